From an optimization exercise on the open Yosys and OpenROAD flow, aimed at small area, a short achievable clock period and few clock cycles per item; shortcuts taken in it are not production practice.
At most, simulation tests tie the RTL to the original design; equivalence was not proved.
Runs are listed by start time; runs that overlapped did not see each other's results, and the first one shown may already differ from the original design.
Some runs may be left out. An edit can pass the tests and still lose a function that they never use.
No functional check of the RTL was part of run 3.
Power and IR drop assume default switching activity.

==> flow/config.mk <==
export PLATFORM = sky130hd
export DESIGN_NAME = cpu6_mmu
export DESIGN_NICKNAME = cpu6_mmu
export VERILOG_FILES = /design/flow/design.v
export SDC_FILE = /design/flow/constraint.sdc
export NUM_CORES = 4
export LEC_CHECK = 0
export CAP_MARGIN = 20
export CORE_MARGIN = 2
export CORE_UTILIZATION = 30
export SLEW_MARGIN = 20
==> flow/run.sh <==
#!/bin/bash
# synth_recipe.tcl (not shown) runs the flow's synth.tcl, then flattens the netlist and writes it again
# the make line also repeats each setting of config.mk as NAME=value (left out here)
make -C /OpenROAD-flow-scripts/flow DESIGN_CONFIG=/design/flow/config.mk WORK_HOME=/design/flow/orfs CLKGATE_MAP_FILE= SYNTH_SCRIPT=/design/flow/synth_recipe.tcl finish
==> flow/design.v <==
`default_nettype none
package mmu_pkg;
    localparam int page_base_width = 3;
    localparam int page_index_width = 8;
    localparam int offset_width = 11;
    localparam int logical_width = 16;
    localparam int physical_width = 19;
    localparam int frame_width = 8;
    localparam int data_width = 8;
    localparam int bus_op_width = 1 + physical_width + data_width + 1;  
    typedef logic [logical_width-1:0] logical_addr_t;
    typedef logic [physical_width-1:0] physical_addr_t;
    typedef logic [frame_width-1:0] frame_t;  
    typedef logic [data_width-1:0] data_t;
    typedef enum logic [1:0] {
        op_read = 2'b00,
        op_write = 2'b01,
        op_load_page = 2'b10
    } opcode_t;
    typedef struct packed {
        logic [page_index_width-1:0] index;
        frame_t frame;
    } page_load_t;
    typedef union packed {
        logical_addr_t address;
        page_load_t load;
    } request_payload_u;
    typedef struct packed {
        opcode_t opcode;
        request_payload_u payload;
        data_t write_data;  
    } request_t;
    typedef struct packed {
        logic write;
        physical_addr_t address;
        data_t data;
        logic bad_page;
    } bus_op_t;
    typedef struct packed {
        data_t read_data;
        logic write;
        logic bad_page;
    } response_t;
endpackage
`default_nettype wire
`default_nettype none
module page_translator (
    input logic clock,
    input logic reset,
    input logic [mmu_pkg::page_base_width-1:0] page_base,
    input mmu_pkg::request_t request,
    input logic request_valid,
    output logic request_ready,
    output mmu_pkg::bus_op_t translated,
    output logic translated_valid,
    input logic translated_ready
);
    localparam int table_entries = 1 << mmu_pkg::page_index_width;
    localparam int page_bits = mmu_pkg::page_index_width - mmu_pkg::page_base_width;
    logic [mmu_pkg::frame_width-1:0] page_table [table_entries];
    logic request_fire;
    logic is_load;
    logic [mmu_pkg::page_index_width-1:0] table_index;
    mmu_pkg::frame_t table_entry;
    mmu_pkg::physical_addr_t physical;
    logic bad_page;
    mmu_pkg::logical_addr_t logical;
    assign request_ready = !(translated_valid && !translated_ready);
    assign request_fire = request_valid && request_ready;
    assign is_load = (request.opcode == mmu_pkg::op_load_page);
    assign logical = request.payload.address;
    assign table_index = {page_base, logical[mmu_pkg::logical_width-1 -: page_bits]};
    assign table_entry = page_table[table_index];
    assign physical = {table_entry, logical[mmu_pkg::offset_width-1:0]};
    assign bad_page = (&physical[18:13]) && physical[11];
    always_ff @(posedge clock or posedge reset) begin
        if (reset) begin
            for (int i = 0; i < table_entries; i++) begin
                page_table[i] <= '0;
            end
            translated_valid <= 1'b0;
        end else begin
            if (translated_ready) begin
                translated_valid <= 1'b0;
            end
            if (request_fire) begin
                if (is_load) begin
                    page_table[request.payload.load.index] <= request.payload.load.frame;
                end else begin
                    translated_valid <= 1'b1;  
                end
            end
        end
    end
    always_ff @(posedge clock) begin
        if (request_fire && !is_load) begin
            translated.write <= (request.opcode == mmu_pkg::op_write);
            translated.address <= physical;
            translated.data <= request.write_data;
            translated.bad_page <= bad_page;
        end
    end
endmodule
`default_nettype wire
`default_nettype none
module op_queue #(
    parameter int queue_depth = 4
) (
    input logic clock,
    input logic reset,
    input mmu_pkg::bus_op_t translated,
    input logic translated_valid,
    output logic translated_ready,
    output mmu_pkg::bus_op_t head,
    output logic head_valid,
    input logic head_ready
);
    localparam int pointer_width = $clog2(queue_depth);
    localparam int count_width = $clog2(queue_depth + 1);
    logic [mmu_pkg::bus_op_width-1:0] entries [queue_depth];
    logic [pointer_width-1:0] write_ptr;
    logic [pointer_width-1:0] read_ptr;
    logic [count_width-1:0] count;
    logic push;
    logic pop;
    assign translated_ready = (count != count_width'(queue_depth));
    assign head_valid = (count != '0);
    assign head = entries[read_ptr];
    assign push = translated_valid && translated_ready;
    assign pop = head_valid && head_ready;
    always_ff @(posedge clock or posedge reset) begin
        if (reset) begin
            write_ptr <= '0;
            read_ptr <= '0;
            count <= '0;
        end else begin
            if (push) begin
                write_ptr <= write_ptr + 1'b1;
            end
            if (pop) begin
                read_ptr <= read_ptr + 1'b1;
            end
            if (push && !pop) begin
                count <= count + 1'b1;
            end else if (pop && !push) begin
                count <= count - 1'b1;
            end
        end
    end
    always_ff @(posedge clock) begin
        if (push) begin
            entries[write_ptr] <= translated;
        end
    end
endmodule
`default_nettype wire
`default_nettype none
module bus_cycle_unit (
    input logic clock,
    input logic reset,
    input mmu_pkg::bus_op_t head,
    input logic head_valid,
    output logic head_ready,
    output mmu_pkg::physical_addr_t address_bus,
    output mmu_pkg::data_t data_out,
    input mmu_pkg::data_t data_in,
    output logic write_en,
    output mmu_pkg::response_t response,
    output logic response_valid,
    input logic response_ready
);
    typedef enum logic [1:0] {
        st_idle,
        st_address,  
        st_strobe,   
        st_respond
    } state_t;
    state_t state;
    mmu_pkg::bus_op_t op;  
    logic take;
    logic write_delayed;
    logic register_space;
    mmu_pkg::data_t read_byte;
    assign head_ready = (state == st_idle);
    assign take = head_valid && head_ready;
    assign register_space = (address_bus[18:8] == '0);
    assign read_byte = register_space ? data_out : data_in;
    always_ff @(posedge clock or posedge reset) begin
        if (reset) begin
            state <= st_idle;
            address_bus <= '0;
            data_out <= '0;
            write_delayed <= 1'b0;
            write_en <= 1'b0;
            response_valid <= 1'b0;
        end else begin
            write_en <= write_delayed;  
            write_delayed <= 1'b0;
            case (state)
                st_idle: begin
                    if (take) begin
                        address_bus <= head.address;
                        if (head.write) begin
                            data_out <= head.data;
                            write_delayed <= 1'b1;
                        end
                        state <= st_address;
                    end
                end
                st_address: begin
                    if (op.write) begin
                        state <= st_strobe;
                    end else begin
                        response_valid <= 1'b1;
                        state <= st_respond;
                    end
                end
                st_strobe: begin
                    response_valid <= 1'b1;
                    state <= st_respond;
                end
                st_respond: begin
                    if (response_ready) begin
                        response_valid <= 1'b0;
                        state <= st_idle;
                    end
                end
                default: state <= st_idle;
            endcase
        end
    end
    always_ff @(posedge clock) begin
        if (take) begin
            op <= head;
        end
        if (state == st_address) begin
            response.read_data <= op.write ? op.data : read_byte;
            response.write <= op.write;
            response.bad_page <= op.bad_page;
        end
    end
endmodule
`default_nettype wire
`default_nettype none
module cpu6_mmu #(
    parameter int queue_depth = 4
) (
    input logic clock,
    input logic reset,
    input logic [mmu_pkg::page_base_width-1:0] page_base,
    input mmu_pkg::request_t request,
    input logic request_valid,
    output logic request_ready,
    output mmu_pkg::response_t response,
    output logic response_valid,
    input logic response_ready,
    output mmu_pkg::physical_addr_t address_bus,
    output mmu_pkg::data_t data_out,
    input mmu_pkg::data_t data_in,
    output logic write_en
);
    mmu_pkg::bus_op_t translated;
    logic translated_valid;
    logic translated_ready;
    mmu_pkg::bus_op_t head;
    logic head_valid;
    logic head_ready;
    page_translator u_translator (
        .clock(clock),
        .reset(reset),
        .page_base(page_base),
        .request(request),
        .request_valid(request_valid),
        .request_ready(request_ready),
        .translated(translated),
        .translated_valid(translated_valid),
        .translated_ready(translated_ready)
    );
    op_queue #(
        .queue_depth(queue_depth)
    ) u_queue (
        .clock(clock),
        .reset(reset),
        .translated(translated),
        .translated_valid(translated_valid),
        .translated_ready(translated_ready),
        .head(head),
        .head_valid(head_valid),
        .head_ready(head_ready)
    );
    bus_cycle_unit u_bus (
        .clock(clock),
        .reset(reset),
        .head(head),
        .head_valid(head_valid),
        .head_ready(head_ready),
        .address_bus(address_bus),
        .data_out(data_out),
        .data_in(data_in),
        .write_en(write_en),
        .response(response),
        .response_valid(response_valid),
        .response_ready(response_ready)
    );
endmodule
`default_nettype wire
==> flow/constraint.sdc <==
create_clock -name core_clock -period 8.0 [get_ports {clock}]
set_input_delay 1.6000 -clock core_clock [delete_from_list [all_inputs] [get_ports {clock}]]
set_output_delay 1.6000 -clock core_clock [all_outputs]
set_load 0.01 [all_outputs]
==> results.sh, run 1 <==
export IMPL_route_vias_total=87131
export IMPL_synth_top_flop_cell="dfrtp_1"
export IMPL_slew_violations=0
export IMPL_grt_ovfl_total=0
export IMPL_initial_core_util_pct=30.1
export IMPL_cts_made_buffers=284
export IMPL_drtIter0Drc=14994
export IMPL_postRouteAntennaNets=0
export IMPL_end_kind="register"
export IMPL_pin_count=81
export IMPL_core_area_um2=333000
export IMPL_syn2layout_area_growth_pct=22.6
export IMPL_cts_tree="done"
export IMPL_irDropWorstVdd_uv=169
export IMPL_die_width_um=582
export IMPL_drive_gt1_share_pct=44.1
export IMPL_fin_crit_sh_pct=80.4
export IMPL_grt_total_usage_pct=47.2
export IMPL_die_height_um=582
export IMPL_whs_path_depth=0
export IMPL_cts_sinks=2253
export IMPL_ys_async_sr_fraction_pct=92.7
export IMPL_grt_pass1_vias=79033
export IMPL_post_cts_setup_buffer_count=0
export IMPL_clockRootBuffer="clkbuf_16"
export IMPL_grt_max_degree=157
export IMPL_cts_repair_resized=0
export IMPL_fmax_ghz=0.156
export IMPL_crit_required_ps=8740
export IMPL_wl_met2_um=323000
export IMPL_drt_wl_total_um=817000
export IMPL_top_layer="met5"
export IMPL_clock_latency_ps=980
export IMPL_finClkSkew_ps=46.1
export IMPL_fillerInstances=32077
export IMPL_final_setup_viol_count=0
export IMPL_fin_util_pct=36.9
export IMPL_netlist_area_um2=100000
export IMPL_clk_pin_slew_worst_paths_ps=60
export IMPL_p_per_area_nw_per_um2=233
export IMPL_drc_errors=0
export IMPL_avgViaCountPerCell=6.80
export IMPL_wl_met1_um=323000
export IMPL_synth_distinct_cells=69
export IMPL_ys_seq_area_share_pct=57.2
export IMPL_rsz0062_at_grt="false"
export IMPL_wl_per_cell_um=63.7
export IMPL_synth_cells=7616
export IMPL_start_kind="primary input"
export IMPL_r2r_cells=7
export IMPL_final_nets=8133
export IMPL_portBuffers=80
export IMPL_placedCellCount=12177
export IMPL_synth_edf_count=165
export IMPL_worstPathArrival_ps=7170
export IMPL_hp_class="reg2reg"
export IMPL_finalSetupTns_ps=0
export IMPL_clockBufferDepth=4
export IMPL_slew_headroom_pct=7.19
export IMPL_tightest_slew_ps=1390
export IMPL_path_max_fanout=36
export IMPL_grt_pass1_wl_um=1010000
export IMPL_multi_input_area_um2=42300
export IMPL_antenna_found_initial=178
export IMPL_finalWeightedCongestion=1.06
export IMPL_regArea_um2=57200
export IMPL_yosys_warnings=4
export IMPL_cts_hold_buf=0
export IMPL_ys_ff_latch=2253
export IMPL_first_pass_iters=6
export IMPL_std_cell_rows=212
export IMPL_hpwl_um=577000
export IMPL_fp_dieArea_um2=338000
export IMPL_avgSynthCellArea_um2=13.1
export IMPL_hold_viol=0
export IMPL_dr_wl_met3_um=97700
export IMPL_p_leak_nw=54.7
export IMPL_fin_cells=12822
export IMPL_h_tree_depth=5
export IMPL_period_needed_ps=6430
export IMPL_status="no timing/DRC/antenna violations"
export IMPL_cap_violations=0
export IMPL_crit_type="in2reg"
export IMPL_syn_num_nets=7667
==> metal layers <==
layer / GRT usage [%] / vias up
li1: - / 29953
met1: 60.7 / 47885
met2: 63.7 / 7317
met3: 18.1 / 1914
met4: 35.4 / 62
met5: 0 / -
==> final cells by class <==
cell class / count / area share (%)
Inverter: 12 / 0.0398
Sequential cell: 2253 / 46.6
Clock buffer: 397 / 6.70
Tap cell: 4387 / 4.48
Antenna cell: 138 / 0.282
Timing Repair Buffer: 821 / 6.30
Clock inverter: 104 / 1.08
Multi-Input combinational cell: 4710 / 34.5
==> path summary, 6_finish.rpt <==
kind                            slack [ps]                               to           startpoint
worst max-delay path                  1570       u_translator.translated[0]          request[23]
worst min-delay path                   350                   u_bus.write_en  u_bus.write_delayed
worst max register to register        2610  u_translator.page_table[200][5]     u_queue.count[0]
worst min register to register         350                   u_bus.write_en  u_bus.write_delayed
max in group asynchronous             4530  u_translator.page_table[102][2]                reset
min in group asynchronous             1610  u_translator.page_table[127][5]                reset
==> placed cells by master, fill, tap and decap left out, drive strengths merged, types with 68 or more instances in the layout <==
master,n
nor4,80
buf,757
diode,138
nand2,170
edfxtp,165
nand4,130
clkbuf,397
dfrtp,2088
a21oi,69
clkinv,68
a32oi,120
o22ai,186
a22oi,413
nor2,379
mux2,2071
nand3,477
==> synth_stat cells (32+ instances only) <==
cell type / n / area [um2]
nand3_1: 477 / 2390
nand2_1: 170 / 638
or4_1: 32 / 240
nand4_1: 130 / 813
nor2_1: 379 / 1420
mux2_2: 2071 / 23300
nor4_1: 80 / 500
buf_1: 67 / 251
a22oi_1: 413 / 3100
clkbuf_1: 442 / 1660
a222oi_1: 67 / 671
buf_2: 125 / 626
a32oi_1: 120 / 1050
a21oi_1: 69 / 345
o22ai_1: 186 / 1160
edfxtp_1: 165 / 4950
a221oi_1: 32 / 280
a22o_1: 67 / 587
dfrtp_1: 2088 / 52300
o21ai_0: 42 / 210
==> power by group <==
| group | leakage, nW | internal, W | total, W | switching (W) |
|---|---|---|---|---|
| registers | 30.5 | 0.0120 | 0.0123 | 0.000323 |
| clock network | 4.73 | 0.00786 | 0.0136 | 0.00576 |
| logic | 19.4 | 0.000788 | 0.00263 | 0.00184 |
==> critical path, cell delays in order <==
cell	delay, ps
buf_4	480
buf_4	420
or4b_2	860
buf_4	370
nor2_1	210
a32o_1	390
a2111oi_0	930
nand3_1	600
nor4_1	460
buf_4	230
a31oi_1	120
and2_1	180
and4_1	190
==> through the flow <==
stage          instance area (um2)  hold slack, ps  power (W)  worst slack, ps
4_1_cts                     122000             354     0.0286             1980
5_1_grt                     122000             371     0.0292             1920
2_1_floorplan               100000             331     0.0137           -22600
6_report                    123000             352     0.0286             1570
3_3_place_gp                112000             333     0.0151              642
3_5_place_dp                113000             342     0.0151              964
==> state kept, by name, summed over array words and instances, names as in the netlist, 2 cells and up <==
register and flops:
u_bus.response 10, u_queue.count 3, u_translator.page_table 2048, u_queue.read_ptr 2, u_translator.translated 29, u_queue.entries 116, u_bus.op 10, u_queue.write_ptr 2
u_bus.data_out 8, u_bus.address_bus 19, u_bus.state 2
==> kinds of logic after synthesis <==
logic type	after synthesis	share of synthesized area, %
flip-flops	2253	57.2
multiplexers	2118	24.1
AND/OR/NAND/NOR	1460	7.47
AO/OA/AOI/OAI	1116	8.41
buffers and inverters	653	2.64
adder cells (fa/ha/maj)	10	0.133
XOR/XNOR	6	0.0525
Testbench counts, summed over its fixed seeds: cycles 61,746, responses 18,164.
==> inputs of run 2 (changes only) <==
==> flow/design.v (replaced) <==
`default_nettype none
package mmu_pkg;
    localparam int page_base_width = 3;
    localparam int page_index_width = 8;
    localparam int offset_width = 11;
    localparam int logical_width = 16;
    localparam int physical_width = 19;
    localparam int frame_width = 8;
    localparam int data_width = 8;
    localparam int table_entries = 1 << page_index_width;
    typedef logic [logical_width-1:0] logical_addr_t;
    typedef logic [physical_width-1:0] physical_addr_t;
    typedef logic [frame_width-1:0] frame_t;  
    typedef logic [data_width-1:0] data_t;
    typedef enum logic [1:0] {
        op_read = 2'b00,
        op_write = 2'b01,
        op_load_page = 2'b10
    } opcode_t;
    typedef struct packed {
        logic [page_index_width-1:0] index;
        frame_t frame;
    } page_load_t;
    typedef union packed {
        logical_addr_t address;
        page_load_t load;
    } request_payload_u;
    typedef struct packed {
        opcode_t opcode;
        request_payload_u payload;
        data_t write_data;  
    } request_t;
    typedef struct packed {
        data_t read_data;
        logic write;
        logic bad_page;
    } response_t;
endpackage
`default_nettype wire
`default_nettype none
module page_translator (
    input logic clock,
    input logic reset,
    input logic [mmu_pkg::page_index_width-1:0] index,
    input logic load,            
    input mmu_pkg::frame_t frame_in,
    output mmu_pkg::frame_t frame_out  
);
    localparam int table_entries = mmu_pkg::table_entries;
    logic [mmu_pkg::frame_width-1:0] page_table [table_entries];
    logic clear;
    logic [15:0] select_high;
    logic [15:0] select_low;
    logic [table_entries-1:0] select;
    mmu_pkg::frame_t write_frame;
    always_comb begin
        for (int i = 0; i < 16; i++) begin
            select_high[i] = (index[7:4] == 4'(i));
            select_low[i] = (index[3:0] == 4'(i));
        end
        for (int i = 0; i < table_entries; i++) begin
            select[i] = select_high[i / 16] && select_low[i % 16];
        end
    end
    always_comb begin
        frame_out = '0;
        for (int i = 0; i < table_entries; i++) begin
            frame_out = frame_out | (page_table[i] & {mmu_pkg::frame_width{select[i]}});
        end
    end
    assign write_frame = clear ? '0 : frame_in;
    always_ff @(posedge clock or posedge reset) begin
        if (reset) begin
            clear <= 1'b1;
        end else begin
            clear <= 1'b0;
        end
    end
    always_ff @(posedge clock) begin
        for (int i = 0; i < table_entries; i++) begin
            if (clear || (load && select[i])) begin
                page_table[i] <= write_frame;
            end
        end
    end
endmodule
`default_nettype wire
`default_nettype none
module op_queue (
    input logic clock,
    input logic reset,
    input mmu_pkg::response_t in_data,
    input logic in_valid,
    output mmu_pkg::response_t response,
    output logic response_valid,
    input logic response_ready
);
    mmu_pkg::response_t entry0;  
    mmu_pkg::response_t entry1;
    mmu_pkg::response_t entry2;
    logic [1:0] count;
    logic pop;
    logic advance;       
    logic from_queue;    
    logic push;          
    assign pop = response_valid && response_ready;
    assign advance = !response_valid || pop;
    assign from_queue = (count != 2'd0);
    assign push = in_valid && !(advance && !from_queue);
    always_ff @(posedge clock or posedge reset) begin
        if (reset) begin
            response_valid <= 1'b0;
            count <= 2'd0;
        end else begin
            if (advance) begin
                response_valid <= from_queue || in_valid;
            end
            count <= count + 2'(push) - 2'(advance && from_queue);
        end
    end
    always_ff @(posedge clock) begin
        if (advance) begin
            response <= from_queue ? entry0 : in_data;
        end
        if (advance && from_queue) begin
            entry0 <= (push && count == 2'd1) ? in_data : entry1;
            entry1 <= (push && count == 2'd2) ? in_data : entry2;
            entry2 <= in_data;
        end else if (push) begin
            if (count == 2'd0) entry0 <= in_data;
            if (count == 2'd1) entry1 <= in_data;
            if (count == 2'd2) entry2 <= in_data;
        end
    end
endmodule
`default_nettype wire
`default_nettype none
module bus_cycle_unit (
    input logic clock,
    input logic reset,
    input logic issue,           
    input logic issue_write,
    input mmu_pkg::physical_addr_t issue_address,
    input mmu_pkg::data_t issue_data,
    output mmu_pkg::physical_addr_t address_bus,
    output mmu_pkg::data_t data_out,
    input mmu_pkg::data_t data_in,
    output logic write_en,
    output mmu_pkg::response_t result,
    output logic result_valid
);
    logic busy;          
    logic register_space;
    always_ff @(posedge clock or posedge reset) begin
        if (reset) begin
            busy <= 1'b0;
            write_en <= 1'b0;
            data_out <= '0;
        end else begin
            busy <= issue;
            write_en <= issue && issue_write;
            if (issue && issue_write) begin
                data_out <= issue_data;
            end
        end
    end
    always_ff @(posedge clock) begin
        address_bus <= issue_address;
    end
    assign register_space = (address_bus[18:8] == '0);
    assign result_valid = busy;
    assign result.read_data = (write_en || register_space) ? data_out : data_in;
    assign result.write = write_en;
    assign result.bad_page = (&address_bus[18:13]) && address_bus[11];
endmodule
`default_nettype wire
`default_nettype none
module cpu6_mmu #(
    parameter int queue_depth = 4
) (
    input logic clock,
    input logic reset,
    input logic [mmu_pkg::page_base_width-1:0] page_base,
    input mmu_pkg::request_t request,
    input logic request_valid,
    output logic request_ready,
    output mmu_pkg::response_t response,
    output logic response_valid,
    input logic response_ready,
    output mmu_pkg::physical_addr_t address_bus,
    output mmu_pkg::data_t data_out,
    input mmu_pkg::data_t data_in,
    output logic write_en
);
    logic issue_valid;
    logic issue_load;
    logic issue_write;
    logic [mmu_pkg::page_index_width-1:0] issue_index;
    logic [mmu_pkg::offset_width-1:0] issue_offset;  
    mmu_pkg::data_t issue_data;
    logic accept;
    logic accept_access;
    logic request_load;
    logic [2:0] outstanding;  
    logic [2:0] outstanding_next;
    mmu_pkg::frame_t frame;
    mmu_pkg::response_t result;
    logic result_valid;
    assign accept = request_valid && request_ready;
    assign request_load = (request.opcode == mmu_pkg::op_load_page);
    assign accept_access = accept && !request_load;
    assign outstanding_next = outstanding + 3'(accept_access)
        - 3'(response_valid && response_ready);
    always_ff @(posedge clock or posedge reset) begin
        if (reset) begin
            outstanding <= '0;
            request_ready <= 1'b1;
            issue_valid <= 1'b0;
        end else begin
            outstanding <= outstanding_next;
            request_ready <= (outstanding_next < 3'(queue_depth));
            issue_valid <= accept;
        end
    end
    always_ff @(posedge clock) begin
        issue_load <= request_load;
        issue_write <= (request.opcode == mmu_pkg::op_write);
        issue_index <= request_load ? request.payload.load.index
            : {page_base, request.payload.address[15:11]};
        issue_offset <= request.payload.address[10:0];
        issue_data <= request.write_data;
    end
    page_translator u_translator (
        .clock(clock),
        .reset(reset),
        .index(issue_index),
        .load(issue_valid && issue_load),
        .frame_in(issue_offset[7:0]),
        .frame_out(frame)
    );
    bus_cycle_unit u_bus (
        .clock(clock),
        .reset(reset),
        .issue(issue_valid && !issue_load),
        .issue_write(issue_write),
        .issue_address({frame, issue_offset}),
        .issue_data(issue_data),
        .address_bus(address_bus),
        .data_out(data_out),
        .data_in(data_in),
        .write_en(write_en),
        .result(result),
        .result_valid(result_valid)
    );
    op_queue u_queue (
        .clock(clock),
        .reset(reset),
        .in_data(result),
        .in_valid(result_valid),
        .response(response),
        .response_valid(response_valid),
        .response_ready(response_ready)
    );
endmodule
`default_nettype wire
==> run 2 against run 1 <==
First-iteration DRC count down 25%. Combinational power down 21%. Die area fell by 19%. Wire length fell by 58%. Synthesized cell count is 39% lower. Clock skew rose by 120 ps. Maximum frequency grew 17%. Hold slack worse by 25 ps. Highest routed layer unchanged. Area after synthesis is 19% lower. Sequential power up 14%. Critical path depth decreased by 3. Cell area shrank 23%.
==> results.sh, run 2 <==
export IMPL_clk_pin_slew_worst_paths_ps=70
export IMPL_mostFrequentLayoutCells="2088 x edfxtp_1, 455 x a22oi_1, 248 x a21o_1"
export IMPL_synth_top_flop_cell="edfxtp_1"
export IMPL_slowest_stage="nor4_1"
export IMPL_tightest_slew_ps=1320
export IMPL_syn2layout_area_growth_pct=15.6
export IMPL_drt_wl_total_um=344000
export IMPL_p_leak_nw=30.8
export IMPL_cts_sinks=2155
export IMPL_core_area_um2=270000
export IMPL_post_cts_setup_buffer_count=0
export IMPL_finalWeightedCongestion=1.06
export IMPL_power_switching_w=0.00641
export IMPL_timing_hold_ws_ps=327
export IMPL_period_needed_ps=5480
export IMPL_route_vias_total=53945
export IMPL_crit_type="reg2reg"
export IMPL_slowest_delay_ps=1020
export IMPL_finClkSkew_ps=163
export IMPL_grt_pass1_wl_um=452000
export IMPL_clockBufferDepth=4
export IMPL_drive_gt1_share_pct=13.6
export IMPL_crit_top_cell="buf_4"
export IMPL_placedCellCount=8142
export IMPL_final_nets=4840
export IMPL_std_cell_rows=191
export IMPL_antenna_found_initial=20
export IMPL_yosys_warnings=5
export IMPL_hp_class="reg2reg"
export IMPL_cap_violations=0
export IMPL_switching_share_pct=24.4
export IMPL_synth_cells=4652
export IMPL_netlist_top_cells_count="2088 x edfxtp_1, 455 x a22oi_1, 251 x a21o_1, 162 x clkbuf_1, 159 x o22ai_1"
export IMPL_irDropWorstVdd_uv=175
export IMPL_finalSetupTns_ps=0
export IMPL_wl_per_cell_um=40.3
export IMPL_ys_seq_area_share_pct=78.8
export IMPL_status="no timing/DRC/antenna violations"
export IMPL_die_height_um=525
export IMPL_netlist_area_um2=81400
export IMPL_postRouteAntennaNets=0
export IMPL_grt_ovfl_total=0
export IMPL_path_cells="buf_4 > and4_2 > buf_4 > buf_4 > a22oi_1 > o22a_1 > nand4_1 > nor4_1 > o2111ai_1 > or3_1"
export IMPL_clockRootBuffer="clkbuf_16"
export IMPL_power_frac_comb_pct=7.9
export IMPL_fin_crit_sh_pct=68.6
export IMPL_clock_latency_ps=950
export IMPL_synth_area_leader_cell="edfxtp_1"
export IMPL_fp_dieArea_um2=276000
export IMPL_r2r_slack_ps=2520
export IMPL_cts_tree="done"
export IMPL_crit_required_ps=8830
export IMPL_drc_errors=0
export IMPL_grt_total_usage_pct=24.0
export IMPL_first_pass_iters=12
export IMPL_grt_max_degree=188
export IMPL_yosysTopAreaCellShare_pct=77.0
export IMPL_synth_distinct_cells=70
export IMPL_worstPathArrival_ps=6320
export IMPL_initial_core_util_pct=30.1
export IMPL_path_max_fanout=35
export IMPL_largest_reg_flops=2048
export IMPL_fmax_ghz=0.182
export IMPL_ys_ff_latch=2155
export IMPL_ys_async_sr_fraction_pct=0.882
export IMPL_cts_repair_resized=0
export IMPL_fin_cells=8548
export IMPL_reg_top3="u_translator.page_table: 2048 flops, u_bus.address_bus: 19 flops, issue_offset: 11 flops"
export IMPL_die_width_um=525
export IMPL_avgSynthCellArea_um2=17.5
export IMPL_pin_count=81
export IMPL_synth_edf_count=2088
export IMPL_h_tree_depth=4
export IMPL_hold_viol=0
export IMPL_cts_hold_buf=0
export IMPL_cts_made_buffers=216
export IMPL_slew_violations=0
export IMPL_regMostFlops="u_translator.page_table"
export IMPL_layout_commonest_cell="edfxtp_1"
export IMPL_drtIter0Drc=11279
export IMPL_syn_num_nets=4698
export IMPL_start_kind="register"
export IMPL_yosysMostFrequentCell="edfxtp_1"
export IMPL_portBuffers=80
export IMPL_slew_headroom_pct=11.2
export IMPL_synth_area_leaders="edfxtp_1 77%, a22oi_1 4.2%, a21o_1 2.3%"
export IMPL_avgViaCountPerCell=6.31
export IMPL_rsz0062_at_grt="false"
export IMPL_p_per_area_nw_per_um2=279
export IMPL_end_kind="register"
export IMPL_hpwl_um=221000
export IMPL_seqPwrFrac_pct=53.3
export IMPL_p_int_w=0.0198
export IMPL_clockPowerShare_pct=38.8
export IMPL_grt_pass1_vias=49379
export IMPL_final_setup_viol_count=0
[run 2: changes by cell type in the layout (fill, tap and decap cells not counted), sizes merged, moves of 63 or more]
cell	delta
buf	-571
mux2	-2003
clkbuf	-138
nand2	-113
nand3	-368
nand4	-63
dfrtp	-2071
diode	-123
edfxtp	+1923
nor2	-240
a21o	+251
[run 2: area by class of cell]
cell class	instances	area, um2
Tap cell	3570	4470
Clock buffer	258	5590
Fill cell	25168	176000
Antenna cell	15	37.5
Timing Repair Buffer	267	2370
Multi-Input combinational cell	2143	16200
Sequential cell	2155	64200
Clock inverter	129	1270
Inverter	11	41.3
[run 2: worst max-delay path: cells and delay by family (launching register included)]
family                 cells  cell delay [ps]
AOI/OAI and AO/OA          3             1520
buffers and inverters      3             1040
DFF                        1              430
and+or+nand+nor            4             2300
[run 2: cell families (layout without fill, tap and decap cells)]
logic type	Yosys count	after routing	share of synthesized area, %
buf+inv	354	665	1.97
simple gates	609	609	4.32
flops	2155	2155	78.8
mux	70	70	0.965
other cells	1	16	0.00461
xor+xnor	4	4	0.0430
fa+ha+maj	5	5	0.0861
compound gates	1454	1454	13.8
[run 2: worst paths after layout]
path	from	endpoint	depth (start not counted)
setup / recovery	issue_index[6]	u_bus.address_bus[18]	10
hold / removal	issue_offset[10]	u_bus.address_bus[10]	0
setup reg to reg	issue_index[6]	u_bus.address_bus[18]	10
hold reg to reg	issue_offset[10]	u_bus.address_bus[10]	0
max in group asynchronous	reset	u_bus.busy	2
min in group asynchronous	reset	u_bus.data_out[7]	2
[run 2: power by group through the flow]
stage	clock network (W)	logic, W	registers, W
after global placement	0	0.00195	0.0141
final	0.0102	0.00208	0.0140
after CTS	0.0102	0.00200	0.0139
after global routing	0.0106	0.00209	0.0140
after detailed placement	0	0.00199	0.0142
after floorplan	0	0.000926	0.0141
[run 2: layer usage]
layer  wire, um  vias up  global-route usage [%]  share of wire, %
met4      27800       24                    15.8               8.1
li1           -    20016                       -                 -
met3      54200     1161                    10.2                16
met1     118000    27613                    29.3                34
met2     144000     5131                    34.5                42
met5        305        -                   0.450             0.089
[run 2: per-stage QoR]
stage               utilization [%]  cell area (um2)  worst slack, ps  total power, W
floorplan                         -            81400             -428          0.0150
global placement               32.2            87000             3150          0.0161
detailed placement             32.2            87100             3060          0.0162
CTS                            34.8            94000             3070          0.0261
global route                   34.8            94100             2830          0.0267
finish                         34.8            94100             2520          0.0262
Testbench counts for the RTL of run 2, summed over its fixed seeds: cycles 20,023, responses 18,164.
==> inputs of run 3 (changes only) <==
--- a/flow/design.v
+++ b/flow/design.v
@@ -41,25 +41,32 @@
 module page_translator (
     input logic clock,
     input logic reset,
-    input logic [mmu_pkg::page_index_width-1:0] index,
+    input logic [15:0] index_high,  
+    input logic [15:0] index_low,   
     input logic load,            
     input mmu_pkg::frame_t frame_in,
     output mmu_pkg::frame_t frame_out  
 );
     localparam int table_entries = mmu_pkg::table_entries;
-    logic [mmu_pkg::frame_width-1:0] page_table [table_entries];
+    logic [table_entries-1:0][mmu_pkg::frame_width-1:0] page_table;
     logic clear;
-    logic [15:0] select_high;
-    logic [15:0] select_low;
     logic [table_entries-1:0] select;
     mmu_pkg::frame_t write_frame;
+    logic [15:0] write_high;
+    logic [15:0] write_low;
+    logic [table_entries-1:0] write_enable;
+    always_comb begin
+        for (int i = 0; i < table_entries; i++) begin
+            select[i] = index_high[i / 16] && index_low[i % 16];
+        end
+    end
     always_comb begin
         for (int i = 0; i < 16; i++) begin
-            select_high[i] = (index[7:4] == 4'(i));
-            select_low[i] = (index[3:0] == 4'(i));
-        end
-        for (int i = 0; i < table_entries; i++) begin
-            select[i] = select_high[i / 16] && select_low[i % 16];
+            write_high[i] = clear || (load && index_high[i]);
+            write_low[i] = clear || index_low[i];
+        end
+        for (int i = 0; i < table_entries; i++) begin
+            write_enable[i] = write_high[i / 16] && write_low[i % 16];
         end
     end
     always_comb begin
@@ -78,7 +85,7 @@
     end
     always_ff @(posedge clock) begin
         for (int i = 0; i < table_entries; i++) begin
-            if (clear || (load && select[i])) begin
+            if (write_enable[i]) begin
                 page_table[i] <= write_frame;
             end
         end
@@ -195,12 +202,14 @@
     logic issue_valid;
     logic issue_load;
     logic issue_write;
-    logic [mmu_pkg::page_index_width-1:0] issue_index;
+    logic [15:0] issue_high;  
+    logic [15:0] issue_low;
     logic [mmu_pkg::offset_width-1:0] issue_offset;  
     mmu_pkg::data_t issue_data;
     logic accept;
     logic accept_access;
     logic request_load;
+    logic [mmu_pkg::page_index_width-1:0] request_index;
     logic [2:0] outstanding;  
     logic [2:0] outstanding_next;
     mmu_pkg::frame_t frame;
@@ -209,6 +218,8 @@
     assign accept = request_valid && request_ready;
     assign request_load = (request.opcode == mmu_pkg::op_load_page);
     assign accept_access = accept && !request_load;
+    assign request_index = request_load ? request.payload.load.index
+        : {page_base, request.payload.address[15:11]};
     assign outstanding_next = outstanding + 3'(accept_access)
         - 3'(response_valid && response_ready);
     always_ff @(posedge clock or posedge reset) begin
@@ -225,15 +236,18 @@
     always_ff @(posedge clock) begin
         issue_load <= request_load;
         issue_write <= (request.opcode == mmu_pkg::op_write);
-        issue_index <= request_load ? request.payload.load.index
-            : {page_base, request.payload.address[15:11]};
+        for (int i = 0; i < 16; i++) begin
+            issue_high[i] <= (request_index[7:4] == 4'(i));
+            issue_low[i] <= (request_index[3:0] == 4'(i));
+        end
         issue_offset <= request.payload.address[10:0];
         issue_data <= request.write_data;
     end
     page_translator u_translator (
         .clock(clock),
         .reset(reset),
-        .index(issue_index),
+        .index_high(issue_high),
+        .index_low(issue_low),
         .load(issue_valid && issue_load),
         .frame_in(issue_offset[7:0]),
         .frame_out(frame)
--- a/flow/config.mk
+++ b/flow/config.mk
@@ -7,5 +7,6 @@
 export LEC_CHECK = 0
 export CAP_MARGIN = 20
 export CORE_MARGIN = 2
-export CORE_UTILIZATION = 30
+export CORE_UTILIZATION = 50
+export SETUP_SLACK_MARGIN = 4.5
 export SLEW_MARGIN = 20
==> run 3 against run 2 <==
Still clean on timing, DRC and antenna. Sequential share of layout area grew 2.7 points. Sequential cell count up 24. Via count down 8.1%. Power is 4.4% lower. Sequential power fell by 3%. Critical endpoint is now u_translator.page_table[1111]. Largest cell class unchanged.
==> results.sh, run 3 <==
export IMPL_irDropWorstVdd_uv=227
export IMPL_layout_commonest_cell="edfxtp_1"
export IMPL_tightest_slew_ps=1350
export IMPL_slowest_stage="nor2_1"
export IMPL_wl_met1_um=100000
export IMPL_min_from="issue_offset[9]"
export IMPL_mostFrequentLayoutCells="2088 x edfxtp_1, 384 x a22oi_1, 279 x nor2_1"
export IMPL_crit_type="reg2reg"
export IMPL_core_area_um2=160000
export IMPL_grt_max_degree=256
export IMPL_crit_required_ps=8470
export IMPL_start_kind="register"
export IMPL_dr_wl_met3_um=34000
export IMPL_cts_sinks=2179
export IMPL_drc_errors=0
export IMPL_slew_violations=0
export IMPL_regMostFlops="u_translator.page_table"
export IMPL_synth_distinct_cells=53
export IMPL_status="no timing/DRC/antenna violations"
export IMPL_largest_reg_flops=2048
export IMPL_end_kind="register"
export IMPL_clk_pin_slew_worst_paths_ps=60
export IMPL_synth_area_leader_cell="edfxtp_1"
export IMPL_fmax_ghz=0.273
export IMPL_r2r_cells=4
export IMPL_avgSynthCellArea_um2=17.0
export IMPL_ys_seq_area_share_pct=80.0
export IMPL_path_cells="buf_4 > a21oi_2 > buf_4 > nor2_1"
export IMPL_yosysTopAreaCellShare_pct=77.7
export IMPL_cap_violations=0
export IMPL_path_max_fanout=43
export IMPL_yosysMostFrequentCell="edfxtp_1"
export IMPL_drtIter0Drc=8958
export IMPL_grt_ovfl_total=0
export IMPL_avgViaCountPerCell=6.92
export IMPL_synth_edf_count=2088
export IMPL_h_tree_depth=4
export IMPL_crit_top_cell="buf_4"
export IMPL_worst_slack_ps=4330
export IMPL_finalWeightedCongestion=1.04
export IMPL_clock_latency_ps=870
export IMPL_die_width_um=406
export IMPL_initial_core_util_pct=50.3
export IMPL_hpwl_um=164000
export IMPL_wl_per_cell_um=37.1
export IMPL_rsz0062_at_grt="true"
export IMPL_hold_viol=0
export IMPL_p_per_area_nw_per_um2=274
export IMPL_r2r_slack_ps=4330
export IMPL_hp_class="reg2reg"
export IMPL_fp_dieArea_um2=165000
export IMPL_grt_pass1_wl_um=365000
export IMPL_drt_wl_total_um=266000
export IMPL_slowest_delay_ps=1030
export IMPL_clockBufferDepth=3
export IMPL_netlist_top_cells_count="2088 x edfxtp_1, 386 x a22oi_1, 324 x nor2_1, 265 x nand3_1, 241 x a22o_1"
export IMPL_startpoint="issue_high[8]"
export IMPL_synth_area_leaders="edfxtp_1 78%, a22oi_1 3.6%, a22o_1 2.6%"
export IMPL_whs_path_depth=0
export IMPL_ys_async_sr_fraction_pct=0.872
export IMPL_ys_ff_latch=2179
export IMPL_die_height_um=406
export IMPL_postRouteAntennaNets=0
export IMPL_cts_made_buffers=215
export IMPL_crit_buf_inv=2
export IMPL_worstReg2RegEnd="u_translator.page_table[1111]"
export IMPL_fin_util_pct=57.0
export IMPL_finalPower_w=0.0251
export IMPL_yosys_warnings=4
export IMPL_final_setup_viol_count=0
export IMPL_grt_total_usage_pct=31.9
export IMPL_final_nets=4860
export IMPL_finClkSkew_ps=50.7
export IMPL_netlist_area_um2=80700
export IMPL_route_vias_total=49569
export IMPL_syn_num_nets=4782
export IMPL_pin_count=81
export IMPL_drive_gt1_share_pct=12.8
export IMPL_std_cell_rows=147
export IMPL_slew_headroom_pct=9.38
export IMPL_syn2layout_area_growth_pct=13.2
export IMPL_cts_hold_buf=0
export IMPL_period_needed_ps=3670
export IMPL_top_layer="met5"
export IMPL_portBuffers=80
export IMPL_min_to="u_bus.address_bus[9]"
export IMPL_finalSetupTns_ps=0
export IMPL_critPathTopFamily="simple AND/OR/NAND/NOR gates"
export IMPL_pre_cts_slack_ps=3670
export IMPL_p_leak_nw=30.2
export IMPL_fin_crit_sh_pct=45.8
export IMPL_clockRootBuffer="clkbuf_16"
export IMPL_synth_top_flop_cell="edfxtp_1"
export IMPL_fillerInstances=12367
export IMPL_cts_tree="done"
export IMPL_grt_pass1_vias=46085
export IMPL_antenna_found_initial=21
export IMPL_worstPathArrival_ps=4140
export IMPL_r2r_start="issue_high[8]"
export IMPL_first_pass_iters=9
export IMPL_synth_cells=4736
export IMPL_reg_top3="u_translator.page_table: 2048 flops, u_bus.address_bus: 19 flops"
export IMPL_wl_met2_um=117000
[run 3: changes by cell type after synthesis, sizes merged, moves of 49 or more]
cell,previous run,this run
a21oi,61,110
a21o,251,0
nand3,109,265
clkbuf,162,225
a22o,115,241
a22oi,455,386
nand4,67,120
nor2,139,324
o22ai,159,44
[run 3: stage by stage]
step	instances	hold WS, ps	cell area [um2]
CTS	7153	335	91200
global placement	6744	315	84100
finish	7163	332	91400
detailed placement	6750	315	84200
global route	7159	336	91400
floorplan	4736	310	80700
[run 3: kinds of logic after synthesis]
kind of cell	Yosys count	synth area share, %
compound gates	1188	11.6
simple gates	914	5.59
mux	46	0.642
fa+ha+maj	5	0.0868
other cells	1	0.00465
xor+xnor	4	0.0434
buf+inv	399	1.99
flops	2179	80.0
[run 3: final cells by class]
type	instances	area, um2	area share, %
inverter	35	140	0.153
antenna	4	10.0	0.0109
multi-input combinational	2158	15000	16.4
clock inverter	133	1210	1.33
sequential	2179	64700	70.8
timing repair buffer	225	2020	2.21
tap	2160	2700	2.96
clock buffer	269	5610	6.14
[run 3: worst max path at each step]
stage,depth (start not counted),slack [ps],end
final,4,4330,u_translator.page_table[1111]
after global routing,6,4400,u_bus.address_bus[17]
after CTS,8,4390,u_bus.address_bus[11]
after detailed placement,6,3670,u_queue.entry1[5]
after global placement,6,3770,u_queue.entry1[6]
after floorplan,2,2810,u_translator.page_table[0]
[run 3: report_power, final]
part           leakage (nW)  total [W]  switching, W  internal, W
sequential             21.7     0.0136      0.000296       0.0133
combinational          5.25    0.00163       0.00120     0.000436
clock                  3.33    0.00987       0.00434      0.00553
total                  30.2     0.0251       0.00583       0.0192
[run 3: repair_timing]
| action | in CTS | in global routing |
|---|---|---|
| pin swaps | 0 | 1 |
| setup endpoints to repair | 74 | 92 |
| setup buffers | 1 | 1 |
| gates resized for setup | 45 | 25 |
[run 3: metal layers]
| layer | track usage (%) | vias up |
|---|---|---|
| met1 | 44.5 | 25375 |
| met5 | 0 | - |
| met4 | 14.8 | 20 |
| met3 | 9.08 | 695 |
| li1 | - | 19807 |
| met2 | 46.5 | 3672 |
[run 3: worst reg2reg max path, cell delays in order, from the launching register on]
cell	delay, ps
dfxtp_4	640
buf_4	670
a21oi_2	560
buf_4	370
nor2_1	1040
==> inputs of run 4 (changes only) <==
--- a/flow/design.v
+++ b/flow/design.v
@@ -43,9 +43,9 @@
     input logic reset,
     input logic [15:0] index_high,  
     input logic [15:0] index_low,   
-    input logic load,            
+    input logic load,               
     input mmu_pkg::frame_t frame_in,
-    output mmu_pkg::frame_t frame_out  
+    output logic [3:0][mmu_pkg::frame_width-1:0] quarters  
 );
     localparam int table_entries = mmu_pkg::table_entries;
     logic [table_entries-1:0][mmu_pkg::frame_width-1:0] page_table;
@@ -55,6 +55,7 @@
     logic [15:0] write_high;
     logic [15:0] write_low;
     logic [table_entries-1:0] write_enable;
+    logic [3:0][mmu_pkg::frame_width-1:0] quarter_select;
     always_comb begin
         for (int i = 0; i < table_entries; i++) begin
             select[i] = index_high[i / 16] && index_low[i % 16];
@@ -70,9 +71,10 @@
         end
     end
     always_comb begin
-        frame_out = '0;
+        quarter_select = '0;
         for (int i = 0; i < table_entries; i++) begin
-            frame_out = frame_out | (page_table[i] & {mmu_pkg::frame_width{select[i]}});
+            quarter_select[i / 64] = quarter_select[i / 64]
+                | (page_table[i] & {mmu_pkg::frame_width{select[i]}});
         end
     end
     assign write_frame = clear ? '0 : frame_in;
@@ -89,11 +91,14 @@
                 page_table[i] <= write_frame;
             end
         end
+        quarters <= quarter_select;
     end
 endmodule
 `default_nettype wire
 `default_nettype none
-module op_queue (
+module op_queue #(
+    parameter int depth = 4
+) (
     input logic clock,
     input logic reset,
     input mmu_pkg::response_t in_data,
@@ -102,41 +107,47 @@
     output logic response_valid,
     input logic response_ready
 );
-    mmu_pkg::response_t entry0;  
-    mmu_pkg::response_t entry1;
-    mmu_pkg::response_t entry2;
-    logic [1:0] count;
+    localparam int pointer_width = $clog2(depth);
+    logic [depth-1:0][mmu_pkg::data_width+1:0] entries;
+    logic [pointer_width-1:0] write_ptr;
+    logic [pointer_width-1:0] read_ptr;
+    logic [pointer_width:0] count;
     logic pop;
     logic advance;       
     logic from_queue;    
     logic push;          
     assign pop = response_valid && response_ready;
     assign advance = !response_valid || pop;
-    assign from_queue = (count != 2'd0);
+    assign from_queue = (count != '0);
     assign push = in_valid && !(advance && !from_queue);
     always_ff @(posedge clock or posedge reset) begin
         if (reset) begin
             response_valid <= 1'b0;
-            count <= 2'd0;
+            count <= '0;
+            write_ptr <= '0;
+            read_ptr <= '0;
         end else begin
             if (advance) begin
                 response_valid <= from_queue || in_valid;
             end
-            count <= count + 2'(push) - 2'(advance && from_queue);
+            if (push) begin
+                write_ptr <= write_ptr + 1'b1;
+            end
+            if (advance && from_queue) begin
+                read_ptr <= read_ptr + 1'b1;
+            end
+            count <= count + {{pointer_width{1'b0}}, push}
+                - {{pointer_width{1'b0}}, advance && from_queue};
         end
     end
     always_ff @(posedge clock) begin
         if (advance) begin
-            response <= from_queue ? entry0 : in_data;
-        end
-        if (advance && from_queue) begin
-            entry0 <= (push && count == 2'd1) ? in_data : entry1;
-            entry1 <= (push && count == 2'd2) ? in_data : entry2;
-            entry2 <= in_data;
-        end else if (push) begin
-            if (count == 2'd0) entry0 <= in_data;
-            if (count == 2'd1) entry1 <= in_data;
-            if (count == 2'd2) entry2 <= in_data;
+            response <= from_queue ? entries[read_ptr] : in_data;
+        end
+        for (int i = 0; i < depth; i++) begin
+            if (push && write_ptr == pointer_width'(i)) begin
+                entries[i] <= in_data;
+            end
         end
     end
 endmodule
@@ -156,8 +167,9 @@
     output mmu_pkg::response_t result,
     output logic result_valid
 );
-    logic busy;          
-    logic register_space;
+    logic busy;            
+    logic use_latch;       
+    logic bad_page;
     always_ff @(posedge clock or posedge reset) begin
         if (reset) begin
             busy <= 1'b0;
@@ -173,12 +185,13 @@
     end
     always_ff @(posedge clock) begin
         address_bus <= issue_address;
-    end
-    assign register_space = (address_bus[18:8] == '0);
+        use_latch <= issue_write || (issue_address[18:8] == '0);
+        bad_page <= (&issue_address[18:13]) && issue_address[11];
+    end
     assign result_valid = busy;
-    assign result.read_data = (write_en || register_space) ? data_out : data_in;
+    assign result.read_data = use_latch ? data_out : data_in;
     assign result.write = write_en;
-    assign result.bad_page = (&address_bus[18:13]) && address_bus[11];
+    assign result.bad_page = bad_page;
 endmodule
 `default_nettype wire
 `default_nettype none
@@ -199,6 +212,7 @@
     input mmu_pkg::data_t data_in,
     output logic write_en
 );
+    localparam int room = queue_depth + 1;
     logic issue_valid;
     logic issue_load;
     logic issue_write;
@@ -206,6 +220,11 @@
     logic [15:0] issue_low;
     logic [mmu_pkg::offset_width-1:0] issue_offset;  
     mmu_pkg::data_t issue_data;
+    logic lookup_valid;
+    logic lookup_write;
+    logic [mmu_pkg::offset_width-1:0] lookup_offset;
+    mmu_pkg::data_t lookup_data;
+    logic [3:0][mmu_pkg::frame_width-1:0] lookup_quarters;
     logic accept;
     logic accept_access;
     logic request_load;
@@ -227,10 +246,12 @@
             outstanding <= '0;
             request_ready <= 1'b1;
             issue_valid <= 1'b0;
+            lookup_valid <= 1'b0;
         end else begin
             outstanding <= outstanding_next;
-            request_ready <= (outstanding_next < 3'(queue_depth));
+            request_ready <= (outstanding_next < 3'(room));
             issue_valid <= accept;
+            lookup_valid <= issue_valid && !issue_load;
         end
     end
     always_ff @(posedge clock) begin
@@ -242,6 +263,9 @@
         end
         issue_offset <= request.payload.address[10:0];
         issue_data <= request.write_data;
+        lookup_write <= issue_write;
+        lookup_offset <= issue_offset;
+        lookup_data <= issue_data;
     end
     page_translator u_translator (
         .clock(clock),
@@ -250,15 +274,17 @@
         .index_low(issue_low),
         .load(issue_valid && issue_load),
         .frame_in(issue_offset[7:0]),
-        .frame_out(frame)
+        .quarters(lookup_quarters)
     );
+    assign frame = lookup_quarters[0] | lookup_quarters[1] | lookup_quarters[2]
+        | lookup_quarters[3];
     bus_cycle_unit u_bus (
         .clock(clock),
         .reset(reset),
-        .issue(issue_valid && !issue_load),
-        .issue_write(issue_write),
-        .issue_address({frame, issue_offset}),
-        .issue_data(issue_data),
+        .issue(lookup_valid),
+        .issue_write(lookup_write),
+        .issue_address({frame, lookup_offset}),
+        .issue_data(lookup_data),
         .address_bus(address_bus),
         .data_out(data_out),
         .data_in(data_in),
@@ -266,7 +292,9 @@
         .result(result),
         .result_valid(result_valid)
     );
-    op_queue u_queue (
+    op_queue #(
+        .depth(queue_depth)
+    ) u_queue (
         .clock(clock),
         .reset(reset),
         .in_data(result),
==> flow/flow/run.sh (new file) <==
#!/bin/bash
# Standard layout, with the port buffers made from plain buffers (buffer_ports
# otherwise picks a delay buffer, which slows every input and output path).
set -euo pipefail
export BUFFER_PORTS_ARGS="-buffer_cell sky130_fd_sc_hd__buf_2"
bash standard.sh finish > make_flow.log 2>&1
==> flow/standard.sh (new file) <==
#!/bin/bash
# synth_recipe.tcl (not shown) runs the flow's synth.tcl, then flattens the netlist and writes it again
# the make line also repeats each setting of config.mk as NAME=value (left out here)
make -C /OpenROAD-flow-scripts/flow DESIGN_CONFIG=/design/flow/config.mk WORK_HOME=/design/flow/orfs CLKGATE_MAP_FILE= SYNTH_SCRIPT=/design/flow/synth_recipe.tcl "${@:-finish}"
--- a/flow/config.mk
+++ b/flow/config.mk
@@ -7,6 +7,6 @@
 export LEC_CHECK = 0
 export CAP_MARGIN = 20
 export CORE_MARGIN = 2
-export CORE_UTILIZATION = 50
-export SETUP_SLACK_MARGIN = 4.5
+export CORE_UTILIZATION = 55
+export SETUP_SLACK_MARGIN = 4.8
 export SLEW_MARGIN = 20
removed: flow/run.sh
==> run 4 against run 3 <==
Cell area is 0.24% higher. Utilization is 4.9 points higher. Clock skew is 19 ps lower.
==> results.sh, run 4 <==
export IMPL_die_height_um=390
export IMPL_fmax_ghz=0.322
export IMPL_avgViaCountPerCell=6.61
export IMPL_synth_top_flop_cell="edfxtp_1"
export IMPL_p_int_w=0.0198
export IMPL_synth_xor_area_share_pct=0.0747
export IMPL_cap_violations=0
export IMPL_drtIter0Drc=6391
export IMPL_synth_area_leaders="edfxtp_1 77%, a22oi_1 5.5%, a22o_1 4.0%"
export IMPL_netlist_top_cells_count="2098 x edfxtp_1, 600 x a22oi_1, 379 x a22o_1, 308 x nor2_1, 180 x clkbuf_1"
export IMPL_yosysTopAreaCellShare_pct=76.7
export IMPL_antenna_found_initial=4
export IMPL_portBuffers=80
export IMPL_synth_edf_count=2098
export IMPL_first_pass_iters=8
export IMPL_final_nets=4772
export IMPL_syn2layout_area_growth_pct=11.6
export IMPL_avgSynthCellArea_um2=17.6
export IMPL_layout_commonest_cell="edfxtp_1"
export IMPL_seqPwrFrac_pct=54.6
export IMPL_slew_violations=0
export IMPL_hpwl_um=125000
export IMPL_final_setup_viol_count=0
export IMPL_cts_tree="done"
export IMPL_grt_total_usage_pct=28.5
export IMPL_slew_headroom_pct=17.2
export IMPL_die_width_um=390
export IMPL_fin_util_pct=61.9
export IMPL_clock_latency_ps=830
export IMPL_std_cell_rows=141
export IMPL_drive_gt1_share_pct=12.0
export IMPL_muxShareOfSynthArea_pct=0.494
export IMPL_synth_compound_area_share_pct=12.5
export IMPL_p_leak_nw=31.5
export IMPL_yosys_area_share_simple_pct=4.29
export IMPL_period_needed_ps=3100
export IMPL_end_kind="register"
export IMPL_yosys_warnings=4
export IMPL_grt_pass1_vias=44012
export IMPL_grt_pass1_wl_um=314000
export IMPL_core_area_um2=148000
export IMPL_clockBufferDepth=3
export IMPL_power_frac_comb_pct=5.9
export IMPL_initial_core_util_pct=55.5
export IMPL_cts_hold_buf=0
export IMPL_postRouteAntennaNets=0
export IMPL_worstPathArrival_ps=3550
export IMPL_mostFrequentLayoutCells="2098 x edfxtp_1, 600 x a22oi_1, 379 x a22o_1"
export IMPL_regArea_um2=66200
export IMPL_route_vias_total=45309
export IMPL_grt_ovfl_total=0
export IMPL_synth_cells=4670
export IMPL_p_per_area_nw_per_um2=277
export IMPL_synth_comb_area_leader="compound AO/OA/AOI/OAI gates"
export IMPL_cts_sinks=2249
export IMPL_hold_viol=0
export IMPL_regMostFlops="u_translator.page_table"
export IMPL_crit_type="reg2reg"
export IMPL_clk_pin_slew_worst_paths_ps=60
export IMPL_yosysMostFrequentCell="edfxtp_1"
export IMPL_rsz0062_at_grt="false"
export IMPL_clockRootBuffer="clkbuf_16"
export IMPL_largest_reg_flops=2048
export IMPL_synth_distinct_cells=48
export IMPL_switching_share_pct=22.2
export IMPL_tightest_slew_ps=1240
export IMPL_drt_wl_total_um=218000
export IMPL_crit_required_ps=8450
export IMPL_finalWeightedCongestion=0.825
export IMPL_status="no timing/DRC/antenna violations"
export IMPL_finalSetupTns_ps=0
export IMPL_ys_seq_area_share_pct=80.6
export IMPL_fp_dieArea_um2=152000
export IMPL_finClkSkew_ps=31.5
export IMPL_ys_async_sr_fraction_pct=1.11
export IMPL_ys_ff_latch=2249
export IMPL_pin_count=81
export IMPL_grt_max_degree=191
export IMPL_wl_per_cell_um=31.8
export IMPL_fin_crit_sh_pct=38.8
export IMPL_multi_input_area_um2=14600
export IMPL_reg_top3="u_translator.page_table: 2048 flops, u_queue.entries: 40 flops, u_translator.quarters: 32 flops"
export IMPL_fillerInstances=10626
export IMPL_start_kind="register"
export IMPL_synth_area_leader_cell="edfxtp_1"
export IMPL_syn_num_nets=4721
export IMPL_hp_class="reg2reg"
export IMPL_power_switching_w=0.00563
export IMPL_path_max_fanout=45
export IMPL_synthAdderAreaFrac_pct=0.171
export IMPL_h_tree_depth=4
export IMPL_netlist_area_um2=82100
export IMPL_cts_made_buffers=219
export IMPL_irDropWorstVdd_uv=217
export IMPL_clockPowerShare_pct=39.5
export IMPL_drc_errors=0
[run 4: cell count changes in the layout (fill, tap and decap cells not counted), sizes merged, moves of 30 or more]
| cell | change |
|---|---|
| a32oi | -97 |
| clkbuf | +44 |
| a21oi | -91 |
| a22oi | +214 |
| nand2 | +97 |
| a22o | +138 |
| o22ai | -44 |
| clkdlybuf4s50 | -75 |
| nor4 | -34 |
| nand3 | -183 |
| mux2 | -30 |
| a222oi | -31 |
| dfxtp | +54 |
[run 4: worst max-delay path, cell delays in order (launching register included)]
cell and delay [ps]:
dfxtp_4 930, buf_4 520, nor2_4 60, buf_4 330, nor2_1 820
[run 4: cell families (layout without fill, tap and decap cells)]
kind of cell,count (synthesis),count (layout)
DFF,2249,2249
muxes,26,26
and+or+nand+nor,756,756
adders and majority gates,10,10
other,1,7
buffers and inverters,361,605
xor gates and xnor gates,7,7
AOI/OAI and AO/OA,1260,1260
[run 4: metrics by stage]
| step | total power [W] | instances | hold slack (ps) | area, um2 | setup WS (ps) |
|---|---|---|---|---|---|
| 3_3_place_gp | 0.0156 | 6425 | 310 | 84400 | 4190 |
| 2_1_floorplan | 0.0149 | 4670 | 310 | 82200 | 4760 |
| 4_1_cts | 0.0255 | 6844 | 324 | 91600 | 4870 |
| 6_report | 0.0254 | 6850 | 324 | 91600 | 4900 |
| 3_5_place_dp | 0.0156 | 6430 | 312 | 84500 | 4220 |
| 5_1_grt | 0.0261 | 6844 | 327 | 91600 | 4840 |
[run 4: final timing paths]
kind | from | depth (start not counted) | slack (ps) | endpoint
setup / recovery | issue_low[11] | 4 | 4900 | u_translator.page_table[2015]
hold / removal | lookup_offset[2] | 0 | 320 | u_bus.address_bus[2]
setup reg to reg | issue_low[11] | 4 | 4900 | u_translator.page_table[2015]
hold reg to reg | lookup_offset[2] | 0 | 320 | u_bus.address_bus[2]
max in group asynchronous | reset | 2 | 6730 | u_bus.data_out[7]
min in group asynchronous | reset | 2 | 860 | outstanding[2]
[run 4: layout make-up]
class                   instances  area share, %
repair buffers                169           1.40
clock buffers                 313           6.80
diodes                          6         0.0164
flip-flops and latches       2249           72.3
well taps                    1930           2.64
clock inverters               101          0.866
multi-input cells            2060           15.9
inverters                      22         0.0901
[run 4: timing repair]
action,CTS,global route
gates cloned,0,0
setup buffers,0,0
gates resized for setup,7,5
endpoints found under the setup margin,194,33
[run 4: power by group through the flow]
stage          logic, W  registers, W  clock network (W)
3_5_place_dp    0.00151        0.0141                  0
2_1_floorplan  0.000889        0.0140                  0
3_3_place_gp    0.00149        0.0141                  0
4_1_cts         0.00152        0.0139             0.0102
5_1_grt         0.00163        0.0139             0.0106
6_report        0.00151        0.0139             0.0100
[run 4: per-layer routing]
metal	GRT usage, %	vias up	routed length (um)
met4	7.57	0	5360
met1	42.2	23374	91100
met5	0	-	0
met3	4.76	287	18500
li1	-	19364	-
met2	44.4	2284	103000
Testbench counts for the RTL of run 4, summed over its fixed seeds: cycles 20,031, responses 18,164.
==> inputs of run 5 (changes only) <==
--- a/flow/config.mk
+++ b/flow/config.mk
@@ -8,5 +8,7 @@
 export CAP_MARGIN = 20
 export CORE_MARGIN = 2
 export CORE_UTILIZATION = 55
+export CTS_CLUSTER_DIAMETER = 100
+export CTS_CLUSTER_SIZE = 20
 export SETUP_SLACK_MARGIN = 4.8
 export SLEW_MARGIN = 20
==> run 5 against run 4 <==
Wire length is 0.97% lower. Via count decreased by 1.2%. Combinational power barely moved. Register-to-register slack got worse by 40 ps. Sequential cell count is the same. Setup slack lost 37 ps. Global-route usage decreased by 0.30 points. First-iteration DRC count down 3.9%. Maximum frequency is 1.2% lower. Die area unchanged.
==> results.sh, run 5 <==
export IMPL_fin_crit_sh_pct=39.2
export IMPL_start_kind="register"
export IMPL_ys_async_sr_fraction_pct=1.11
export IMPL_syn2layout_area_growth_pct=7.61
export IMPL_synth_cells=4670
export IMPL_cts_hold_buf=0
export IMPL_crit_required_ps=8400
export IMPL_irDropWorstVdd_uv=192
export IMPL_tightest_slew_ps=1270
export IMPL_first_pass_iters=8
export IMPL_avgViaCountPerCell=6.74
export IMPL_drc_errors=0
export IMPL_period_needed_ps=3140
export IMPL_cap_violations=0
export IMPL_r2r_cells=4
export IMPL_netlist_top_cells_count="2098 x edfxtp_1, 600 x a22oi_1, 379 x a22o_1, 308 x nor2_1, 180 x clkbuf_1"
export IMPL_grtUsageMet2_pct=44.4
export IMPL_post_cts_setup_buffer_count=0
export IMPL_synth_xor_area_share_pct=0.0747
export IMPL_slowest_delay_ps=800
export IMPL_synth_area_leaders="edfxtp_1 77%, a22oi_1 5.5%, a22o_1 4.0%"
export IMPL_grt_total_usage_pct=28.2
export IMPL_die_height_um=390
export IMPL_pre_cts_slack_ps=4220
export IMPL_end_kind="register"
export IMPL_synth_distinct_cells=48
export IMPL_grt_util_met1_pct=41.9
export IMPL_grt_pass1_wl_um=310000
export IMPL_ys_ff_latch=2249
export IMPL_synthAdderAreaFrac_pct=0.171
export IMPL_synth_top_flop_cell="edfxtp_1"
export IMPL_avgSynthCellArea_um2=17.6
export IMPL_status="no timing/DRC/antenna violations"
export IMPL_std_cell_rows=141
export IMPL_yosys_area_share_simple_pct=4.29
export IMPL_drt_wl_total_um=215000
export IMPL_yosysTopAreaCellShare_pct=76.7
export IMPL_hp_class="reg2reg"
export IMPL_clock_latency_ps=780
export IMPL_path_cells="buf_4 > nor2_4 > buf_4 > nor2_1"
export IMPL_worstPathArrival_ps=3530
export IMPL_regMostFlops="u_translator.page_table"
export IMPL_muxShareOfSynthArea_pct=0.494
export IMPL_reg_top3="u_translator.page_table: 2048 flops, u_queue.entries: 40 flops, u_translator.quarters: 32 flops"
export IMPL_cts_sinks=2249
export IMPL_final_setup_viol_count=0
export IMPL_yosysMostFrequentCell="edfxtp_1"
export IMPL_rsz0062_at_grt="true"
export IMPL_drive_gt1_share_pct=9.00
export IMPL_portBuffers=80
export IMPL_largest_reg_flops=2048
export IMPL_yosys_warnings=4
export IMPL_finalWeightedCongestion=0.825
export IMPL_layout_commonest_cell="edfxtp_1"
export IMPL_critPathTopFamily="buffers and inverters"
export IMPL_hold_viol=0
export IMPL_final_nets=4683
export IMPL_synth_edf_count=2098
export IMPL_h_tree_depth=4
export IMPL_slew_headroom_pct=15.3
export IMPL_finClkSkew_ps=29.0
export IMPL_grt_pass1_vias=43144
export IMPL_clockBufferDepth=3
export IMPL_synth_comb_area_leader="compound AO/OA/AOI/OAI gates"
export IMPL_slowest_stage="dfxtp_4"
export IMPL_clk_pin_slew_worst_paths_ps=80
export IMPL_worst_path_stages=4
export IMPL_core_area_um2=148000
export IMPL_initial_core_util_pct=55.5
export IMPL_grt_max_degree=191
export IMPL_drtIter0Drc=6139
export IMPL_synth_compound_area_share_pct=12.5
export IMPL_hpwl_um=125000
export IMPL_crit_top_cell="buf_4"
export IMPL_postRouteAntennaNets=0
export IMPL_p_leak_nw=29.9
export IMPL_worst_slack_ps=4860
export IMPL_pin_count=81
export IMPL_whs_path_depth=0
export IMPL_p_per_area_nw_per_um2=251
export IMPL_crit_buf_inv=2
export IMPL_fmax_ghz=0.319
export IMPL_mostFrequentLayoutCells="2098 x edfxtp_1, 600 x a22oi_1, 379 x a22o_1"
export IMPL_grt_ovfl_total=0
export IMPL_cts_made_buffers=130
export IMPL_antenna_found_initial=5
export IMPL_route_vias_total=44769
export IMPL_met3_usage_pct=4.40
export IMPL_syn_num_nets=4721
export IMPL_finalSetupTns_ps=0
export IMPL_fp_dieArea_um2=152000
export IMPL_crit_type="reg2reg"
export IMPL_gr_max_usage_layer="met2"
export IMPL_path_max_fanout=49
export IMPL_clockRootBuffer="clkbuf_16"
export IMPL_ys_seq_area_share_pct=80.6
export IMPL_slew_violations=0
export IMPL_wl_per_cell_um=32.4
export IMPL_die_width_um=390
export IMPL_netlist_area_um2=82100
export IMPL_cts_tree="done"
export IMPL_synth_area_leader_cell="edfxtp_1"
-- run 5: cell counts after synthesis --
No cell type changed its count.
-- run 5: final cells by class --
type                       instances  area [um2]
sequential                      2249       66200
fill                           10895       59700
multi-input combinational       2060       14600
clock buffer                     205        3730
tap                             1930        2410
timing repair buffer             169        1280
inverter                          22        82.6
clock inverter                     4        42.5
antenna                            4        10.0
-- run 5: what timing repair did --
item,CTS,global route
endpoints found under the setup margin,207,32
pin swaps,0,0
gates resized for setup,4,4
-- run 5: power breakdown --
part | switching (W) | internal (W) | total [W]
combinational | 0.00111 | 0.000399 | 0.00150
sequential | 0.000264 | 0.0136 | 0.0138
clock | 0.00362 | 0.00322 | 0.00684
total | 0.00499 | 0.0172 | 0.0222
-- run 5: per-stage QoR --
stage	total power, W	utilization [%]	area, um2	hold slack [ps]	cells
detailed placement	0.0156	57.1	84500	312	6430
CTS	0.0223	59.7	88300	331	6639
global placement	0.0156	57.0	84400	310	6425
global route	0.0229	59.7	88300	339	6639
finish	0.0222	59.7	88300	331	6643
floorplan	0.0149	-	82200	310	4670
-- run 5: cell families after synthesis --
logic type,after synthesis
compound gates,1260
xor+xnor,7
fa+ha+maj,10
buf+inv,361
flops,2249
mux,26
other cells,1
simple gates,756
-- run 5: final timing paths --
kind,start,to,slack [ps]
setup / recovery,issue_low[3],u_translator.page_table[1432],4860
hold / removal,lookup_offset[2],u_bus.address_bus[2],330
setup reg to reg,issue_low[3],u_translator.page_table[1432],4860
hold reg to reg,lookup_offset[2],u_bus.address_bus[2],330
max in group asynchronous,reset,u_bus.data_out[3],6660
min in group asynchronous,reset,outstanding[2],910
-- run 5: layer usage --
layer  part of all wire [%]  wire (um)
met1                     42      89800
met2                     47     102000
met3                    8.7      18700
met4                    2.1       4630
met5                 0.0074         16
==> inputs of run 6 (changes only) <==
--- a/flow/design.v
+++ b/flow/design.v
@@ -41,33 +41,25 @@
 module page_translator (
     input logic clock,
     input logic reset,
-    input logic [15:0] index_high,  
-    input logic [15:0] index_low,   
-    input logic load,               
+    input logic [15:0] index_high_n,  
+    input logic [15:0] index_low_n,   
+    input logic [15:0] load_high_n,   
     input mmu_pkg::frame_t frame_in,
     output logic [3:0][mmu_pkg::frame_width-1:0] quarters  
 );
     localparam int table_entries = mmu_pkg::table_entries;
     logic [table_entries-1:0][mmu_pkg::frame_width-1:0] page_table;
-    logic clear;
     logic [table_entries-1:0] select;
-    mmu_pkg::frame_t write_frame;
-    logic [15:0] write_high;
-    logic [15:0] write_low;
     logic [table_entries-1:0] write_enable;
     logic [3:0][mmu_pkg::frame_width-1:0] quarter_select;
     always_comb begin
         for (int i = 0; i < table_entries; i++) begin
-            select[i] = index_high[i / 16] && index_low[i % 16];
+            select[i] = !(index_high_n[i / 16] || index_low_n[i % 16]);
         end
     end
     always_comb begin
-        for (int i = 0; i < 16; i++) begin
-            write_high[i] = clear || (load && index_high[i]);
-            write_low[i] = clear || index_low[i];
-        end
         for (int i = 0; i < table_entries; i++) begin
-            write_enable[i] = write_high[i / 16] && write_low[i % 16];
+            write_enable[i] = !(load_high_n[i / 16] || index_low_n[i % 16]);
         end
     end
     always_comb begin
@@ -77,18 +69,10 @@
                 | (page_table[i] & {mmu_pkg::frame_width{select[i]}});
         end
     end
-    assign write_frame = clear ? '0 : frame_in;
-    always_ff @(posedge clock or posedge reset) begin
-        if (reset) begin
-            clear <= 1'b1;
-        end else begin
-            clear <= 1'b0;
-        end
-    end
     always_ff @(posedge clock) begin
         for (int i = 0; i < table_entries; i++) begin
             if (write_enable[i]) begin
-                page_table[i] <= write_frame;
+                page_table[i] <= frame_in;
             end
         end
         quarters <= quarter_select;
@@ -216,9 +200,11 @@
     logic issue_valid;
     logic issue_load;
     logic issue_write;
-    logic [15:0] issue_high;  
-    logic [15:0] issue_low;
-    logic [mmu_pkg::offset_width-1:0] issue_offset;  
+    logic [15:0] issue_high_n;
+    logic [15:0] issue_low_n;
+    logic [15:0] issue_load_high_n;  
+    logic [mmu_pkg::offset_width-1:8] issue_offset_top;
+    mmu_pkg::frame_t issue_offset_low;  
     mmu_pkg::data_t issue_data;
     logic lookup_valid;
     logic lookup_write;
@@ -228,7 +214,10 @@
     logic accept;
     logic accept_access;
     logic request_load;
-    logic [mmu_pkg::page_index_width-1:0] request_index;
+    logic [15:0] load_high;  
+    logic [15:0] load_low;
+    logic [15:0] access_high;
+    logic [15:0] access_low;
     logic [2:0] outstanding;  
     logic [2:0] outstanding_next;
     mmu_pkg::frame_t frame;
@@ -237,8 +226,14 @@
     assign accept = request_valid && request_ready;
     assign request_load = (request.opcode == mmu_pkg::op_load_page);
     assign accept_access = accept && !request_load;
-    assign request_index = request_load ? request.payload.load.index
-        : {page_base, request.payload.address[15:11]};
+    always_comb begin
+        for (int i = 0; i < 16; i++) begin
+            load_high[i] = (request.payload.load.index[7:4] == 4'(i));
+            load_low[i] = (request.payload.load.index[3:0] == 4'(i));
+            access_high[i] = ({page_base, request.payload.address[15]} == 4'(i));
+            access_low[i] = (request.payload.address[14:11] == 4'(i));
+        end
+    end
     assign outstanding_next = outstanding + 3'(accept_access)
         - 3'(response_valid && response_ready);
     always_ff @(posedge clock or posedge reset) begin
@@ -247,7 +242,15 @@
             request_ready <= 1'b1;
             issue_valid <= 1'b0;
             lookup_valid <= 1'b0;
+            issue_load_high_n <= '0;
+            issue_low_n <= '0;
+            issue_offset_low <= '0;
         end else begin
+            for (int i = 0; i < 16; i++) begin
+                issue_load_high_n[i] <= !(accept && request_load && load_high[i]);
+                issue_low_n[i] <= !(request_load ? load_low[i] : access_low[i]);
+            end
+            issue_offset_low <= request.payload.address[7:0];
             outstanding <= outstanding_next;
             request_ready <= (outstanding_next < 3'(room));
             issue_valid <= accept;
@@ -258,22 +261,21 @@
         issue_load <= request_load;
         issue_write <= (request.opcode == mmu_pkg::op_write);
         for (int i = 0; i < 16; i++) begin
-            issue_high[i] <= (request_index[7:4] == 4'(i));
-            issue_low[i] <= (request_index[3:0] == 4'(i));
+            issue_high_n[i] <= !access_high[i];  
         end
-        issue_offset <= request.payload.address[10:0];
+        issue_offset_top <= request.payload.address[10:8];
         issue_data <= request.write_data;
         lookup_write <= issue_write;
-        lookup_offset <= issue_offset;
+        lookup_offset <= {issue_offset_top, issue_offset_low};
         lookup_data <= issue_data;
     end
     page_translator u_translator (
         .clock(clock),
         .reset(reset),
-        .index_high(issue_high),
-        .index_low(issue_low),
-        .load(issue_valid && issue_load),
-        .frame_in(issue_offset[7:0]),
+        .index_high_n(issue_high_n),
+        .index_low_n(issue_low_n),
+        .load_high_n(issue_load_high_n),
+        .frame_in(issue_offset_low),
         .quarters(lookup_quarters)
     );
     assign frame = lookup_quarters[0] | lookup_quarters[1] | lookup_quarters[2]
==> run 6 against run 5 <==
Synthesized cell count grew 3.9%. Sequential power shrank 6%. Largest cell class unchanged. Cell area grew 1.7%. Still clean on timing, DRC and antenna. Setup slack lost 62 ps. Global-route usage grew 1.4 points.
==> results.sh, run 6 <==
export IMPL_whs_path_depth=0
export IMPL_h_tree_depth=4
export IMPL_hold_viol=0
export IMPL_clk_pin_slew_worst_paths_ps=90
export IMPL_grt_max_degree=201
export IMPL_slew_headroom_pct=15.0
export IMPL_clockRootBuffer="clkbuf_16"
export IMPL_synth_distinct_cells=67
export IMPL_synth_xor_area_share_pct=0.0737
export IMPL_min_to="lookup_data[4]"
export IMPL_rsz0062_at_grt="true"
export IMPL_ys_seq_area_share_pct=80.1
export IMPL_synth_area_leader_cell="edfxtp_1"
export IMPL_synth_cells=4853
export IMPL_die_height_um=393
export IMPL_final_nets=4906
export IMPL_r2r_cells=7
export IMPL_avgSynthCellArea_um2=17.1
export IMPL_largest_reg_flops=2048
export IMPL_clockBufferDepth=3
export IMPL_fin_crit_sh_pct=40.0
export IMPL_cts_made_buffers=131
export IMPL_r2r_start="issue_low_n[12]"
export IMPL_mostFrequentLayoutCells="2098 x edfxtp_1, 701 x a22oi_1, 361 x nor2b_1"
export IMPL_tightest_slew_ps=1280
export IMPL_ys_ff_latch=2264
export IMPL_finClkSkew_ps=20.0
export IMPL_yosysMostFrequentCell="edfxtp_1"
export IMPL_regMostFlops="u_translator.page_table"
export IMPL_yosys_warnings=4
export IMPL_start_kind="register"
export IMPL_cts_sinks=2264
export IMPL_finalPower_w=0.0208
export IMPL_initial_core_util_pct=55.5
export IMPL_r2r_slack_ps=4800
export IMPL_fillerInstances=11257
export IMPL_drt_wl_total_um=228000
export IMPL_std_cell_rows=142
export IMPL_synth_edf_count=2098
export IMPL_netlist_area_um2=83200
export IMPL_path_max_fanout=48
export IMPL_postRouteAntennaNets=0
export IMPL_layout_commonest_cell="edfxtp_1"
export IMPL_antenna_found_initial=7
export IMPL_slew_violations=0
export IMPL_drtIter0Drc=6237
export IMPL_cts_hold_buf=0
export IMPL_cap_violations=0
export IMPL_crit_type="reg2reg"
export IMPL_avgViaCountPerCell=6.61
export IMPL_synth_comb_area_leader="compound AO/OA/AOI/OAI gates"
export IMPL_worstPathArrival_ps=3860
export IMPL_grt_pass1_vias=44139
export IMPL_drc_errors=0
export IMPL_fmax_ghz=0.312
export IMPL_min_from="issue_data[4]"
export IMPL_fin_util_pct=59.9
export IMPL_ys_async_sr_fraction_pct=2.83
export IMPL_synth_area_leaders="edfxtp_1 76%, a22oi_1 6.3%, nor2b_1 2.7%"
export IMPL_p_per_area_nw_per_um2=232
export IMPL_worstReg2RegEnd="u_translator.quarters[13]"
export IMPL_finalSetupTns_ps=0
export IMPL_grt_ovfl_total=0
export IMPL_status="no timing/DRC/antenna violations"
export IMPL_worst_slack_ps=4800
export IMPL_clock_latency_ps=790
export IMPL_grt_total_usage_pct=29.6
export IMPL_core_area_um2=150000
export IMPL_yosys_area_share_simple_pct=6.45
export IMPL_final_setup_viol_count=0
export IMPL_fp_dieArea_um2=154000
export IMPL_period_needed_ps=3200
export IMPL_muxShareOfSynthArea_pct=0.487
export IMPL_crit_required_ps=8660
export IMPL_wl_per_cell_um=32.7
export IMPL_hp_class="reg2reg"
export IMPL_yosysTopAreaCellShare_pct=75.7
export IMPL_hpwl_um=134000
export IMPL_syn2layout_area_growth_pct=8.04
export IMPL_synth_top_flop_cell="edfxtp_1"
export IMPL_pre_cts_slack_ps=4300
export IMPL_dpl_cell_area_um2=85600
export IMPL_p_leak_nw=26.7
export IMPL_netlist_top_cells_count="2098 x edfxtp_1, 701 x a22oi_1, 361 x nor2b_1, 289 x nor2_1, 206 x clkbuf_1"
export IMPL_portBuffers=80
export IMPL_syn_num_nets=4904
export IMPL_grt_pass1_wl_um=325000
export IMPL_cts_tree="done"
export IMPL_first_pass_iters=7
export IMPL_synth_compound_area_share_pct=10.9
export IMPL_irDropWorstVdd_uv=208
export IMPL_end_kind="register"
export IMPL_reg_top3="u_translator.page_table: 2048 flops, u_queue.entries: 40 flops, u_translator.quarters: 32 flops"
export IMPL_die_width_um=393
export IMPL_route_vias_total=46148
export IMPL_finalWeightedCongestion=0.838
export IMPL_synthAdderAreaFrac_pct=0.168
export IMPL_pin_count=81
export IMPL_final_area_um2=89900
export IMPL_drive_gt1_share_pct=8.56
run 6: repair_timing:
action,in CTS,in global routing
endpoints found under the setup margin,28,18
setup buffers,3,6
resized for setup,19,13
pin swaps,1,0
run 6: final cells by class:
class,count,area (um2),share of cell area [%]
clock inverter,2,25.0,0.0278
inverter,49,213,0.237
multi-input combinational,2227,15200,16.9
sequential,2264,66700,74.2
timing repair buffer,182,1320,1.46
tap,2016,2520,2.81
clock buffer,239,3940,4.38
antenna,4,10.0,0.0111
run 6: worst max-delay path, cell delays in order (launching register included):
cell and delay, ps:
dfrtp_2 370, buf_4 440, inv_6 310, buf_6 330, a222oi_1 430, a31oi_1 180
nor4_1 550, or3b_1 410
run 6: cell families after synthesis:
logic type	count (synthesis)
xor gates and xnor gates	7
AOI/OAI and AO/OA	1206
muxes	26
adders and majority gates	10
and+or+nand+nor	978
buffers and inverters	362
DFF	2264
run 6: power by group:
group	total, W	switching [W]	internal (W)	leakage [nW]
combinational	0.000722	0.000554	0.000168	4.37
sequential	0.0130	0.0000808	0.0130	20.4
clock	0.00708	0.00373	0.00336	1.89
run 6: metal layers:
layer,track usage (%),up-vias,share of wire (%)
met5,0,-,0.0039
met4,8.92,2,3.3
met3,3.72,339,8.3
met2,46.8,2343,47
met1,43.7,23979,41
li1,-,19485,-
run 6: worst max path at each step:
stage	from	cells past startpoint	end	slack (ps)
5_1_grt	issue_low_n[12]	7	u_translator.quarters[13]	4780
2_1_floorplan	reset	1	issue_offset_low[0]	4660
3_3_place_gp	issue_low_n[2]	7	u_translator.quarters[6]	4410
4_1_cts	issue_low_n[10]	7	u_translator.quarters[6]	4780
6_report	issue_low_n[12]	7	u_translator.quarters[13]	4800
3_5_place_dp	issue_low_n[2]	7	u_translator.quarters[6]	4300
run 6: per-stage QoR:
stage / hold WS [ps] / cells
2_1_floorplan: 310 / 4853
3_3_place_gp: 311 / 6727
3_5_place_dp: 312 / 6727
4_1_cts: 331 / 6971
5_1_grt: 335 / 6979
6_report: 330 / 6983
Testbench counts for the RTL of run 6, summed over its fixed seeds: cycles 20,031, responses 18,164.
==> inputs of run 7 (changes only) <==
--- a/flow/design.v
+++ b/flow/design.v
@@ -45,13 +45,12 @@
     input logic [15:0] index_low_n,   
     input logic [15:0] load_high_n,   
     input mmu_pkg::frame_t frame_in,
-    output logic [3:0][mmu_pkg::frame_width-1:0] quarters  
+    output mmu_pkg::frame_t frame_out  
 );
     localparam int table_entries = mmu_pkg::table_entries;
     logic [table_entries-1:0][mmu_pkg::frame_width-1:0] page_table;
     logic [table_entries-1:0] select;
     logic [table_entries-1:0] write_enable;
-    logic [3:0][mmu_pkg::frame_width-1:0] quarter_select;
     always_comb begin
         for (int i = 0; i < table_entries; i++) begin
             select[i] = !(index_high_n[i / 16] || index_low_n[i % 16]);
@@ -63,10 +62,9 @@
         end
     end
     always_comb begin
-        quarter_select = '0;
+        frame_out = '0;
         for (int i = 0; i < table_entries; i++) begin
-            quarter_select[i / 64] = quarter_select[i / 64]
-                | (page_table[i] & {mmu_pkg::frame_width{select[i]}});
+            frame_out = frame_out | (page_table[i] & {mmu_pkg::frame_width{select[i]}});
         end
     end
     always_ff @(posedge clock) begin
@@ -75,7 +73,6 @@
                 page_table[i] <= frame_in;
             end
         end
-        quarters <= quarter_select;
     end
 endmodule
 `default_nettype wire
@@ -115,10 +112,10 @@
                 response_valid <= from_queue || in_valid;
             end
             if (push) begin
-                write_ptr <= write_ptr + 1'b1;
+                write_ptr <= (write_ptr == pointer_width'(depth - 1)) ? '0 : write_ptr + 1'b1;
             end
             if (advance && from_queue) begin
-                read_ptr <= read_ptr + 1'b1;
+                read_ptr <= (read_ptr == pointer_width'(depth - 1)) ? '0 : read_ptr + 1'b1;
             end
             count <= count + {{pointer_width{1'b0}}, push}
                 - {{pointer_width{1'b0}}, advance && from_queue};
@@ -151,9 +148,8 @@
     output mmu_pkg::response_t result,
     output logic result_valid
 );
-    logic busy;            
-    logic use_latch;       
-    logic bad_page;
+    logic busy;          
+    logic register_space;
     always_ff @(posedge clock or posedge reset) begin
         if (reset) begin
             busy <= 1'b0;
@@ -169,18 +165,17 @@
     end
     always_ff @(posedge clock) begin
         address_bus <= issue_address;
-        use_latch <= issue_write || (issue_address[18:8] == '0);
-        bad_page <= (&issue_address[18:13]) && issue_address[11];
     end
+    assign register_space = (address_bus[18:8] == '0);
     assign result_valid = busy;
-    assign result.read_data = use_latch ? data_out : data_in;
+    assign result.read_data = (write_en || register_space) ? data_out : data_in;
     assign result.write = write_en;
-    assign result.bad_page = bad_page;
+    assign result.bad_page = (&address_bus[18:13]) && address_bus[11];
 endmodule
 `default_nettype wire
 `default_nettype none
 module cpu6_mmu #(
-    parameter int queue_depth = 4
+    parameter int queue_depth = 3
 ) (
     input logic clock,
     input logic reset,
@@ -206,11 +201,6 @@
     logic [mmu_pkg::offset_width-1:8] issue_offset_top;
     mmu_pkg::frame_t issue_offset_low;  
     mmu_pkg::data_t issue_data;
-    logic lookup_valid;
-    logic lookup_write;
-    logic [mmu_pkg::offset_width-1:0] lookup_offset;
-    mmu_pkg::data_t lookup_data;
-    logic [3:0][mmu_pkg::frame_width-1:0] lookup_quarters;
     logic accept;
     logic accept_access;
     logic request_load;
@@ -241,7 +231,6 @@
             outstanding <= '0;
             request_ready <= 1'b1;
             issue_valid <= 1'b0;
-            lookup_valid <= 1'b0;
             issue_load_high_n <= '0;
             issue_low_n <= '0;
             issue_offset_low <= '0;
@@ -254,7 +243,6 @@
             outstanding <= outstanding_next;
             request_ready <= (outstanding_next < 3'(room));
             issue_valid <= accept;
-            lookup_valid <= issue_valid && !issue_load;
         end
     end
     always_ff @(posedge clock) begin
@@ -265,9 +253,6 @@
         end
         issue_offset_top <= request.payload.address[10:8];
         issue_data <= request.write_data;
-        lookup_write <= issue_write;
-        lookup_offset <= {issue_offset_top, issue_offset_low};
-        lookup_data <= issue_data;
     end
     page_translator u_translator (
         .clock(clock),
@@ -276,17 +261,15 @@
         .index_low_n(issue_low_n),
         .load_high_n(issue_load_high_n),
         .frame_in(issue_offset_low),
-        .quarters(lookup_quarters)
+        .frame_out(frame)
     );
-    assign frame = lookup_quarters[0] | lookup_quarters[1] | lookup_quarters[2]
-        | lookup_quarters[3];
     bus_cycle_unit u_bus (
         .clock(clock),
         .reset(reset),
-        .issue(lookup_valid),
-        .issue_write(lookup_write),
-        .issue_address({frame, lookup_offset}),
-        .issue_data(lookup_data),
+        .issue(issue_valid && !issue_load),
+        .issue_write(issue_write),
+        .issue_address({frame, issue_offset_top, issue_offset_low}),
+        .issue_data(issue_data),
         .address_bus(address_bus),
         .data_out(data_out),
         .data_in(data_in),
==> run 7 against run 6 <==
Highest routed layer unchanged. Still clean on timing, DRC and antenna. Largest cell class unchanged. Utilization increased by 0.48 points. Sequential share of layout area decreased by 1.2 points. Critical endpoint is now u_bus.address_bus[16]. Final cell count increased by 0.13%. Largest power group unchanged. Sequential cell count decreased by 65.
==> results.sh, run 7 <==
export IMPL_fp_dieArea_um2=153000
export IMPL_fin_util_pct=60.4
export IMPL_period_needed_ps=3330
export IMPL_crit_type="reg2reg"
export IMPL_yosys_warnings=4
export IMPL_drc_errors=0
export IMPL_first_pass_iters=8
export IMPL_syn2layout_area_growth_pct=8.77
export IMPL_min_from="issue_offset_top[8]"
export IMPL_p_per_area_nw_per_um2=227
export IMPL_hold_viol=0
export IMPL_hpwl_um=177000
export IMPL_wl_per_cell_um=39.5
export IMPL_start_kind="register"
export IMPL_initial_core_util_pct=55.5
export IMPL_clockBufferDepth=3
export IMPL_cts_made_buffers=119
export IMPL_grt_pass1_vias=45957
export IMPL_finalSetupTns_ps=0
export IMPL_regMostFlops="u_translator.page_table"
export IMPL_final_nets=4999
export IMPL_slew_violations=0
export IMPL_core_area_um2=148000
export IMPL_whs_path_depth=0
export IMPL_rsz0062_at_grt="true"
export IMPL_synth_area_leader_cell="edfxtp_1"
export IMPL_clk_pin_slew_worst_paths_ps=90
export IMPL_tightest_slew_ps=1230
export IMPL_irDropWorstVdd_uv=208
export IMPL_ys_seq_area_share_pct=79.3
export IMPL_cts_tree="done"
export IMPL_netlist_top_cells_count="2088 x edfxtp_1, 444 x a22oi_1, 346 x nor2_1, 281 x nor2b_1, 220 x nand2b_1"
export IMPL_ys_async_sr_fraction_pct=2.86
export IMPL_path_max_fanout=48
export IMPL_largest_reg_flops=2048
export IMPL_crit_required_ps=8650
export IMPL_p_leak_nw=26.3
export IMPL_reg_top3="u_translator.page_table: 2048 flops, u_queue.entries: 30 flops, u_bus.address_bus: 19 flops"
export IMPL_mostFrequentLayoutCells="2088 x edfxtp_1, 438 x a22oi_1, 325 x nor2_1"
export IMPL_synth_area_leaders="edfxtp_1 76%, a22oi_1 4.0%, nor2b_1 2.1%"
export IMPL_die_width_um=391
export IMPL_cts_sinks=2199
export IMPL_ys_ff_latch=2199
export IMPL_dpl_cell_area_um2=85200
export IMPL_antenna_found_initial=18
export IMPL_end_kind="register"
export IMPL_synth_distinct_cells=68
export IMPL_final_setup_viol_count=0
export IMPL_std_cell_rows=141
export IMPL_yosysMostFrequentCell="edfxtp_1"
export IMPL_fmax_ghz=0.301
export IMPL_grt_total_usage_pct=35.8
export IMPL_h_tree_depth=3
export IMPL_fin_crit_sh_pct=41.6
export IMPL_die_height_um=391
export IMPL_status="no timing/DRC/antenna violations"
export IMPL_finClkSkew_ps=36.9
export IMPL_synth_cells=4881
export IMPL_timing_hold_ws_ps=335
export IMPL_avgSynthCellArea_um2=16.9
export IMPL_grt_pass1_wl_um=375000
export IMPL_drtIter0Drc=8962
export IMPL_clockRootBuffer="clkbuf_16"
export IMPL_min_to="u_bus.address_bus[8]"
export IMPL_netlist_area_um2=82300
export IMPL_cap_violations=0
export IMPL_synth_edf_count=2088
export IMPL_clock_latency_ps=800
export IMPL_postRouteAntennaNets=0
export IMPL_grt_ovfl_total=0
export IMPL_r2r_start="issue_high_n[6]"
export IMPL_slew_headroom_pct=17.8
export IMPL_finalWeightedCongestion=0.999
export IMPL_worstPathArrival_ps=3970
export IMPL_route_vias_total=49178
export IMPL_hp_class="reg2reg"
export IMPL_avgViaCountPerCell=7.03
export IMPL_worstReg2RegEnd="u_bus.address_bus[16]"
export IMPL_r2r_cells=7
export IMPL_synth_top_flop_cell="edfxtp_1"
export IMPL_final_area_um2=89500
export IMPL_drt_wl_total_um=276000
export IMPL_pin_count=81
export IMPL_drive_gt1_share_pct=10.7
export IMPL_syn_num_nets=4928
export IMPL_grt_max_degree=184
export IMPL_yosysTopAreaCellShare_pct=76.2
export IMPL_r2r_slack_ps=4670
export IMPL_portBuffers=80
export IMPL_layout_commonest_cell="edfxtp_1"
-- run 7: cell types whose count changed after synthesis, sizes merged, moves of 22 or more --
cell     delta
a221oi     +42
a222oi     +43
a22o       +52
a22oi     -257
a31oi      -33
a41oi      +22
dfxtp      -54
nand2b    +203
nand4bb    -25
nor2       +59
nor2b      -80
nor3b      +41
o221ai     -36
o22ai      +44
-- run 7: final cells by class --
cell class | instances | area [um2]
multi-input cells | 2348 | 16300
clock inverters | 7 | 87.6
diodes | 7 | 17.5
repair buffers | 236 | 1850
flip-flops and latches | 2199 | 65400
well taps | 1930 | 2410
clock buffers | 217 | 3350
inverters | 48 | 203
fillers | 10970 | 58700
-- run 7: metrics by stage --
step                cells  total power (W)  setup WS [ps]
floorplan            4881           0.0136           4690
global placement     6741           0.0141           3740
detailed placement   6743           0.0141           3660
CTS                  6974           0.0204           4730
global route         6985           0.0208           4750
finish               6992           0.0204           4670
-- run 7: report_power, final --
group	total [W]	leakage (nW)	internal, W	switching (W)
logic	0.000992	4.91	0.000315	0.000677
clock network	0.00648	1.62	0.00284	0.00364
registers	0.0129	19.8	0.0127	0.000176
-- run 7: timing repair --
| item | 4_1_cts | 5_1_grt |
|---|---|---|
| endpoints found under the setup margin | 12 | 8 |
| setup buffers | 7 | 4 |
| pin swaps | 9 | 10 |
| hold buffers | 0 | 0 |
| resized for setup | 102 | 59 |
-- run 7: worst max-delay path by stage --
stage,start,end,slack (ps),cells past startpoint
2_1_floorplan,reset,issue_offset_low[0],4690,1
3_3_place_gp,issue_high_n[1],u_bus.address_bus[16],3740,8
3_5_place_dp,issue_high_n[1],u_bus.address_bus[16],3660,8
4_1_cts,issue_high_n[10],u_bus.address_bus[16],4730,7
5_1_grt,issue_high_n[1],u_bus.address_bus[16],4750,8
6_report,issue_high_n[6],u_bus.address_bus[16],4670,7
-- run 7: worst max-delay path: stages, from the launching register on --
cell	delay, ps
dfxtp_1	350
buf_8	350
inv_4	200
buf_6	260
a222oi_1	1080
o221ai_1	310
nor4_1	380
nand4_1	130
-- run 7: routing by layer --
layer,up-vias,track usage [%],routed length [um]
li1,19716,-,-
met1,25223,50.0,103000
met2,3523,52.5,121000
met3,698,10.8,36300
met4,18,15.8,15400
met5,-,0.191,310
-- run 7: cell families after synthesis --
logic type      count (synthesis)  synth area share [%]
xor+xnor                        4                0.0426
buf+inv                       334                  1.60
simple gates                 1192                  7.94
fa+ha+maj                       6                 0.109
mux                            38                 0.503
flops                        2199                  79.3
compound gates               1108                  10.5
Testbench counts for the RTL of run 7, summed over its fixed seeds: cycles 20,023, responses 18,164.
==> inputs of run 8 (changes only) <==
--- a/flow/design.v
+++ b/flow/design.v
@@ -41,7 +41,8 @@
 module page_translator (
     input logic clock,
     input logic reset,
-    input logic [15:0] index_high_n,  
+    input logic [15:0] index_high,    
+    input logic [3:0][15:0] index_quarter_low,  
     input logic [15:0] index_low_n,   
     input logic [15:0] load_high_n,   
     input mmu_pkg::frame_t frame_in,
@@ -53,7 +54,7 @@
     logic [table_entries-1:0] write_enable;
     always_comb begin
         for (int i = 0; i < table_entries; i++) begin
-            select[i] = !(index_high_n[i / 16] || index_low_n[i % 16]);
+            select[i] = index_high[i / 16] && index_quarter_low[i / 64][i % 16];
         end
     end
     always_comb begin
@@ -195,7 +196,8 @@
     logic issue_valid;
     logic issue_load;
     logic issue_write;
-    logic [15:0] issue_high_n;
+    logic [15:0] issue_high;
+    logic [3:0][15:0] issue_quarter_low;
     logic [15:0] issue_low_n;
     logic [15:0] issue_load_high_n;  
     logic [mmu_pkg::offset_width-1:8] issue_offset_top;
@@ -248,8 +250,11 @@
     always_ff @(posedge clock) begin
         issue_load <= request_load;
         issue_write <= (request.opcode == mmu_pkg::op_write);
-        for (int i = 0; i < 16; i++) begin
-            issue_high_n[i] <= !access_high[i];  
+        issue_high <= access_high;
+        for (int q = 0; q < 4; q++) begin
+            for (int i = 0; i < 16; i++) begin
+                issue_quarter_low[q][i] <= access_low[i] && (page_base[2:1] == 2'(q));
+            end
         end
         issue_offset_top <= request.payload.address[10:8];
         issue_data <= request.write_data;
@@ -257,7 +262,8 @@
     page_translator u_translator (
         .clock(clock),
         .reset(reset),
-        .index_high_n(issue_high_n),
+        .index_high(issue_high),
+        .index_quarter_low(issue_quarter_low),
         .index_low_n(issue_low_n),
         .load_high_n(issue_load_high_n),
         .frame_in(issue_offset_low),
==> run 8 against run 7 <==
Global-route usage is 0.85 points lower. Clock skew is 0.78 ps lower. Utilization is 0.70 points lower. Largest power group unchanged. First-iteration DRC count is 6.9% lower. Via count is 5.9% higher. Sequential share of layout area is 0.37 points higher. Sequential cell count is 64 higher. Hold slack worse by 5.4 ps. Critical path depth stayed put. Die area is 2.4% higher. Still clean on timing, DRC and antenna. Largest cell class unchanged.
==> results.sh, run 8 <==
export IMPL_status="no timing/DRC/antenna violations"
export IMPL_postRouteAntennaNets=0
export IMPL_yosys_warnings=4
export IMPL_synth_edf_count=2088
export IMPL_regArea_um2=66600
export IMPL_ys_seq_area_share_pct=78.9
export IMPL_hp_class="reg2reg"
export IMPL_min_to="u_bus.address_bus[9]"
export IMPL_core_area_um2=152000
export IMPL_r2r_slack_ps=4680
export IMPL_drive_gt1_share_pct=9.19
export IMPL_dpl_cell_area_um2=86700
export IMPL_p_per_area_nw_per_um2=231
export IMPL_path_cells="buf_12 > buf_4 > a31oi_1 > nand4_1 > nor4_2 > nand4_1 > or4_1"
export IMPL_rsz0062_at_grt="false"
export IMPL_drt_wl_total_um=278000
export IMPL_final_setup_viol_count=0
export IMPL_final_area_um2=90800
export IMPL_worstReg2RegEnd="u_bus.address_bus[17]"
export IMPL_clockBufferDepth=3
export IMPL_grt_pass1_wl_um=382000
export IMPL_min_from="issue_offset_top[9]"
export IMPL_start_kind="register"
export IMPL_avgSynthCellArea_um2=16.0
export IMPL_avgViaCountPerCell=7.12
export IMPL_fmax_ghz=0.301
export IMPL_path_max_fanout=50
export IMPL_finalWeightedCongestion=0.957
export IMPL_ys_async_sr_fraction_pct=2.78
export IMPL_netlist_area_um2=84300
export IMPL_synth_area_leaders="edfxtp_1 74%, nand3_1 4.3%, a22o_1 3.6%"
export IMPL_synth_distinct_cells=50
export IMPL_std_cell_rows=143
export IMPL_fin_crit_sh_pct=41.5
export IMPL_multi_input_area_um2=16100
export IMPL_crit_top_cell="nand4_1"
export IMPL_clk_pin_slew_worst_paths_ps=90
export IMPL_yosysTopAreaCellShare_pct=74.3
export IMPL_tightest_slew_ps=1250
export IMPL_mostFrequentLayoutCells="2088 x edfxtp_1, 729 x nand3_1, 373 x nor2_1"
export IMPL_fillerInstances=11567
export IMPL_period_needed_ps=3320
export IMPL_slew_violations=0
export IMPL_clockRootBuffer="clkbuf_16"
export IMPL_r2r_start="issue_high[9]"
export IMPL_syn2layout_area_growth_pct=7.68
export IMPL_grt_total_usage_pct=35.0
export IMPL_slew_headroom_pct=16.5
export IMPL_finalSetupTns_ps=0
export IMPL_die_width_um=396
export IMPL_reg_top3="u_translator.page_table: 2048 flops, issue_quarter_low: 64 flops, u_queue.entries: 30 flops"
export IMPL_r2r_cells=7
export IMPL_layout_commonest_cell="edfxtp_1"
export IMPL_worstPathArrival_ps=3990
export IMPL_fp_dieArea_um2=156000
export IMPL_pin_count=81
export IMPL_clock_latency_ps=810
export IMPL_end_kind="register"
export IMPL_first_pass_iters=8
export IMPL_hold_viol=0
export IMPL_grt_max_degree=151
export IMPL_initial_core_util_pct=55.5
export IMPL_antenna_found_initial=11
export IMPL_wl_per_cell_um=38.0
export IMPL_regMostFlops="u_translator.page_table"
export IMPL_drtIter0Drc=8347
export IMPL_hpwl_um=174000
export IMPL_drc_errors=0
export IMPL_final_nets=5249
export IMPL_synth_cells=5283
export IMPL_yosysMostFrequentCell="edfxtp_1"
export IMPL_crit_required_ps=8670
export IMPL_slowest_delay_ps=550
export IMPL_cts_sinks=2263
export IMPL_cts_tree="done"
export IMPL_irDropWorstVdd_uv=245
export IMPL_syn_num_nets=5330
export IMPL_synth_area_leader_cell="edfxtp_1"
export IMPL_crit_type="reg2reg"
export IMPL_route_vias_total=52083
export IMPL_largest_reg_flops=2048
export IMPL_die_height_um=396
export IMPL_slowest_stage="a31oi_1"
export IMPL_finClkSkew_ps=36.1
export IMPL_portBuffers=80
export IMPL_whs_path_depth=0
export IMPL_p_leak_nw=28.4
export IMPL_cts_made_buffers=131
export IMPL_grt_ovfl_total=0
export IMPL_netlist_top_cells_count="2088 x edfxtp_1, 729 x nand3_1, 382 x nor2_1, 349 x a22o_1, 325 x clkbuf_1"
export IMPL_cap_violations=0
export IMPL_h_tree_depth=4
export IMPL_grt_pass1_vias=48297
export IMPL_ys_ff_latch=2263
export IMPL_synth_top_flop_cell="edfxtp_1"
==> run 8: cell types whose count changed in the layout (fill, tap and decap cells not counted), sizes merged, moves of 75 or more <==
cell and change:
nand3 +699, a22o +286, nor2b -272, a22oi -233, nand2b -215, nand4 +180, o21ai -93, o22ai -75
==> run 8: worst max path at each step <==
stage	start	to	slack (ps)
2_1_floorplan	reset	issue_offset_low[0]	4690
3_5_place_dp	request[24]	request_ready	4120
6_report	issue_high[9]	u_bus.address_bus[17]	4680
4_1_cts	issue_high[15]	u_bus.address_bus[12]	4800
3_3_place_gp	issue_high[0]	u_bus.address_bus[14]	3440
5_1_grt	issue_high[13]	u_bus.address_bus[12]	4770
==> run 8: final cells by class <==
type | count | share of cell area (%)
antenna | 12 | 0.0331
clock buffer | 204 | 4.10
clock inverter | 5 | 0.0524
inverter | 39 | 0.164
multi-input combinational | 2547 | 17.8
sequential | 2263 | 73.4
tap | 2030 | 2.80
timing repair buffer | 220 | 1.73
==> run 8: critical path: cells and delay by family (launching register included) <==
kind	cells	cell delay, ps
flops	1	500
compound gates	1	550
simple gates	4	1380
buf+inv	2	600
==> run 8: kinds of logic (layout without fill, tap and decap cells) <==
kind of cell	after synthesis	after routing	synth area share (%)
flip-flops	2263	2263	78.9
AND/OR/NAND/NOR	1615	1615	9.54
AO/OA/AOI/OAI	884	884	8.65
buffers and inverters	473	468	2.30
multiplexers	38	38	0.491
adder cells (fa/ha/maj)	6	6	0.107
XOR/XNOR	4	4	0.0415
other	0	12	0
==> run 8: timing repair <==
action                     4_1_cts  5_1_grt
hold buffers                     0        0
gates resized for setup         42       23
pin swaps                        3        3
setup endpoints to repair       16       10
gates cloned                     0        0
setup buffers                    1        3
==> run 8: routing by layer <==
metal,part of all wire [%],global-route usage (%)
met1,38,50.7
met5,0.020,0
met3,12,8.19
met4,4.7,14.1
met2,44,51.7
==> run 8: metrics by stage <==
stage          instances  setup slack, ps  hold slack (ps)  utilization (%)  total power, W
2_1_floorplan       5283             4690              310                -          0.0138
3_3_place_gp        7091             3440              312             57.0          0.0142
5_1_grt             7308             4770              344             59.7          0.0215
6_report            7320             4680              329             59.7          0.0210
4_1_cts             7303             4800              329             59.6          0.0210
3_5_place_dp        7093             4120              312             57.0          0.0143
==> run 8: power by group <==
part	total, W	leakage, nW	switching (W)	internal, W
Sequential	0.0132	20.3	0.000188	0.0130
Clock	0.00699	1.81	0.00377	0.00322
Combinational	0.000793	6.27	0.000551	0.000242
Total	0.0210	28.4	0.00450	0.0165
Testbench counts for the RTL of run 8, summed over its fixed seeds: cycles 20,023, responses 18,164.
==> inputs of run 9 (changes only) <==
--- a/flow/design.v
+++ b/flow/design.v
@@ -41,31 +41,33 @@
 module page_translator (
     input logic clock,
     input logic reset,
-    input logic [15:0] index_high,    
-    input logic [3:0][15:0] index_quarter_low,  
-    input logic [15:0] index_low_n,   
-    input logic [15:0] load_high_n,   
+    input logic [15:0] index_high,  
+    input logic [15:0] index_low,   
+    input logic [15:0] load_high_n,  
+    input logic [15:0] load_low_n,   
     input mmu_pkg::frame_t frame_in,
-    output mmu_pkg::frame_t frame_out  
+    output logic [3:0][mmu_pkg::frame_width-1:0] quarters  
 );
     localparam int table_entries = mmu_pkg::table_entries;
     logic [table_entries-1:0][mmu_pkg::frame_width-1:0] page_table;
     logic [table_entries-1:0] select;
     logic [table_entries-1:0] write_enable;
+    logic [3:0][mmu_pkg::frame_width-1:0] quarter_select;
     always_comb begin
         for (int i = 0; i < table_entries; i++) begin
-            select[i] = index_high[i / 16] && index_quarter_low[i / 64][i % 16];
+            select[i] = index_high[i / 16] && index_low[i % 16];
         end
     end
     always_comb begin
         for (int i = 0; i < table_entries; i++) begin
-            write_enable[i] = !(load_high_n[i / 16] || index_low_n[i % 16]);
+            write_enable[i] = !(load_high_n[i / 16] || load_low_n[i % 16]);
         end
     end
     always_comb begin
-        frame_out = '0;
+        quarter_select = '0;
         for (int i = 0; i < table_entries; i++) begin
-            frame_out = frame_out | (page_table[i] & {mmu_pkg::frame_width{select[i]}});
+            quarter_select[i / 64] = quarter_select[i / 64]
+                | (page_table[i] & {mmu_pkg::frame_width{select[i]}});
         end
     end
     always_ff @(posedge clock) begin
@@ -74,6 +76,7 @@
                 page_table[i] <= frame_in;
             end
         end
+        quarters <= quarter_select;
     end
 endmodule
 `default_nettype wire
@@ -113,10 +116,10 @@
                 response_valid <= from_queue || in_valid;
             end
             if (push) begin
-                write_ptr <= (write_ptr == pointer_width'(depth - 1)) ? '0 : write_ptr + 1'b1;
+                write_ptr <= write_ptr + 1'b1;
             end
             if (advance && from_queue) begin
-                read_ptr <= (read_ptr == pointer_width'(depth - 1)) ? '0 : read_ptr + 1'b1;
+                read_ptr <= read_ptr + 1'b1;
             end
             count <= count + {{pointer_width{1'b0}}, push}
                 - {{pointer_width{1'b0}}, advance && from_queue};
@@ -149,8 +152,9 @@
     output mmu_pkg::response_t result,
     output logic result_valid
 );
-    logic busy;          
-    logic register_space;
+    logic busy;            
+    logic use_latch;       
+    logic bad_page;
     always_ff @(posedge clock or posedge reset) begin
         if (reset) begin
             busy <= 1'b0;
@@ -166,17 +170,18 @@
     end
     always_ff @(posedge clock) begin
         address_bus <= issue_address;
+        use_latch <= issue_write || (issue_address[18:8] == '0);
+        bad_page <= (&issue_address[18:13]) && issue_address[11];
     end
-    assign register_space = (address_bus[18:8] == '0);
     assign result_valid = busy;
-    assign result.read_data = (write_en || register_space) ? data_out : data_in;
+    assign result.read_data = use_latch ? data_out : data_in;
     assign result.write = write_en;
-    assign result.bad_page = (&address_bus[18:13]) && address_bus[11];
+    assign result.bad_page = bad_page;
 endmodule
 `default_nettype wire
 `default_nettype none
 module cpu6_mmu #(
-    parameter int queue_depth = 3
+    parameter int queue_depth = 4
 ) (
     input logic clock,
     input logic reset,
@@ -196,86 +201,92 @@
     logic issue_valid;
     logic issue_load;
     logic issue_write;
-    logic [15:0] issue_high;
-    logic [3:0][15:0] issue_quarter_low;
-    logic [15:0] issue_low_n;
+    logic [15:0] issue_high;  
+    logic [15:0] issue_low;
     logic [15:0] issue_load_high_n;  
+    logic [15:0] issue_load_low_n;   
     logic [mmu_pkg::offset_width-1:8] issue_offset_top;
     mmu_pkg::frame_t issue_offset_low;  
     mmu_pkg::data_t issue_data;
+    logic lookup_valid;
+    logic lookup_write;
+    logic [mmu_pkg::offset_width-1:0] lookup_offset;
+    mmu_pkg::data_t lookup_data;
+    logic [3:0][mmu_pkg::frame_width-1:0] lookup_quarters;
     logic accept;
     logic accept_access;
     logic request_load;
-    logic [15:0] load_high;  
-    logic [15:0] load_low;
-    logic [15:0] access_high;
-    logic [15:0] access_low;
-    logic [2:0] outstanding;  
-    logic [2:0] outstanding_next;
+    logic [mmu_pkg::page_index_width-1:0] request_index;
+    logic [mmu_pkg::page_index_width-1:0] load_index;
+    logic response_taken;
+    logic [room-1:0] outstanding;
     mmu_pkg::frame_t frame;
     mmu_pkg::response_t result;
     logic result_valid;
     assign accept = request_valid && request_ready;
     assign request_load = (request.opcode == mmu_pkg::op_load_page);
     assign accept_access = accept && !request_load;
-    always_comb begin
-        for (int i = 0; i < 16; i++) begin
-            load_high[i] = (request.payload.load.index[7:4] == 4'(i));
-            load_low[i] = (request.payload.load.index[3:0] == 4'(i));
-            access_high[i] = ({page_base, request.payload.address[15]} == 4'(i));
-            access_low[i] = (request.payload.address[14:11] == 4'(i));
-        end
-    end
-    assign outstanding_next = outstanding + 3'(accept_access)
-        - 3'(response_valid && response_ready);
+    assign request_index = {page_base, request.payload.address[15:11]};  
+    assign load_index = request.payload.load.index;
+    assign response_taken = response_valid && response_ready;
     always_ff @(posedge clock or posedge reset) begin
         if (reset) begin
             outstanding <= '0;
             request_ready <= 1'b1;
             issue_valid <= 1'b0;
+            lookup_valid <= 1'b0;
             issue_load_high_n <= '0;
-            issue_low_n <= '0;
+            issue_load_low_n <= '0;
             issue_offset_low <= '0;
         end else begin
+            if (accept_access && !response_taken) begin
+                outstanding <= {outstanding[room-2:0], 1'b1};
+            end else if (response_taken && !accept_access) begin
+                outstanding <= {1'b0, outstanding[room-1:1]};
+            end
+            request_ready <= !(outstanding[room-1] && !response_taken)
+                && !(outstanding[room-2] && accept_access && !response_taken);
             for (int i = 0; i < 16; i++) begin
-                issue_load_high_n[i] <= !(accept && request_load && load_high[i]);
-                issue_low_n[i] <= !(request_load ? load_low[i] : access_low[i]);
+                issue_load_high_n[i] <= !(accept && request_load && load_index[7:4] == 4'(i));
+                issue_load_low_n[i] <= (load_index[3:0] != 4'(i));
             end
             issue_offset_low <= request.payload.address[7:0];
-            outstanding <= outstanding_next;
-            request_ready <= (outstanding_next < 3'(room));
             issue_valid <= accept;
+            lookup_valid <= issue_valid && !issue_load;
         end
     end
     always_ff @(posedge clock) begin
         issue_load <= request_load;
         issue_write <= (request.opcode == mmu_pkg::op_write);
-        issue_high <= access_high;
-        for (int q = 0; q < 4; q++) begin
-            for (int i = 0; i < 16; i++) begin
-                issue_quarter_low[q][i] <= access_low[i] && (page_base[2:1] == 2'(q));
-            end
+        for (int i = 0; i < 16; i++) begin
+            issue_high[i] <= (request_index[7:4] == 4'(i));
+            issue_low[i] <= (request_index[3:0] == 4'(i));
         end
         issue_offset_top <= request.payload.address[10:8];
         issue_data <= request.write_data;
+        lookup_write <= issue_write;
+        lookup_offset <= {issue_offset_top, issue_offset_low};
+        lookup_data <= issue_data;
     end
     page_translator u_translator (
         .clock(clock),
         .reset(reset),
         .index_high(issue_high),
-        .index_quarter_low(issue_quarter_low),
-        .index_low_n(issue_low_n),
+        .index_low(issue_low),
         .load_high_n(issue_load_high_n),
+        .load_low_n(issue_load_low_n),
         .frame_in(issue_offset_low),
-        .frame_out(frame)
+        .quarters(lookup_quarters)
     );
+    assign frame = lookup_quarters[0] | lookup_quarters[1] | lookup_quarters[2]
+        | lookup_quarters[3];
     bus_cycle_unit u_bus (
         .clock(clock),
         .reset(reset),
-        .issue(issue_valid && !issue_load),
-        .issue_write(issue_write),
-        .issue_address({frame, issue_offset_top, issue_offset_low}),
-        .issue_data(issue_data),
+        .issue(lookup_valid),
+        .issue_write(lookup_write),
+        .issue_address({frame, lookup_offset}),
+        .issue_data(lookup_data),
         .address_bus(address_bus),
         .data_out(data_out),
         .data_in(data_in),
--- a/flow/config.mk
+++ b/flow/config.mk
@@ -7,8 +7,8 @@
 export LEC_CHECK = 0
 export CAP_MARGIN = 20
 export CORE_MARGIN = 2
-export CORE_UTILIZATION = 55
+export CORE_UTILIZATION = 62
 export CTS_CLUSTER_DIAMETER = 100
 export CTS_CLUSTER_SIZE = 20
-export SETUP_SLACK_MARGIN = 4.8
+export SETUP_SLACK_MARGIN = 5.0
 export SLEW_MARGIN = 20
==> run 9 against run 8 <==
Setup slack better by 290 ps. Synthesized cell count fell by 11%. Critical path type is now reg2out. Final cell count down 11%. Critical endpoint is now request_ready.
==> results.sh, run 9 <==
export IMPL_initial_core_util_pct=62.3
export IMPL_tightest_slew_ps=1130
export IMPL_finalPower_w=0.0212
export IMPL_h_tree_depth=4
export IMPL_yosysTopAreaCellShare_pct=75.9
export IMPL_grt_max_degree=173
export IMPL_grt_pass1_wl_um=310000
export IMPL_r2r_slack_ps=5110
export IMPL_hold_viol=0
export IMPL_r2r_cells=6
export IMPL_irDropWorstVdd_uv=284
export IMPL_path_max_fanout=2
export IMPL_synth_edf_count=2098
export IMPL_portBuffers=80
export IMPL_core_area_um2=133000
export IMPL_finalWeightedCongestion=0.857
export IMPL_die_height_um=370
export IMPL_cts_hold_buf=0
export IMPL_min_from="lookup_offset[3]"
export IMPL_final_setup_viol_count=0
export IMPL_std_cell_rows=134
export IMPL_drc_errors=0
export IMPL_worstReg2RegEnd="u_translator.quarters[10]"
export IMPL_synth_top_flop_cell="edfxtp_1"
export IMPL_wl_per_cell_um=33.3
export IMPL_synth_area_leaders="edfxtp_1 76%, a22oi_1 5.4%, a22o_1 4.0%"
export IMPL_drtIter0Drc=6175
export IMPL_finClkSkew_ps=20.1
export IMPL_first_pass_iters=9
export IMPL_clockRootBuffer="clkbuf_16"
export IMPL_synth_cells=4715
export IMPL_grt_ovfl_total=0
export IMPL_avgSynthCellArea_um2=17.6
export IMPL_postRouteAntennaNets=0
export IMPL_synth_distinct_cells=43
export IMPL_netlist_top_cells_count="2098 x edfxtp_1, 600 x a22oi_1, 379 x a22o_1, 282 x nor2_1, 233 x clkbuf_1"
export IMPL_synth_area_leader_cell="edfxtp_1"
export IMPL_ys_async_sr_fraction_pct=2.89
export IMPL_final_nets=4698
export IMPL_antenna_found_initial=14
export IMPL_layout_commonest_cell="edfxtp_1"
export IMPL_cap_violations=0
export IMPL_clock_latency_ps=790
export IMPL_avgViaCountPerCell=6.96
export IMPL_fin_util_pct=66.6
export IMPL_p_per_area_nw_per_um2=239
export IMPL_regMostFlops="u_translator.page_table"
export IMPL_reg_top3="u_translator.page_table: 2048 flops, u_queue.entries: 40 flops, u_translator.quarters: 32 flops"
export IMPL_slowest_stage="dfstp_2"
export IMPL_yosysMostFrequentCell="edfxtp_1"
export IMPL_path_cells="buf_6"
export IMPL_crit_type="reg2out"
export IMPL_slew_violations=0
export IMPL_drt_wl_total_um=217000
export IMPL_p_leak_nw=27.7
export IMPL_syn_num_nets=4764
export IMPL_finalSetupTns_ps=0
export IMPL_fp_dieArea_um2=137000
export IMPL_period_needed_ps=3030
export IMPL_syn2layout_area_growth_pct=6.87
export IMPL_clk_pin_slew_worst_paths_ps=80
export IMPL_fillerInstances=9087
export IMPL_status="no timing/DRC/antenna violations"
export IMPL_regArea_um2=67100
export IMPL_worstPathArrival_ps=1430
export IMPL_crit_required_ps=6400
export IMPL_slowest_delay_ps=550
export IMPL_cts_made_buffers=132
export IMPL_multi_input_area_um2=14300
export IMPL_crit_buf_inv=1
export IMPL_critPathTopFamily="flip-flops"
export IMPL_hpwl_um=127000
export IMPL_pin_count=81
export IMPL_end_kind="output port"
export IMPL_rsz0062_at_grt="true"
export IMPL_drive_gt1_share_pct=8.41
export IMPL_cts_sinks=2282
export IMPL_clockBufferDepth=3
export IMPL_fmax_ghz=0.330
export IMPL_slew_headroom_pct=24.3
export IMPL_largest_reg_flops=2048
export IMPL_r2r_start="issue_low[10]"
export IMPL_grt_pass1_vias=43396
export IMPL_whs_path_depth=0
export IMPL_ys_seq_area_share_pct=80.7
export IMPL_netlist_area_um2=83000
export IMPL_min_to="u_bus.address_bus[3]"
export IMPL_cts_tree="done"
export IMPL_hp_class="reg2reg"
export IMPL_mostFrequentLayoutCells="2098 x edfxtp_1, 600 x a22oi_1, 379 x a22o_1"
export IMPL_yosys_warnings=4
export IMPL_start_kind="register"
export IMPL_ys_ff_latch=2282
export IMPL_route_vias_total=45277
export IMPL_fin_crit_sh_pct=37.8
export IMPL_die_width_um=370
export IMPL_grt_total_usage_pct=31.6
[run 9: routing by layer]
metal / up-vias / GRT usage, % / wire length [um]
met5: - / 0 / 83
met4: 12 / 9.98 / 6630
met3: 328 / 5.27 / 18300
met2: 2231 / 49.1 / 103000
met1: 23613 / 46.5 / 88200
li1: 19093 / - / -
[run 9: cells by family (layout without fill, tap and decap cells)]
family	count (synthesis)	count (layout)	synth area share, %
other cells	0	4	0
fa+ha+maj	8	8	0.130
buf+inv	377	396	2.05
compound gates	1235	1235	12.1
simple gates	779	779	4.37
flops	2282	2282	80.7
xor+xnor	5	5	0.0528
mux	29	29	0.525
[run 9: report_power, final]
part / switching (W) / internal (W) / total (W)
clock network: 0.00369 / 0.00332 / 0.00701
registers: 0.000187 / 0.0131 / 0.0133
logic: 0.000590 / 0.000300 / 0.000890
[run 9: final cells by class]
class                   count  share of cell area (%)
repair buffers            165                    1.24
flip-flops and latches   2282                    75.7
multi-input cells        2056                    16.1
diodes                      4                  0.0113
well taps                1768                    2.49
inverters                  12                  0.0550
clock inverters             2                  0.0324
clock buffers             217                    4.35
[run 9: metrics by stage]
step | hold slack [ps] | setup WS, ps | area, um2 | instances
finish | 330 | 4970 | 88700 | 6506
floorplan | 310 | 5010 | 83000 | 4715
detailed placement | 313 | 4770 | 84700 | 6280
global placement | 310 | 4750 | 84700 | 6280
global route | 337 | 4920 | 88700 | 6504
CTS | 332 | 4920 | 88600 | 6500
[run 9: worst max-delay path by stage]
| stage | from | depth (start not counted) | slack, ps | endpoint |
|---|---|---|---|---|
| 2_1_floorplan | response_ready | 9 | 5010 | u_queue.count[2] |
| 3_3_place_gp | response_ready | 9 | 4750 | u_queue.count[2] |
| 3_5_place_dp | response_ready | 9 | 4770 | u_queue.count[2] |
| 4_1_cts | request_ready | 1 | 4920 | request_ready |
| 5_1_grt | request_ready | 1 | 4920 | request_ready |
| 6_report | request_ready | 1 | 4970 | request_ready |
[run 9: repair_timing]
item / 4_1_cts / 5_1_grt
setup buffers: 1 / 0
resized for setup: 2 / 3
endpoints found under the setup margin: 3 / 36
gates cloned: 0 / 0
Testbench counts for the RTL of run 9, summed over its fixed seeds: cycles 20,031, responses 18,164.
==> inputs of run 10 (changes only) <==
--- a/flow/design.v
+++ b/flow/design.v
@@ -153,6 +153,7 @@
     output logic result_valid
 );
     logic busy;            
+    logic bus_write;       
     logic use_latch;       
     logic bad_page;
     always_ff @(posedge clock or posedge reset) begin
@@ -170,12 +171,13 @@
     end
     always_ff @(posedge clock) begin
         address_bus <= issue_address;
+        bus_write <= issue_write;
         use_latch <= issue_write || (issue_address[18:8] == '0);
         bad_page <= (&issue_address[18:13]) && issue_address[11];
     end
     assign result_valid = busy;
     assign result.read_data = use_latch ? data_out : data_in;
-    assign result.write = write_en;
+    assign result.write = bus_write;
     assign result.bad_page = bad_page;
 endmodule
 `default_nettype wire
@@ -232,7 +234,7 @@
     always_ff @(posedge clock or posedge reset) begin
         if (reset) begin
             outstanding <= '0;
-            request_ready <= 1'b1;
+            request_ready <= 1'b0;  
             issue_valid <= 1'b0;
             lookup_valid <= 1'b0;
             issue_load_high_n <= '0;
==> run 10 against run 9 <==
Critical path type is now reg2reg. Largest cell class unchanged. Hold slack about the same. Sequential power hardly changed. Clock power is essentially flat. Still clean. Synthesized cell count barely moved. Global-route usage down 0.11 points. Critical endpoint is now u_translator.quarters[26]. Power increased by 0.18%.
==> results.sh, run 10 <==
export IMPL_antenna_found_initial=14
export IMPL_power_frac_comb_pct=4.3
export IMPL_crit_required_ps=8650
export IMPL_post_cts_setup_buffer_count=0
export IMPL_seqPwrFrac_pct=62.7
export IMPL_avgViaCountPerCell=6.98
export IMPL_cap_violations=0
export IMPL_drive_gt1_share_pct=8.16
export IMPL_initial_core_util_pct=62.4
export IMPL_finalWeightedCongestion=0.824
export IMPL_netlist_top_cells_count="2098 x edfxtp_1, 600 x a22oi_1, 379 x a22o_1, 282 x nor2_1, 233 x clkbuf_1"
export IMPL_ys_ff_latch=2283
export IMPL_final_setup_viol_count=0
export IMPL_slew_headroom_pct=16.0
export IMPL_syn2layout_area_growth_pct=6.87
export IMPL_grt_pass1_vias=43064
export IMPL_synth_area_leader_cell="edfxtp_1"
export IMPL_reg_top3="u_translator.page_table: 2048 flops, u_queue.entries: 40 flops, u_translator.quarters: 32 flops"
export IMPL_finalSetupTns_ps=0
export IMPL_path_max_fanout=51
export IMPL_fin_crit_sh_pct=36.8
export IMPL_yosys_warnings=4
export IMPL_portBuffers=80
export IMPL_switching_share_pct=21.1
export IMPL_cts_tree="done"
export IMPL_die_width_um=370
export IMPL_fp_dieArea_um2=137000
export IMPL_p_per_area_nw_per_um2=240
export IMPL_synth_edf_count=2098
export IMPL_cts_made_buffers=132
export IMPL_end_kind="register"
export IMPL_h_tree_depth=4
export IMPL_largest_reg_flops=2048
export IMPL_postRouteAntennaNets=0
export IMPL_ys_async_sr_fraction_pct=2.89
export IMPL_avgSynthCellArea_um2=17.6
export IMPL_synth_area_leaders="edfxtp_1 76%, a22oi_1 5.4%, a22o_1 4.0%"
export IMPL_grt_max_degree=202
export IMPL_hold_viol=0
export IMPL_clockPowerShare_pct=33.0
export IMPL_grt_pass1_wl_um=310000
export IMPL_grt_ovfl_total=0
export IMPL_drc_errors=0
export IMPL_start_kind="register"
export IMPL_wl_per_cell_um=33.2
export IMPL_crit_type="reg2reg"
export IMPL_irDropWorstVdd_uv=249
export IMPL_layout_commonest_cell="edfxtp_1"
export IMPL_clockBufferDepth=3
export IMPL_mostFrequentLayoutCells="2098 x edfxtp_1, 600 x a22oi_1, 379 x a22o_1"
export IMPL_std_cell_rows=134
export IMPL_clockRootBuffer="clkbuf_16"
export IMPL_rsz0062_at_grt="false"
export IMPL_pin_count=81
export IMPL_slew_violations=0
export IMPL_first_pass_iters=8
export IMPL_synth_top_flop_cell="edfxtp_1"
export IMPL_hp_class="reg2reg"
export IMPL_hpwl_um=125000
export IMPL_ys_seq_area_share_pct=80.7
export IMPL_grt_total_usage_pct=31.5
export IMPL_synth_cells=4716
export IMPL_netlist_area_um2=83000
export IMPL_die_height_um=370
export IMPL_synth_distinct_cells=42
export IMPL_status="no timing/DRC/antenna violations"
export IMPL_period_needed_ps=2940
export IMPL_p_leak_nw=27.7
export IMPL_finClkSkew_ps=21.6
export IMPL_regMostFlops="u_translator.page_table"
export IMPL_drtIter0Drc=6601
export IMPL_final_nets=4691
export IMPL_p_int_w=0.0168
export IMPL_worstPathArrival_ps=3590
export IMPL_tightest_slew_ps=1260
export IMPL_fmax_ghz=0.340
export IMPL_yosysMostFrequentCell="edfxtp_1"
export IMPL_core_area_um2=133000
export IMPL_finalPower_w=0.0213
export IMPL_syn_num_nets=4765
export IMPL_power_switching_w=0.00449
export IMPL_route_vias_total=45391
export IMPL_clk_pin_slew_worst_paths_ps=80
export IMPL_drt_wl_total_um=216000
export IMPL_clock_latency_ps=790
export IMPL_yosysTopAreaCellShare_pct=75.9
export IMPL_cts_sinks=2283
[run 10: changes by cell type in the layout (fill, tap and decap cells not counted), moves of 2 or more]
cell,delta
buf_4,-9
clkbuf_1,+5
dfrtp_1,+4
a2111oi_2,-3
a2111oi_4,+3
dfrtp_2,-3
a211oi_1,-2
a211oi_2,+2
nor2_1,+2
nor2_2,-2
[run 10: layout make-up]
class / instances / area [um2]
sequential: 2283 / 67100
fill: 9001 / 44400
multi-input combinational: 2056 / 14400
clock buffer: 222 / 3870
tap: 1768 / 2210
timing repair buffer: 157 / 1050
inverter: 12 / 48.8
clock inverter: 2 / 28.8
antenna: 5 / 12.5
[run 10: final timing paths]
check	startpoint	to	slack (ps)	cells past startpoint
max in group asynchronous	reset	issue_offset_low[1]	6130	3
min in group asynchronous	reset	request_ready	1100	3
worst min-delay path	lookup_offset[3]	u_bus.address_bus[3]	330	0
worst min register to register	lookup_offset[3]	u_bus.address_bus[3]	330	0
worst max-delay path	issue_low[10]	u_translator.quarters[26]	5060	6
worst max register to register	issue_low[10]	u_translator.quarters[26]	5060	6
[run 10: per-stage QoR]
step                      std cells  setup WS, ps  util, %  hold slack (ps)  cell area, um2
after floorplan                4716          5010        -              310           83100
after detailed placement       6275          4720     63.6              312           84700
after CTS                      6499          5010     66.6              330           88600
final                          6505          5060     66.6              330           88700
after global placement         6275          4740     63.6              310           84700
after global routing           6503          5010     66.6              331           88700
[run 10: power groups by stage]
stage / Combinational (W) / Clock, W / Sequential, W
final: 0.000908 / 0.00703 / 0.0133
after global routing: 0.000978 / 0.00748 / 0.0134
after global placement: 0.000890 / 0 / 0.0136
after CTS: 0.000911 / 0.00708 / 0.0133
after floorplan: 0.000498 / 0 / 0.0136
after detailed placement: 0.000907 / 0 / 0.0136
[run 10: kinds of logic (layout without fill, tap and decap cells)]
family	count (synthesis)	count (layout)	share of synthesized area (%)
other cells	0	5	0
compound gates	1235	1235	12.1
fa+ha+maj	8	8	0.130
buf+inv	377	393	2.05
mux	29	29	0.524
simple gates	779	779	4.37
xor+xnor	5	5	0.0527
flops	2283	2283	80.7
[run 10: routing by layer]
layer	GRT usage, %	vias up	part of all wire [%]
met2	48.4	2358	47
met5	0	-	0.047
met1	47.4	23606	41
met4	8.90	16	2.8
li1	-	19072	-
met3	5.14	339	9.1
[run 10: repair_timing]
| item | CTS | global route |
|---|---|---|
| gates resized for setup | 3 | 5 |
| setup endpoints to repair | 3 | 28 |
| hold buffers | 0 | 0 |
[run 10: worst max-delay path, stage by stage (launching register included)]
cell and delay (ps):
dfxtp_4 590, buf_4 500, and2_1 370, a221oi_1 350, nand4_1 220, a211oi_1 570
nand4_1 170
Testbench counts for the RTL of run 10, summed over its fixed seeds: cycles 20,031, responses 18,164.
==> inputs of run 11 (changes only) <==
--- a/flow/config.mk
+++ b/flow/config.mk
@@ -8,7 +8,7 @@
 export CAP_MARGIN = 20
 export CORE_MARGIN = 2
 export CORE_UTILIZATION = 62
-export CTS_CLUSTER_DIAMETER = 100
-export CTS_CLUSTER_SIZE = 20
+export CTS_CLUSTER_DIAMETER = 90
+export CTS_CLUSTER_SIZE = 25
 export SETUP_SLACK_MARGIN = 5.0
 export SLEW_MARGIN = 20
==> run 11 against run 10 <==
Critical path depth fell by 5. Sequential share of layout area up 0.90 points. Hold slack improved by 2.7 ps. Largest cell class unchanged. Cell area down 1.2%.
==> results.sh, run 11 <==
export IMPL_path_max_fanout=3
export IMPL_antenna_found_initial=12
export IMPL_hpwl_um=125000
export IMPL_fin_cells=6463
export IMPL_power_switching_w=0.00432
export IMPL_cts_made_buffers=101
export IMPL_synth_distinct_cells=42
export IMPL_final_nets=4659
export IMPL_critPathTopFamily="flip-flops"
export IMPL_ys_seq_area_share_pct=80.7
export IMPL_synth_cells=4716
export IMPL_p_int_w=0.0159
export IMPL_synth_edf_count=2098
export IMPL_clock_latency_ps=770
export IMPL_hold_viol=0
export IMPL_layout_commonest_cell="edfxtp_1"
export IMPL_synth_area_leaders="edfxtp_1 76%, a22oi_1 5.4%, a22o_1 4.0%"
export IMPL_switching_share_pct=21.3
export IMPL_yosysTopAreaCellShare_pct=75.9
export IMPL_period_needed_ps=2920
export IMPL_final_setup_viol_count=0
export IMPL_grt_max_degree=202
export IMPL_reg_top3="u_translator.page_table: 2048 flops, u_queue.entries: 40 flops, u_translator.quarters: 32 flops"
export IMPL_die_height_um=370
export IMPL_netlist_area_um2=83000
export IMPL_min_from="lookup_offset[3]"
export IMPL_worstReg2RegEnd="u_translator.quarters[1]"
export IMPL_power_frac_comb_pct=4.5
export IMPL_crit_type="reg2out"
export IMPL_cts_tree="done"
export IMPL_portBuffers=80
export IMPL_grt_total_usage_pct=31.3
export IMPL_fmax_ghz=0.343
export IMPL_grt_pass1_vias=42852
export IMPL_route_vias_total=45149
export IMPL_drtIter0Drc=6979
export IMPL_netlist_top_cells_count="2098 x edfxtp_1, 600 x a22oi_1, 379 x a22o_1, 282 x nor2_1, 233 x clkbuf_1"
export IMPL_pin_count=81
export IMPL_crit_buf_inv=1
export IMPL_finalSetupTns_ps=0
export IMPL_fin_crit_sh_pct=36.5
export IMPL_drc_errors=0
export IMPL_h_tree_depth=3
export IMPL_p_leak_nw=27.2
export IMPL_cts_hold_buf=0
export IMPL_synth_top_flop_cell="edfxtp_1"
export IMPL_slew_headroom_pct=17.2
export IMPL_yosys_warnings=4
export IMPL_r2r_slack_ps=5100
export IMPL_syn_num_nets=4765
export IMPL_regMostFlops="u_translator.page_table"
export IMPL_placedCellCount=6275
export IMPL_slowest_stage="dfrtp_1"
export IMPL_r2r_start="issue_low[10]"
export IMPL_min_to="u_bus.address_bus[3]"
export IMPL_finClkSkew_ps=33.2
export IMPL_path_cells="buf_2"
export IMPL_end_kind="output port"
export IMPL_syn2layout_area_growth_pct=5.62
export IMPL_clk_pin_slew_worst_paths_ps=90
export IMPL_rsz0062_at_grt="false"
export IMPL_irDropWorstVdd_uv=211
export IMPL_mostFrequentLayoutCells="2098 x edfxtp_1, 600 x a22oi_1, 379 x a22o_1"
export IMPL_seqPwrFrac_pct=65.9
export IMPL_hp_class="reg2reg"
export IMPL_cap_violations=0
export IMPL_clockRootBuffer="clkbuf_16"
export IMPL_wl_per_cell_um=33.3
export IMPL_start_kind="register"
export IMPL_first_pass_iters=7
export IMPL_worstPathArrival_ps=1320
export IMPL_std_cell_rows=134
export IMPL_avgSynthCellArea_um2=17.6
export IMPL_grt_pass1_wl_um=309000
export IMPL_post_cts_setup_buffer_count=0
export IMPL_crit_required_ps=6400
export IMPL_clockBufferDepth=3
export IMPL_slew_violations=0
export IMPL_yosysMostFrequentCell="edfxtp_1"
export IMPL_ys_ff_latch=2283
export IMPL_drt_wl_total_um=215000
export IMPL_drive_gt1_share_pct=7.44
export IMPL_slowest_delay_ps=420
export IMPL_postRouteAntennaNets=0
export IMPL_die_width_um=370
export IMPL_synth_area_leader_cell="edfxtp_1"
export IMPL_cts_sinks=2283
export IMPL_r2r_cells=6
export IMPL_ys_async_sr_fraction_pct=2.89
export IMPL_avgViaCountPerCell=6.99
export IMPL_whs_path_depth=0
export IMPL_initial_core_util_pct=62.4
export IMPL_largest_reg_flops=2048
export IMPL_p_per_area_nw_per_um2=231
export IMPL_clockPowerShare_pct=29.6
export IMPL_status="no timing/DRC/antenna violations"
export IMPL_core_area_um2=133000
export IMPL_grt_ovfl_total=0
export IMPL_finalWeightedCongestion=0.824
export IMPL_tightest_slew_ps=1240
export IMPL_fp_dieArea_um2=137000
## run 11: cell count changes in the layout (fill, tap and decap cells not counted)
cell	delta
clkbuf_1	-7
clkbuf_16	-40
buf_16	-1
inv_6	+4
a2111oi_2	+2
diode_2	+2
a2111oi_4	-2
## run 11: logic make-up (layout without fill, tap and decap cells)
kind of cell / count (synthesis) / after routing / synth area share [%]
xor+xnor: 5 / 5 / 0.0527
fa+ha+maj: 8 / 8 / 0.130
mux: 29 / 29 / 0.524
buf+inv: 377 / 349 / 2.05
simple gates: 779 / 779 / 4.37
compound gates: 1235 / 1235 / 12.1
other cells: 0 / 7 / 0
flops: 2283 / 2283 / 80.7
## run 11: through the flow
stage	total power, W	utilization (%)	instance area, um2	hold WS [ps]	worst slack, ps
2_1_floorplan	0.0141	-	83100	310	5010
3_3_place_gp	0.0145	63.6	84700	310	4740
3_5_place_dp	0.0145	63.6	84700	312	4720
4_1_cts	0.0203	65.8	87700	333	5040
5_1_grt	0.0208	65.9	87700	338	5000
6_report	0.0202	65.9	87700	333	5080
## run 11: worst max-delay path by stage
stage / start / endpoint / slack, ps / cells after the start
CTS: u_bus.data_out[6] / data_out[6] / 5040 / 1
global placement: response_ready / u_queue.count[2] / 4740 / 9
global route: issue_low[10] / u_translator.quarters[2] / 5000 / 6
detailed placement: response_ready / u_queue.count[2] / 4720 / 9
floorplan: response_ready / u_queue.count[2] / 5010 / 9
finish: u_queue.response_valid / response_valid / 5080 / 1
## run 11: metal layers
| metal | vias to the layer above | part of all wire, % | GRT usage [%] |
|---|---|---|---|
| met2 | 2324 | 47 | 48.7 |
| met5 | - | 0.036 | 0 |
| li1 | 18997 | - | - |
| met4 | 12 | 2.5 | 7.48 |
| met3 | 270 | 9.0 | 4.75 |
| met1 | 23546 | 41 | 47.3 |
## run 11: timing repair
item | in CTS | in global routing
resized for setup | 4 | 2
endpoints found under the setup margin | 4 | 4
cloned | 0 | 0
## run 11: power groups by stage
stage,Clock (W),Sequential (W),Combinational [W]
floorplan,0,0.0136,0.000498
global placement,0,0.0136,0.000890
detailed placement,0,0.0136,0.000907
CTS,0.00603,0.0133,0.000910
global route,0.00643,0.0134,0.000975
finish,0.00599,0.0133,0.000904
## run 11: area by class of cell
type / count / area (um2)
clock inverter: 6 / 63.8
clock buffer: 175 / 2850
inverter: 12 / 48.8
timing repair buffer: 156 / 1020
antenna: 7 / 17.5
fill: 9141 / 45400
tap: 1768 / 2210
multi-input combinational: 2056 / 14300
sequential: 2283 / 67100
==> inputs of run 12 (changes only) <==
--- a/flow/design.v
+++ b/flow/design.v
@@ -42,7 +42,7 @@
     input logic clock,
     input logic reset,
     input logic [15:0] index_high,  
-    input logic [15:0] index_low,   
+    input logic [3:0][15:0] index_quarter_low,  
     input logic [15:0] load_high_n,  
     input logic [15:0] load_low_n,   
     input mmu_pkg::frame_t frame_in,
@@ -55,7 +55,7 @@
     logic [3:0][mmu_pkg::frame_width-1:0] quarter_select;
     always_comb begin
         for (int i = 0; i < table_entries; i++) begin
-            select[i] = index_high[i / 16] && index_low[i % 16];
+            select[i] = index_high[i / 16] && index_quarter_low[i / 64][i % 16];
         end
     end
     always_comb begin
@@ -203,8 +203,8 @@
     logic issue_valid;
     logic issue_load;
     logic issue_write;
-    logic [15:0] issue_high;  
-    logic [15:0] issue_low;
+    logic [15:0] issue_high;
+    logic [3:0][15:0] issue_quarter_low;
     logic [15:0] issue_load_high_n;  
     logic [15:0] issue_load_low_n;   
     logic [mmu_pkg::offset_width-1:8] issue_offset_top;
@@ -262,7 +262,10 @@
         issue_write <= (request.opcode == mmu_pkg::op_write);
         for (int i = 0; i < 16; i++) begin
             issue_high[i] <= (request_index[7:4] == 4'(i));
-            issue_low[i] <= (request_index[3:0] == 4'(i));
+            for (int q = 0; q < 4; q++) begin
+                issue_quarter_low[q][i] <= (request_index[3:0] == 4'(i))
+                    && (request_index[7:6] == 2'(q));
+            end
         end
         issue_offset_top <= request.payload.address[10:8];
         issue_data <= request.write_data;
@@ -274,7 +277,7 @@
         .clock(clock),
         .reset(reset),
         .index_high(issue_high),
-        .index_low(issue_low),
+        .index_quarter_low(issue_quarter_low),
         .load_high_n(issue_load_high_n),
         .load_low_n(issue_load_low_n),
         .frame_in(issue_offset_low),
--- a/flow/config.mk
+++ b/flow/config.mk
@@ -8,7 +8,7 @@
 export CAP_MARGIN = 20
 export CORE_MARGIN = 2
 export CORE_UTILIZATION = 62
-export CTS_CLUSTER_DIAMETER = 90
-export CTS_CLUSTER_SIZE = 25
+export CTS_CLUSTER_DIAMETER = 100
+export CTS_CLUSTER_SIZE = 20
 export SETUP_SLACK_MARGIN = 5.0
 export SLEW_MARGIN = 20
==> run 12 against run 11 <==
Highest routed layer unchanged. Global-route usage is 0.31 points higher. Register-to-register slack improved by 60 ps. Critical path depth unchanged. First-iteration DRC count rose by 5.9%. Largest cell class unchanged. Sequential share of layout area shrank 0.52 points. Combinational power down 18%. Hold slack worse by 8.5 ps. Final cell count grew 2.7%. Cell area grew 2.1%. Setup slack got worse by 21 ps.
==> results.sh, run 12 <==
export IMPL_cts_hold_buf=0
export IMPL_largest_reg_flops=2048
export IMPL_synth_cells=4818
export IMPL_fin_util_pct=67.0
export IMPL_grt_total_usage_pct=31.6
export IMPL_hpwl_um=128000
export IMPL_synth_edf_count=2098
export IMPL_drc_errors=0
export IMPL_tightest_slew_ps=1220
export IMPL_fillerInstances=9072
export IMPL_portBuffers=80
export IMPL_syn2layout_area_growth_pct=7.06
export IMPL_cts_tree="done"
export IMPL_synth_area_leader_cell="edfxtp_1"
export IMPL_mostFrequentLayoutCells="2098 x edfxtp_1, 642 x a22oi_1, 339 x nor2_1"
export IMPL_synth_distinct_cells=43
export IMPL_startpoint="u_bus.address_bus[13]"
export IMPL_p_per_area_nw_per_um2=237
export IMPL_ys_ff_latch=2331
export IMPL_crit_buf_inv=1
export IMPL_drive_gt1_share_pct=8.38
export IMPL_clockBufferDepth=3
export IMPL_crit_required_ps=6400
export IMPL_period_needed_ps=2940
export IMPL_min_from="issue_data[3]"
export IMPL_slowest_stage="dfxtp_4"
export IMPL_fmax_ghz=0.340
export IMPL_clock_latency_ps=790
export IMPL_seqPwrFrac_pct=63.7
export IMPL_finalSetupTns_ps=0
export IMPL_status="no timing/DRC/antenna violations"
export IMPL_path_cells="buf_6"
export IMPL_slew_violations=0
export IMPL_wl_per_cell_um=32.8
export IMPL_dpl_cell_area_um2=85700
export IMPL_r2r_slack_ps=5160
export IMPL_worstPathArrival_ps=1340
export IMPL_pin_count=81
export IMPL_slowest_delay_ps=430
export IMPL_r2r_cells=2
export IMPL_avgViaCountPerCell=6.94
export IMPL_netlist_area_um2=83600
export IMPL_clockRootBuffer="clkbuf_16"
export IMPL_cts_sinks=2331
export IMPL_final_setup_viol_count=0
export IMPL_die_height_um=371
export IMPL_regArea_um2=68100
export IMPL_initial_core_util_pct=62.6
export IMPL_start_kind="register"
export IMPL_power_frac_comb_pct=3.5
export IMPL_std_cell_rows=134
export IMPL_grt_max_degree=102
export IMPL_core_area_um2=134000
export IMPL_postRouteAntennaNets=0
export IMPL_yosysTopAreaCellShare_pct=75.4
export IMPL_power_switching_w=0.00436
export IMPL_avgSynthCellArea_um2=17.4
export IMPL_min_to="lookup_data[3]"
export IMPL_p_int_w=0.0169
export IMPL_fin_crit_sh_pct=36.7
export IMPL_hold_viol=0
export IMPL_whs_path_depth=0
export IMPL_fp_dieArea_um2=138000
export IMPL_p_leak_nw=28.1
export IMPL_ys_seq_area_share_pct=81.3
export IMPL_rsz0062_at_grt="false"
export IMPL_synth_top_flop_cell="edfxtp_1"
export IMPL_critPathTopFamily="flip-flops"
export IMPL_slew_headroom_pct=18.5
export IMPL_drtIter0Drc=7390
export IMPL_grt_pass1_wl_um=311000
export IMPL_grt_pass1_vias=43850
export IMPL_irDropWorstVdd_uv=224
export IMPL_reg_top3="u_translator.page_table: 2048 flops, issue_quarter_low: 64 flops, u_queue.entries: 40 flops"
export IMPL_finalWeightedCongestion=0.851
export IMPL_clockPowerShare_pct=32.8
export IMPL_route_vias_total=46049
export IMPL_crit_type="reg2out"
export IMPL_hp_class="reg2reg"
export IMPL_ys_async_sr_fraction_pct=2.83
export IMPL_regMostFlops="u_translator.page_table"
export IMPL_h_tree_depth=4
export IMPL_yosys_warnings=4
export IMPL_path_max_fanout=1
export IMPL_r2r_start="issue_offset_low[0]"
export IMPL_antenna_found_initial=9
export IMPL_multi_input_area_um2=14000
export IMPL_layout_commonest_cell="edfxtp_1"
export IMPL_cts_made_buffers=134
export IMPL_end_kind="output port"
export IMPL_switching_share_pct=20.5
export IMPL_syn_num_nets=4867
export IMPL_fin_cells=6638
export IMPL_synth_area_leaders="edfxtp_1 75%, a22oi_1 5.8%, dfxtp_1 4.0%"
export IMPL_die_width_um=371
export IMPL_placedCellCount=6432
export IMPL_grt_ovfl_total=0
export IMPL_cap_violations=0
export IMPL_clk_pin_slew_worst_paths_ps=90
export IMPL_finClkSkew_ps=22.1
export IMPL_drt_wl_total_um=218000
export IMPL_yosysMostFrequentCell="edfxtp_1"
export IMPL_worstReg2RegEnd="u_translator.page_table[1912]"
export IMPL_final_area_um2=89500
export IMPL_netlist_top_cells_count="2098 x edfxtp_1, 642 x a22oi_1, 340 x nor2_1, 263 x clkbuf_1, 234 x nand2_1"
export IMPL_final_nets=4851
export IMPL_first_pass_iters=10
## run 12: cell types whose count changed after synthesis, sizes merged, moves of 22 or more
| cell | change |
|---|---|
| inv | +42 |
| a22o | -159 |
| nor2 | +58 |
| dfxtp | +48 |
| buf | -54 |
| and3 | -22 |
| a22oi | +42 |
| a32oi | +27 |
| nand2 | +66 |
| clkbuf | +30 |
| nand3 | +36 |
## run 12: area by class of cell
| class | count | share of cell area, % |
|---|---|---|
| diodes | 4 | 0.0112 |
| clock buffers | 197 | 4.18 |
| clock inverters | 3 | 0.0322 |
| inverters | 54 | 0.231 |
| multi-input cells | 2092 | 15.6 |
| flip-flops and latches | 2331 | 76.1 |
| well taps | 1768 | 2.47 |
| repair buffers | 189 | 1.39 |
## run 12: worst max-delay path by stage
stage,cells after the start,slack [ps],end
after floorplan,9,5010,u_queue.count[2]
after global placement,9,4760,u_queue.count[2]
after detailed placement,9,4700,u_queue.count[2]
after CTS,1,4990,address_bus[13]
after global routing,1,5000,address_bus[13]
final,1,5060,address_bus[13]
## run 12: kinds of logic after synthesis
logic type,Yosys count,share of synthesized area (%)
and+or+nand+nor,920,5.07
muxes,29,0.521
xor gates and xnor gates,5,0.0524
adders and majority gates,8,0.129
DFF,2331,81.3
buffers and inverters,395,1.96
AOI/OAI and AO/OA,1130,10.9
## run 12: routing by layer
metal	global-route usage, %	vias up	routed length [um]
li1	-	19381	-
met1	47.9	23920	89800
met2	48.2	2450	101000
met3	5.73	294	21600
met4	7.81	4	5080
met5	0	-	26
## run 12: metrics by stage
| stage | hold slack [ps] | setup slack [ps] | total power (W) |
|---|---|---|---|
| 5_1_grt | 326 | 5000 | 0.0218 |
| 4_1_cts | 329 | 4990 | 0.0213 |
| 2_1_floorplan | 310 | 5010 | 0.0142 |
| 3_3_place_gp | 310 | 4760 | 0.0145 |
| 3_5_place_dp | 312 | 4700 | 0.0145 |
| 6_report | 324 | 5060 | 0.0212 |
## run 12: repair_timing
item	4_1_cts	5_1_grt
setup endpoints to repair	5	1
resized for setup	6	1
setup buffers	2	0
## run 12: power by group through the flow
stage          logic (W)  clock network (W)  registers [W]
6_report        0.000742            0.00697         0.0135
4_1_cts         0.000744            0.00702         0.0135
3_5_place_dp    0.000739                  0         0.0138
5_1_grt         0.000810            0.00744         0.0135
3_3_place_gp    0.000712                  0         0.0138
2_1_floorplan   0.000385                  0         0.0138
Testbench counts for the RTL of run 12, summed over its fixed seeds: cycles 20,031, responses 18,164.
==> inputs of run 13 (changes only) <==
--- a/flow/config.mk
+++ b/flow/config.mk
@@ -8,7 +8,7 @@
 export CAP_MARGIN = 20
 export CORE_MARGIN = 2
 export CORE_UTILIZATION = 62
-export CTS_CLUSTER_DIAMETER = 100
-export CTS_CLUSTER_SIZE = 20
+export CTS_CLUSTER_DIAMETER = 90
+export CTS_CLUSTER_SIZE = 25
 export SETUP_SLACK_MARGIN = 5.0
 export SLEW_MARGIN = 20
==> run 13 against run 12 <==
Still clean on timing, DRC and antenna. Sequential cell count stayed put. Clock skew up 3.3 ps. Sequential share of layout area up 0.65 points. Final cell count fell by 0.26%. Hold slack improved by 1.4 ps. Wire length is 0.68% lower. Clock power is 12% lower. Maximum frequency fell by 1.3%. Sequential power hardly changed. Cell area down 0.86%. Area after synthesis unchanged. Largest power group unchanged.
==> results.sh, run 13 <==
export IMPL_pre_cts_slack_ps=4700
export IMPL_drtIter0Drc=7030
export IMPL_syn_num_nets=4867
export IMPL_tightest_slew_ps=1160
export IMPL_avgViaCountPerCell=6.89
export IMPL_final_nets=4819
export IMPL_grt_total_usage_pct=31.3
export IMPL_largest_reg_flops=2048
export IMPL_avgSynthCellArea_um2=17.4
export IMPL_cap_violations=0
export IMPL_cts_tree="done"
export IMPL_synth_area_leaders="edfxtp_1 75%, a22oi_1 5.8%, dfxtp_1 4.0%"
export IMPL_worst_slack_ps=5020
export IMPL_yosys_warnings=4
export IMPL_dpl_cell_area_um2=85700
export IMPL_cts_hold_buf=0
export IMPL_h_tree_depth=3
export IMPL_fp_dieArea_um2=138000
export IMPL_postRouteAntennaNets=0
export IMPL_path_max_fanout=1
export IMPL_critPathTopFamily="flip-flops"
export IMPL_drc_errors=0
export IMPL_synth_edf_count=2098
export IMPL_path_cells="buf_2"
export IMPL_hp_class="reg2reg"
export IMPL_grt_pass1_wl_um=310000
export IMPL_layout_commonest_cell="edfxtp_1"
export IMPL_drt_wl_total_um=216000
export IMPL_ys_ff_latch=2331
export IMPL_period_needed_ps=2980
export IMPL_regMostFlops="u_translator.page_table"
export IMPL_synth_distinct_cells=43
export IMPL_portBuffers=80
export IMPL_route_vias_total=45593
export IMPL_synth_area_leader_cell="edfxtp_1"
export IMPL_finClkSkew_ps=25.4
export IMPL_slowest_delay_ps=460
export IMPL_mostFrequentLayoutCells="2098 x edfxtp_1, 642 x a22oi_1, 339 x nor2_1"
export IMPL_core_area_um2=134000
export IMPL_irDropWorstVdd_uv=244
export IMPL_drive_gt1_share_pct=7.71
export IMPL_slowest_stage="dfxtp_2"
export IMPL_fmax_ghz=0.336
export IMPL_yosysMostFrequentCell="edfxtp_1"
export IMPL_fin_crit_sh_pct=37.2
export IMPL_end_kind="output port"
export IMPL_placedCellCount=6432
export IMPL_clk_pin_slew_worst_paths_ps=110
export IMPL_std_cell_rows=134
export IMPL_finalSetupTns_ps=0
export IMPL_ys_async_sr_fraction_pct=2.83
export IMPL_status="no timing/DRC/antenna violations"
export IMPL_synth_top_flop_cell="edfxtp_1"
export IMPL_netlist_top_cells_count="2098 x edfxtp_1, 642 x a22oi_1, 340 x nor2_1, 263 x clkbuf_1, 234 x nand2_1"
export IMPL_slew_headroom_pct=22.4
export IMPL_slew_violations=0
export IMPL_timing_hold_ws_ps=325
export IMPL_grt_ovfl_total=0
export IMPL_pin_count=81
export IMPL_die_height_um=371
export IMPL_synth_cells=4818
export IMPL_fin_cells=6621
export IMPL_reg_top3="u_translator.page_table: 2048 flops, issue_quarter_low: 64 flops, u_queue.entries: 40 flops"
export IMPL_crit_buf_inv=1
export IMPL_first_pass_iters=7
export IMPL_rsz0062_at_grt="false"
export IMPL_finalWeightedCongestion=0.851
export IMPL_worstPathArrival_ps=1380
export IMPL_start_kind="register"
export IMPL_hpwl_um=128000
export IMPL_yosysTopAreaCellShare_pct=75.4
export IMPL_wl_per_cell_um=32.6
export IMPL_hold_viol=0
export IMPL_p_per_area_nw_per_um2=230
export IMPL_clockRootBuffer="clkbuf_16"
export IMPL_clock_latency_ps=750
export IMPL_fillerInstances=9131
export IMPL_netlist_area_um2=83600
export IMPL_clockBufferDepth=3
export IMPL_crit_type="reg2out"
export IMPL_cts_sinks=2331
export IMPL_die_width_um=371
export IMPL_final_area_um2=88700
export IMPL_syn2layout_area_growth_pct=6.15
export IMPL_p_leak_nw=27.7
export IMPL_cts_made_buffers=103
export IMPL_grt_pass1_vias=43539
export IMPL_antenna_found_initial=9
export IMPL_final_setup_viol_count=0
export IMPL_ys_seq_area_share_pct=81.3
export IMPL_crit_required_ps=6400
export IMPL_grt_max_degree=102
export IMPL_initial_core_util_pct=62.6
## run 13: layer usage
| layer | vias to the layer above | global-route usage [%] | wire, um |
|---|---|---|---|
| met5 | - | 0 | 53 |
| met1 | 23536 | 47.6 | 88700 |
| li1 | 19335 | - | - |
| met2 | 2424 | 47.9 | 99800 |
| met3 | 290 | 5.70 | 22200 |
| met4 | 8 | 7.10 | 5250 |
## run 13: worst paths after layout
kind | startpoint | end | slack, ps | cells after the start
max | u_bus.address_bus[11] | address_bus[11] | 5020 | 1
min | issue_data[3] | lookup_data[3] | 330 | 0
max reg2reg | issue_offset_low[0] | u_translator.page_table[1864] | 5140 | 2
min reg2reg | issue_data[3] | lookup_data[3] | 330 | 0
max in group asynchronous | reset | issue_offset_low[2] | 6250 | 3
min in group asynchronous | reset | issue_load_high_n[10] | 1140 | 3
## run 13: report_power, final
part           leakage, nW  switching (W)  internal, W  total, W
combinational         5.38       0.000497     0.000243  0.000740
clock                 1.43        0.00358      0.00254   0.00612
sequential            20.9       0.000144       0.0134    0.0135
## run 13: layout make-up
class,count,area [um2],share of cell area (%)
Sequential cell,2331,68100,76.7
Antenna cell,2,5.00,0.00564
Tap cell,1768,2210,2.49
Clock buffer,182,2960,3.33
Inverter,54,206,0.233
Multi-Input combinational cell,2092,14000,15.8
Timing Repair Buffer,188,1250,1.41
Clock inverter,4,46.3,0.0522
## run 13: cells by family (layout without fill, tap and decap cells)
family | count (synthesis) | after routing | synth area share, %
other | 0 | 2 | 0
buffers and inverters | 395 | 428 | 1.96
adder cells (fa/ha/maj) | 8 | 8 | 0.129
XOR/XNOR | 5 | 5 | 0.0524
AO/OA/AOI/OAI | 1130 | 1130 | 10.9
multiplexers | 29 | 29 | 0.521
flip-flops | 2331 | 2331 | 81.3
AND/OR/NAND/NOR | 920 | 920 | 5.07
## run 13: worst register-to-register path: cells and delay by family, from the launching register on
kind	cells	cell delay (ps)
flip-flops	1	1110
buffers and inverters	2	1440
## run 13: stage by stage
step	utilization (%)	total power [W]
global placement	64.1	0.0145
finish	66.4	0.0204
CTS	66.4	0.0205
global route	66.4	0.0209
detailed placement	64.1	0.0145
floorplan	-	0.0142
## run 13: what timing repair did
action                                  CTS  global route
setup buffers                             0             0
gates resized for setup                   3             1
endpoints found under the setup margin    3             1
==> inputs of run 14 (changes only) <==
--- a/flow/design.v
+++ b/flow/design.v
@@ -42,7 +42,7 @@
     input logic clock,
     input logic reset,
     input logic [15:0] index_high,  
-    input logic [3:0][15:0] index_quarter_low,  
+    input logic [15:0] index_low,   
     input logic [15:0] load_high_n,  
     input logic [15:0] load_low_n,   
     input mmu_pkg::frame_t frame_in,
@@ -55,7 +55,7 @@
     logic [3:0][mmu_pkg::frame_width-1:0] quarter_select;
     always_comb begin
         for (int i = 0; i < table_entries; i++) begin
-            select[i] = index_high[i / 16] && index_quarter_low[i / 64][i % 16];
+            select[i] = index_high[i / 16] && index_low[i % 16];
         end
     end
     always_comb begin
@@ -203,8 +203,8 @@
     logic issue_valid;
     logic issue_load;
     logic issue_write;
-    logic [15:0] issue_high;
-    logic [3:0][15:0] issue_quarter_low;
+    logic [15:0] issue_high;  
+    logic [15:0] issue_low;
     logic [15:0] issue_load_high_n;  
     logic [15:0] issue_load_low_n;   
     logic [mmu_pkg::offset_width-1:8] issue_offset_top;
@@ -262,10 +262,7 @@
         issue_write <= (request.opcode == mmu_pkg::op_write);
         for (int i = 0; i < 16; i++) begin
             issue_high[i] <= (request_index[7:4] == 4'(i));
-            for (int q = 0; q < 4; q++) begin
-                issue_quarter_low[q][i] <= (request_index[3:0] == 4'(i))
-                    && (request_index[7:6] == 2'(q));
-            end
+            issue_low[i] <= (request_index[3:0] == 4'(i));
         end
         issue_offset_top <= request.payload.address[10:8];
         issue_data <= request.write_data;
@@ -277,7 +274,7 @@
         .clock(clock),
         .reset(reset),
         .index_high(issue_high),
-        .index_quarter_low(issue_quarter_low),
+        .index_low(issue_low),
         .load_high_n(issue_load_high_n),
         .load_low_n(issue_load_low_n),
         .frame_in(issue_offset_low),
--- a/flow/config.mk
+++ b/flow/config.mk
@@ -7,7 +7,7 @@
 export LEC_CHECK = 0
 export CAP_MARGIN = 20
 export CORE_MARGIN = 2
-export CORE_UTILIZATION = 62
+export CORE_UTILIZATION = 70
 export CTS_CLUSTER_DIAMETER = 90
 export CTS_CLUSTER_SIZE = 25
 export SETUP_SLACK_MARGIN = 5.0
==> run 14 against run 13 <==
Clock power is 3.9% lower. Synthesized cell count is 2.1% lower. Count of clock-buffer cells in the layout is 7 lower. Area after synthesis is 0.69% lower. Non-clock buffer count is 41 lower. Via count is 1.3% lower. Still clean on timing, DRC and antenna. Register-to-register slack better by 60 ps. Sequential cell count is 48 lower. Final cell count is 6.1% lower. Cell area is 1.6% lower.
==> results.sh, run 14 <==
export IMPL_r2r_slack_ps=5200
export IMPL_std_cell_rows=126
export IMPL_first_pass_iters=8
export IMPL_pin_count=81
export IMPL_final_nets=4650
export IMPL_die_height_um=348
export IMPL_tightest_slew_ps=1150
export IMPL_cts_tree="done"
export IMPL_crit_required_ps=6400
export IMPL_finalSetupTns_ps=0
export IMPL_die_width_um=348
export IMPL_cts_made_buffers=101
export IMPL_syn_num_nets=4765
export IMPL_clockRootBuffer="clkbuf_16"
export IMPL_regMostFlops="u_translator.page_table"
export IMPL_hp_class="reg2reg"
export IMPL_yosys_warnings=4
export IMPL_netlist_top_cells_count="2098 x edfxtp_1, 600 x a22oi_1, 379 x a22o_1, 282 x nor2_1, 233 x clkbuf_1"
export IMPL_cap_violations=0
export IMPL_cts_repair_resized=0
export IMPL_route_vias_total=45019
export IMPL_netlist_area_um2=83000
export IMPL_syn2layout_area_growth_pct=5.14
export IMPL_hold_viol=0
export IMPL_start_kind="register"
export IMPL_synth_cells=4716
export IMPL_drc_errors=0
export IMPL_slew_violations=0
export IMPL_drt_wl_total_um=203000
export IMPL_finClkSkew_ps=22.0
export IMPL_end_kind="output port"
export IMPL_core_area_um2=118000
export IMPL_status="no timing/DRC/antenna violations"
export IMPL_avgSynthCellArea_um2=17.6
export IMPL_slowest_stage="dfrtp_1"
export IMPL_fin_crit_sh_pct=36.0
export IMPL_slowest_delay_ps=410
export IMPL_clock_latency_ps=740
export IMPL_synth_area_leader_cell="edfxtp_1"
export IMPL_p_per_area_nw_per_um2=230
export IMPL_h_tree_depth=3
export IMPL_critPathTopFamily="flip-flops"
export IMPL_initial_core_util_pct=70.4
export IMPL_avgViaCountPerCell=7.24
export IMPL_synth_edf_count=2098
export IMPL_fp_dieArea_um2=121000
export IMPL_period_needed_ps=2880
export IMPL_startpoint="u_bus.data_out[5]"
export IMPL_post_cts_setup_buffer_count=0
export IMPL_reg_top3="u_translator.page_table: 2048 flops, u_queue.entries: 40 flops, u_translator.quarters: 32 flops"
export IMPL_drtIter0Drc=7416
export IMPL_r2r_start="issue_offset_low[1]"
export IMPL_grt_pass1_wl_um=294000
export IMPL_fmax_ghz=0.347
export IMPL_p_leak_nw=27.1
export IMPL_grt_max_degree=194
export IMPL_portBuffers=80
export IMPL_min_from="lookup_offset[2]"
export IMPL_layout_commonest_cell="edfxtp_1"
export IMPL_wl_per_cell_um=32.7
export IMPL_hpwl_um=118000
export IMPL_slew_headroom_pct=23.4
export IMPL_largest_reg_flops=2048
export IMPL_antenna_found_initial=17
export IMPL_crit_type="reg2out"
export IMPL_finalWeightedCongestion=0.880
export IMPL_synth_top_flop_cell="edfxtp_1"
export IMPL_postRouteAntennaNets=0
export IMPL_rsz0062_at_grt="false"
export IMPL_grt_pass1_vias=42808
export IMPL_worstPathArrival_ps=1280
export IMPL_crit_buf_inv=1
export IMPL_synth_area_leaders="edfxtp_1 76%, a22oi_1 5.4%, a22o_1 4.0%"
export IMPL_grt_ovfl_total=0
export IMPL_path_max_fanout=3
export IMPL_yosysMostFrequentCell="edfxtp_1"
export IMPL_yosysTopAreaCellShare_pct=75.9
export IMPL_synth_distinct_cells=42
export IMPL_ys_async_sr_fraction_pct=2.89
export IMPL_mostFrequentLayoutCells="2098 x edfxtp_1, 600 x a22oi_1, 379 x a22o_1"
export IMPL_drive_gt1_share_pct=7.14
export IMPL_clockBufferDepth=3
export IMPL_final_setup_viol_count=0
export IMPL_cts_sinks=2283
export IMPL_irDropWorstVdd_uv=248
export IMPL_timing_hold_ws_ps=333
export IMPL_path_cells="buf_2"
export IMPL_cts_hold_buf=0
export IMPL_ys_seq_area_share_pct=80.7
export IMPL_clk_pin_slew_worst_paths_ps=90
export IMPL_ys_ff_latch=2283
export IMPL_grt_total_usage_pct=33.4
## run 14: cell types whose count changed after synthesis, moves of 21 or more
| cell | previous run | this run |
|---|---|---|
| inv_1 | 54 | 12 |
| nand3_1 | 128 | 92 |
| and3_1 | 7 | 29 |
| nor2_1 | 340 | 282 |
| dfxtp_1 | 167 | 119 |
| buf_2 | 42 | 82 |
| a32oi_1 | 28 | 1 |
| and4b_1 | 22 | 1 |
| clkbuf_1 | 263 | 233 |
| a22oi_1 | 642 | 600 |
| nand2_1 | 234 | 168 |
| a22o_1 | 220 | 379 |
## run 14: path summary, 6_finish.rpt
check                      cells past startpoint                             to
setup / recovery                               1                    data_out[5]
hold / removal                                 0           u_bus.address_bus[2]
setup reg to reg                               2  u_translator.page_table[2009]
hold reg to reg                                0           u_bus.address_bus[2]
max in group asynchronous                      3            issue_offset_low[5]
min in group asynchronous                      3               u_queue.count[0]
## run 14: where the power goes
group	total, W	internal [W]	switching (W)
registers	0.0134	0.0132	0.000198
clock network	0.00588	0.00245	0.00343
logic	0.000873	0.000299	0.000574
## run 14: through the flow
step | util (%) | power (W) | cells | setup WS, ps | cell area [um2]
after global routing | 74.0 | 0.0206 | 6212 | 5050 | 87300
after global placement | 71.6 | 0.0145 | 6034 | 4790 | 84400
final | 74.0 | 0.0201 | 6218 | 5120 | 87300
after CTS | 74.0 | 0.0201 | 6211 | 5070 | 87300
after floorplan | - | 0.0141 | 4716 | 5010 | 83100
after detailed placement | 71.6 | 0.0145 | 6034 | 4750 | 84400
## run 14: final cells by class
class	instances	area, um2
fillers	7052	30600
clock inverters	2	28.8
inverters	12	48.8
multi-input cells	2056	14300
clock buffers	175	2850
repair buffers	147	970
diodes	7	17.5
flip-flops and latches	2283	67100
well taps	1536	1920
## run 14: logic make-up after synthesis
| kind of cell | share of synthesized area (%) |
|---|---|
| DFF | 80.7 |
| buffers and inverters | 2.05 |
| and+or+nand+nor | 4.37 |
| AOI/OAI and AO/OA | 12.1 |
| muxes | 0.524 |
| adders and majority gates | 0.130 |
| xor gates and xnor gates | 0.0527 |
## run 14: per-layer routing
layer	GRT usage [%]	vias up	share of wire [%]
met5	0.240	-	0.10
met3	5.24	342	10
met4	11.1	12	3.6
li1	-	18974	-
met1	49.5	22975	39
met2	52.2	2716	47
Testbench counts for the RTL of run 14, summed over its fixed seeds: cycles 20,031, responses 18,164.
==> inputs of run 15 (changes only) <==
--- a/flow/design.v
+++ b/flow/design.v
@@ -205,8 +205,11 @@
     logic issue_write;
     logic [15:0] issue_high;  
     logic [15:0] issue_low;
-    logic [15:0] issue_load_high_n;  
-    logic [15:0] issue_load_low_n;   
+    logic issue_table_write;   
+    logic issue_clear;         
+    logic [mmu_pkg::page_index_width-1:0] issue_load_index;
+    logic [15:0] load_high_n;  
+    logic [15:0] load_low_n;   
     logic [mmu_pkg::offset_width-1:8] issue_offset_top;
     mmu_pkg::frame_t issue_offset_low;  
     mmu_pkg::data_t issue_data;
@@ -237,8 +240,8 @@
             request_ready <= 1'b0;  
             issue_valid <= 1'b0;
             lookup_valid <= 1'b0;
-            issue_load_high_n <= '0;
-            issue_load_low_n <= '0;
+            issue_table_write <= 1'b1;
+            issue_clear <= 1'b1;
             issue_offset_low <= '0;
         end else begin
             if (accept_access && !response_taken) begin
@@ -248,10 +251,8 @@
             end
             request_ready <= !(outstanding[room-1] && !response_taken)
                 && !(outstanding[room-2] && accept_access && !response_taken);
-            for (int i = 0; i < 16; i++) begin
-                issue_load_high_n[i] <= !(accept && request_load && load_index[7:4] == 4'(i));
-                issue_load_low_n[i] <= (load_index[3:0] != 4'(i));
-            end
+            issue_table_write <= accept && request_load;
+            issue_clear <= 1'b0;
             issue_offset_low <= request.payload.address[7:0];
             issue_valid <= accept;
             lookup_valid <= issue_valid && !issue_load;
@@ -265,18 +266,26 @@
             issue_low[i] <= (request_index[3:0] == 4'(i));
         end
         issue_offset_top <= request.payload.address[10:8];
+        issue_load_index <= load_index;
         issue_data <= request.write_data;
         lookup_write <= issue_write;
         lookup_offset <= {issue_offset_top, issue_offset_low};
         lookup_data <= issue_data;
     end
+    always_comb begin
+        for (int i = 0; i < 16; i++) begin
+            load_high_n[i] = !(issue_table_write
+                && (issue_clear || issue_load_index[7:4] == 4'(i)));
+            load_low_n[i] = !(issue_clear || issue_load_index[3:0] == 4'(i));
+        end
+    end
     page_translator u_translator (
         .clock(clock),
         .reset(reset),
         .index_high(issue_high),
         .index_low(issue_low),
-        .load_high_n(issue_load_high_n),
-        .load_low_n(issue_load_low_n),
+        .load_high_n(load_high_n),
+        .load_low_n(load_low_n),
         .frame_in(issue_offset_low),
         .quarters(lookup_quarters)
     );
--- a/flow/config.mk
+++ b/flow/config.mk
@@ -7,7 +7,7 @@
 export LEC_CHECK = 0
 export CAP_MARGIN = 20
 export CORE_MARGIN = 2
-export CORE_UTILIZATION = 70
+export CORE_UTILIZATION = 62
 export CTS_CLUSTER_DIAMETER = 90
 export CTS_CLUSTER_SIZE = 25
 export SETUP_SLACK_MARGIN = 5.0
==> run 15 against run 14 <==
Non-clock buffer count is 23 higher. Global-route usage is 1.8 points lower. Critical path type is now reg2reg. Largest power group unchanged. Sequential power about the same. Power grew 2.0%. Maximum frequency fell by 2.9%. Via count is 0.28% higher. Highest routed layer unchanged. Synthesized cell count is 0.93% lower. Setup slack worse by 85 ps. Hold slack worse by 8.5 ps.
==> results.sh, run 15 <==
export IMPL_status="no timing/DRC/antenna violations"
export IMPL_drtIter0Drc=7481
export IMPL_finalWeightedCongestion=0.850
export IMPL_fmax_ghz=0.337
export IMPL_hold_viol=0
export IMPL_die_height_um=368
export IMPL_end_kind="register"
export IMPL_crit_buf_inv=1
export IMPL_final_nets=4661
export IMPL_syn2layout_area_growth_pct=6.26
export IMPL_critPathTopFamily="compound AO/OA/AOI/OAI gates"
export IMPL_clk_pin_slew_worst_paths_ps=100
export IMPL_dpl_cell_area_um2=84500
export IMPL_synth_area_leaders="edfxtp_1 77%, a22oi_1 5.5%, a22o_1 4.0%"
export IMPL_timing_hold_ws_ps=324
export IMPL_yosys_warnings=4
export IMPL_tightest_slew_ps=1130
export IMPL_mostFrequentLayoutCells="2098 x edfxtp_1, 600 x a22oi_1, 379 x a22o_1"
export IMPL_core_area_um2=132000
export IMPL_reg_top3="u_translator.page_table: 2048 flops, u_queue.entries: 40 flops, u_translator.quarters: 32 flops"
export IMPL_synth_top_flop_cell="edfxtp_1"
export IMPL_route_vias_total=45147
export IMPL_synth_cells=4672
export IMPL_cap_violations=0
export IMPL_avgViaCountPerCell=6.99
export IMPL_final_setup_viol_count=0
export IMPL_h_tree_depth=3
export IMPL_die_width_um=368
export IMPL_rsz0062_at_grt="true"
export IMPL_avgSynthCellArea_um2=17.6
export IMPL_syn_num_nets=4721
export IMPL_synth_area_leader_cell="edfxtp_1"
export IMPL_postRouteAntennaNets=0
export IMPL_crit_required_ps=8600
export IMPL_fp_dieArea_um2=136000
export IMPL_hpwl_um=129000
export IMPL_ys_ff_latch=2258
export IMPL_cts_tree="done"
export IMPL_fin_crit_sh_pct=37.0
export IMPL_clockRootBuffer="clkbuf_16"
export IMPL_drive_gt1_share_pct=8.41
export IMPL_yosysMostFrequentCell="edfxtp_1"
export IMPL_slew_headroom_pct=24.8
export IMPL_antenna_found_initial=9
export IMPL_grt_total_usage_pct=31.7
export IMPL_period_needed_ps=2960
export IMPL_slowest_delay_ps=610
export IMPL_grt_ovfl_total=0
export IMPL_worstPathArrival_ps=3560
export IMPL_first_pass_iters=9
export IMPL_grt_util_met1_pct=49.0
export IMPL_largest_reg_flops=2048
export IMPL_slowest_stage="dfxtp_4"
export IMPL_cts_sinks=2258
export IMPL_std_cell_rows=133
export IMPL_ys_seq_area_share_pct=80.6
export IMPL_grt_max_degree=167
export IMPL_slew_violations=0
export IMPL_drc_errors=0
export IMPL_start_kind="register"
export IMPL_drt_wl_total_um=217000
export IMPL_irDropWorstVdd_uv=187
export IMPL_cts_hold_buf=0
export IMPL_grt_pass1_vias=42489
export IMPL_regMostFlops="u_translator.page_table"
export IMPL_wl_per_cell_um=33.5
export IMPL_final_area_um2=87500
export IMPL_clock_latency_ps=760
export IMPL_finalSetupTns_ps=0
export IMPL_grtUsageMet2_pct=47.9
export IMPL_fin_util_pct=66.5
export IMPL_cts_made_buffers=100
export IMPL_p_leak_nw=27.6
export IMPL_path_max_fanout=59
export IMPL_gr_max_usage_layer="met1"
export IMPL_grt_pass1_wl_um=309000
export IMPL_crit_type="reg2reg"
export IMPL_hp_class="reg2reg"
export IMPL_crit_top_cell="nand4_1"
export IMPL_netlist_area_um2=82400
export IMPL_placedCellCount=6265
export IMPL_layout_commonest_cell="edfxtp_1"
export IMPL_fin_cells=6459
export IMPL_p_per_area_nw_per_um2=234
export IMPL_synth_edf_count=2098
export IMPL_yosysTopAreaCellShare_pct=76.5
export IMPL_synth_distinct_cells=48
export IMPL_pin_count=81
export IMPL_met3_usage_pct=5.35
export IMPL_clockBufferDepth=3
export IMPL_portBuffers=80
export IMPL_ys_async_sr_fraction_pct=1.59
export IMPL_path_cells="buf_4 > and2_1 > a221oi_1 > nand4_1 > a211oi_1 > nand4_1"
export IMPL_initial_core_util_pct=62.6
export IMPL_netlist_top_cells_count="2098 x edfxtp_1, 600 x a22oi_1, 379 x a22o_1, 288 x nor2_1, 167 x clkbuf_1"
export IMPL_post_cts_setup_buffer_count=0
export IMPL_finClkSkew_ps=32.9
## run 15: changes by cell type after synthesis, sizes merged, moves of 5 or more
| cell | before | now |
|---|---|---|
| a21oi | 3 | 12 |
| a31oi | 0 | 6 |
| buf | 132 | 165 |
| clkbuf | 233 | 167 |
| dfrtp | 66 | 34 |
| dfxtp | 119 | 124 |
| nand2 | 168 | 147 |
| nand3 | 92 | 82 |
| nor2 | 282 | 288 |
| nor3 | 15 | 21 |
| o21ai | 36 | 52 |
## run 15: layer usage
metal  vias up  share of wire (%)  routed length (um)
met5         -              0.025                  54
met4         8                2.6                5630
met3       283                9.7               20900
met2      2486                 46               99800
met1     23325                 42               90200
li1      19045                  -                   -
## run 15: power breakdown
group | leakage (nW) | switching, W | internal, W
Clock | 1.40 | 0.00348 | 0.00250
Sequential | 20.4 | 0.000231 | 0.0132
Combinational | 5.78 | 0.000763 | 0.000324
## run 15: cell families (layout without fill, tap and decap cells)
kind of cell / count (synthesis) / in the layout / share of synthesized area [%]
compound gates: 1267 / 1267 / 12.4
xor+xnor: 5 / 5 / 0.0532
fa+ha+maj: 8 / 8 / 0.131
buf+inv: 344 / 370 / 1.93
flops: 2258 / 2258 / 80.6
mux: 29 / 29 / 0.529
other cells: 1 / 7 / 0.00455
simple gates: 760 / 760 / 4.31
## run 15: path summary, 6_finish.rpt
check	from	end	slack [ps]	cells after the start
max	issue_low[10]	u_translator.quarters[20]	5040	6
min	lookup_offset[0]	u_bus.address_bus[0]	320	0
max reg2reg	issue_low[10]	u_translator.quarters[20]	5040	6
min reg2reg	lookup_offset[0]	u_bus.address_bus[0]	320	0
max in group asynchronous	reset	issue_offset_low[7]	6220	2
min in group asynchronous	reset	outstanding[4]	1070	2
## run 15: what timing repair did
action                                 CTS  global route
setup endpoints to repair               86           575
resized for setup                        6            13
pin swaps                                0             0
endpoints found under the hold margin    0             0
cloned                                   0             0
## run 15: metrics by stage
stage	worst slack, ps	total power (W)
2_1_floorplan	5010	0.0142
3_3_place_gp	4760	0.0148
3_5_place_dp	4760	0.0148
4_1_cts	4990	0.0205
5_1_grt	4960	0.0210
6_report	5040	0.0205
## run 15: final cells by class
cell class                      instances  area, um2
Tap cell                             1755       2200
Antenna cell                            6       15.0
Sequential cell                      2258      66500
Inverter                               12       45.0
Timing Repair Buffer                  170       1130
Clock inverter                          1       20.0
Multi-Input combinational cell       2070      14700
Clock buffer                          187       2940
Fill cell                            8924      44100
Testbench counts for the RTL of run 15, summed over its fixed seeds: cycles 20,031, responses 18,164.
==> inputs of run 16 (changes only) <==
==> flow/design.v: back to that of run 12 <==
--- a/flow/config.mk
+++ b/flow/config.mk
@@ -7,7 +7,7 @@
 export LEC_CHECK = 0
 export CAP_MARGIN = 20
 export CORE_MARGIN = 2
-export CORE_UTILIZATION = 62
+export CORE_UTILIZATION = 70
 export CTS_CLUSTER_DIAMETER = 90
 export CTS_CLUSTER_SIZE = 25
 export SETUP_SLACK_MARGIN = 5.0
==> run 16 against run 15 <==
Still clean. Sequential cell count increased by 73. Critical path type is now reg2out. Cell area up 0.98%. First-iteration DRC count rose by 4.0%. Combinational power decreased by 32%.
==> results.sh, run 16 <==
export IMPL_cts_made_buffers=103
export IMPL_grt_pass1_wl_um=302000
export IMPL_finalWeightedCongestion=0.873
export IMPL_avgSynthCellArea_um2=17.4
export IMPL_ys_seq_area_share_pct=81.3
export IMPL_syn_num_nets=4867
export IMPL_worstPathArrival_ps=1340
export IMPL_path_max_fanout=1
export IMPL_synth_area_leaders="edfxtp_1 75%, a22oi_1 5.8%, dfxtp_1 4.0%"
export IMPL_cts_hold_buf=0
export IMPL_h_tree_depth=3
export IMPL_grt_pass1_vias=43783
export IMPL_post_cts_setup_buffer_count=0
export IMPL_clockBufferDepth=3
export IMPL_slowest_stage="dfxtp_2"
export IMPL_synth_top_flop_cell="edfxtp_1"
export IMPL_synth_compound_area_share_pct=10.9
export IMPL_syn2layout_area_growth_pct=5.71
export IMPL_antenna_found_initial=13
export IMPL_layout_commonest_cell="edfxtp_1"
export IMPL_synth_area_leader_cell="edfxtp_1"
export IMPL_hp_class="reg2reg"
export IMPL_ys_async_sr_fraction_pct=2.83
export IMPL_end_kind="output port"
export IMPL_cap_violations=0
export IMPL_cts_tree="done"
export IMPL_drt_wl_total_um=209000
export IMPL_slew_headroom_pct=18.3
export IMPL_critPathTopFamily="flip-flops"
export IMPL_fin_crit_sh_pct=36.8
export IMPL_drc_errors=0
export IMPL_grt_ovfl_total=0
export IMPL_portBuffers=80
export IMPL_core_area_um2=118000
export IMPL_crit_type="reg2out"
export IMPL_cts_sinks=2331
export IMPL_die_width_um=350
export IMPL_synth_xor_area_share_pct=0.0524
export IMPL_path_cells="buf_2"
export IMPL_yosysMostFrequentCell="edfxtp_1"
export IMPL_reg_top3="u_translator.page_table: 2048 flops, issue_quarter_low: 64 flops, u_queue.entries: 40 flops"
export IMPL_finalSetupTns_ps=0
export IMPL_cts_repair_resized=3
export IMPL_pin_count=81
export IMPL_fin_util_pct=74.7
export IMPL_mostFrequentLayoutCells="2098 x edfxtp_1, 642 x a22oi_1, 339 x nor2_1"
export IMPL_hold_viol=0
export IMPL_netlist_top_cells_count="2098 x edfxtp_1, 642 x a22oi_1, 340 x nor2_1, 263 x clkbuf_1, 234 x nand2_1"
export IMPL_synth_edf_count=2098
export IMPL_yosysTopAreaCellShare_pct=75.4
export IMPL_route_vias_total=46333
export IMPL_clk_pin_slew_worst_paths_ps=90
export IMPL_grt_total_usage_pct=34.3
export IMPL_fillerInstances=7007
export IMPL_wl_per_cell_um=32.7
export IMPL_yosys_warnings=4
export IMPL_drive_gt1_share_pct=7.59
export IMPL_p_leak_nw=27.7
export IMPL_start_kind="register"
export IMPL_clockRootBuffer="clkbuf_16"
export IMPL_clock_latency_ps=760
export IMPL_std_cell_rows=126
export IMPL_muxShareOfSynthArea_pct=0.521
export IMPL_crit_buf_inv=1
export IMPL_fp_dieArea_um2=122000
export IMPL_rsz0062_at_grt="false"
export IMPL_grt_max_degree=101
export IMPL_netlist_area_um2=83600
export IMPL_regMostFlops="u_translator.page_table"
export IMPL_period_needed_ps=2940
export IMPL_yosys_area_share_simple_pct=5.07
export IMPL_regArea_um2=68100
export IMPL_slowest_delay_ps=440
export IMPL_drtIter0Drc=7781
export IMPL_multi_input_area_um2=14000
export IMPL_die_height_um=350
export IMPL_slew_violations=0
export IMPL_irDropWorstVdd_uv=259
export IMPL_hpwl_um=125000
export IMPL_p_per_area_nw_per_um2=230
export IMPL_synthAdderAreaFrac_pct=0.129
export IMPL_final_setup_viol_count=0
export IMPL_first_pass_iters=9
export IMPL_avgViaCountPerCell=7.26
export IMPL_final_nets=4819
export IMPL_finClkSkew_ps=31.4
export IMPL_synth_distinct_cells=43
export IMPL_tightest_slew_ps=1230
export IMPL_ys_ff_latch=2331
export IMPL_synth_comb_area_leader="compound AO/OA/AOI/OAI gates"
export IMPL_initial_core_util_pct=70.7
export IMPL_status="no timing/DRC/antenna violations"
export IMPL_postRouteAntennaNets=0
export IMPL_fmax_ghz=0.340
export IMPL_largest_reg_flops=2048
export IMPL_synth_cells=4818
export IMPL_crit_required_ps=6400
==> run 16: cell count changes after synthesis, sizes merged, moves of 42 or more <==
cell    before  now
a22o       379  220
a22oi      600  642
buf        165   78
clkbuf     167  263
dfxtp      124  167
inv         12   54
nand2      147  234
nand3       82  128
nor2       288  340
==> run 16: power breakdown <==
part           switching [W]  internal, W
clock network        0.00355      0.00250
logic               0.000496     0.000244
registers           0.000141       0.0134
total                0.00418       0.0161
==> run 16: metal layers <==
layer	vias to the layer above	track usage, %	wire length [um]
met2	2935	52.1	96800
met3	365	6.33	24900
li1	19314	-	-
met5	-	0	74
met1	23707	52.7	81400
met4	12	8.66	5890
==> run 16: worst paths after layout <==
| path | startpoint | slack [ps] | cells after the start | endpoint |
|---|---|---|---|---|
| worst max register to register | issue_offset_low[3] | 5270 | 2 | u_translator.page_table[1915] |
| worst min register to register | lookup_offset[3] | 330 | 0 | u_bus.address_bus[3] |
| max in group asynchronous | reset | 6210 | 3 | issue_offset_low[5] |
| min in group asynchronous | reset | 1130 | 3 | issue_offset_low[0] |
| worst min-delay path | lookup_offset[3] | 330 | 0 | u_bus.address_bus[3] |
| worst max-delay path | u_bus.address_bus[16] | 5060 | 1 | address_bus[16] |
==> run 16: cell families after synthesis <==
kind of cell | count (synthesis)
and+or+nand+nor | 920
AOI/OAI and AO/OA | 1130
adders and majority gates | 8
DFF | 2331
muxes | 29
xor gates and xnor gates | 5
buffers and inverters | 395
==> run 16: through the flow <==
stage,total power (W),worst slack (ps),instance area (um2),cells,hold WS [ps]
finish,0.0203,5060,88400,6386,333
global route,0.0208,5020,88400,6385,339
CTS,0.0203,5000,88300,6384,333
global placement,0.0145,4770,85400,6200,310
floorplan,0.0142,5010,83600,4818,310
detailed placement,0.0145,4750,85400,6200,312
==> run 16: final cells by class <==
| type | count | share of cell area (%) |
|---|---|---|
| flip-flops and latches | 2331 | 77.0 |
| multi-input cells | 2092 | 15.8 |
| clock buffers | 179 | 3.29 |
| well taps | 1536 | 2.17 |
| repair buffers | 188 | 1.39 |
| inverters | 54 | 0.234 |
| clock inverters | 5 | 0.0623 |
| diodes | 1 | 0.00283 |
Testbench counts for the RTL of run 16, summed over its fixed seeds: cycles 20,031, responses 18,164.
==> inputs of run 17 (changes only) <==
--- a/flow/design.v
+++ b/flow/design.v
@@ -42,7 +42,7 @@
     input logic clock,
     input logic reset,
     input logic [15:0] index_high,  
-    input logic [3:0][15:0] index_quarter_low,  
+    input logic [15:0] index_low,   
     input logic [15:0] load_high_n,  
     input logic [15:0] load_low_n,   
     input mmu_pkg::frame_t frame_in,
@@ -55,7 +55,7 @@
     logic [3:0][mmu_pkg::frame_width-1:0] quarter_select;
     always_comb begin
         for (int i = 0; i < table_entries; i++) begin
-            select[i] = index_high[i / 16] && index_quarter_low[i / 64][i % 16];
+            select[i] = index_high[i / 16] && index_low[i % 16];
         end
     end
     always_comb begin
@@ -203,8 +203,8 @@
     logic issue_valid;
     logic issue_load;
     logic issue_write;
-    logic [15:0] issue_high;
-    logic [3:0][15:0] issue_quarter_low;
+    logic [15:0] issue_high;  
+    logic [15:0] issue_low;
     logic [15:0] issue_load_high_n;  
     logic [15:0] issue_load_low_n;   
     logic [mmu_pkg::offset_width-1:8] issue_offset_top;
@@ -262,10 +262,7 @@
         issue_write <= (request.opcode == mmu_pkg::op_write);
         for (int i = 0; i < 16; i++) begin
             issue_high[i] <= (request_index[7:4] == 4'(i));
-            for (int q = 0; q < 4; q++) begin
-                issue_quarter_low[q][i] <= (request_index[3:0] == 4'(i))
-                    && (request_index[7:6] == 2'(q));
-            end
+            issue_low[i] <= (request_index[3:0] == 4'(i));
         end
         issue_offset_top <= request.payload.address[10:8];
         issue_data <= request.write_data;
@@ -277,7 +274,7 @@
         .clock(clock),
         .reset(reset),
         .index_high(issue_high),
-        .index_quarter_low(issue_quarter_low),
+        .index_low(issue_low),
         .load_high_n(issue_load_high_n),
         .load_low_n(issue_load_low_n),
         .frame_in(issue_offset_low),
--- a/flow/config.mk
+++ b/flow/config.mk
@@ -7,7 +7,7 @@
 export LEC_CHECK = 0
 export CAP_MARGIN = 20
 export CORE_MARGIN = 2
-export CORE_UTILIZATION = 70
+export CORE_UTILIZATION = 76
 export CTS_CLUSTER_DIAMETER = 90
 export CTS_CLUSTER_SIZE = 25
 export SETUP_SLACK_MARGIN = 5.0
==> run 17 against run 16 <==
Hold slack improved by 1.3 ps. Global-route usage increased by 2.5 points. Wire length decreased by 2.1%. Non-clock buffer count decreased by 37. Critical path type unchanged. Largest power group unchanged. Still clean. Highest routed layer unchanged. Maximum frequency increased by 1.3%. First-iteration DRC count increased by 6.7%. Largest cell class unchanged.
==> results.sh, run 17 <==
export IMPL_status="no timing/DRC/antenna violations"
export IMPL_std_cell_rows=121
export IMPL_finalPower_w=0.0201
export IMPL_fin_cells=6111
export IMPL_pre_cts_slack_ps=4760
export IMPL_clk_pin_slew_worst_paths_ps=90
export IMPL_synth_area_leader_cell="edfxtp_1"
export IMPL_fp_dieArea_um2=112000
export IMPL_hold_viol=0
export IMPL_layout_commonest_cell="edfxtp_1"
export IMPL_tightest_slew_ps=1200
export IMPL_regArea_um2=67100
export IMPL_grt_ovfl_total=0
export IMPL_avgViaCountPerCell=7.54
export IMPL_irDropWorstVdd_uv=240
export IMPL_portBuffers=80
export IMPL_first_pass_iters=9
export IMPL_avgSynthCellArea_um2=17.6
export IMPL_syn_num_nets=4765
export IMPL_regMostFlops="u_translator.page_table"
export IMPL_ys_async_sr_fraction_pct=2.89
export IMPL_netlist_area_um2=83000
export IMPL_slew_headroom_pct=20.0
export IMPL_finalWeightedCongestion=0.856
export IMPL_placedCellCount=5913
export IMPL_netlist_top_cells_count="2098 x edfxtp_1, 600 x a22oi_1, 379 x a22o_1, 282 x nor2_1, 233 x clkbuf_1"
export IMPL_postRouteAntennaNets=0
export IMPL_worst_slack_ps=5100
export IMPL_die_width_um=335
export IMPL_synth_distinct_cells=42
export IMPL_yosysTopAreaCellShare_pct=75.9
export IMPL_cts_tree="done"
export IMPL_crit_type="reg2out"
export IMPL_grt_max_degree=185
export IMPL_end_kind="output port"
export IMPL_drive_gt1_share_pct=7.29
export IMPL_drt_wl_total_um=205000
export IMPL_multi_input_area_um2=14300
export IMPL_worstPathArrival_ps=1300
export IMPL_p_per_area_nw_per_um2=231
export IMPL_antenna_found_initial=11
export IMPL_pin_count=81
export IMPL_fillerInstances=5558
export IMPL_met3_usage_pct=6.85
export IMPL_rsz0062_at_grt="false"
export IMPL_cts_sinks=2283
export IMPL_p_leak_nw=27.2
export IMPL_fin_crit_sh_pct=36.3
export IMPL_clock_latency_ps=740
export IMPL_hpwl_um=120000
export IMPL_crit_buf_inv=1
export IMPL_slew_violations=0
export IMPL_largest_reg_flops=2048
export IMPL_core_area_um2=109000
export IMPL_clockRootBuffer="clkbuf_16"
export IMPL_fin_util_pct=80.4
export IMPL_finalSetupTns_ps=0
export IMPL_yosysMostFrequentCell="edfxtp_1"
export IMPL_gr_max_usage_layer="met2"
export IMPL_reg_top3="u_translator.page_table: 2048 flops, u_queue.entries: 40 flops, u_translator.quarters: 32 flops"
export IMPL_slowest_stage="dfrtp_1"
export IMPL_die_height_um=335
export IMPL_start_kind="register"
export IMPL_finClkSkew_ps=34.7
export IMPL_grt_util_met1_pct=53.9
export IMPL_initial_core_util_pct=76.5
export IMPL_h_tree_depth=3
export IMPL_final_setup_viol_count=0
export IMPL_mostFrequentLayoutCells="2098 x edfxtp_1, 600 x a22oi_1, 379 x a22o_1"
export IMPL_path_cells="buf_2"
export IMPL_drc_errors=0
export IMPL_cts_made_buffers=101
export IMPL_ys_ff_latch=2283
export IMPL_critPathTopFamily="flip-flops"
export IMPL_drtIter0Drc=8301
export IMPL_slowest_delay_ps=430
export IMPL_hp_class="reg2reg"
export IMPL_cts_hold_buf=0
export IMPL_syn2layout_area_growth_pct=5.12
export IMPL_period_needed_ps=2900
export IMPL_grt_total_usage_pct=36.8
export IMPL_yosys_warnings=4
export IMPL_grt_pass1_wl_um=297000
export IMPL_route_vias_total=46101
export IMPL_grt_pass1_vias=43771
export IMPL_path_max_fanout=2
export IMPL_synth_cells=4716
export IMPL_clockBufferDepth=3
export IMPL_final_nets=4654
export IMPL_fmax_ghz=0.344
export IMPL_cap_violations=0
export IMPL_ys_seq_area_share_pct=80.7
export IMPL_wl_per_cell_um=33.5
export IMPL_synth_area_leaders="edfxtp_1 76%, a22oi_1 5.4%, a22o_1 4.0%"
export IMPL_synth_edf_count=2098
export IMPL_grtUsageMet2_pct=56.4
export IMPL_crit_required_ps=6400
export IMPL_synth_top_flop_cell="edfxtp_1"
run 17: kinds of logic (layout without fill, tap and decap cells):
logic type / after synthesis / after routing / synth area share [%]
AOI/OAI and AO/OA: 1235 / 1235 / 12.1
xor gates and xnor gates: 5 / 5 / 0.0527
adders and majority gates: 8 / 8 / 0.130
buffers and inverters: 377 / 352 / 2.05
DFF: 2283 / 2283 / 80.7
muxes: 29 / 29 / 0.524
other: 0 / 6 / 0
and+or+nand+nor: 779 / 779 / 4.37
run 17: power by group:
part | switching [W] | internal [W]
registers | 0.000206 | 0.0132
logic | 0.000576 | 0.000301
clock network | 0.00340 | 0.00250
run 17: stage by stage:
step | area [um2] | hold WS [ps]
final | 87300 | 334
after global routing | 87300 | 341
after CTS | 87200 | 335
after detailed placement | 84200 | 313
after global placement | 84200 | 310
after floorplan | 83100 | 310
run 17: layout make-up:
cell class                      count  area share (%)
Sequential cell                  2283            76.9
Multi-Input combinational cell   2056            16.4
Clock buffer                      188            3.37
Tap cell                         1414            2.03
Timing Repair Buffer              151            1.16
Inverter                           12          0.0559
Clock inverter                      1          0.0229
Antenna cell                        6          0.0172
run 17: metal layers:
layer,up-vias,part of all wire (%),wire length [um]
li1,18999,-,-
met1,23200,36,73700
met2,3415,47,96300
met3,477,12,25600
met4,10,4.4,9030
met5,-,0.031,64
run 17: path summary, 6_finish.rpt:
check,from,to,slack (ps),cells after the start
max,request_ready,request_ready,5100,1
min,lookup_offset[5],u_bus.address_bus[5],330,0
max reg2reg,issue_low[13],u_translator.quarters[23],5130,7
min reg2reg,lookup_offset[5],u_bus.address_bus[5],330,0
max in group asynchronous,reset,issue_offset_low[1],6060,3
min in group asynchronous,reset,request_ready,1200,3
run 17: repair_timing:
action | 4_1_cts | 5_1_grt
setup buffers | 0 | 1
resized for setup | 0 | 2
setup endpoints to repair | 0 | 6
Testbench counts for the RTL of run 17, summed over its fixed seeds: cycles 20,031, responses 18,164.

-- port drivers added, routing unchanged --
How much do the figures lean on ideal ports? The routed layouts below were timed once more, with nothing changed but the port constraints.
Step 1 sets driving cells, clkbuf_16 on the clock port and buf_2 on the other inputs (assumed; they add their load-dependent delay and slew).
Step 2 also shifts input and output timing later by t, the mid clock arrival at the registers, as if the neighbouring blocks saw the same clock.
Slacks: ideal / step 1 / step 2; pairs: ideal / step 1.
| run | t (ns) | setup WS [ns] | pins driven straight from the clock port |
|---|---|---|---|
| run 1 | 1.091 | 1.569 / 1.662 / 0.571 | 1 |
| run 2 | 0.970 | 2.515 / 2.515 / 2.515 | 1 |
| run 3 | 0.926 | 4.334 / 4.334 / 3.919 | 1 |
| run 4 | 0.891 | 4.898 / 4.866 / 4.208 | 1 |
| run 5 | 0.845 | 4.862 / 4.862 / 4.221 | 1 |
| run 6 | 0.859 | 4.800 / 4.800 / 4.440 | 1 |
| run 7 | 0.870 | 4.674 / 4.674 / 4.307 | 1 |
| run 8 | 0.879 | 4.682 / 4.682 / 4.407 | 1 |
| run 9 | 0.860 | 4.973 / 4.896 / 4.782 | 1 |
| run 10 | 0.867 | 5.058 / 4.972 / 4.715 | 1 |
| run 11 | 0.831 | 5.081 / 5.002 / 4.721 | 1 |
| run 12 | 0.861 | 5.061 / 4.980 / 4.705 | 1 |
| run 13 | 0.815 | 5.021 / 4.945 / 4.714 | 1 |
| run 14 | 0.810 | 5.121 / 5.039 / 4.748 | 1 |
| run 15 | 0.822 | 5.037 / 4.978 / 4.775 | 1 |
| run 16 | 0.821 | 5.059 / 4.975 / 4.721 | 1 |
| run 17 | 0.794 | 5.097 / 5.021 / 4.722 | 1 |
After both steps every run listed still meets setup and hold. For run 1, which loses most, drivers alone change the setup slack by +0.093 ns; drivers and shift together by -0.998 ns.
